From an optimization exercise on the open Yosys and OpenROAD flow, aimed at small area, a short achievable clock period and few clock cycles; shortcuts taken in it are not production practice. Where RTL was checked, it was by simulation tests only, not by an equivalence proof against the original. Order is by start time. A run may have started before the one above it ended, and the first run may already hold edits. Not every run is shown, and edits may drop behaviour that the tests do not exercise. The RTL of runs 3 to 7, 18, 19, 22 and 25 was laid out without a check of its function.

==> flow/design.v <==
package sclp_pkg;
  localparam int LINE_MAX     = 32;
  localparam int STAGE_COUNT  = 14;
  localparam int REVERSE_BASE = 7;
  localparam int ADDR_W = $clog2(LINE_MAX);
  localparam int LEN_W  = $clog2(LINE_MAX + 1);
  localparam int STG_W  = 6;
  localparam int SACC_W = 7;
  localparam int ARG_W  = 31;
  localparam logic [ARG_W-1:0] SAT_MAX = {ARG_W{1'b1}};
  localparam logic [7:0] CH_BS  = 8'h08;
  localparam logic [7:0] CH_DEL = 8'h7F;
  localparam logic [7:0] CH_CR  = 8'h0D;
  localparam logic [7:0] CH_LF  = 8'h0A;
  localparam logic [7:0] CH_SP  = 8'h20;
  localparam logic [7:0] CH_TAB = 8'h09;
  localparam logic [3:0] CMD_IDLE   = 4'd0;
  localparam logic [3:0] CMD_TRACK  = 4'd1;
  localparam logic [3:0] CMD_MANUAL = 4'd2;
  localparam logic [3:0] CMD_RECAL  = 4'd3;
  localparam logic [3:0] CMD_STATUS = 4'd4;
  localparam logic [3:0] CMD_CALQ   = 4'd5;
  localparam logic [3:0] CMD_CFGQ   = 4'd6;
  localparam logic [3:0] CMD_HELP   = 4'd7;
  localparam logic [3:0] CMD_PERIOD = 4'd8;
  localparam logic [3:0] CMD_STAGE  = 4'd9;
  localparam logic [1:0] SM_NUM = 2'd0;
  localparam logic [1:0] SM_F   = 2'd1;
  localparam logic [1:0] SM_R   = 2'd2;
  localparam logic [4:0] ST_IDLE   = 5'b00001;
  localparam logic [4:0] ST_TRIM_S = 5'b00010;
  localparam logic [4:0] ST_TRIM_E = 5'b00100;
  localparam logic [4:0] ST_MATCH  = 5'b01000;
  localparam logic [4:0] ST_DONE   = 5'b10000;
  localparam int KW_N = 11;
  localparam logic [63:0] PER_TXT = "PERIOD ";
  localparam int          PER_LEN = 7;
  localparam logic [63:0] MAN_TXT = "MAN ";
  localparam int          MAN_LEN = 4;
endpackage
import sclp_pkg::*;
module sclp_stage (
  input  logic             clk,
  input  logic             ctl_clr,
  input  logic             ctl_en,
  input  logic             ctl_first,
  input  logic [7:0]       ctl_c,
  output logic             res_ok,
  output logic [1:0]       res_mode,
  output logic [STG_W-1:0] res_val
);
  function automatic logic is_digit(input logic [7:0] c);
    is_digit = (c >= 8'h30) && (c <= 8'h39);
  endfunction
  logic [1:0]        mode_r, mode_nxt;
  logic              bad_r, bad_nxt;
  logic              dig_r, dig_nxt;
  logic [SACC_W-1:0] acc_r, acc_nxt;
  logic [SACC_W+3:0] prod;
  logic [SACC_W-1:0] d;
  logic [SACC_W-1:0] lim;
  always_comb begin
    mode_nxt = mode_r;
    bad_nxt  = bad_r;
    dig_nxt  = dig_r;
    acc_nxt  = acc_r;
    d        = SACC_W'(ctl_c - 8'h30);
    prod     = (SACC_W+4)'(acc_r) * (SACC_W+4)'(10) + (SACC_W+4)'(d);
    if (ctl_clr) begin
      mode_nxt = SM_NUM;
      bad_nxt  = 1'b0;
      dig_nxt  = 1'b0;
      acc_nxt  = '0;
    end else if (ctl_en && ctl_first) begin
      if (ctl_c == 8'h46) begin
        mode_nxt = SM_F;
      end else if (ctl_c == 8'h52) begin
        mode_nxt = SM_R;
      end else if (is_digit(ctl_c)) begin
        mode_nxt = SM_NUM;
        acc_nxt  = d;
        dig_nxt  = 1'b1;
      end else begin
        bad_nxt = 1'b1;
      end
    end else if (ctl_en) begin
      if (is_digit(ctl_c)) begin
        dig_nxt = 1'b1;
        acc_nxt = (prod > (SACC_W+4)'({SACC_W{1'b1}})) ? {SACC_W{1'b1}} : prod[SACC_W-1:0];
      end else begin
        bad_nxt = 1'b1;
      end
    end
  end
  always_ff @(posedge clk) begin
    mode_r <= mode_nxt;
    bad_r  <= bad_nxt;
    dig_r  <= dig_nxt;
    acc_r  <= acc_nxt;
  end
  always_comb begin
    lim      = (mode_r == SM_NUM) ? SACC_W'(STAGE_COUNT) : SACC_W'(REVERSE_BASE);
    res_mode = mode_r;
    res_ok   = !bad_r && dig_r && (acc_r != '0) && (acc_r <= lim);
    res_val  = (mode_r == SM_R) ? STG_W'(STG_W'(REVERSE_BASE) + STG_W'(acc_r) - 1'b1)
                                : STG_W'(STG_W'(acc_r) - 1'b1);
  end
endmodule
import sclp_pkg::*;
module serial_command_line_parser_top (
  input  logic        clk,
  input  logic        rst_n,
  input  logic        in_valid,
  output logic        in_ready,
  input  logic [7:0]  in_rx_byte,
  output logic        out_valid,
  input  logic        out_ready,
  output logic [3:0]  out_cmd_code,
  output logic [30:0] out_cmd_arg
);
  function automatic logic [63:0] kw_txt(input int k);
    case (k)
      0:  kw_txt = "IDLE";
      1:  kw_txt = "0";
      2:  kw_txt = "TRACK";
      3:  kw_txt = "1";
      4:  kw_txt = "MANUAL";
      5:  kw_txt = "2";
      6:  kw_txt = "RECAL";
      7:  kw_txt = "STATUS";
      8:  kw_txt = "CAL?";
      9:  kw_txt = "CFG?";
      default: kw_txt = "HELP";
    endcase
  endfunction
  function automatic int kw_len(input int k);
    case (k)
      0: kw_len = 4;  1: kw_len = 1;  2: kw_len = 5;  3: kw_len = 1;  4: kw_len = 6;  5: kw_len = 1;
      6: kw_len = 5;  7: kw_len = 6;  8: kw_len = 4;  9: kw_len = 4;  default: kw_len = 4;
    endcase
  endfunction
  function automatic logic [3:0] kw_code(input int k);
    case (k)
      0, 1: kw_code = CMD_IDLE;
      2, 3: kw_code = CMD_TRACK;
      4, 5: kw_code = CMD_MANUAL;
      6: kw_code = CMD_RECAL;
      7: kw_code = CMD_STATUS;
      8: kw_code = CMD_CALQ;
      9: kw_code = CMD_CFGQ;
      default: kw_code = CMD_HELP;
    endcase
  endfunction
  function automatic logic [7:0] txt_byte(input logic [63:0] s, input int l, input int i);
    logic [63:0] sh;
    sh = s >> (8 * (l - 1 - i));
    txt_byte = sh[7:0];
  endfunction
  function automatic logic is_digit(input logic [7:0] c);
    is_digit = (c >= 8'h30) && (c <= 8'h39);
  endfunction
  function automatic logic [7:0] to_upper(input logic [7:0] c);
    to_upper = ((c >= 8'h61) && (c <= 8'h7A)) ? (c - 8'h20) : c;
  endfunction
  logic [7:0] mem [LINE_MAX];
  logic [4:0]        state_r, state_nxt;
  logic [LEN_W-1:0]  len_r, len_nxt;
  logic [LEN_W-1:0]  ptr_r, ptr_nxt;
  logic [LEN_W-1:0]  rd_idx_r;
  logic              rd_vld_r, rd_vld_nxt;
  logic [7:0]        rd_data_r;
  logic [LEN_W-1:0]  s_r, s_nxt;
  logic [ADDR_W-1:0] n_r, n_nxt;
  logic [ADDR_W-1:0] iss_left_r, iss_left_nxt;
  logic [ADDR_W-1:0] i_r, i_nxt;
  logic              scan_r, scan_nxt;
  logic [KW_N-1:0]   kw_ok_r, kw_ok_nxt;
  logic              per_ok_r, per_ok_nxt;
  logic              man_ok_r, man_ok_nxt;
  logic [ARG_W-1:0]  acc_p_r, acc_p_nxt;
  logic              out_valid_r, out_valid_nxt;
  logic [3:0]        out_code_r, out_code_nxt;
  logic [ARG_W-1:0]  out_arg_r, out_arg_nxt;
  logic              issue;
  logic              mem_we;
  logic [7:0]        c_up;
  logic              blank;
  logic [LEN_W-1:0]  e_diff;
  logic [ARG_W+3:0]  prod_p;
  logic              hit;
  logic              kw_hit;
  logic [3:0]        hit_code;
  logic [ARG_W-1:0]  hit_arg;
  logic              in_acc;
  logic              ctl_a_clr, ctl_a_en, ctl_a_first;
  logic              ctl_b_clr, ctl_b_en, ctl_b_first;
  logic              res_a_ok, res_b_ok;
  logic [1:0]        res_a_mode, res_b_mode;
  logic [STG_W-1:0]  res_a_val, res_b_val;
  sclp_stage u_stage_man (.clk(clk), .ctl_clr(ctl_a_clr), .ctl_en(ctl_a_en),
                          .ctl_first(ctl_a_first), .ctl_c(c_up), .res_ok(res_a_ok),
                          .res_mode(res_a_mode), .res_val(res_a_val));
  sclp_stage u_stage_fr  (.clk(clk), .ctl_clr(ctl_b_clr), .ctl_en(ctl_b_en),
                          .ctl_first(ctl_b_first), .ctl_c(c_up), .res_ok(res_b_ok),
                          .res_mode(res_b_mode), .res_val(res_b_val));
  assign in_ready     = (state_r == ST_IDLE);
  assign in_acc          = in_valid && in_ready;
  assign out_valid    = out_valid_r;
  assign out_cmd_code = out_code_r;
  assign out_cmd_arg  = out_arg_r;
  assign c_up  = to_upper(rd_data_r);
  assign blank = (rd_data_r == CH_SP) || (rd_data_r == CH_TAB);
  always_comb begin
    kw_hit   = 1'b0;
    hit_code = CMD_IDLE;
    hit_arg  = '0;
    for (int k = KW_N - 1; k >= 0; k--) begin
      if (kw_ok_r[k] && (int'(n_r) == kw_len(k))) begin
        kw_hit   = 1'b1;
        hit_code = kw_code(k);
      end
    end
    hit = kw_hit;
    if (!kw_hit) begin
      if (per_ok_r && (int'(n_r) > PER_LEN)) begin
        hit      = 1'b1;
        hit_code = CMD_PERIOD;
        hit_arg  = acc_p_r;
      end else if (man_ok_r && res_a_ok) begin
        hit      = 1'b1;
        hit_code = CMD_STAGE;
        hit_arg  = ARG_W'(res_a_val);
      end else if (res_b_ok && (res_b_mode != SM_NUM)) begin
        hit      = 1'b1;
        hit_code = CMD_STAGE;
        hit_arg  = ARG_W'(res_b_val);
      end
    end
  end
  always_comb begin
    state_nxt     = state_r;
    len_nxt       = len_r;
    ptr_nxt       = ptr_r;
    s_nxt         = s_r;
    n_nxt         = n_r;
    iss_left_nxt  = iss_left_r;
    i_nxt         = i_r;
    scan_nxt      = scan_r;
    kw_ok_nxt     = kw_ok_r;
    per_ok_nxt    = per_ok_r;
    man_ok_nxt    = man_ok_r;
    acc_p_nxt     = acc_p_r;
    out_valid_nxt = out_valid_r && !out_ready;
    out_code_nxt  = out_code_r;
    out_arg_nxt   = out_arg_r;
    issue         = 1'b0;
    mem_we        = 1'b0;
    e_diff        = '0;
    prod_p        = (ARG_W+4)'(acc_p_r) * (ARG_W+4)'(10) + (ARG_W+4)'(c_up - 8'h30);
    ctl_a_clr     = 1'b0;
    ctl_a_en      = 1'b0;
    ctl_a_first   = 1'b0;
    ctl_b_clr     = 1'b0;
    ctl_b_en      = 1'b0;
    ctl_b_first   = 1'b0;
    unique case (state_r)
      ST_IDLE: begin
        if (in_acc) begin
          if ((in_rx_byte == CH_CR) || (in_rx_byte == CH_LF)) begin
            if (len_r != '0) begin
              state_nxt = ST_TRIM_S;
              ptr_nxt   = '0;
            end
          end else if ((in_rx_byte == CH_BS) || (in_rx_byte == CH_DEL)) begin
            if (len_r != '0) len_nxt = len_r - 1'b1;
          end else if (len_r < LEN_W'(LINE_MAX)) begin
            mem_we  = 1'b1;
            len_nxt = len_r + 1'b1;
          end else begin
            len_nxt = '0;
          end
        end
      end
      ST_TRIM_S: begin
        issue   = 1'b1;
        ptr_nxt = ptr_r + 1'b1;
        if (rd_vld_r) begin
          if (rd_idx_r >= len_r) begin
            state_nxt = ST_DONE;
            scan_nxt  = 1'b0;
          end else if (!blank) begin
            state_nxt = ST_TRIM_E;
            s_nxt     = rd_idx_r;
            ptr_nxt   = len_r - 1'b1;
          end
        end
      end
      ST_TRIM_E: begin
        issue   = 1'b1;
        ptr_nxt = ptr_r - 1'b1;
        if (rd_vld_r && !blank) begin
          e_diff       = rd_idx_r + 1'b1 - s_r;
          n_nxt        = (e_diff > LEN_W'(LINE_MAX - 1)) ? ADDR_W'(LINE_MAX - 1)
                                                         : e_diff[ADDR_W-1:0];
          state_nxt    = ST_MATCH;
          ptr_nxt      = s_r;
          iss_left_nxt = n_nxt;
          i_nxt        = '0;
          kw_ok_nxt    = '1;
          per_ok_nxt   = 1'b1;
          man_ok_nxt   = 1'b1;
          acc_p_nxt    = '0;
          ctl_a_clr    = 1'b1;
          ctl_b_clr    = 1'b1;
        end
      end
      ST_MATCH: begin
        if (iss_left_r != '0) begin
          issue        = 1'b1;
          ptr_nxt      = ptr_r + 1'b1;
          iss_left_nxt = iss_left_r - 1'b1;
        end
        if (rd_vld_r) begin
          for (int k = 0; k < KW_N; k++) begin
            if ((int'(i_r) >= kw_len(k)) || (c_up != txt_byte(kw_txt(k), kw_len(k), int'(i_r))))
              kw_ok_nxt[k] = 1'b0;
          end
          if (int'(i_r) < PER_LEN) begin
            if (c_up != txt_byte(PER_TXT, PER_LEN, int'(i_r))) per_ok_nxt = 1'b0;
          end else if (!is_digit(c_up)) begin
            per_ok_nxt = 1'b0;
          end else begin
            acc_p_nxt = (prod_p > (ARG_W+4)'(SAT_MAX)) ? SAT_MAX : prod_p[ARG_W-1:0];
          end
          if (int'(i_r) < MAN_LEN) begin
            if (c_up != txt_byte(MAN_TXT, MAN_LEN, int'(i_r))) man_ok_nxt = 1'b0;
          end
          ctl_a_en    = (int'(i_r) >= MAN_LEN);
          ctl_a_first = (int'(i_r) == MAN_LEN);
          ctl_b_en    = 1'b1;
          ctl_b_first = (i_r == '0);
          i_nxt       = i_r + 1'b1;
          if (i_r == n_r - 1'b1) begin
            state_nxt = ST_DONE;
            scan_nxt  = 1'b1;
          end
        end
      end
      ST_DONE: begin
        if (!(scan_r && hit)) begin
          state_nxt = ST_IDLE;
          len_nxt   = '0;
        end else if (!out_valid_nxt) begin
          out_valid_nxt = 1'b1;
          out_code_nxt  = hit_code;
          out_arg_nxt   = hit_arg;
          state_nxt     = ST_IDLE;
          len_nxt       = '0;
        end
      end
      default: state_nxt = ST_IDLE;
    endcase
    rd_vld_nxt = issue && (state_nxt == state_r);
  end
  always_ff @(posedge clk) begin
    if (mem_we) mem[len_r[ADDR_W-1:0]] <= in_rx_byte;
    rd_data_r <= mem[ptr_r[ADDR_W-1:0]];
    rd_idx_r  <= ptr_r;
  end
  always_ff @(posedge clk) begin
    if (!rst_n) begin
      state_r     <= ST_IDLE;
      len_r       <= '0;
      rd_vld_r    <= 1'b0;
      out_valid_r <= 1'b0;
    end else begin
      state_r     <= state_nxt;
      len_r       <= len_nxt;
      rd_vld_r    <= rd_vld_nxt;
      out_valid_r <= out_valid_nxt;
    end
  end
  always_ff @(posedge clk) begin
    ptr_r      <= ptr_nxt;
    s_r        <= s_nxt;
    n_r        <= n_nxt;
    iss_left_r <= iss_left_nxt;
    i_r        <= i_nxt;
    scan_r     <= scan_nxt;
    kw_ok_r    <= kw_ok_nxt;
    per_ok_r   <= per_ok_nxt;
    man_ok_r   <= man_ok_nxt;
    acc_p_r    <= acc_p_nxt;
    out_code_r <= out_code_nxt;
    out_arg_r  <= out_arg_nxt;
  end
endmodule
==> flow/run.sh <==
#!/bin/bash
# synth_recipe.tcl (not shown) runs the flow's synth.tcl, then flattens the netlist and writes it again
# the make line also repeats each setting of config.mk as NAME=value (left out here)
make -C /OpenROAD-flow-scripts/flow DESIGN_CONFIG=/design/flow/config.mk WORK_HOME=/design/flow/orfs CLKGATE_MAP_FILE= SYNTH_SCRIPT=/design/flow/synth_recipe.tcl finish
==> flow/config.mk <==
export PLATFORM = sky130hd
export DESIGN_NAME = serial_command_line_parser_top
export DESIGN_NICKNAME = serial_command_line_parser_top
export VERILOG_FILES = /design/flow/design.v
export SDC_FILE = /design/flow/constraint.sdc
export NUM_CORES = 4
export LEC_CHECK = 0
export CAP_MARGIN = 20
export CORE_MARGIN = 2
export CORE_UTILIZATION = 40
export SLEW_MARGIN = 20
==> flow/constraint.sdc <==
create_clock -name core_clock -period 8.0 [get_ports {clk}]
set_input_delay 1.6000 -clock core_clock [delete_from_list [all_inputs] [get_ports {clk}]]
set_output_delay 1.6000 -clock core_clock [all_outputs]
set_load 0.01 [all_outputs]
==> flow_summary.ini, run 1 <==
[worst_hold_path]
hp-class = reg -> reg

[setup_path]
worst_setup_path_start_kind = register
cp_max_fo = 42
max_stage_delay_ps = 720
crit_type = reg -> reg
end_kind = register
crit_chain = inv_1 -> buf_4 -> a21oi_1 -> a31oi_1 -> ha_1 -> nor3_1 -> a31oi_4 -> buf_4 -> inv_2 -> buf_4 -> ha_1 -> a21o_1 -> a21oi_1 -> nand2_1 -> or2_2 -> o311a_1 -> nand4b_1 -> a31oi_1 -> o221ai_1 -> o211ai_4 -> nor4_4 -> buf_4 -> a21oi_1
regToRegSetupSlack_ps = 1280
worstPathRequired_ps = 8280
arrival_ps = 7000
crit_slowest_cell = dfxtp_1
cp_common_cell = buf_4

[place]
hpwl_um = 44950
portBuffers = 48
gp_congestion = 0.8943
post-place-ws_ps = 1404
post-place-cells = 3110

[sta]
hold_slack_ps = 474.5
setup_violations = 0
worst_slew_pin_slew_ps = 1072
relSlewSlack_pct = 28.34
final_hold_viol_count = 0
setup_ws_ps = 1282
rsz0062_at_grt = no
final.period_utilization_pct = 83.98
period_minus_slack_ps = 6718
maxSlewViolCount = 0
fin_skew_ps = 51.09
max_freq_mhz = 148.9
tns_ps = 0

[die]
dieArea_mm2 = 0.06488
pin_count = 49
num_rows = 91
start_util_pct = 40.59
coreArea_mm2 = 0.06194
dieHeight_um = 254.7
fp.dieW_um = 254.7

[yosys]
synth_common_cells = edfxtp_1 (363), nor2_1 (202), a21oi_1 (181), ha_1 (167), nand2_1 (167)
synthCells = 2303
ys_warn_count = 2
synth-seq-area-share_pct = 47.25
synthFlopType = edfxtp_1
ys_seq_elements = 412
synth.top_cell.area_share_pct = 43.35
avgSynthCellArea_um2 = 10.92
synth_area_leader_cell = edfxtp_1
synth-edff-count = 363
mappedNetlistArea_mm2 = 0.02514
syn-num-nets = 2489
yosys.cell_types.count = 104
async_flop_share_pct = 0
synth.most_common_cell = edfxtp_1
synth_top_cells_by_area = edfxtp_1 (43%), ha_1 (8.3%), dfxtp_1 (3.9%)

[global_routing]
grt_max_degree = 56
grt_overflow = 0
grt_pass1_vias = 18183
antenna_found_initial = 0
grt_pass1_wl_um = 101200
grt_use_total_pct = 19.75

[routing]
vias = 18430
wl_um = 64290
drcViolationCount = 0
drt_iter0_markers = 1499
ant_nets = 0
firstDrtPassIters = 6
via_per_inst = 5.765
routedWlPerCell_um = 20.11

[finish]
drive_above_1_share_pct = 9.156
nNetsFinal = 2507
area_delta_synth_final_pct = 11.25
finalNonFillerCells = 3197
n_fill_cell = 5687

[cts]
cts_buffers = 46
post_cts_resize_count = 0
clkSlewWorstSetupHoldPaths_ps = 70
postCtsSetupBuffers = 0
clk_path_buf_depth = 3
htree_levels = 2
cts_tree = done
cts_hold_buf = 0
clock-sinks = 412
clkLatencyLatePin_ps = 610
ctsRootBufferMaster = clkbuf_16

[job]
drv_cap = 0

[status]
status = timing/DRC/antenna clean
metal layers:
layer,wire length (um),share of wire (%),GRT usage (%)
met5,0,0,0
met2,30620,48,33.51
met3,3277,5.1,2.582
met4,1431,2.2,5.347
met1,28970,45,26.55
flip-flops by register name (all words and copies together), names as in the netlist, 2 cells and up:
| name | flops |
|---|---|
| s_r | 6 |
| n_r | 5 |
| u_stage_man.mode_r | 2 |
| u_stage_man.acc_r | 7 |
| ptr_r | 6 |
| out_code_r | 4 |
| i_r | 5 |
| iss_left_r | 5 |
| rd_data_r | 8 |
| out_arg_r | 31 |
| len_r | 6 |
| u_stage_fr.mode_r | 2 |
| state_r | 5 |
| kw_ok_r | 11 |
| acc_p_r | 31 |
| rd_idx_r | 6 |
| u_stage_fr.acc_r | 7 |
| mem | 256 |
stage by stage:
stage	cell area (um2)	utilization (%)
5_1_grt	27970	45.16
3_5_place_dp	26470	42.73
2_1_floorplan	25140	-
3_3_place_gp	26470	42.73
4_1_cts	27970	45.16
6_report	27970	45.16
critical path, delay by kind of cell (launching register included):
family / cells / cell delay [ps]
AOI/OAI and AO/OA: 10 / 2230
buffers and inverters: 6 / 1490
and+or+nand+nor: 5 / 1230
DFF: 1 / 720
adders and majority gates: 2 / 700
area by class of cell:
type                    count  area, um2  area share [%]
clock buffers              55       1185           4.236
flip-flops and latches    412      11880           42.47
well taps                 837       1047           3.744
repair buffers             77      698.2           2.496
clock inverters            31      320.3           1.145
diodes                      1      2.502        0.008946
inverters                  80      300.3           1.073
multi-input cells        1704      12540           44.82
cells by family after synthesis:
kind of cell,Yosys count,share of synthesized area [%]
simple gates,687,13.44
buf+inv,187,2.976
flops,412,47.25
xor+xnor,129,4.523
mux,119,6.842
fa+ha+maj,175,8.907
compound gates,594,16.06
path summary, 6_finish.rpt:
path | startpoint | end | cells after the start
min | u_stage_fr.bad_r | u_stage_fr.bad_r | 2
max reg2reg | rd_data_r[4] | acc_p_r[19] | 23
max | rd_data_r[4] | acc_p_r[19] | 23
min reg2reg | u_stage_fr.bad_r | u_stage_fr.bad_r | 2
layout by cell type (no fill, tap or decap), types with 46 or more instances in the layout:
| cell type | count |
|---|---|
| mux2i_1 | 65 |
| nor2_1 | 201 |
| dfxtp_1 | 49 |
| inv_1 | 76 |
| xnor2_1 | 86 |
| and2_1 | 47 |
| clkbuf_16 | 46 |
| clkdlybuf4s50_1 | 48 |
| nand3_1 | 47 |
| a21oi_1 | 181 |
| ha_1 | 167 |
| nor3_1 | 49 |
| nand2_1 | 167 |
| o21ai_0 | 88 |
| edfxtp_1 | 363 |
Testbench counts, summed over its fixed seeds: cycles 58,142.
Power of run 1 is not shown: the default activity estimate is doubtful for this run.
==> run 2, diff against run 1 <==
==> flow/design.v (replaced) <==
package sclp_pkg;
  localparam int LINE_MAX = 32;
  localparam int ARG_W    = 31;
  localparam logic [ARG_W-1:0] SAT_MAX = {ARG_W{1'b1}};
  localparam logic [5:0] K_A     = 6'd10;
  localparam logic [5:0] K_C     = 6'd11;
  localparam logic [5:0] K_D     = 6'd12;
  localparam logic [5:0] K_E     = 6'd13;
  localparam logic [5:0] K_F     = 6'd14;
  localparam logic [5:0] K_G     = 6'd15;
  localparam logic [5:0] K_H     = 6'd16;
  localparam logic [5:0] K_I     = 6'd17;
  localparam logic [5:0] K_K     = 6'd18;
  localparam logic [5:0] K_L     = 6'd19;
  localparam logic [5:0] K_M     = 6'd20;
  localparam logic [5:0] K_N     = 6'd21;
  localparam logic [5:0] K_O     = 6'd22;
  localparam logic [5:0] K_P     = 6'd23;
  localparam logic [5:0] K_R     = 6'd24;
  localparam logic [5:0] K_S     = 6'd25;
  localparam logic [5:0] K_T     = 6'd26;
  localparam logic [5:0] K_U     = 6'd27;
  localparam logic [5:0] K_Q     = 6'd28;
  localparam logic [5:0] K_BLANK = 6'd29;
  localparam logic [5:0] K_OTHER = 6'd30;
  localparam logic [5:0] K_EOL   = 6'd32;
  localparam logic [5:0] K_BS    = 6'd33;
  localparam logic [3:0] CMD_PERIOD = 4'd8;
  localparam logic [3:0] CMD_STAGE  = 4'd9;
  localparam logic [5:0] S_START = 6'd0;    
  localparam logic [5:0] S_I1  = 6'd1;      
  localparam logic [5:0] S_I2  = 6'd2;      
  localparam logic [5:0] S_I3  = 6'd3;      
  localparam logic [5:0] S_I4  = 6'd4;      
  localparam logic [5:0] S_T1  = 6'd5;      
  localparam logic [5:0] S_T2  = 6'd6;      
  localparam logic [5:0] S_T3  = 6'd7;      
  localparam logic [5:0] S_T4  = 6'd8;      
  localparam logic [5:0] S_T5  = 6'd9;      
  localparam logic [5:0] S_M1  = 6'd10;     
  localparam logic [5:0] S_M2  = 6'd11;     
  localparam logic [5:0] S_M3  = 6'd12;     
  localparam logic [5:0] S_M4  = 6'd13;     
  localparam logic [5:0] S_M5  = 6'd14;     
  localparam logic [5:0] S_M6  = 6'd15;     
  localparam logic [5:0] S_MSP = 6'd16;     
  localparam logic [5:0] S_RST = 6'd17;     
  localparam logic [5:0] S_RE2 = 6'd18;     
  localparam logic [5:0] S_RE3 = 6'd19;     
  localparam logic [5:0] S_RE4 = 6'd20;     
  localparam logic [5:0] S_RE5 = 6'd21;     
  localparam logic [5:0] S_S1  = 6'd22;     
  localparam logic [5:0] S_S2  = 6'd23;     
  localparam logic [5:0] S_S3  = 6'd24;     
  localparam logic [5:0] S_S4  = 6'd25;     
  localparam logic [5:0] S_S5  = 6'd26;     
  localparam logic [5:0] S_S6  = 6'd27;     
  localparam logic [5:0] S_C1  = 6'd28;     
  localparam logic [5:0] S_CA2 = 6'd29;     
  localparam logic [5:0] S_CA3 = 6'd30;     
  localparam logic [5:0] S_CA4 = 6'd31;     
  localparam logic [5:0] S_CF2 = 6'd32;     
  localparam logic [5:0] S_CF3 = 6'd33;     
  localparam logic [5:0] S_CF4 = 6'd34;     
  localparam logic [5:0] S_H1  = 6'd35;     
  localparam logic [5:0] S_H2  = 6'd36;     
  localparam logic [5:0] S_H3  = 6'd37;     
  localparam logic [5:0] S_H4  = 6'd38;     
  localparam logic [5:0] S_P1  = 6'd39;     
  localparam logic [5:0] S_P2  = 6'd40;     
  localparam logic [5:0] S_P3  = 6'd41;     
  localparam logic [5:0] S_P4  = 6'd42;     
  localparam logic [5:0] S_P5  = 6'd43;     
  localparam logic [5:0] S_P6  = 6'd44;     
  localparam logic [5:0] S_PSP = 6'd45;     
  localparam logic [5:0] S_PD  = 6'd46;     
  localparam logic [5:0] S_K0  = 6'd47;     
  localparam logic [5:0] S_K1  = 6'd48;     
  localparam logic [5:0] S_K2  = 6'd49;     
  localparam logic [5:0] S_FS  = 6'd50;     
  localparam logic [5:0] S_RS  = 6'd51;     
  localparam logic [5:0] S_NS  = 6'd52;     
  localparam logic [5:0] S_FSM = 6'd53;     
  localparam logic [5:0] S_RSM = 6'd54;     
endpackage
import sclp_pkg::*;
module sclp_stage (
  input  logic [7:0] c,
  output logic [5:0] cls
);
  always_comb begin
    case (c)
      8'h30, 8'h31, 8'h32, 8'h33, 8'h34,
      8'h35, 8'h36, 8'h37, 8'h38, 8'h39: cls = {2'b00, c[3:0]};
      8'h41, 8'h61: cls = K_A;
      8'h43, 8'h63: cls = K_C;
      8'h44, 8'h64: cls = K_D;
      8'h45, 8'h65: cls = K_E;
      8'h46, 8'h66: cls = K_F;
      8'h47, 8'h67: cls = K_G;
      8'h48, 8'h68: cls = K_H;
      8'h49, 8'h69: cls = K_I;
      8'h4B, 8'h6B: cls = K_K;
      8'h4C, 8'h6C: cls = K_L;
      8'h4D, 8'h6D: cls = K_M;
      8'h4E, 8'h6E: cls = K_N;
      8'h4F, 8'h6F: cls = K_O;
      8'h50, 8'h70: cls = K_P;
      8'h52, 8'h72: cls = K_R;
      8'h53, 8'h73: cls = K_S;
      8'h54, 8'h74: cls = K_T;
      8'h55, 8'h75: cls = K_U;
      8'h3F:        cls = K_Q;
      8'h20, 8'h09: cls = K_BLANK;
      8'h0D, 8'h0A: cls = K_EOL;
      8'h08, 8'h7F: cls = K_BS;
      default:      cls = K_OTHER;
    endcase
  end
endmodule
import sclp_pkg::*;
module serial_command_line_parser_top (
  input  logic        clk,
  input  logic        rst_n,
  input  logic        in_valid,
  output logic        in_ready,
  input  logic [7:0]  in_rx_byte,
  output logic        out_valid,
  input  logic        out_ready,
  output logic [3:0]  out_cmd_code,
  output logic [30:0] out_cmd_arg
);
  logic             rdy_r, rdy_nxt;
  logic             bv_r, bv_nxt;
  logic [5:0]       cls_r, cls_nxt, cls_in;
  logic [5:0]       len_r, len_nxt;       
  logic [5:0]       st_r, st_nxt;         
  logic [5:0]       lnb_r, lnb_nxt;       
  logic             dead_r, dead_nxt;     
  logic [5:0]       ld_r, ld_nxt;         
  logic [4:0]       ds_r, ds_nxt;         
  logic [3:0]       v_r, v_nxt;           
  logic             z0_r, z0_nxt;         
  logic [ARG_W-1:0] acc_r, acc_nxt;
  logic [3:0]       dl_r, dl_nxt;
  logic             df_r, df_nxt;
  logic             sat_r, sat_nxt;       
  logic [5:0]       ls_r, ls_nxt;         
  logic             busy_r, busy_nxt;     
  logic             ov_r, ov_nxt;
  logic [3:0]       code_r, code_nxt;
  logic             consume;
  logic             is_eol, is_bs, is_blank, is_dig;
  logic [3:0]       dv;
  logic [34:0]      m;
  logic             m_sat;
  logic [ARG_W-1:0] m_val;
  logic [5:0]       k;
  logic [4:0]       t;
  logic             hit;
  logic [3:0]       hit_code;
  logic [ARG_W-1:0] hit_arg;
  logic             go_dead;
  sclp_stage u_cls (.c(in_rx_byte), .cls(cls_in));
  assign in_ready     = rdy_r;
  assign out_valid    = ov_r;
  assign out_cmd_code = code_r;
  assign out_cmd_arg  = acc_r;
  assign is_eol   = (cls_r == K_EOL);
  assign is_bs    = (cls_r == K_BS);
  assign is_blank = (cls_r == K_BLANK);
  assign is_dig   = (cls_r[5:4] == 2'b00) && (cls_r[3:0] <= 4'd9);
  assign dv       = cls_r[3:0];
  assign m     = {acc_r, 3'b000} + {3'b000, acc_r, 1'b0} + {31'd0, dl_r};
  assign m_sat = |m[34:31];
  assign m_val = m_sat ? SAT_MAX : m[ARG_W-1:0];
  assign k     = lnb_r - {1'b0, ds_r};
  assign t     = {dl_r, acc_r[ARG_W-1]};
  always_comb begin
    hit      = 1'b1;
    hit_code = 4'd0;
    hit_arg  = '0;
    case (st_r)
      S_I4, S_K0: hit_code = 4'd0;
      S_T5, S_K1: hit_code = 4'd1;
      S_M6, S_K2: hit_code = 4'd2;
      S_RE5:      hit_code = 4'd3;
      S_S6:       hit_code = 4'd4;
      S_CA4:      hit_code = 4'd5;
      S_CF4:      hit_code = 4'd6;
      S_H4:       hit_code = 4'd7;
      S_PD: begin
        hit_code = CMD_PERIOD;
        hit_arg  = df_r ? m_val : acc_r;
      end
      S_FS, S_FSM, S_NS: begin
        hit      = (v_r != 4'd0);
        hit_code = CMD_STAGE;
        hit_arg  = ARG_W'(v_r - 4'd1);
      end
      S_RS, S_RSM: begin
        hit      = (v_r != 4'd0);
        hit_code = CMD_STAGE;
        hit_arg  = ARG_W'(v_r + 4'd6);
      end
      default: hit = 1'b0;
    endcase
  end
  assign consume = bv_r && !busy_r && !(ov_r && (is_eol || (st_r == S_P6)));
  always_comb begin
    len_nxt  = len_r;
    st_nxt   = st_r;
    lnb_nxt  = lnb_r;
    dead_nxt = dead_r;
    ld_nxt   = ld_r;
    ds_nxt   = ds_r;
    v_nxt    = v_r;
    z0_nxt   = z0_r;
    acc_nxt  = acc_r;
    dl_nxt   = dl_r;
    df_nxt   = df_r;
    sat_nxt  = sat_r;
    ls_nxt   = ls_r;
    busy_nxt = busy_r;
    ov_nxt   = ov_r && !out_ready;
    code_nxt = code_r;
    go_dead  = 1'b0;
    if (busy_r) begin
      acc_nxt = {acc_r[ARG_W-2:0], (t >= 5'd10)};
      dl_nxt  = (t >= 5'd10) ? 4'(t - 5'd10) : t[3:0];
      ls_nxt  = ls_r - 6'd1;
      if (ls_r == 6'd0) busy_nxt = 1'b0;
    end else if (consume) begin
      if (is_eol) begin
        if (len_r != 6'd0) begin
          if (!dead_r && hit) begin
            ov_nxt   = 1'b1;
            code_nxt = hit_code;
            acc_nxt  = hit_arg;
          end
          len_nxt  = 6'd0;
          st_nxt   = S_START;
          dead_nxt = 1'b0;
        end
      end else if (is_bs) begin
        if (len_r != 6'd0) begin
          len_nxt = len_r - 6'd1;
          if (dead_r) begin
            if (len_r == ld_r) dead_nxt = 1'b0;
          end else if ((st_r != S_START) && (len_r == lnb_r)) begin
            lnb_nxt = lnb_r - 6'd1;
            case (st_r)
              S_I1, S_T1, S_M1, S_RST, S_S1, S_C1, S_H1, S_P1,
              S_K0, S_K1, S_K2:  st_nxt = S_START;
              S_I2:  st_nxt = S_I1;
              S_I3:  st_nxt = S_I2;
              S_I4:  st_nxt = S_I3;
              S_T2:  st_nxt = S_T1;
              S_T3:  st_nxt = S_T2;
              S_T4:  st_nxt = S_T3;
              S_T5:  st_nxt = S_T4;
              S_M2:  st_nxt = S_M1;
              S_M3:  st_nxt = S_M2;
              S_M4:  st_nxt = S_M3;
              S_M5:  st_nxt = S_M4;
              S_M6:  st_nxt = S_M5;
              S_MSP: st_nxt = S_M3;
              S_RE2: st_nxt = S_RST;
              S_RE3: st_nxt = S_RE2;
              S_RE4: st_nxt = S_RE3;
              S_RE5: st_nxt = S_RE4;
              S_S2:  st_nxt = S_S1;
              S_S3:  st_nxt = S_S2;
              S_S4:  st_nxt = S_S3;
              S_S5:  st_nxt = S_S4;
              S_S6:  st_nxt = S_S5;
              S_CA2: st_nxt = S_C1;
              S_CA3: st_nxt = S_CA2;
              S_CA4: st_nxt = S_CA3;
              S_CF2: st_nxt = S_C1;
              S_CF3: st_nxt = S_CF2;
              S_CF4: st_nxt = S_CF3;
              S_H2:  st_nxt = S_H1;
              S_H3:  st_nxt = S_H2;
              S_H4:  st_nxt = S_H3;
              S_P2:  st_nxt = S_P1;
              S_P3:  st_nxt = S_P2;
              S_P4:  st_nxt = S_P3;
              S_P5:  st_nxt = S_P4;
              S_P6:  st_nxt = S_P5;
              S_PSP: st_nxt = S_P6;
              S_FS: begin
                if (k == 6'd0) st_nxt = S_START;
                v_nxt = 4'd0;
              end
              S_FSM, S_RSM: begin
                if (k == 6'd0) st_nxt = S_MSP;
                v_nxt = 4'd0;
              end
              S_RS: begin
                if (k == 6'd1) st_nxt = S_RST;
                v_nxt = 4'd0;
              end
              S_NS: begin
                if (k == 6'd1) st_nxt = S_MSP;
                v_nxt = {3'b000, (v_r >= 4'd10)};
              end
              S_PD: begin
                if (sat_r) begin
                  if (len_nxt == ls_r) sat_nxt = 1'b0;
                end else if (df_r) begin
                  df_nxt = 1'b0;
                  if (k == 6'd1) st_nxt = S_PSP;
                end else if (k == 6'd1) begin
                  st_nxt  = S_PSP;
                  acc_nxt = '0;
                end else begin
                  busy_nxt = 1'b1;
                  ls_nxt   = 6'd30;
                  dl_nxt   = 4'd0;
                end
              end
              default: ;
            endcase
          end
        end
      end else if (len_r == 6'(LINE_MAX)) begin
        len_nxt  = 6'd0;
        st_nxt   = S_START;
        dead_nxt = 1'b0;
      end else begin
        len_nxt = len_r + 6'd1;
        if (len_r == 6'd0) z0_nxt = !is_blank;
        if (dead_r) begin
        end else if (is_blank) begin
          if (len_r == lnb_r) begin
            if (st_r == S_M3) begin
              st_nxt  = S_MSP;
              lnb_nxt = len_nxt;
            end else if (st_r == S_P6) begin
              st_nxt  = S_PSP;
              lnb_nxt = len_nxt;
              acc_nxt = '0;
              df_nxt  = 1'b0;
              sat_nxt = 1'b0;
            end
          end
        end else if ((st_r != S_START) && (len_r != lnb_r)) begin
          go_dead = 1'b1;     
        end else if ((len_r == 6'(LINE_MAX - 1)) && z0_r) begin
        end else begin
          lnb_nxt = len_nxt;
          case (st_r)
            S_START: begin
              case (cls_r)
                K_I: st_nxt = S_I1;
                K_T: st_nxt = S_T1;
                K_M: st_nxt = S_M1;
                K_R: st_nxt = S_RST;
                K_S: st_nxt = S_S1;
                K_C: st_nxt = S_C1;
                K_H: st_nxt = S_H1;
                K_P: st_nxt = S_P1;
                K_F: begin
                  st_nxt = S_FS;
                  v_nxt  = 4'd0;
                  ds_nxt = 5'(len_nxt);
                end
                6'd0: st_nxt = S_K0;
                6'd1: st_nxt = S_K1;
                6'd2: st_nxt = S_K2;
                default: go_dead = 1'b1;
              endcase
            end
            S_I1: if (cls_r == K_D) st_nxt = S_I2; else go_dead = 1'b1;
            S_I2: if (cls_r == K_L) st_nxt = S_I3; else go_dead = 1'b1;
            S_I3: if (cls_r == K_E) st_nxt = S_I4; else go_dead = 1'b1;
            S_T1: if (cls_r == K_R) st_nxt = S_T2; else go_dead = 1'b1;
            S_T2: if (cls_r == K_A) st_nxt = S_T3; else go_dead = 1'b1;
            S_T3: if (cls_r == K_C) st_nxt = S_T4; else go_dead = 1'b1;
            S_T4: if (cls_r == K_K) st_nxt = S_T5; else go_dead = 1'b1;
            S_M1: if (cls_r == K_A) st_nxt = S_M2; else go_dead = 1'b1;
            S_M2: if (cls_r == K_N) st_nxt = S_M3; else go_dead = 1'b1;
            S_M3: if (cls_r == K_U) st_nxt = S_M4; else go_dead = 1'b1;
            S_M4: if (cls_r == K_A) st_nxt = S_M5; else go_dead = 1'b1;
            S_M5: if (cls_r == K_L) st_nxt = S_M6; else go_dead = 1'b1;
            S_RE2: if (cls_r == K_C) st_nxt = S_RE3; else go_dead = 1'b1;
            S_RE3: if (cls_r == K_A) st_nxt = S_RE4; else go_dead = 1'b1;
            S_RE4: if (cls_r == K_L) st_nxt = S_RE5; else go_dead = 1'b1;
            S_S1: if (cls_r == K_T) st_nxt = S_S2; else go_dead = 1'b1;
            S_S2: if (cls_r == K_A) st_nxt = S_S3; else go_dead = 1'b1;
            S_S3: if (cls_r == K_T) st_nxt = S_S4; else go_dead = 1'b1;
            S_S4: if (cls_r == K_U) st_nxt = S_S5; else go_dead = 1'b1;
            S_S5: if (cls_r == K_S) st_nxt = S_S6; else go_dead = 1'b1;
            S_C1: if (cls_r == K_A) st_nxt = S_CA2;
                  else if (cls_r == K_F) st_nxt = S_CF2;
                  else go_dead = 1'b1;
            S_CA2: if (cls_r == K_L) st_nxt = S_CA3; else go_dead = 1'b1;
            S_CA3: if (cls_r == K_Q) st_nxt = S_CA4; else go_dead = 1'b1;
            S_CF2: if (cls_r == K_G) st_nxt = S_CF3; else go_dead = 1'b1;
            S_CF3: if (cls_r == K_Q) st_nxt = S_CF4; else go_dead = 1'b1;
            S_H1: if (cls_r == K_E) st_nxt = S_H2; else go_dead = 1'b1;
            S_H2: if (cls_r == K_L) st_nxt = S_H3; else go_dead = 1'b1;
            S_H3: if (cls_r == K_P) st_nxt = S_H4; else go_dead = 1'b1;
            S_P1: if (cls_r == K_E) st_nxt = S_P2; else go_dead = 1'b1;
            S_P2: if (cls_r == K_R) st_nxt = S_P3; else go_dead = 1'b1;
            S_P3: if (cls_r == K_I) st_nxt = S_P4; else go_dead = 1'b1;
            S_P4: if (cls_r == K_O) st_nxt = S_P5; else go_dead = 1'b1;
            S_P5: if (cls_r == K_D) st_nxt = S_P6; else go_dead = 1'b1;
            S_RST: begin
              if (cls_r == K_E) st_nxt = S_RE2;
              else if (is_dig && (dv <= 4'd7)) begin
                st_nxt = S_RS;
                v_nxt  = dv;
                ds_nxt = 5'(len_r);
              end else go_dead = 1'b1;
            end
            S_MSP: begin
              if (cls_r == K_F) begin
                st_nxt = S_FSM;
                v_nxt  = 4'd0;
                ds_nxt = 5'(len_nxt);
              end else if (cls_r == K_R) begin
                st_nxt = S_RSM;
                v_nxt  = 4'd0;
                ds_nxt = 5'(len_nxt);
              end else if (is_dig) begin
                st_nxt = S_NS;
                v_nxt  = dv;
                ds_nxt = 5'(len_r);
              end else go_dead = 1'b1;
            end
            S_FS, S_FSM, S_RS, S_RSM: begin
              if (is_dig && (v_r == 4'd0) && (dv <= 4'd7)) v_nxt = dv;
              else go_dead = 1'b1;
            end
            S_NS: begin
              if (is_dig && (v_r == 4'd0)) v_nxt = dv;
              else if (is_dig && (v_r == 4'd1) && (dv <= 4'd4)) v_nxt = 4'd10 + dv;
              else go_dead = 1'b1;
            end
            S_PSP: begin
              if (is_dig) begin
                st_nxt = S_PD;
                ds_nxt = 5'(len_r);
                dl_nxt = dv;
                df_nxt = 1'b1;
              end else go_dead = 1'b1;
            end
            S_PD: begin
              if (!is_dig) go_dead = 1'b1;
              else if (sat_r) begin
              end else if (!df_r) begin
                dl_nxt = dv;
                df_nxt = 1'b1;
              end else if (m_sat) begin
                sat_nxt = 1'b1;
                ls_nxt  = len_r;
              end else begin
                acc_nxt = m[ARG_W-1:0];
                dl_nxt  = dv;
              end
            end
            default: go_dead = 1'b1;
          endcase
        end
        if (go_dead) begin
          st_nxt   = st_r;
          lnb_nxt  = lnb_r;
          v_nxt    = v_r;
          ds_nxt   = ds_r;
          acc_nxt  = acc_r;
          dl_nxt   = dl_r;
          df_nxt   = df_r;
          sat_nxt  = sat_r;
          ls_nxt   = ls_r;
          dead_nxt = 1'b1;
          ld_nxt   = len_nxt;
        end
      end
    end
    bv_nxt  = (in_valid && rdy_r) || (bv_r && !consume);
    cls_nxt = (in_valid && rdy_r) ? cls_in : cls_r;
    rdy_nxt = !bv_nxt || (!busy_nxt &&
              !(ov_nxt && ((cls_nxt == K_EOL) || (st_nxt == S_P6))));
  end
  always_ff @(posedge clk) begin
    if (!rst_n) begin
      rdy_r  <= 1'b1;
      bv_r   <= 1'b0;
      len_r  <= 6'd0;
      st_r   <= S_START;
      dead_r <= 1'b0;
      busy_r <= 1'b0;
      ov_r   <= 1'b0;
    end else begin
      rdy_r  <= rdy_nxt;
      bv_r   <= bv_nxt;
      len_r  <= len_nxt;
      st_r   <= st_nxt;
      dead_r <= dead_nxt;
      busy_r <= busy_nxt;
      ov_r   <= ov_nxt;
    end
  end
  always_ff @(posedge clk) begin
    cls_r  <= cls_nxt;
    lnb_r  <= lnb_nxt;
    ld_r   <= ld_nxt;
    ds_r   <= ds_nxt;
    v_r    <= v_nxt;
    z0_r   <= z0_nxt;
    acc_r  <= acc_nxt;
    dl_r   <= dl_nxt;
    df_r   <= df_nxt;
    sat_r  <= sat_nxt;
    ls_r   <= ls_nxt;
    code_r <= code_nxt;
  end
endmodule
==> run 2 against run 1 <==
  * Global-route usage up 7.8 points
  * Maximum frequency up 37%
  * Synthesized area decreased by 53%
  * Sequential cell count down 320
  * Via count shrank 31%
  * Register-to-register slack better by 1800 ps
  * Routed wire length fell by 32%
==> flow_summary.ini, run 2 <==
[status]
status = timing/DRC/antenna clean

[routing]
routedWlPerCell_um = 22.46
via_per_inst = 6.573
wl_um = 43500
drt_iter0_markers = 1663
firstDrtPassIters = 6
ant_nets = 0
drcViolationCount = 0
vias = 12732

[finish]
drive_above_1_share_pct = 6.399
area_delta_synth_final_pct = 8.093
nNetsFinal = 1636
final_cell_mix = nor2_1 (150), nand2_1 (141), a21oi_1 (111), o21ai_0 (111), ha_1 (79)
largest_reg_flops = 31
utilization_pct = 43.59
diodes = 0
final_common_cell = nor2_1
design_area_mm2 = 0.01282

[sta]
relSlewSlack_pct = 33.82
worst_slew_pin_slew_ps = 985.1
maxSlewViolCount = 0
final.period_utilization_pct = 61.20
final_hold_viol_count = 0
rsz0062_at_grt = no
fin_skew_ps = 16.58
period_minus_slack_ps = 4896
tns_ps = 0
max_freq_mhz = 204.3
setup_violations = 0

[cts]
cts_buffers = 9
clkLatencyLatePin_ps = 370
ctsRootBufferMaster = clkbuf_16
cts_tree = done
clk_path_buf_depth = 2
clkSlewWorstSetupHoldPaths_ps = 80
postCtsSetupBuffers = 0
cts_hold_buf = 0
post_cts_resize_count = 0
htree_levels = 3
clock-sinks = 92

[setup_path]
end_kind = register
crit_chain = fa_1 -> inv_1 -> fa_1 -> nor2b_1 -> o21a_1 -> o21ai_1 -> a2111oi_1 -> o21a_1 -> nor3_2 -> a311o_1 -> a21oi_2 -> nor3_1 -> o31ai_1
path_buf_inv = 1
max_stage_delay_ps = 740
worstPathRequired_ps = 7990
crit_slowest_cell = o31ai_1
cp_max_fo = 7
arrival_ps = 4890
worst_setup_path_start_kind = register
crit_type = reg -> reg
critPathTopFamily = compound AO/OA/AOI/OAI gates

[yosys]
synth_area_leader_cell = edfxtp_1
muxShareOfSynthArea_pct = 0.7070
synth.top_cell.area_share_pct = 17.47
synth-seq-area-share_pct = 21.36
synth-edff-count = 69
synth_compound_gate_area_share_pct = 29.81
synth.most_common_cell = nor2_1
synth_common_cells = nor2_1 (150), nand2_1 (141), a21oi_1 (111), o21ai_0 (111), ha_1 (79)
synth_top_cells_by_area = edfxtp_1 (17%), ha_1 (8.3%), nor2_1 (4.7%)
yosys.cell_types.count = 108
synthAdderAreaFrac_pct = 8.842
synthFlopType = edfxtp_1
synthCells = 1571
synthSimpleGateAreaFrac_pct = 28.64
mappedNetlistArea_mm2 = 0.01186
ys_warn_count = 2
syn-num-nets = 1665
synth-xor-area-share_pct = 4.727
avgSynthCellArea_um2 = 7.548
synth_comb_area_leader = compound AO/OA/AOI/OAI gates
ys_seq_elements = 92
async_flop_share_pct = 0

[global_routing]
grt_max_degree = 61
grt_pass1_vias = 11892
grt_overflow = 0
antenna_found_initial = 0
grt_pass1_wl_um = 67830
grt_use_total_pct = 27.60

[job]
drv_cap = 0

[die]
dieHeight_um = 176.2
pin_count = 49
coreArea_mm2 = 0.02940
start_util_pct = 40.33
fp.dieW_um = 176.2
dieArea_mm2 = 0.03104
num_rows = 63

[worst_hold_path]
hp-class = reg -> reg

[place]
portBuffers = 48
placed_cell_area_mm2 = 0.01253
gp_congestion = 1.052
hpwl_um = 31820
[run 2: cell type report]
class	instances	area [um2]
clock inverters	4	31.28
multi-input cells	1313	8636
fillers	3017	16580
repair buffers	74	675.6
flip-flops and latches	92	2535
inverters	52	195.2
well taps	390	488.0
clock buffers	12	256.5
[run 2: worst register-to-register path: stages, from the launching register on]
cell and delay [ps]:
edfxtp_1 460, fa_1 590, inv_1 70, fa_1 450, nor2b_1 150, o21a_1 140
o21ai_1 100, a2111oi_1 700, o21a_1 240, nor3_2 70, a311o_1 300, a21oi_2 380
nor3_1 120, o31ai_1 740
[run 2: cell families (layout without fill, tap and decap cells)]
group	count (synthesis)	after routing
XOR/XNOR	64	64
AND/OR/NAND/NOR	643	643
adder cells (fa/ha/maj)	82	82
multiplexers	8	8
AO/OA/AOI/OAI	516	516
flip-flops	92	92
buffers and inverters	166	142
[run 2: per-layer routing]
| layer | share of wire, % | vias to the layer above | wire, um | GRT usage (%) |
|---|---|---|---|---|
| met4 | 5.0 | 0 | 2162 | 13.67 |
| met1 | 43 | 6059 | 18840 | 37.28 |
| li1 | - | 5893 | - | - |
| met5 | 0 | - | 0 | 0 |
| met3 | 7.3 | 157 | 3163 | 4.414 |
| met2 | 44 | 623 | 19340 | 42.75 |
[run 2: final timing paths]
check	start	endpoint	slack, ps	cells after the start
worst max register to register	acc_r[0]	ls_r[3]	3100	13
worst min register to register	ds_r[3]	ds_r[3]	610	2
worst min-delay path	ds_r[3]	ds_r[3]	610	2
worst max-delay path	acc_r[0]	ls_r[3]	3100	13
[run 2: stage by stage]
stage / hold WS [ps] / setup slack [ps] / std cells
after floorplan: 526.3 / 2644 / 1571
after CTS: 599.7 / 3103 / 1937
after detailed placement: 582.5 / 2986 / 1921
after global placement: 574.5 / 3077 / 1921
final: 605.7 / 3104 / 1937
after global routing: 644.5 / 2760 / 1937
Testbench counts for the RTL of run 2, summed over its fixed seeds: cycles 21,597.
Power of run 2 is not shown: the default activity estimate is doubtful for this run.
==> run 3, diff against run 2 <==
==> flow/design.v (replaced) <==
package sclp_pkg;
  localparam int LINE_MAX = 32;
  localparam int ARG_W    = 31;
  localparam logic [ARG_W-1:0] SAT_MAX = {ARG_W{1'b1}};
  localparam logic [5:0] K_NONE  = 6'd10;   
  localparam logic [5:0] K_BLANK = 6'd12;
  localparam logic [5:0] K_EOL   = 6'd13;
  localparam logic [5:0] K_BS    = 6'd14;
  localparam logic [5:0] K_OTHER = 6'd15;
  localparam logic [5:0] K_Q     = 6'd31;   
  localparam logic [5:0] K_A     = 6'd33;
  localparam logic [5:0] K_C     = 6'd35;
  localparam logic [5:0] K_D     = 6'd36;
  localparam logic [5:0] K_E     = 6'd37;
  localparam logic [5:0] K_F     = 6'd38;
  localparam logic [5:0] K_G     = 6'd39;
  localparam logic [5:0] K_H     = 6'd40;
  localparam logic [5:0] K_I     = 6'd41;
  localparam logic [5:0] K_K     = 6'd43;
  localparam logic [5:0] K_L     = 6'd44;
  localparam logic [5:0] K_M     = 6'd45;
  localparam logic [5:0] K_N     = 6'd46;
  localparam logic [5:0] K_O     = 6'd47;
  localparam logic [5:0] K_P     = 6'd48;
  localparam logic [5:0] K_R     = 6'd50;
  localparam logic [5:0] K_S     = 6'd51;
  localparam logic [5:0] K_T     = 6'd52;
  localparam logic [5:0] K_U     = 6'd53;
  localparam logic [3:0] CMD_PERIOD = 4'd8;
  localparam logic [3:0] CMD_STAGE  = 4'd9;
  localparam logic [5:0] S_START = 6'd0;    
  localparam logic [5:0] S_I1  = 6'd1;      
  localparam logic [5:0] S_I4  = 6'd4;      
  localparam logic [5:0] S_T1  = 6'd5;      
  localparam logic [5:0] S_T5  = 6'd9;      
  localparam logic [5:0] S_M1  = 6'd10;     
  localparam logic [5:0] S_M3  = 6'd12;     
  localparam logic [5:0] S_M6  = 6'd15;     
  localparam logic [5:0] S_RST = 6'd16;     
  localparam logic [5:0] S_RE5 = 6'd20;     
  localparam logic [5:0] S_S1  = 6'd21;     
  localparam logic [5:0] S_S6  = 6'd26;     
  localparam logic [5:0] S_C1  = 6'd27;     
  localparam logic [5:0] S_CA4 = 6'd30;     
  localparam logic [5:0] S_CF2 = 6'd31;     
  localparam logic [5:0] S_CF4 = 6'd33;     
  localparam logic [5:0] S_H1  = 6'd34;     
  localparam logic [5:0] S_H4  = 6'd37;     
  localparam logic [5:0] S_P1  = 6'd38;     
  localparam logic [5:0] S_P6  = 6'd43;     
  localparam logic [5:0] S_PSP = 6'd44;     
  localparam logic [5:0] S_K0  = 6'd46;     
  localparam logic [5:0] S_K1  = 6'd47;     
  localparam logic [5:0] S_K2  = 6'd48;     
  localparam logic [5:0] S_MSP = 6'd49;     
  localparam logic [5:0] S_PD  = 6'd56;     
  localparam logic [5:0] S_FS  = 6'd57;     
  localparam logic [5:0] S_RS  = 6'd58;     
  localparam logic [5:0] S_NS  = 6'd59;     
  localparam logic [5:0] S_FSM = 6'd60;     
  localparam logic [5:0] S_RSM = 6'd61;     
endpackage
import sclp_pkg::*;
module sclp_stage (
  input  logic [7:0] c,
  output logic [5:0] cls
);
  always_comb begin
    if ((c == 8'h08) || (c == 8'h7F))
      cls = K_BS;
    else if ((c == 8'h0D) || (c == 8'h0A))
      cls = K_EOL;
    else if ((c == 8'h20) || (c == 8'h09))
      cls = K_BLANK;
    else if (c[7:6] == 2'b01)
      cls = {1'b1, c[4:0]};            
    else if ((c[7:4] == 4'h3) && (c[3:0] <= 4'd9))
      cls = {2'b00, c[3:0]};
    else if (c == 8'h3F)
      cls = K_Q;
    else
      cls = K_OTHER;
  end
endmodule
import sclp_pkg::*;
module serial_command_line_parser_top (
  input  logic        clk,
  input  logic        rst_n,
  input  logic        in_valid,
  output logic        in_ready,
  input  logic [7:0]  in_rx_byte,
  output logic        out_valid,
  input  logic        out_ready,
  output logic [3:0]  out_cmd_code,
  output logic [30:0] out_cmd_arg
);
  function automatic logic [5:0] chain_cls(input logic [5:0] s);
    case (s)
      6'd1:  chain_cls = K_D;   
      6'd2:  chain_cls = K_L;
      6'd3:  chain_cls = K_E;
      6'd5:  chain_cls = K_R;   
      6'd6:  chain_cls = K_A;
      6'd7:  chain_cls = K_C;
      6'd8:  chain_cls = K_K;
      6'd10: chain_cls = K_A;   
      6'd11: chain_cls = K_N;
      6'd12: chain_cls = K_U;
      6'd13: chain_cls = K_A;
      6'd14: chain_cls = K_L;
      6'd16: chain_cls = K_E;   
      6'd17: chain_cls = K_C;
      6'd18: chain_cls = K_A;
      6'd19: chain_cls = K_L;
      6'd21: chain_cls = K_T;   
      6'd22: chain_cls = K_A;
      6'd23: chain_cls = K_T;
      6'd24: chain_cls = K_U;
      6'd25: chain_cls = K_S;
      6'd27: chain_cls = K_A;   
      6'd28: chain_cls = K_L;
      6'd29: chain_cls = K_Q;
      6'd31: chain_cls = K_G;   
      6'd32: chain_cls = K_Q;
      6'd34: chain_cls = K_E;   
      6'd35: chain_cls = K_L;
      6'd36: chain_cls = K_P;
      6'd38: chain_cls = K_E;   
      6'd39: chain_cls = K_R;
      6'd40: chain_cls = K_I;
      6'd41: chain_cls = K_O;
      6'd42: chain_cls = K_D;
      6'd43: chain_cls = K_BLANK;
      default: chain_cls = K_NONE;
    endcase
  endfunction
  function automatic logic [5:0] start_st(input logic [5:0] c);
    case (c)
      K_I:     start_st = S_I1;
      K_T:     start_st = S_T1;
      K_M:     start_st = S_M1;
      K_R:     start_st = S_RST;
      K_S:     start_st = S_S1;
      K_C:     start_st = S_C1;
      K_H:     start_st = S_H1;
      K_P:     start_st = S_P1;
      K_F:     start_st = S_FS;
      6'd0:    start_st = S_K0;
      6'd1:    start_st = S_K1;
      6'd2:    start_st = S_K2;
      default: start_st = S_START;
    endcase
  endfunction
  logic             rdy_r, rdy_nxt;
  logic             bv_r, bv_nxt, take;
  logic [5:0]       cls_r, cls_nxt, cls_in;
  logic [5:0]       len_r;                
  logic [5:0]       st_r, st_nxt;         
  logic [5:0]       lnb_r;                
  logic             dead_r;               
  logic [5:0]       ld_r;                 
  logic [5:0]       ds_r;                 
  logic [3:0]       v_r;                  
  logic             z0_r;                 
  logic [ARG_W-1:0] acc_r;
  logic [3:0]       dl_r;
  logic             df_r;
  logic             sat_r;                
  logic [5:0]       ls_r;                 
  logic             busy_r, busy_nxt;     
  logic             ov_r, ov_nxt;
  logic [3:0]       code_r;
  logic             is_eol, is_bs, is_blank, is_dig;
  logic [3:0]       dv;
  logic             j0, base, dig_st, at_start, st_pd;
  logic [5:0]       len_p1, len_m1;
  logic [ARG_W:0]   m_w;
  logic [ARG_W-1:0] m;
  logic             m_sat;
  logic [4:0]       t;
  logic             t_ge;
  logic             t_ok;
  logic [5:0]       t_st;
  logic [3:0]       t_v;
  logic [5:0]       p_st;
  logic             hit;
  logic [3:0]       hit_code;
  logic             stg_r;
  logic consume, eol, emit, bsp, app, ovf, clr, live, trunc;
  logic core, kill, bs_core, undie;
  logic pd_init, pd_dig, pd_first, pd_sat, pd_commit, bs_pd, bs_unsat, bs_df, bs_div;
  logic div_end, acc_en, sel_m, sel_sat, sel_stg;
  logic [ARG_W-1:0] acc_d;
  sclp_stage u_cls (.c(in_rx_byte), .cls(cls_in));
  assign in_ready     = rdy_r;
  assign out_valid    = ov_r;
  assign out_cmd_code = code_r;
  assign out_cmd_arg  = acc_r;
  assign is_eol   = (cls_r == K_EOL);
  assign is_bs    = (cls_r == K_BS);
  assign is_blank = (cls_r == K_BLANK);
  assign is_dig   = (cls_r < 6'd10);
  assign dv       = cls_r[3:0];
  assign at_start = (st_r == S_START);
  assign st_pd    = (st_r == S_PD);
  assign j0       = (len_r == lnb_r);
  assign base     = (lnb_r == ds_r);
  assign dig_st   = (st_r[5:3] == 3'b111);
  assign len_p1   = len_r + 6'd1;
  assign len_m1   = len_r - 6'd1;
  assign m_w   = {acc_r[ARG_W-4:0], (dl_r[3] ? 3'b111 : dl_r[2:0]), 1'b1} +
                 {acc_r[ARG_W-2:0], dl_r[3], dl_r[3] & dl_r[0]};
  assign m     = m_w[ARG_W:1];
  assign m_sat = (acc_r > ARG_W'(SAT_MAX / 10)) ||
                 ((acc_r == ARG_W'(SAT_MAX / 10)) && (dl_r > 4'(SAT_MAX % 10)));
  assign t     = {dl_r, acc_r[ARG_W-1]};
  assign t_ge  = (t >= 5'd10);
  always_comb begin
    hit      = 1'b1;
    hit_code = 4'd0;
    case (st_r)
      S_I4, S_K0: hit_code = 4'd0;
      S_T5, S_K1: hit_code = 4'd1;
      S_M6, S_K2: hit_code = 4'd2;
      S_RE5:      hit_code = 4'd3;
      S_S6:       hit_code = 4'd4;
      S_CA4:      hit_code = 4'd5;
      S_CF4:      hit_code = 4'd6;
      S_H4:       hit_code = 4'd7;
      S_PD:       hit_code = CMD_PERIOD;
      S_FS, S_FSM, S_NS, S_RS, S_RSM: begin
        hit      = (v_r != 4'd0);
        hit_code = CMD_STAGE;
      end
      default: hit = 1'b0;
    endcase
  end
  assign stg_r = dig_st && !st_pd;
  always_comb begin
    t_ok = 1'b0;
    t_st = st_r + 6'd1;
    t_v  = dv;
    if (at_start) begin
      t_st = start_st(cls_r);
      t_ok = (t_st != S_START);
      t_v  = 4'd0;
    end else if (cls_r == chain_cls(st_r)) begin
      t_ok = 1'b1;
    end else begin
      case (st_r)
        S_C1: begin
          t_st = S_CF2;
          t_ok = (cls_r == K_F);
        end
        S_M3: begin
          t_st = S_MSP;
          t_ok = is_blank;
        end
        S_RST: begin
          t_st = S_RS;
          t_ok = is_dig && (dv <= 4'd7);
        end
        S_PSP: begin
          t_st = S_PD;
          t_ok = is_dig;
        end
        S_MSP: begin
          t_st = (cls_r == K_F) ? S_FSM : (cls_r == K_R) ? S_RSM : S_NS;
          t_v  = (cls_r == K_F) || (cls_r == K_R) ? 4'd0 : dv;
          t_ok = (cls_r == K_F) || (cls_r == K_R) || is_dig;
        end
        S_PD: begin
          t_st = S_PD;
          t_ok = is_dig;
        end
        S_FS, S_RS, S_FSM, S_RSM: begin
          t_st = st_r;
          t_ok = is_dig && (v_r == 4'd0) && (dv <= 4'd7);
        end
        S_NS: begin
          t_st = S_NS;
          t_v  = (v_r == 4'd0) ? dv : 4'd10 + dv;
          t_ok = is_dig && ((v_r == 4'd0) || ((v_r == 4'd1) && (dv <= 4'd4)));
        end
        default: ;
      endcase
    end
  end
  always_comb begin
    p_st = st_r - 6'd1;
    case (st_r)
      S_I1, S_T1, S_M1, S_RST, S_S1, S_C1, S_H1, S_P1,
      S_K0, S_K1, S_K2:   p_st = S_START;
      S_CF2:              p_st = S_C1;
      S_MSP:              p_st = S_M3;
      S_PD:               p_st = base ? S_PSP : S_PD;
      S_FS:               p_st = base ? S_START : S_FS;
      S_FSM, S_RSM, S_NS: p_st = base ? S_MSP : st_r;
      S_RS:               p_st = base ? S_RST : S_RS;
      default: ;
    endcase
  end
  assign consume = bv_r && !busy_r && !(ov_r && (is_eol || (st_r == S_PSP)));
  assign eol     = consume && is_eol && (len_r != 6'd0);
  assign emit    = eol && !dead_r && hit;
  assign bsp     = consume && is_bs && (len_r != 6'd0);
  assign ovf     = consume && !is_eol && !is_bs && (len_r == 6'(LINE_MAX));
  assign app     = consume && !is_eol && !is_bs && (len_r != 6'(LINE_MAX));
  assign clr     = eol || ovf;
  assign live    = app && !dead_r;
  assign trunc   = (len_r == 6'(LINE_MAX - 1)) && z0_r;    
  assign core    = live && (at_start || j0) && !trunc && t_ok;
  assign kill    = live && !is_blank && ((!at_start && !j0) || (!trunc && !t_ok));
  assign bs_core = bsp && !dead_r && !at_start && j0;
  assign undie   = bsp && dead_r && (len_r == ld_r);
  assign pd_init   = core && (st_r == S_PSP);
  assign pd_dig    = core && st_pd && !sat_r;
  assign pd_first  = pd_dig && !df_r;
  assign pd_sat    = pd_dig && df_r && m_sat;
  assign pd_commit = pd_dig && df_r && !m_sat;
  assign bs_pd     = bs_core && st_pd;
  assign bs_unsat  = bs_pd && sat_r && (len_m1 == ls_r);
  assign bs_df     = bs_pd && !sat_r;
  assign bs_div    = bs_df && !df_r && !base;
  assign div_end   = busy_r && (ls_r == 6'd0);
  assign sel_m   = pd_commit || (emit && st_pd && df_r && !m_sat);
  assign sel_sat = emit && st_pd && df_r && m_sat;
  assign sel_stg = emit && stg_r;
  assign acc_en  = busy_r || pd_init || pd_commit || (emit && !(st_pd && !df_r));
  always_comb begin
    acc_d = ({ARG_W{busy_r}} & {acc_r[ARG_W-2:0], t_ge}) |
            ({ARG_W{sel_m}} & m) |
            {ARG_W{sel_sat}};
    if (sel_stg)
      acc_d[3:0] = ((st_r == S_RS) || (st_r == S_RSM)) ? v_r + 4'd6 : v_r - 4'd1;
  end
  always_comb begin
    if (clr)
      st_nxt = S_START;
    else if (bs_core)
      st_nxt = p_st;
    else if (core)
      st_nxt = t_st;
    else
      st_nxt = st_r;
  end
  assign take     = in_valid && rdy_r;
  assign bv_nxt   = take || (bv_r && !consume);
  assign cls_nxt  = take ? cls_in : cls_r;
  assign busy_nxt = bs_div || (busy_r && !div_end);
  assign ov_nxt   = (ov_r && !out_ready) || emit;
  assign rdy_nxt  = !bv_nxt || (!busy_nxt &&
                    !(ov_nxt && ((cls_nxt == K_EOL) || (st_nxt == S_PSP))));
  always_ff @(posedge clk) begin
    if (!rst_n) begin
      rdy_r  <= 1'b1;
      bv_r   <= 1'b0;
      len_r  <= 6'd0;
      st_r   <= S_START;
      dead_r <= 1'b0;
      busy_r <= 1'b0;
      ov_r   <= 1'b0;
    end else begin
      rdy_r  <= rdy_nxt;
      bv_r   <= bv_nxt;
      st_r   <= st_nxt;
      busy_r <= busy_nxt;
      ov_r   <= ov_nxt;
      if (clr)
        len_r <= 6'd0;
      else if (bsp)
        len_r <= len_m1;
      else if (app)
        len_r <= len_p1;
      if (clr || undie)
        dead_r <= 1'b0;
      else if (kill)
        dead_r <= 1'b1;
    end
  end
  always_ff @(posedge clk) begin
    if (take) cls_r <= cls_in;
    if (core || bs_core) begin
      lnb_r <= core ? len_p1 : len_m1;
      v_r   <= core ? t_v : {3'b000, v_r[3] & (v_r[2] | v_r[1])};
    end
    if (kill) ld_r <= len_p1;
    if (core && !dig_st) ds_r <= len_p1;
    if (app && (len_r == 6'd0)) z0_r <= !is_blank;
    if (acc_en) acc_r <= acc_d;
    if (busy_r)
      dl_r <= t_ge ? 4'(t - 5'd10) : t[3:0];
    else if (bs_div)
      dl_r <= 4'd0;
    else if (pd_init || pd_first || pd_commit)
      dl_r <= dv;
    if (pd_init || pd_first)
      df_r <= 1'b1;
    else if (bs_df)
      df_r <= 1'b0;
    if (pd_sat)
      sat_r <= 1'b1;
    else if (pd_init || bs_unsat)
      sat_r <= 1'b0;
    if (busy_r)
      ls_r <= ls_r - 6'd1;
    else if (bs_div)
      ls_r <= 6'd30;
    else if (pd_sat)
      ls_r <= len_r;
    if (emit) code_r <= hit_code;
  end
endmodule
==> run 3 against run 2 <==
  * Sequential share of layout area up 6.9 points
  * Maximum frequency down 7.8%
  * Non-clock buffer count down 13
  * Die area down 23%
  * Count of clock-buffer cells in the layout unchanged
  * Design area down 22%
  * Sequential cell count up 7
  * Utilization up 0.90 points
  * Via count down 35%
  * Critical path type unchanged
==> flow_summary.ini, run 3 <==
[status]
status = timing/DRC/antenna clean

[finish]
regArea_mm2 = 0.002663
drive_above_1_share_pct = 6.169
finalNonFillerCells = 1371
final_common_cell = nor2_1
diodes = 0
n_fill_cell = 2223
nNetsFinal = 1147
multi_input_area_mm2 = 0.005947
largest_reg_flops = 31
area_delta_synth_final_pct = 9.950
final_cell_mix = nor2_1 (96), nand2_1 (78), a21oi_1 (71)

[die]
dieArea_mm2 = 0.02392
dieHeight_um = 154.7
num_rows = 55
fp.dieW_um = 154.7
start_util_pct = 40.47
pin_count = 49
coreArea_mm2 = 0.02243

[routing]
firstDrtPassIters = 5
wl_um = 25820
drcViolationCount = 0
vias = 8287
ant_nets = 0
drt_iter0_markers = 546
routedWlPerCell_um = 18.83
via_per_inst = 6.044

[yosys]
ys_seq_elements = 99
synth.top_cell.area_share_pct = 22.49
synth.most_common_cell = nor2_1
synth-seq-area-share_pct = 29.33
synth_top_cells_by_area = edfxtp_1 (22%), ha_1 (7.4%), dfxtp_1 (6.8%)
synthFlopType = edfxtp_1
ys_warn_count = 2
avgSynthCellArea_um2 = 8.477
synth_area_leader_cell = edfxtp_1
syn-num-nets = 1137
synth-edff-count = 68
synthCells = 1071
mappedNetlistArea_mm2 = 0.009079
synth_common_cells = nor2_1 (96), nand2_1 (78), a21oi_1 (71), edfxtp_1 (68), xnor2_1 (65)
async_flop_share_pct = 0
yosys.cell_types.count = 96

[sta]
max_freq_mhz = 188.3
tns_ps = 0
worst_slew_pin_slew_ps = 1083
fin_skew_ps = 12.06
rsz0062_at_grt = no
maxSlewViolCount = 0
final_hold_viol_count = 0
final.period_utilization_pct = 66.40
setup_violations = 0
period_minus_slack_ps = 5312
relSlewSlack_pct = 27.68

[job]
drv_cap = 0

[cts]
cts_tree = done
ctsRootBufferMaster = clkbuf_16
clkLatencyLatePin_ps = 360
clock-sinks = 99
clk_path_buf_depth = 2
htree_levels = 3
cts_hold_buf = 0
post_cts_resize_count = 0
cts_buffers = 9
postCtsSetupBuffers = 0
clkSlewWorstSetupHoldPaths_ps = 80

[place]
hpwl_um = 18610
portBuffers = 48
post-place-cells = 1355
gp_congestion = 0.8995

[setup_path]
arrival_ps = 5550
worst_setup_path_start_kind = register
worstPathRequired_ps = 8240
end_kind = register
crit_type = reg -> reg
cp_max_fo = 13

[global_routing]
grt_max_degree = 42
grt_use_total_pct = 21.40
grt_overflow = 0
antenna_found_initial = 0
grt_pass1_vias = 7746
grt_pass1_wl_um = 41510

[worst_hold_path]
hp-class = reg -> reg
## run 3: cell count changes in the layout (fill, tap and decap cells not counted), sizes merged, moves of 20 or more
cell	change
a221o	+25
o21ai	-57
nand2b	-20
xnor2	+30
nand2	-63
a21oi	-42
ha	-25
nor2	-55
a22oi	-25
nand3	-32
nor2b	-22
## run 3: critical path, stage by stage, from the launching register on
cell	delay, ps
dfxtp_1	490
inv_1	190
ha_1	410
o211ai_1	380
a2bb2oi_1	280
o21ai_0	150
a2111oi_2	550
a2111o_1	670
mux2i_1	260
nor3_2	550
inv_1	200
ha_1	400
a2111oi_0	110
or4_1	530
## run 3: area by class of cell
class | count | area share, %
timing repair buffer | 61 | 5.791
multi-input combinational | 863 | 59.58
inverter | 47 | 1.767
clock inverter | 4 | 0.2507
clock buffer | 12 | 2.369
sequential | 99 | 26.67
tap | 285 | 3.572
## run 3: kinds of logic (layout without fill, tap and decap cells)
group                      after synthesis  after routing  share of synthesized area [%]
muxes                                   20             20                          2.301
AOI/OAI and AO/OA                      322            322                          25.26
DFF                                     99             99                          29.33
buffers and inverters                  109            124                          5.333
xor gates and xnor gates                89             89                          8.586
adders and majority gates               54             54                          7.442
and+or+nand+nor                        378            378                          21.75
## run 3: path summary, 6_finish.rpt
| check | from | endpoint | slack (ps) | depth (start not counted) |
|---|---|---|---|---|
| hold reg to reg | bv_r | bv_r | 520 | 2 |
| hold / removal | bv_r | bv_r | 520 | 2 |
| setup reg to reg | st_r[0] | register | 2690 | 13 |
| setup / recovery | st_r[0] | register | 2690 | 13 |
## run 3: routing by layer
metal	wire length, um	track usage [%]	vias to the layer above
met2	12400	36.20	263
li1	-	-	4060
met4	216	3.748	0
met5	0	0	-
met1	11750	29.31	3945
met3	1452	3.306	19
## run 3: metrics by stage
step | util [%] | setup WS, ps | area, um2 | hold WS, ps
finish | 44.50 | 2688 | 9982 | 518.4
floorplan | - | 3672 | 9079 | 454.5
CTS | 44.47 | 2422 | 9977 | 529.9
detailed placement | 43.31 | 2422 | 9716 | 519.3
global placement | 43.31 | 2676 | 9716 | 520.3
global route | 44.50 | 2212 | 9982 | 560.8
Power of run 3 is not shown: the default activity estimate is doubtful for this run.
==> run 4, diff against run 3 <==
--- a/flow/config.mk
+++ b/flow/config.mk
@@ -10,2 +10,3 @@
 export CORE_UTILIZATION = 40
+export SETUP_SLACK_MARGIN = 5
 export SLEW_MARGIN = 20
==> run 4 against run 3 <==
  * Highest routed layer unchanged
  * Clock skew rose by 1.8 ps
  * Design area rose by 24%
  * Global-route usage grew 3.0 points
  * Sequential cell count unchanged
  * Non-clock buffer count up 165
  * Count of clock-buffer cells in the layout fell by 2
  * Synthesized area unchanged
  * Register-to-register slack better by 1400 ps
==> flow_summary.ini, run 4 <==
[routing]
ant_nets = 0
wl_um = 30130
routedWlPerCell_um = 19.57
drt_iter0_markers = 801
firstDrtPassIters = 5
drcViolationCount = 0
vias = 9345
via_per_inst = 6.072

[die]
fp.dieW_um = 154.7
pin_count = 49
num_rows = 55
dieArea_mm2 = 0.02392
coreArea_mm2 = 0.02243
dieHeight_um = 154.7
start_util_pct = 40.47

[status]
status = timing/DRC/antenna clean

[yosys]
yosys.cell_types.count = 96
synth_common_cells = nor2_1 (96), nand2_1 (78), a21oi_1 (71), edfxtp_1 (68), xnor2_1 (65)
synth_comb_area_leader = compound AO/OA/AOI/OAI gates
async_flop_share_pct = 0
synth-seq-area-share_pct = 29.33
muxShareOfSynthArea_pct = 2.302
synth_compound_gate_area_share_pct = 25.26
synth_top_cells_by_area = edfxtp_1 (22%), ha_1 (7.4%), dfxtp_1 (6.8%)
syn-num-nets = 1137
synthAdderAreaFrac_pct = 7.442
ys_seq_elements = 99
avgSynthCellArea_um2 = 8.477
synth_area_leader_cell = edfxtp_1
synth-edff-count = 68
synthSimpleGateAreaFrac_pct = 21.75
synth.top_cell.area_share_pct = 22.49
synth-xor-area-share_pct = 8.586
mappedNetlistArea_mm2 = 0.009079
synthFlopType = edfxtp_1
ys_warn_count = 2
synth.most_common_cell = nor2_1
synthCells = 1071

[sta]
maxSlewViolCount = 0
worst_slew_pin_slew_ps = 830.9
relSlewSlack_pct = 44.18
rsz0062_at_grt = yes
final.period_utilization_pct = 48.37
final_hold_viol_count = 0
setup_violations = 0
fin_skew_ps = 13.84
period_minus_slack_ps = 3870
tns_ps = 0
hold_slack_ps = 501.9
max_freq_mhz = 258.4

[finish]
area_delta_synth_final_pct = 36.53
final_cell_mix = buf_4 (149), nor2_1 (90), nand2_1 (74)
final_common_cell = buf_4
largest_reg_flops = 31
drive_above_1_share_pct = 29.51
nNetsFinal = 1315
diodes = 0

[global_routing]
grt_max_degree = 42
grt_pass1_wl_um = 47370
grt_use_total_pct = 24.41
grt_pass1_vias = 8978
antenna_found_initial = 0
grt_overflow = 0

[setup_path]
arrival_ps = 4150
crit_chain = clkinv_4 -> ha_4 -> nand2b_4 -> or4_4 -> o21a_4 -> a2111o_1 -> a2111o_2 -> mux2i_4 -> nor3_4 -> inv_2 -> ha_4 -> mux2i_1 -> mux2_4 -> a221oi_2
worst_setup_path_start_kind = register
crit_slowest_cell = or4_4
worstPathRequired_ps = 8280
cp_common_cell = ha_4
end_kind = register
max_stage_delay_ps = 550
cp_max_fo = 6
crit_type = reg -> reg

[job]
drv_cap = 0

[worst_hold_path]
hp-class = reg -> reg

[cts]
ctsRootBufferMaster = clkbuf_16
cts_tree = done
clkLatencyLatePin_ps = 360
clkSlewWorstSetupHoldPaths_ps = 80
clock-sinks = 99
clk_path_buf_depth = 2
cts_buffers = 9
htree_levels = 3

[place]
hpwl_um = 18670
gp_congestion = 0.9112
portBuffers = 48
## run 4: cell counts after synthesis
No cell type changed its count.
## run 4: cells by family after synthesis
kind of cell,count (synthesis)
flops,99
simple gates,378
compound gates,322
xor+xnor,89
buf+inv,109
mux,20
fa+ha+maj,54
## run 4: repair_timing
| action | CTS | global route |
|---|---|---|
| hold buffers | 0 | 0 |
| pin swaps | 57 | 34 |
| cloned | 7 | 1 |
| gates resized for setup | 154 | 76 |
| setup endpoints to repair | 157 | 134 |
| setup buffers | 116 | 45 |
## run 4: final timing paths
path              startpoint  endpoint  slack, ps  depth (start not counted)
hold reg to reg         bv_r      bv_r        500                          2
setup reg to reg     st_r[0]  register       4130                         14
hold / removal          bv_r      bv_r        500                          2
setup / recovery     st_r[0]  register       4130                         14
## run 4: final cells by class
class,count,area (um2)
Timing Repair Buffer,226,2072
Tap cell,285,356.6
Clock buffer,10,239.0
Sequential cell,99,2705
Fill cell,2046,10040
Inverter,47,198.9
Multi-Input combinational cell,866,6770
Clock inverter,6,53.80
## run 4: metal layers
metal | routed length [um] | share of wire (%) | GRT usage, %
met2 | 14740 | 49 | 42.11
met4 | 944 | 3.1 | 8.377
met1 | 12790 | 42 | 31.37
met3 | 1649 | 5.5 | 3.418
met5 | 0 | 0 | 0
## run 4: critical path: cells and delay by family, from the launching register on
kind	cells	cell delay (ps)
muxes	3	570
AOI/OAI and AO/OA	4	1160
and+or+nand+nor	3	970
adders and majority gates	2	500
DFF	1	380
buffers and inverters	2	200
## run 4: stage by stage
stage / setup WS (ps) / util (%) / cell area (um2) / instances
6_report: 4130 / 55.25 / 12400 / 1539
5_1_grt: 4061 / 55.25 / 12400 / 1539
4_1_cts: 4210 / 52.39 / 11750 / 1493
3_5_place_dp: 3123 / 44.27 / 9931 / 1354
3_3_place_gp: 3233 / 44.24 / 9926 / 1354
2_1_floorplan: 4210 / - / 9359 / 1071
Power of run 4 is not shown: the default activity estimate is doubtful for this run.
==> run 5, diff against run 4 <==
--- a/flow/design.v
+++ b/flow/design.v
@@ -65,10 +65,18 @@
   input  logic [7:0] c,
-  output logic [5:0] cls
+  output logic [5:0] cls,
+  output logic       f_eol,
+  output logic       f_bs,
+  output logic       f_blank,
+  output logic       f_dig
 );
+  assign f_bs    = (c == 8'h08) || (c == 8'h7F);
+  assign f_eol   = (c == 8'h0D) || (c == 8'h0A);
+  assign f_blank = (c == 8'h20) || (c == 8'h09);
+  assign f_dig   = (c[7:4] == 4'h3) && (c[3:0] <= 4'd9);
   always_comb begin
-    if ((c == 8'h08) || (c == 8'h7F))
+    if (f_bs)
       cls = K_BS;
-    else if ((c == 8'h0D) || (c == 8'h0A))
+    else if (f_eol)
       cls = K_EOL;
-    else if ((c == 8'h20) || (c == 8'h09))
+    else if (f_blank)
       cls = K_BLANK;
@@ -76,3 +84,3 @@
       cls = {1'b1, c[4:0]};            
-    else if ((c[7:4] == 4'h3) && (c[3:0] <= 4'd9))
+    else if (f_dig)
       cls = {2'b00, c[3:0]};
@@ -155,3 +163,5 @@
   logic             bv_r, bv_nxt, take;
-  logic [5:0]       cls_r, cls_nxt, cls_in;
+  logic [5:0]       cls_r, cls_in;
+  logic             fe_r, fb_r, fk_r, fd_r;   
+  logic             fe_in, fb_in, fk_in, fd_in;
   logic [5:0]       len_r;                
@@ -164,2 +174,7 @@
   logic             z0_r;                 
+  logic             j0_r;                 
+  logic             len0_r, full_r;       
+  logic             trunc_r;              
+  logic [5:0]       len_nxt;
+  logic             z0_nxt;
   logic [ARG_W-1:0] acc_r;
@@ -193,3 +208,4 @@
   logic [ARG_W-1:0] acc_d;
-  sclp_stage u_cls (.c(in_rx_byte), .cls(cls_in));
+  sclp_stage u_cls (.c(in_rx_byte), .cls(cls_in), .f_eol(fe_in), .f_bs(fb_in),
+                    .f_blank(fk_in), .f_dig(fd_in));
   assign in_ready     = rdy_r;
@@ -198,6 +214,6 @@
   assign out_cmd_arg  = acc_r;
-  assign is_eol   = (cls_r == K_EOL);
-  assign is_bs    = (cls_r == K_BS);
-  assign is_blank = (cls_r == K_BLANK);
-  assign is_dig   = (cls_r < 6'd10);
+  assign is_eol   = fe_r;
+  assign is_bs    = fb_r;
+  assign is_blank = fk_r;
+  assign is_dig   = fd_r;
   assign dv       = cls_r[3:0];
@@ -205,3 +221,3 @@
   assign st_pd    = (st_r == S_PD);
-  assign j0       = (len_r == lnb_r);
+  assign j0       = j0_r;
   assign base     = (lnb_r == ds_r);
@@ -303,10 +319,10 @@
   assign consume = bv_r && !busy_r && !(ov_r && (is_eol || (st_r == S_PSP)));
-  assign eol     = consume && is_eol && (len_r != 6'd0);
+  assign eol     = consume && is_eol && !len0_r;
   assign emit    = eol && !dead_r && hit;
-  assign bsp     = consume && is_bs && (len_r != 6'd0);
-  assign ovf     = consume && !is_eol && !is_bs && (len_r == 6'(LINE_MAX));
-  assign app     = consume && !is_eol && !is_bs && (len_r != 6'(LINE_MAX));
+  assign bsp     = consume && is_bs && !len0_r;
+  assign ovf     = consume && !is_eol && !is_bs && full_r;
+  assign app     = consume && !is_eol && !is_bs && !full_r;
   assign clr     = eol || ovf;
   assign live    = app && !dead_r;
-  assign trunc   = (len_r == 6'(LINE_MAX - 1)) && z0_r;    
+  assign trunc   = trunc_r;           
   assign core    = live && (at_start || j0) && !trunc && t_ok;
@@ -348,12 +364,28 @@
   assign bv_nxt   = take || (bv_r && !consume);
-  assign cls_nxt  = take ? cls_in : cls_r;
   assign busy_nxt = bs_div || (busy_r && !div_end);
   assign ov_nxt   = (ov_r && !out_ready) || emit;
-  assign rdy_nxt  = !bv_nxt || (!busy_nxt &&
-                    !(ov_nxt && ((cls_nxt == K_EOL) || (st_nxt == S_PSP))));
+  assign rdy_nxt  = !bv_nxt ||
+                    (!((busy_r && !div_end) || (bv_r && fb_r && st_pd && !df_r && !sat_r)) &&
+                     !(((ov_r && !out_ready) || (bv_r && fe_r)) &&
+                       ((take ? fe_in : fe_r) ||
+                        (((st_r == S_P6) || (st_r == S_PSP) || st_pd) && !(bv_r && fe_r)))));
+  always_comb begin
+    if (clr)
+      len_nxt = 6'd0;
+    else if (bsp)
+      len_nxt = len_m1;
+    else if (app)
+      len_nxt = len_p1;
+    else
+      len_nxt = len_r;
+  end
+  assign z0_nxt = (app && len0_r) ? !is_blank : z0_r;
   always_ff @(posedge clk) begin
     if (!rst_n) begin
-      rdy_r  <= 1'b1;
-      bv_r   <= 1'b0;
-      len_r  <= 6'd0;
+      rdy_r   <= 1'b1;
+      bv_r    <= 1'b0;
+      len_r   <= 6'd0;
+      len0_r  <= 1'b1;
+      full_r  <= 1'b0;
+      trunc_r <= 1'b0;
       st_r   <= S_START;
@@ -368,8 +400,6 @@
       ov_r   <= ov_nxt;
-      if (clr)
-        len_r <= 6'd0;
-      else if (bsp)
-        len_r <= len_m1;
-      else if (app)
-        len_r <= len_p1;
+      len_r   <= len_nxt;
+      len0_r  <= (len_nxt == 6'd0);
+      full_r  <= (len_nxt == 6'(LINE_MAX));
+      trunc_r <= (len_nxt == 6'(LINE_MAX - 1)) && z0_nxt;
       if (clr || undie)
@@ -381,3 +411,15 @@
   always_ff @(posedge clk) begin
-    if (take) cls_r <= cls_in;
+    if (take) begin
+      cls_r <= cls_in;
+      fe_r  <= fe_in;
+      fb_r  <= fb_in;
+      fk_r  <= fk_in;
+      fd_r  <= fd_in;
+    end
+    if (core || bs_core)
+      j0_r <= 1'b1;
+    else if (live && !kill)
+      j0_r <= 1'b0;
+    else if (bsp && !dead_r && !at_start && !j0_r)
+      j0_r <= (len_m1 == lnb_r);
     if (core || bs_core) begin
@@ -388,3 +430,3 @@
     if (core && !dig_st) ds_r <= len_p1;
-    if (app && (len_r == 6'd0)) z0_r <= !is_blank;
+    z0_r <= z0_nxt;
     if (acc_en) acc_r <= acc_d;
--- a/flow/config.mk
+++ b/flow/config.mk
@@ -10,3 +10,2 @@
 export CORE_UTILIZATION = 40
-export SETUP_SLACK_MARGIN = 5
 export SLEW_MARGIN = 20
==> run 5 against run 4 <==
  * Synthesized cell count is 0.47% higher
  * Global-route usage is 2.8 points lower
  * Highest routed layer unchanged
  * Critical path depth is 1 higher
  * Die area is 0.67% higher
  * Routed wire length is 14% lower
  * Clock skew is 5.2 ps lower
  * Largest cell class unchanged
  * Register-to-register slack worse by 1100 ps
==> flow_summary.ini, run 5 <==
[status]
status = timing/DRC/antenna clean

[finish]
multi_input_area_mm2 = 0.005828
drive_above_1_share_pct = 5.418
design_area_mm2 = 0.01011
n_fill_cell = 2219
diodes = 0
final_common_cell = a21oi_1
final_cell_mix = a21oi_1 (99), nor2_1 (90), nand2_1 (83)
largest_reg_flops = 31
regArea_mm2 = 0.002903
nNetsFinal = 1150
area_delta_synth_final_pct = 10.62

[yosys]
synth_top_cells_by_area = edfxtp_1 (25%), ha_1 (7.4%), dfxtp_1 (6.8%)
synthSimpleGateAreaFrac_pct = 20.89
syn-num-nets = 1142
mappedNetlistArea_mm2 = 0.009141
synth-edff-count = 76
yosys.cell_types.count = 90
synth_compound_gate_area_share_pct = 23.68
synthAdderAreaFrac_pct = 7.391
synth_area_leader_cell = edfxtp_1
ys_seq_elements = 107
avgSynthCellArea_um2 = 8.496
synth_comb_area_leader = compound AO/OA/AOI/OAI gates
synth.top_cell.area_share_pct = 24.97
synthCells = 1076
muxShareOfSynthArea_pct = 3.121
async_flop_share_pct = 0
synth-xor-area-share_pct = 8.431
synthFlopType = edfxtp_1
synth-seq-area-share_pct = 31.75
ys_warn_count = 2
synth.most_common_cell = a21oi_1
synth_common_cells = a21oi_1 (99), nor2_1 (90), nand2_1 (83), o21ai_0 (80), edfxtp_1 (76)

[sta]
tns_ps = 0
maxSlewViolCount = 0
relSlewSlack_pct = 25.47
rsz0062_at_grt = no
worst_slew_pin_slew_ps = 1116
setup_ws_ps = 3073
setup_violations = 0
period_minus_slack_ps = 4927
fin_skew_ps = 8.611
max_freq_mhz = 203.0
final.period_utilization_pct = 61.59
final_hold_viol_count = 0

[global_routing]
antenna_found_initial = 0
grt_use_total_pct = 21.57
grt_pass1_wl_um = 41640
grt_max_degree = 42
grt_overflow = 0
grt_pass1_vias = 7628

[die]
fp.dieW_um = 155.2
pin_count = 49
dieHeight_um = 155.2
num_rows = 55
coreArea_mm2 = 0.02250
start_util_pct = 40.62
dieArea_mm2 = 0.02408

[setup_path]
cp_num_cells = 15
path_buf_inv = 2
ff2ff_path_depth = 15
crit_slowest_cell = ha_1
worst_setup_path_start_kind = register
end_kind = register
crit_chain = inv_1 -> ha_1 -> nor4b_4 -> and2b_2 -> nor2_1 -> or4_4 -> a2111oi_4 -> o2111a_1 -> a31o_1 -> inv_1 -> ha_1 -> mux2i_1 -> mux2_2 -> mux2i_1 -> o22a_1
cp_max_fo = 16
crit_type = reg -> reg
worstPathRequired_ps = 8300
arrival_ps = 5230
critPathTopFamily = simple AND/OR/NAND/NOR gates
max_stage_delay_ps = 550

[routing]
wl_um = 25830
drcViolationCount = 0
firstDrtPassIters = 5
ant_nets = 0
via_per_inst = 5.994
vias = 8236
drt_iter0_markers = 697
routedWlPerCell_um = 18.80

[worst_hold_path]
min_path_cells = 2
hp-class = reg -> reg

[cts]
clkSlewWorstSetupHoldPaths_ps = 70
clock-sinks = 107
cts_buffers = 9
post_cts_resize_count = 0
clk_path_buf_depth = 2
cts_hold_buf = 0
ctsRootBufferMaster = clkbuf_16
htree_levels = 3
clkLatencyLatePin_ps = 360
cts_tree = done
postCtsSetupBuffers = 0

[place]
gp_congestion = 0.9472
placed_cell_area_mm2 = 0.009774
portBuffers = 48
post-place-ws_ps = 3203
hpwl_um = 19080

[job]
drv_cap = 0
run 5: cells by family (layout without fill, tap and decap cells):
logic type / Yosys count / count (layout)
flip-flops: 107 / 107
buffers and inverters: 101 / 114
AND/OR/NAND/NOR: 368 / 368
XOR/XNOR: 88 / 88
adder cells (fa/ha/maj): 54 / 54
multiplexers: 26 / 26
AO/OA/AOI/OAI: 332 / 332
run 5: through the flow:
step	std cells	utilization (%)	hold WS, ps
detailed placement	1357	43.44	460.0
global placement	1357	43.44	451.7
finish	1374	44.94	466.1
global route	1374	44.94	506.8
CTS	1373	44.82	470.1
floorplan	1076	-	438.4
run 5: final timing paths:
kind,slack (ps),startpoint,to
max,3070,st_r[0],register
max reg2reg,3070,st_r[0],register
min,470,z0_r,z0_r
min reg2reg,470,z0_r,z0_r
run 5: area by class of cell:
class,instances,share of cell area [%]
Inverter,43,1.596
Clock inverter,5,0.7671
Sequential cell,107,28.71
Tap cell,285,3.526
Timing Repair Buffer,55,5.469
Clock buffer,11,2.301
Multi-Input combinational cell,868,57.63
run 5: metal layers:
metal	global-route usage, %	vias up	part of all wire (%)
li1	-	4021	-
met1	30.69	3882	46
met2	33.80	295	45
met3	3.426	38	7.0
met4	6.509	0	2.1
met5	0	-	0
run 5: tightest hold or removal path: stages, from the launching register on:
cell and delay (ps):
dfxtp_1 300, inv_1 40, mux2i_1 70
Power of run 5 is not shown: the default activity estimate is doubtful for this run.
==> run 6, diff against run 5 <==
--- a/flow/design.v
+++ b/flow/design.v
@@ -331,4 +331,4 @@
   assign undie   = bsp && dead_r && (len_r == ld_r);
-  assign pd_init   = core && (st_r == S_PSP);
-  assign pd_dig    = core && st_pd && !sat_r;
+  assign pd_init   = live && j0 && !trunc && (st_r == S_PSP) && is_dig;
+  assign pd_dig    = live && j0 && !trunc && st_pd && is_dig && !sat_r;
   assign pd_first  = pd_dig && !df_r;
@@ -341,6 +341,7 @@
   assign div_end   = busy_r && (ls_r == 6'd0);
-  assign sel_m   = pd_commit || (emit && st_pd && df_r && !m_sat);
-  assign sel_sat = emit && st_pd && df_r && m_sat;
+  assign sel_m   = st_pd && df_r && !m_sat && ((live && j0 && !trunc && is_dig && !sat_r) ||
+                                               (eol && !dead_r));
+  assign sel_sat = eol && !dead_r && st_pd && df_r && m_sat;
   assign sel_stg = emit && stg_r;
-  assign acc_en  = busy_r || pd_init || pd_commit || (emit && !(st_pd && !df_r));
+  assign acc_en  = busy_r || pd_init || sel_m || sel_sat || (emit && !st_pd);
   always_comb begin
--- a/flow/config.mk
+++ b/flow/config.mk
@@ -10,2 +10,3 @@
 export CORE_UTILIZATION = 40
+export SETUP_SLACK_MARGIN = 5
 export SLEW_MARGIN = 20
==> run 6 against run 5 <==
  * Still clean on timing, DRC and antenna
  * Design area is 23% higher
  * Worst setup slack better by 1500 ps
  * Via count is 12% higher
  * Routed wire length is 13% higher
  * First-iteration DRC count is 3.7% lower
  * Non-clock buffer count is 164 higher
  * Clock skew is 7.6 ps higher
  * Critical path depth is 2 lower
  * Count of clock-buffer cells in the layout is 1 lower
  * Register-to-register slack better by 1500 ps
  * Critical path type unchanged
  * Largest cell class unchanged
==> flow_summary.ini, run 6 <==
[global_routing]
grt_pass1_vias = 8552
grt_max_degree = 47
grt_overflow = 0
met3_usage_pct = 3.343
antenna_found_initial = 0
grt_pass1_wl_um = 45140
use_met2_pct = 38.14
grt-busiest-layer = met2
grt_use_total_pct = 23.27
met1_usage_pct = 30.50

[cts]
clock-sinks = 107
clk_path_buf_depth = 2
cts_buffers = 9
cts_hold_buf = 0
clkSlewWorstSetupHoldPaths_ps = 70
htree_levels = 3
clkLatencyLatePin_ps = 370
cts_tree = done
ctsRootBufferMaster = clkbuf_16

[sta]
setup_violations = 0
period_minus_slack_ps = 3415
worst_slew_pin_slew_ps = 696.7
tns_ps = 0
final_hold_viol_count = 0
fin_skew_ps = 16.20
maxSlewViolCount = 0
final.period_utilization_pct = 42.69
setup_ws_ps = 4585
max_freq_mhz = 292.8
relSlewSlack_pct = 53.06
rsz0062_at_grt = yes

[finish]
utilization_pct = 54.91
diodes = 0
largest_reg_flops = 31
nNetsFinal = 1300
drive_above_1_share_pct = 29.30
n_fill_cell = 2044
finalNonFillerCells = 1524
final_cell_mix = buf_4 (145), nand2_1 (92), nor2_1 (87)
area_delta_synth_final_pct = 35.03
final_common_cell = buf_4

[yosys]
ys_warn_count = 2
synthFlopType = edfxtp_1
synth.top_cell.area_share_pct = 24.86
mappedNetlistArea_mm2 = 0.009179
ys_seq_elements = 107
yosys.cell_types.count = 92
synth_common_cells = nand2_1 (100), nor2_1 (91), edfxtp_1 (76), a21oi_1 (73), ha_1 (54)
syn-num-nets = 1125
synthCells = 1059
synth_area_leader_cell = edfxtp_1
async_flop_share_pct = 0
synth-seq-area-share_pct = 31.62
avgSynthCellArea_um2 = 8.667
synth.most_common_cell = nand2_1
synth_top_cells_by_area = edfxtp_1 (25%), ha_1 (7.4%), dfxtp_1 (6.8%)
synth-edff-count = 76

[worst_hold_path]
hold_start = z0_r
holdPathEnd = z0_r
hp-class = reg -> reg
min_path_cells = 2

[job]
drv_cap = 0

[die]
dieHeight_um = 155.5
start_util_pct = 40.67
num_rows = 55
fp.dieW_um = 155.5
pin_count = 49
dieArea_mm2 = 0.02417
coreArea_mm2 = 0.02257

[setup_path]
ff2ff_path_depth = 13
worstPathRequired_ps = 8270
cp_max_fo = 6
critPathTopFamily = compound AO/OA/AOI/OAI gates
crit_chain = inv_4 -> ha_4 -> and4bb_2 -> a32o_2 -> o32a_1 -> a211oi_1 -> o21ai_0 -> o221ai_4 -> a21oi_4 -> buf_4 -> or3_4 -> or3_1 -> o311ai_1
path_buf_inv = 2
worst_setup_path_start_kind = register
end_kind = register
max_stage_delay_ps = 420
crit_type = reg -> reg
regToRegSetupSlack_ps = 4590
r2r-start = st_r[1]
crit_slowest_cell = o32a_1
arrival_ps = 3680

[place]
post-place-cells = 1338
hpwl_um = 18340
portBuffers = 48
gp_congestion = 0.8957
post-place-ws_ps = 3505

[routing]
wl_um = 29230
via_per_inst = 6.031
ant_nets = 0
routedWlPerCell_um = 19.18
drt_iter0_markers = 671
firstDrtPassIters = 5
drcViolationCount = 0
vias = 9191

[status]
status = timing/DRC/antenna clean
[run 6: cell count changes in the layout (fill, tap and decap cells not counted), moves of 10 or more]
cell | previous run | this run
a221o_1 | 4 | 25
inv_1 | 41 | 25
o21ai_1 | 1 | 13
a21oi_1 | 99 | 57
buf_6 | 0 | 15
ha_1 | 54 | 38
dlygate4sd2_1 | 0 | 17
a21oi_2 | 1 | 15
clkdlybuf4s50_1 | 48 | 23
ha_4 | 0 | 13
o21ai_0 | 80 | 29
buf_4 | 6 | 145
or3_4 | 0 | 10
[run 6: metal layers]
| metal | part of all wire [%] | up-vias |
|---|---|---|
| met2 | 47 | 382 |
| met1 | 42 | 4382 |
| met4 | 4.1 | 0 |
| li1 | - | 4355 |
| met5 | 0 | - |
| met3 | 6.6 | 72 |
[run 6: how the worst max path moves through the flow]
stage	from	depth (start not counted)	to	slack (ps)
2_1_floorplan	st_r[1]	14	register	4710
3_3_place_gp	rst_n	9	register	3590
3_5_place_dp	rst_n	9	register	3510
4_1_cts	st_r[0]	16	register	4630
5_1_grt	st_r[0]	16	register	4490
6_report	st_r[1]	13	register	4590
[run 6: per-stage QoR]
| step | cell area (um2) | hold WS (ps) |
|---|---|---|
| final | 12390 | 479.7 |
| after global routing | 12390 | 502.8 |
| after CTS | 11800 | 484.5 |
| after detailed placement | 10010 | 462.3 |
| after global placement | 10010 | 465.4 |
| after floorplan | 9400 | 432.8 |
[run 6: cell type report]
class                   count  area, um2  area share, %
flip-flops and latches    107       2919          23.55
inverters                  38      175.2          1.413
multi-input cells         859       6764          54.57
repair buffers            219       1901          15.33
clock inverters             6      50.05         0.4038
clock buffers              10      229.0          1.847
well taps                 285      356.6          2.877
[run 6: timing repair]
item | CTS | global route
pin swaps | 64 | 36
setup buffers | 123 | 41
endpoints found under the setup margin | 162 | 104
gates resized for setup | 145 | 64
cloned | 5 | 1
[run 6: kinds of logic after synthesis]
family                   after synthesis  share of synthesized area [%]
multiplexers                          18                          2.031
AO/OA/AOI/OAI                        305                          24.62
flip-flops                           107                          31.62
buffers and inverters                 97                          4.348
AND/OR/NAND/NOR                      389                          21.52
adder cells (fa/ha/maj)               54                          7.361
XOR/XNOR                              89                          8.492
[run 6: worst register-to-register path, stage by stage, from the launching register on]
cell	delay [ps]
dfxtp_4	380
inv_4	60
ha_4	190
and4bb_2	250
a32o_2	260
o32a_1	430
a211oi_1	320
o21ai_0	210
o221ai_4	110
a21oi_4	110
buf_4	150
or3_4	390
or3_1	380
o311ai_1	90
Power of run 6 is not shown: the default activity estimate is doubtful for this run.
==> run 7, diff against run 6 <==
--- a/flow/config.mk
+++ b/flow/config.mk
@@ -7,2 +7,3 @@
 export LEC_CHECK = 0
+export ABC_AREA = 1
 export CAP_MARGIN = 20
==> run 7 against run 6 <==
  * Worst setup slack gained 350 ps
  * Routed wire length shrank 4.7%
  * Sequential share of layout area grew 1.2 points
  * Critical path depth grew 9
  * Utilization shrank 2.8 points
==> flow_summary.ini, run 7 <==
[sta]
setup_violations = 0
maxSlewViolCount = 0
rsz0062_at_grt = yes
final_hold_viol_count = 0
max_freq_mhz = 326.6
period_minus_slack_ps = 3062
relSlewSlack_pct = 33.19
worst_slew_pin_slew_ps = 989.6
tns_ps = 0
final.period_utilization_pct = 38.27
fin_skew_ps = 15.26
setup_ws_ps = 4938

[global_routing]
grt_overflow = 0
grt_pass1_wl_um = 43170
antenna_found_initial = 0
grt_pass1_vias = 8654
grt_max_degree = 32
grt_use_total_pct = 22.01

[yosys]
synth_common_cells = nand2_1 (303), inv_1 (148), nor2_1 (116), nand3_1 (94), edfxtp_1 (76)
synth-edff-count = 76
synth.most_common_cell = nand2_1
avgSynthCellArea_um2 = 7.241
yosys.cell_types.count = 58
syn-num-nets = 1341
mappedNetlistArea_mm2 = 0.009233
synthFlopType = edfxtp_1
synthCells = 1275
synth_top_cells_by_area = edfxtp_1 (25%), nand2_1 (12%), ha_1 (7.3%)
ys_seq_elements = 107
synth_area_leader_cell = edfxtp_1
ys_warn_count = 2
synth-seq-area-share_pct = 31.44
async_flop_share_pct = 0
synth.top_cell.area_share_pct = 24.72

[place]
hpwl_um = 19270
gp_congestion = 0.9139
portBuffers = 48
post-place-ws_ps = 4056

[die]
dieHeight_um = 155.9
coreArea_mm2 = 0.02264
num_rows = 55
dieArea_mm2 = 0.02431
fp.dieW_um = 155.9
pin_count = 49
start_util_pct = 40.78

[cts]
clkSlewWorstSetupHoldPaths_ps = 70
htree_levels = 3
clock-sinks = 107
cts_hold_buf = 0
clk_path_buf_depth = 2
cts_buffers = 9
ctsRootBufferMaster = clkbuf_16
cts_tree = done
clkLatencyLatePin_ps = 370

[job]
drv_cap = 0

[setup_path]
end_kind = register
worstPathRequired_ps = 8260
arrival_ps = 3320
regToRegSetupSlack_ps = 4940
cp_max_fo = 7
worst_setup_path_start_kind = register
crit_type = reg -> reg

[finish]
area_delta_synth_final_pct = 27.89
drive_above_1_share_pct = 21.70
largest_reg_flops = 31
final_cell_mix = nand2_1 (280), inv_1 (138), buf_4 (108)
diodes = 0
final_common_cell = nand2_1
n_fill_cell = 2145
nNetsFinal = 1499

[routing]
drcViolationCount = 0
vias = 9425
routedWlPerCell_um = 16.16
drt_iter0_markers = 666
ant_nets = 0
firstDrtPassIters = 5
via_per_inst = 5.470
wl_um = 27840

[status]
status = timing/DRC/antenna clean

[worst_hold_path]
hp-class = reg -> reg
run 7: cell type report:
type                            instances  area, um2  share of cell area, %
Multi-Input combinational cell        978       6131                  51.92
Clock inverter                          6      50.05                 0.4239
Inverter                              171      695.7                  5.892
Sequential cell                       107       2925                  24.77
Tap cell                              285      356.6                  3.020
Timing Repair Buffer                  166       1420                  12.03
Clock buffer                           10      229.0                  1.939
run 7: final timing paths:
kind | cells past startpoint | endpoint | start
worst max-delay path | 22 | register | st_r[0]
worst min-delay path | 2 | z0_r | z0_r
worst max register to register | 22 | register | st_r[0]
worst min register to register | 2 | z0_r | z0_r
run 7: worst max-delay path, cell delays in order (launching register included):
cell and delay (ps):
dfxtp_4 410, inv_8 60, ha_4 200, nand3_4 110, nor2_4 50, o21ai_2 170, nand4_1 180, nor2_4 180
buf_6 150, buf_8 120, nand3_1 80, nand2_1 110, inv_1 60, nand3_2 90, nand3_4 150, buf_4 190
ha_4 160, inv_1 80, nand2_1 90, nand3_1 120, a21oi_2 60, nand2_1 70, nand2_1 50
run 7: routing by layer:
metal	part of all wire [%]	vias up	wire length, um	track usage, %
met3	4.6	53	1280	2.056
met4	2.7	0	749	7.165
met2	49	299	13560	38.16
li1	-	4673	-	-
met1	44	4400	12250	28.91
met5	0	-	0	0
run 7: repair_timing:
item | CTS | global route
pin swaps | 13 | 36
resized for setup | 59 | 120
cloned | 5 | 2
setup endpoints to repair | 116 | 72
setup buffers | 61 | 54
run 7: cell families (layout without fill, tap and decap cells):
family,count (synthesis),in the layout,share of synthesized area (%)
compound gates,231,231,14.97
buf+inv,197,353,8.849
fa+ha+maj,54,54,7.318
xor+xnor,57,57,5.407
flops,107,107,31.44
simple gates,629,636,32.01
run 7: through the flow:
stage / hold WS (ps) / area [um2] / util [%] / std cells
after floorplan: 475.2 / 9256 / - / 1275
after global placement: 493.8 / 9951 / 43.95 / 1585
after detailed placement: 504.6 / 9951 / 43.95 / 1585
after CTS: 511.5 / 10940 / 48.34 / 1667
after global routing: 578.3 / 11810 / 52.15 / 1723
final: 511.9 / 11810 / 52.15 / 1723
Power of run 7 is not shown: the default activity estimate is doubtful for this run.
==> run 8, diff against run 7 <==
--- a/flow/design.v
+++ b/flow/design.v
@@ -32,31 +32,31 @@
   localparam logic [5:0] S_I1  = 6'd1;      
-  localparam logic [5:0] S_I4  = 6'd4;      
-  localparam logic [5:0] S_T1  = 6'd5;      
-  localparam logic [5:0] S_T5  = 6'd9;      
-  localparam logic [5:0] S_M1  = 6'd10;     
-  localparam logic [5:0] S_M3  = 6'd12;     
-  localparam logic [5:0] S_M6  = 6'd15;     
-  localparam logic [5:0] S_RST = 6'd16;     
-  localparam logic [5:0] S_RE5 = 6'd20;     
-  localparam logic [5:0] S_S1  = 6'd21;     
-  localparam logic [5:0] S_S6  = 6'd26;     
-  localparam logic [5:0] S_C1  = 6'd27;     
-  localparam logic [5:0] S_CA4 = 6'd30;     
-  localparam logic [5:0] S_CF2 = 6'd31;     
-  localparam logic [5:0] S_CF4 = 6'd33;     
-  localparam logic [5:0] S_H1  = 6'd34;     
-  localparam logic [5:0] S_H4  = 6'd37;     
-  localparam logic [5:0] S_P1  = 6'd38;     
-  localparam logic [5:0] S_P6  = 6'd43;     
-  localparam logic [5:0] S_PSP = 6'd44;     
-  localparam logic [5:0] S_K0  = 6'd46;     
-  localparam logic [5:0] S_K1  = 6'd47;     
-  localparam logic [5:0] S_K2  = 6'd48;     
-  localparam logic [5:0] S_MSP = 6'd49;     
-  localparam logic [5:0] S_PD  = 6'd56;     
-  localparam logic [5:0] S_FS  = 6'd57;     
-  localparam logic [5:0] S_RS  = 6'd58;     
-  localparam logic [5:0] S_NS  = 6'd59;     
+  localparam logic [5:0] S_I4  = 6'd8;      
+  localparam logic [5:0] S_T1  = 6'd16;      
+  localparam logic [5:0] S_T5  = 6'd12;      
+  localparam logic [5:0] S_M1  = 6'd24;     
+  localparam logic [5:0] S_M3  = 6'd34;     
+  localparam logic [5:0] S_M6  = 6'd20;     
+  localparam logic [5:0] S_RST = 6'd41;     
+  localparam logic [5:0] S_RE5 = 6'd30;     
+  localparam logic [5:0] S_S1  = 6'd61;     
+  localparam logic [5:0] S_S6  = 6'd35;     
+  localparam logic [5:0] S_C1  = 6'd7;     
+  localparam logic [5:0] S_CA4 = 6'd57;     
+  localparam logic [5:0] S_CF2 = 6'd50;     
+  localparam logic [5:0] S_CF4 = 6'd9;     
+  localparam logic [5:0] S_H1  = 6'd18;     
+  localparam logic [5:0] S_H4  = 6'd22;     
+  localparam logic [5:0] S_P1  = 6'd45;     
+  localparam logic [5:0] S_P6  = 6'd59;     
+  localparam logic [5:0] S_PSP = 6'd54;     
+  localparam logic [5:0] S_K0  = 6'd25;     
+  localparam logic [5:0] S_K1  = 6'd51;     
+  localparam logic [5:0] S_K2  = 6'd38;     
+  localparam logic [5:0] S_MSP = 6'd13;     
+  localparam logic [5:0] S_PD  = 6'd47;     
+  localparam logic [5:0] S_FS  = 6'd31;     
+  localparam logic [5:0] S_RS  = 6'd63;     
+  localparam logic [5:0] S_NS  = 6'd62;     
   localparam logic [5:0] S_FSM = 6'd60;     
-  localparam logic [5:0] S_RSM = 6'd61;     
+  localparam logic [5:0] S_RSM = 6'd56;     
 endpackage
@@ -104,41 +104,39 @@
 );
-  function automatic logic [5:0] chain_cls(input logic [5:0] s);
-    case (s)
-      6'd1:  chain_cls = K_D;   
-      6'd2:  chain_cls = K_L;
-      6'd3:  chain_cls = K_E;
-      6'd5:  chain_cls = K_R;   
-      6'd6:  chain_cls = K_A;
-      6'd7:  chain_cls = K_C;
-      6'd8:  chain_cls = K_K;
-      6'd10: chain_cls = K_A;   
-      6'd11: chain_cls = K_N;
-      6'd12: chain_cls = K_U;
-      6'd13: chain_cls = K_A;
-      6'd14: chain_cls = K_L;
-      6'd16: chain_cls = K_E;   
-      6'd17: chain_cls = K_C;
-      6'd18: chain_cls = K_A;
-      6'd19: chain_cls = K_L;
-      6'd21: chain_cls = K_T;   
-      6'd22: chain_cls = K_A;
-      6'd23: chain_cls = K_T;
-      6'd24: chain_cls = K_U;
-      6'd25: chain_cls = K_S;
-      6'd27: chain_cls = K_A;   
-      6'd28: chain_cls = K_L;
-      6'd29: chain_cls = K_Q;
-      6'd31: chain_cls = K_G;   
-      6'd32: chain_cls = K_Q;
-      6'd34: chain_cls = K_E;   
-      6'd35: chain_cls = K_L;
-      6'd36: chain_cls = K_P;
-      6'd38: chain_cls = K_E;   
-      6'd39: chain_cls = K_R;
-      6'd40: chain_cls = K_I;
-      6'd41: chain_cls = K_O;
-      6'd42: chain_cls = K_D;
-      6'd43: chain_cls = K_BLANK;
-      default: chain_cls = K_NONE;
-    endcase
+  function automatic logic chain_hit(input logic [5:0] s, input logic [5:0] c);
+    chain_hit =
+      ((s == 6'd1) && (c == K_D)) ||   
+      ((s == 6'd2) && (c == K_L)) ||
+      ((s == 6'd4) && (c == K_E)) ||
+      ((s == 6'd16) && (c == K_R)) ||   
+      ((s == 6'd33) && (c == K_A)) ||
+      ((s == 6'd3) && (c == K_C)) ||
+      ((s == 6'd6) && (c == K_K)) ||
+      ((s == 6'd24) && (c == K_A)) ||   
+      ((s == 6'd49) && (c == K_N)) ||
+      ((s == 6'd34) && (c == K_U)) ||
+      ((s == 6'd5) && (c == K_A)) ||
+      ((s == 6'd10) && (c == K_L)) ||
+      ((s == 6'd41) && (c == K_E)) ||   
+      ((s == 6'd19) && (c == K_C)) ||
+      ((s == 6'd39) && (c == K_A)) ||
+      ((s == 6'd15) && (c == K_L)) ||
+      ((s == 6'd61) && (c == K_T)) ||   
+      ((s == 6'd58) && (c == K_A)) ||
+      ((s == 6'd52) && (c == K_T)) ||
+      ((s == 6'd40) && (c == K_U)) ||
+      ((s == 6'd17) && (c == K_S)) ||
+      ((s == 6'd7) && (c == K_A)) ||   
+      ((s == 6'd14) && (c == K_L)) ||
+      ((s == 6'd28) && (c == K_Q)) ||
+      ((s == 6'd50) && (c == K_G)) ||   
+      ((s == 6'd36) && (c == K_Q)) ||
+      ((s == 6'd18) && (c == K_E)) ||   
+      ((s == 6'd37) && (c == K_L)) ||
+      ((s == 6'd11) && (c == K_P)) ||
+      ((s == 6'd45) && (c == K_E)) ||   
+      ((s == 6'd27) && (c == K_R)) ||
+      ((s == 6'd55) && (c == K_I)) ||
+      ((s == 6'd46) && (c == K_O)) ||
+      ((s == 6'd29) && (c == K_D)) ||
+      ((s == 6'd59) && (c == K_BLANK));
   endfunction
@@ -223,3 +221,4 @@
   assign base     = (lnb_r == ds_r);
-  assign dig_st   = (st_r[5:3] == 3'b111);
+  assign dig_st   = (st_r == S_PD) || (st_r == S_FS) || (st_r == S_RS) || (st_r == S_NS) ||
+                    (st_r == S_FSM) || (st_r == S_RSM);
   assign len_p1   = len_r + 6'd1;
@@ -256,3 +255,3 @@
     t_ok = 1'b0;
-    t_st = st_r + 6'd1;
+    t_st = {st_r[4:0], st_r[5] ^ st_r[4]};
     t_v  = dv;
@@ -262,3 +261,3 @@
       t_v  = 4'd0;
-    end else if (cls_r == chain_cls(st_r)) begin
+    end else if (chain_hit(st_r, cls_r)) begin
       t_ok = 1'b1;
@@ -305,3 +304,3 @@
   always_comb begin
-    p_st = st_r - 6'd1;
+    p_st = {st_r[0] ^ st_r[5], st_r[5:1]};
     case (st_r)
--- a/flow/config.mk
+++ b/flow/config.mk
@@ -7,3 +7,2 @@
 export LEC_CHECK = 0
-export ABC_AREA = 1
 export CAP_MARGIN = 20
==> run 8 against run 7 <==
  * Still clean
  * Utilization up 0.43 points
  * Global-route usage up 0.74 points
  * Routed wire length down 3.7%
  * Synthesized cell count down 20%
  * Register-to-register slack better by 100 ps
  * Critical path type is now reg -> out
==> flow_summary.ini, run 8 <==
[yosys]
avgSynthCellArea_um2 = 8.417
synth-edff-count = 76
synth_top_cells_by_area = edfxtp_1 (27%), ha_1 (6.5%), dfxtp_1 (5.9%)
synth_common_cells = a21oi_1 (95), nand2_1 (86), nor2_1 (78), edfxtp_1 (76), o21ai_0 (74)
ys_seq_elements = 101
yosys.cell_types.count = 89
synth-seq-area-share_pct = 32.61
muxShareOfSynthArea_pct = 1.393
synthSimpleGateAreaFrac_pct = 23.65
synth_area_leader_cell = edfxtp_1
synthFlopType = edfxtp_1
syn-num-nets = 1070
synth_compound_gate_area_share_pct = 23.03
synth_comb_area_leader = simple AND/OR/NAND/NOR gates
synthCells = 1014
mappedNetlistArea_mm2 = 0.008534
synth.top_cell.area_share_pct = 26.74
synth-xor-area-share_pct = 8.210
ys_warn_count = 2
async_flop_share_pct = 0
synthAdderAreaFrac_pct = 6.451
synth.most_common_cell = a21oi_1

[global_routing]
grt_overflow = 0
grt_pass1_wl_um = 40850
grt_use_total_pct = 22.75
antenna_found_initial = 0
grt_pass1_vias = 7618
grt_max_degree = 42

[sta]
rsz0062_at_grt = yes
final.period_utilization_pct = 37.73
max_freq_mhz = 331.3
relSlewSlack_pct = 51.06
maxSlewViolCount = 0
setup_violations = 0
tns_ps = 0
final_hold_viol_count = 0
worst_slew_pin_slew_ps = 731.8
period_minus_slack_ps = 3018
fin_skew_ps = 10.54

[routing]
via_per_inst = 6.022
vias = 8461
routedWlPerCell_um = 19.09
wl_um = 26820
firstDrtPassIters = 7
ant_nets = 0
drt_iter0_markers = 817
drcViolationCount = 0

[place]
gp_congestion = 0.9655
hpwl_um = 17430
portBuffers = 48

[finish]
utilization_pct = 52.59
final_common_cell = buf_4
largest_reg_flops = 31
n_fill_cell = 1926
diodes = 0
final_cell_mix = buf_4 (92), nand2_1 (84), a21oi_1 (84)
area_delta_synth_final_pct = 29.12
nNetsFinal = 1181
drive_above_1_share_pct = 20.71

[setup_path]
crit_slowest_cell = edfxtp_1
max_stage_delay_ps = 400
arrival_ps = 1420
crit_type = reg -> out
cp_max_fo = 2
end_kind = output port
crit_chain = buf_6 -> buf_4 -> buf_4 -> dlygate4sd2_1
path_buf_inv = 4
worst_setup_path_start_kind = register
worstPathRequired_ps = 6400
critPathTopFamily = buffers and inverters
cp_common_cell = buf_4

[cts]
ctsRootBufferMaster = clkbuf_16
clock-sinks = 101
cts_tree = done
cts_buffers = 9
clk_path_buf_depth = 2
clkLatencyLatePin_ps = 350
htree_levels = 3
cts_hold_buf = 0
clkSlewWorstSetupHoldPaths_ps = 70

[status]
status = timing/DRC/antenna clean

[die]
dieHeight_um = 150.1
dieArea_mm2 = 0.02252
num_rows = 53
fp.dieW_um = 150.1
start_util_pct = 40.73
coreArea_mm2 = 0.02096
pin_count = 49

[job]
drv_cap = 0

[worst_hold_path]
hp-class = reg -> reg
run 8: cell types whose count changed after synthesis, sizes merged, moves of 18 or more:
cell    previous run  this run
and3               1        19
nor2             133        79
nand2            314        86
clkbuf            12        31
nor2b              0        18
nand2b             0        19
nand3            110        40
xnor2             18        40
inv              168        32
a21oi             73        95
run 8: worst min-delay path, stage by stage (launching register included):
cell and delay (ps):
dfxtp_1 300, nand2_1 40, o21ai_0 90
run 8: final timing paths:
kind / start / end / slack, ps / depth (start not counted)
max: acc_r[3] / out_cmd_arg[3] / 4980 / 4
min reg2reg: z0_r / z0_r / 470 / 2
min: z0_r / z0_r / 470 / 2
max reg2reg: acc_r[5] / acc_r[6] / 5040 / 10
run 8: through the flow:
step                setup WS, ps  instances  area (um2)  hold slack [ps]
floorplan                   5059       1014        8553            432.8
global placement            4097       1289        9183            465.3
detailed placement          3969       1289        9183            471.9
CTS                         4945       1354       10160            487.3
global route                4876       1405       11020            543.7
finish                      4982       1405       11020            472.6
run 8: per-layer routing:
metal  share of wire, %  track usage (%)  wire (um)
met1                 44            31.99      11920
met2                 47            37.28      12620
met3                6.5            2.835       1742
met4                2.0            5.283        531
met5                  0                0          0
run 8: logic make-up after synthesis:
group / after synthesis
adders and majority gates: 44
xor gates and xnor gates: 80
and+or+nand+nor: 376
muxes: 11
AOI/OAI and AO/OA: 311
buffers and inverters: 91
DFF: 101
run 8: timing repair:
action                                  4_1_cts  5_1_grt
gates cloned                                  4        4
pin swaps                                    20       27
setup buffers                                45       47
gates resized for setup                      69       99
endpoints found under the setup margin      149      128
run 8: area by class of cell:
cell class | count | area, um2 | area share, %
Sequential cell | 101 | 2795 | 25.37
Clock buffer | 12 | 236.5 | 2.146
Multi-Input combinational cell | 825 | 6007 | 54.51
Timing Repair Buffer | 156 | 1450 | 13.16
Tap cell | 275 | 344.1 | 3.123
Inverter | 32 | 127.6 | 1.158
Clock inverter | 4 | 58.81 | 0.5337
Testbench counts for the RTL of run 8, summed over its fixed seeds: cycles 21,597.
Power of run 8 is not shown: the default activity estimate is doubtful for this run.
==> run 9, diff against run 8 <==
--- a/flow/config.mk
+++ b/flow/config.mk
@@ -7,2 +7,3 @@
 export LEC_CHECK = 0
+export ABC_AREA = 1
 export CAP_MARGIN = 20
==> run 9 against run 8 <==
  * Utilization down 5.0 points
  * Sequential cell count unchanged
  * Count of clock-buffer cells in the layout down 2
  * Synthesized area up 4.6%
  * Routed wire length up 4.2%
  * Critical path depth down 3
  * Design area down 5.6%
  * Sequential share of layout area up 1.4 points
  * Critical path type unchanged
  * Highest routed layer unchanged
==> flow_summary.ini, run 9 <==
[yosys]
avgSynthCellArea_um2 = 6.990
synth_common_cells = nand2_1 (280), nor2_1 (168), inv_1 (148), nand3_1 (96), edfxtp_1 (76)
mappedNetlistArea_mm2 = 0.008926
synth-edff-count = 76
synth-seq-area-share_pct = 31.17
synth_comb_area_leader = simple AND/OR/NAND/NOR gates
muxShareOfSynthArea_pct = 0
synth.most_common_cell = nand2_1
async_flop_share_pct = 0
ys_seq_elements = 101
ys_warn_count = 2
synth_compound_gate_area_share_pct = 15.64
synth.top_cell.area_share_pct = 25.57
synthAdderAreaFrac_pct = 6.168
synth_top_cells_by_area = edfxtp_1 (26%), nand2_1 (12%), nor2_1 (7.1%)
synth_area_leader_cell = edfxtp_1
synth-xor-area-share_pct = 5.004
synthSimpleGateAreaFrac_pct = 33.22
synthFlopType = edfxtp_1
synthCells = 1277
yosys.cell_types.count = 57
syn-num-nets = 1333

[sta]
maxSlewViolCount = 0
setup_ws_ps = 5037
setup_violations = 0
hold_slack_ps = 489.4
worst_slew_pin_slew_ps = 605.4
relSlewSlack_pct = 59.13
tns_ps = 0
final_hold_viol_count = 0
final.period_utilization_pct = 37.04
rsz0062_at_grt = no
fin_skew_ps = 11.97
period_minus_slack_ps = 2963
max_freq_mhz = 337.5

[cts]
cts_hold_buf = 0
clkSlewWorstSetupHoldPaths_ps = 80
clkLatencyLatePin_ps = 370
ctsRootBufferMaster = clkbuf_16
htree_levels = 3
cts_tree = done
clk_path_buf_depth = 2
clock-sinks = 101
cts_buffers = 9

[place]
hpwl_um = 21180
post-place-ws_ps = 4058
post-place-cells = 1581
portBuffers = 48
gp_congestion = 0.9624

[routing]
drt_iter0_markers = 810
routedWlPerCell_um = 17.03
via_per_inst = 5.501
vias = 9021
firstDrtPassIters = 6
wl_um = 27940
ant_nets = 0
drcViolationCount = 0

[setup_path]
crit_slowest_cell = clkdlybuf4s50_1
worst_setup_path_start_kind = register
arrival_ps = 1360
cp_max_fo = 4
critPathTopFamily = buffers and inverters
crit_type = reg -> out
end_kind = output port
worstPathRequired_ps = 6400
crit_chain = clkdlybuf4s50_1
max_stage_delay_ps = 600
path_buf_inv = 1

[die]
fp.dieW_um = 153.4
dieArea_mm2 = 0.02353
coreArea_mm2 = 0.02189
dieHeight_um = 153.4
start_util_pct = 40.78
pin_count = 49
num_rows = 54

[finish]
final_common_cell = nand2_1
area_delta_synth_final_pct = 16.58
finalNonFillerCells = 1640
final_cell_mix = nand2_1 (278), nor2_1 (164), inv_1 (145)
largest_reg_flops = 31
diodes = 0
drive_above_1_share_pct = 11.62
nNetsFinal = 1411

[global_routing]
grt_use_total_pct = 23.21
grt_pass1_vias = 8499
antenna_found_initial = 0
grt_max_degree = 26
grt_overflow = 0
grt_pass1_wl_um = 43900

[job]
drv_cap = 0

[worst_hold_path]
hp-class = reg -> reg

[status]
status = timing/DRC/antenna clean
-- run 9: cell types whose count changed after synthesis, sizes merged, moves of 19 or more --
cell	delta
nand3	+63
nand2	+204
inv	+131
nor2	+108
clkbuf	-22
nand2b	-19
a21oi	-20
-- run 9: cell type report --
type | instances | area, um2
clock buffers | 10 | 229.0
clock inverters | 6 | 57.56
fillers | 2303 | 11480
inverters | 164 | 625.6
multi-input cells | 986 | 5522
flip-flops and latches | 101 | 2786
well taps | 280 | 350.3
repair buffers | 93 | 835.8
-- run 9: final timing paths --
| path | start | endpoint | slack, ps | depth (start not counted) |
|---|---|---|---|---|
| worst min-delay path | sat_r | sat_r | 490 | 2 |
| worst max-delay path | acc_r[28] | out_cmd_arg[28] | 5040 | 1 |
| worst max register to register | acc_r[7] | acc_r[27] | 5150 | 9 |
| worst min register to register | sat_r | sat_r | 490 | 2 |
-- run 9: through the flow --
step / instance area [um2] / util (%)
4_1_cts: 10160 / 46.39
5_1_grt: 10410 / 47.54
6_report: 10410 / 47.54
3_5_place_dp: 9623 / 43.96
2_1_floorplan: 8931 / -
3_3_place_gp: 9623 / 43.96
-- run 9: layer usage --
metal  wire length [um]  track usage, %  up-vias
li1                   -               -     4490
met1              12430           31.10     4169
met2              13210           39.35      326
met3               1766           3.771       36
met4                535           5.461        0
met5                  0               0        -
-- run 9: kinds of logic (layout without fill, tap and decap cells) --
| group | count (synthesis) | count (layout) |
|---|---|---|
| AOI/OAI and AO/OA | 230 | 230 |
| xor gates and xnor gates | 51 | 51 |
| adders and majority gates | 44 | 44 |
| buffers and inverters | 191 | 273 |
| DFF | 101 | 101 |
| and+or+nand+nor | 660 | 661 |
-- run 9: what timing repair did --
| item | CTS | global route |
|---|---|---|
| setup endpoints to repair | 105 | 95 |
| pin swaps | 4 | 5 |
| setup buffers | 21 | 21 |
| endpoints found under the hold margin | 0 | 0 |
| cloned | 1 | 0 |
| resized for setup | 19 | 29 |
Power of run 9 is not shown: the default activity estimate is doubtful for this run.
==> run 10, diff against run 9 <==
--- a/flow/config.mk
+++ b/flow/config.mk
@@ -10,3 +10,3 @@
 export CORE_MARGIN = 2
-export CORE_UTILIZATION = 40
+export CORE_UTILIZATION = 65
 export SETUP_SLACK_MARGIN = 5
==> run 10 against run 9 <==
  * Still clean
  * Synthesized cell count unchanged
  * Maximum frequency down 0.55%
  * Non-clock buffer count unchanged
  * Critical path type unchanged
==> flow_summary.ini, run 10 <==
[yosys]
mappedNetlistArea_mm2 = 0.008926
ys_warn_count = 2
synthFlopType = edfxtp_1
yosys.cell_types.count = 57
synth.most_common_cell = nand2_1
synthCells = 1277
ys_seq_elements = 101
async_flop_share_pct = 0
synth_top_cells_by_area = edfxtp_1 (26%), nand2_1 (12%), nor2_1 (7.1%)
avgSynthCellArea_um2 = 6.990
synth_common_cells = nand2_1 (280), nor2_1 (168), inv_1 (148), nand3_1 (96), edfxtp_1 (76)
synth-edff-count = 76
syn-num-nets = 1333
synth_area_leader_cell = edfxtp_1
synth-seq-area-share_pct = 31.17
synth.top_cell.area_share_pct = 25.57

[cts]
clk_path_buf_depth = 2
clock-sinks = 101
clkSlewWorstSetupHoldPaths_ps = 80
cts_buffers = 9
cts_tree = done
ctsRootBufferMaster = clkbuf_16
cts_hold_buf = 0
clkLatencyLatePin_ps = 380
htree_levels = 3

[routing]
routedWlPerCell_um = 17.58
vias = 9443
drt_iter0_markers = 1188
wl_um = 27010
firstDrtPassIters = 6
ant_nets = 0
via_per_inst = 6.148
drcViolationCount = 0

[finish]
final_common_cell = nand2_1
n_fill_cell = 1077
drive_above_1_share_pct = 11.76
utilization_pct = 77.05
nNetsFinal = 1411
finalNonFillerCells = 1536
area_delta_synth_final_pct = 15.22
largest_reg_flops = 31
final_cell_mix = nand2_1 (278), nor2_1 (164), inv_1 (142)
diodes = 0

[global_routing]
antenna_found_initial = 0
grt_use_total_pct = 36.41
grt_overflow = 0
grt_pass1_vias = 8612
grt_max_degree = 26
grt_pass1_wl_um = 41870

[worst_hold_path]
min_path_cells = 2
hp-class = reg -> reg
hold_start = sat_r

[die]
dieHeight_um = 121.2
num_rows = 42
coreArea_mm2 = 0.01335
fp.dieW_um = 121.2
start_util_pct = 66.87
pin_count = 49
dieArea_mm2 = 0.01469

[setup_path]
path_buf_inv = 1
cp_max_fo = 5
ff2ff_path_depth = 9
end_kind = output port
crit_type = reg -> out
crit_path_start = acc_r[8]
crit_slowest_cell = clkdlybuf4s50_1
regToRegSetupSlack_ps = 5070
worst_setup_path_start_kind = register
worstPathRequired_ps = 6400
arrival_ps = 1380
critPathTopFamily = buffers and inverters
r2r-start = acc_r[8]
max_stage_delay_ps = 570
cp_num_cells = 1
crit_chain = clkdlybuf4s50_1

[sta]
worst_slew_pin_slew_ps = 981.3
rsz0062_at_grt = yes
fin_skew_ps = 13.17
max_freq_mhz = 335.6
final.period_utilization_pct = 37.24
tns_ps = 0
setup_violations = 0
final_hold_viol_count = 0
period_minus_slack_ps = 2980
relSlewSlack_pct = 34.51
hold_slack_ps = 504.3
maxSlewViolCount = 0

[status]
status = timing/DRC/antenna clean

[place]
portBuffers = 48
post-place-cells = 1476
gp_congestion = 1.039
hpwl_um = 19920

[job]
drv_cap = 0
[run 10: cell counts after synthesis]
Identical to the previous run, type by type.
[run 10: layer usage]
| layer | wire length (um) | share of wire, % | vias to the layer above | track usage [%] |
|---|---|---|---|---|
| met5 | 0 | 0 | - | 0 |
| met4 | 1351 | 5.0 | 0 | 19.61 |
| met3 | 2285 | 8.5 | 117 | 6.250 |
| met2 | 12730 | 47 | 552 | 60.22 |
| met1 | 10650 | 39 | 4294 | 45.32 |
| li1 | - | - | 4480 | - |
[run 10: metrics by stage]
| step | setup WS, ps | area [um2] |
|---|---|---|
| after floorplan | 5289 | 8931 |
| after global placement | 4209 | 9485 |
| after detailed placement | 4126 | 9485 |
| after CTS | 5002 | 9985 |
| after global routing | 4985 | 10280 |
| final | 5020 | 10280 |
[run 10: cell families after synthesis]
kind of cell	after synthesis	share of synthesized area [%]
AO/OA/AOI/OAI	230	15.64
XOR/XNOR	51	5.004
adder cells (fa/ha/maj)	44	6.168
buffers and inverters	191	8.789
flip-flops	101	31.17
AND/OR/NAND/NOR	660	33.22
[run 10: worst paths after layout]
check	to
worst max register to register	acc_r[27]
worst max-delay path	out_cmd_arg[8]
worst min register to register	sat_r
worst min-delay path	sat_r
[run 10: final cells by class]
cell class	instances	area [um2]	area share, %
flip-flops and latches	101	2786	27.09
clock buffers	9	225.2	2.190
multi-input cells	986	5508	53.55
inverters	164	625.6	6.083
well taps	176	220.2	2.141
repair buffers	93	835.8	8.126
clock inverters	7	83.83	0.8151
[run 10: what timing repair did]
action,CTS,global route
resized for setup,11,39
setup buffers,17,26
gates cloned,1,0
pin swaps,3,3
setup endpoints to repair,78,123
Power of run 10 is not shown: the default activity estimate is doubtful for this run.
==> run 11, diff against run 10 <==
==> flow/flow/run.sh (new file) <==
#!/bin/bash
set -euo pipefail
bash standard.sh SETUP_SLACK_MARGIN=5.6 finish > flow_make.log 2>&1
==> flow/standard.sh (new file) <==
#!/bin/bash
# synth_recipe.tcl (not shown) runs the flow's synth.tcl, then flattens the netlist and writes it again
# the make line also repeats each setting of config.mk as NAME=value (left out here)
make -C /OpenROAD-flow-scripts/flow DESIGN_CONFIG=/design/flow/config.mk WORK_HOME=/design/flow/orfs CLKGATE_MAP_FILE= SYNTH_SCRIPT=/design/flow/synth_recipe.tcl "${@:-finish}"
--- a/flow/config.mk
+++ b/flow/config.mk
@@ -10,3 +10,3 @@
 export CORE_MARGIN = 2
-export CORE_UTILIZATION = 65
+export CORE_UTILIZATION = 40
 export SETUP_SLACK_MARGIN = 5
removed: flow/run.sh
==> run 11 against run 10 <==
  * Still clean
  * Routed wire length is 30% higher
  * Non-clock buffer count up 153
  * Final cell count grew 17%
  * Sequential cell count unchanged
  * Critical endpoint is now acc_r[6]
  * Count of clock-buffer cells in the layout did not move
  * Sequential share of layout area is 6.1 points lower
  * Synthesized cell count stayed put
  * First-iteration DRC count decreased by 1.3%
==> flow_summary.ini, run 11 <==
[status]
status = timing/DRC/antenna clean

[die]
fp.dieW_um = 153.4
num_rows = 54
coreArea_mm2 = 0.02189
pin_count = 49
dieHeight_um = 153.4
start_util_pct = 40.78
dieArea_mm2 = 0.02353

[sta]
maxSlewViolCount = 0
relSlewSlack_pct = 62.94
tns_ps = 0
final_hold_viol_count = 0
fin_skew_ps = 11.95
max_freq_mhz = 374.1
rsz0062_at_grt = yes
final.period_utilization_pct = 33.42
setup_violations = 0
period_minus_slack_ps = 2673
worst_slew_pin_slew_ps = 554.1

[worst_hold_path]
holdPathEnd = bv_r
hold_start = bv_r
min_path_cells = 2
hp-class = reg -> reg

[global_routing]
grt_max_degree = 25
grt_overflow = 0
grt_pass1_vias = 9616
grt_use_total_pct = 26.73
grt_pass1_wl_um = 50670
antenna_found_initial = 0

[yosys]
synthFlopType = edfxtp_1
synth.top_cell.area_share_pct = 25.57
synth-edff-count = 76
ys_warn_count = 2
mappedNetlistArea_mm2 = 0.008926
synth-seq-area-share_pct = 31.17
async_flop_share_pct = 0
synthCells = 1277
syn-num-nets = 1333
yosys.cell_types.count = 57
synth_top_cells_by_area = edfxtp_1 (26%), nand2_1 (12%), nor2_1 (7.1%)
synth.most_common_cell = nand2_1
avgSynthCellArea_um2 = 6.990
synth_area_leader_cell = edfxtp_1
synth_common_cells = nand2_1 (280), nor2_1 (168), inv_1 (148), nand3_1 (96), edfxtp_1 (76)
ys_seq_elements = 101

[finish]
final_common_cell = nand2_1
largest_reg_flops = 31
regArea_mm2 = 0.002809
design_area_mm2 = 0.01338
drive_above_1_share_pct = 40.03
nNetsFinal = 1570
final_cell_mix = nand2_1 (221), buf_4 (142), nor2_1 (131)
n_fill_cell = 1820
multi_input_area_mm2 = 0.007056
area_delta_synth_final_pct = 49.89
diodes = 0

[place]
portBuffers = 48
placed_cell_area_mm2 = 0.009672
gp_congestion = 1.008
hpwl_um = 21260

[routing]
wl_um = 35070
drcViolationCount = 0
vias = 10535
firstDrtPassIters = 6
via_per_inst = 5.856
ant_nets = 0
drt_iter0_markers = 1173
routedWlPerCell_um = 19.50

[setup_path]
arrival_ps = 2750
regToRegSetupSlack_ps = 5330
worstPathRequired_ps = 8080
rr_endpoint = acc_r[6]
crit_type = reg -> reg
r2r-start = acc_r[21]
worst_setup_path_start_kind = register
end_kind = register
cp_max_fo = 8
ff2ff_path_depth = 13

[cts]
ctsRootBufferMaster = clkbuf_16
clkSlewWorstSetupHoldPaths_ps = 80
clock-sinks = 101
clkLatencyLatePin_ps = 370
cts_tree = done
clk_path_buf_depth = 2
htree_levels = 3
cts_buffers = 9

[job]
drv_cap = 0
==> run 11: cell counts after synthesis <==
Identical to the previous run, type by type.
==> run 11: logic make-up after synthesis <==
group                      after synthesis  synth area share [%]
and+or+nand+nor                        660                 33.22
AOI/OAI and AO/OA                      230                 15.64
buffers and inverters                  191                 8.789
DFF                                    101                 31.17
xor gates and xnor gates                51                 5.004
adders and majority gates               44                 6.168
==> run 11: worst max-delay path, cell delays in order (launching register included) <==
cell and delay (ps):
edfxtp_1 440, buf_6 150, inv_2 40, nand4_1 190, nor4_4 370, nand3_1 180
nor2_2 190, a21oi_4 70, buf_6 130, nor2_4 160, nand2_8 110, nand3_4 110
buf_6 120, buf_12 120
==> run 11: through the flow <==
stage | setup slack (ps) | instances | hold slack, ps | util [%]
after global placement | 4470 | 1580 | 483.2 | 44.18
final | 5327 | 1799 | 502.4 | 61.12
after floorplan | 5388 | 1277 | 452.1 | -
after CTS | 5366 | 1735 | 496.4 | 54.74
after detailed placement | 4360 | 1580 | 490.5 | 44.18
after global routing | 5221 | 1799 | 517.5 | 61.12
==> run 11: layout make-up <==
cell class	count	share of cell area, %
well taps	280	2.619
clock inverters	7	0.5985
flip-flops and latches	101	20.99
multi-input cells	992	52.74
clock buffers	9	1.683
inverters	164	5.097
repair buffers	246	16.27
==> run 11: repair_timing <==
action	in CTS	in global routing
pin swaps	76	115
hold buffers	0	0
gates resized for setup	426	220
cloned	6	4
setup buffers	133	60
endpoints found under the setup margin	190	169
==> run 11: worst max-delay path by stage <==
stage	to	cells past startpoint	startpoint
6_report	acc_r[6]	13	acc_r[21]
5_1_grt	acc_r[6]	13	acc_r[21]
4_1_cts	out_cmd_arg[26]	1	acc_r[26]
3_5_place_dp	acc_r[18]	12	st_r[5]
3_3_place_gp	acc_r[18]	12	st_r[5]
2_1_floorplan	cls_r[4]	9	in_rx_byte[0]
==> run 11: metal layers <==
layer	vias up	wire length (um)	global-route usage (%)	part of all wire (%)
met1	4938	13950	35.73	40
met2	619	16320	44.24	47
met5	-	0	0	0
met3	155	2946	3.714	8.4
met4	0	1860	9.611	5.3
li1	4823	-	-	-
Power of run 11 is not shown: the default activity estimate is doubtful for this run.
==> run 12, diff against run 11 <==
==> flow/flow/run.sh (replaced) <==
#!/bin/bash
set -euo pipefail
bash standard.sh SETUP_SLACK_MARGIN=5.3 finish > flow_make.log 2>&1
==> run 12 against run 11 <==
  * Non-clock buffer count is 114 lower
  * Die area is the same
  * Sequential share of layout area increased by 4.4 points
  * Synthesized area did not move
  * Sequential cell count unchanged
  * Synthesized cell count did not move
  * Utilization shrank 11 points
  * Global-route usage is 2.7 points lower
  * Routed wire length decreased by 16%
  * Still clean
  * Final cell count is 6.5% lower
  * Register-to-register slack improved by 60 ps
==> flow_summary.ini, run 12 <==
[global_routing]
grt_max_degree = 26
antenna_found_initial = 0
grt_use_total_pct = 24.00
grt_overflow = 0
grt_pass1_vias = 8808
grt_pass1_wl_um = 45770

[cts]
clk_path_buf_depth = 2
cts_hold_buf = 0
cts_tree = done
cts_buffers = 9
clkSlewWorstSetupHoldPaths_ps = 90
clkLatencyLatePin_ps = 370
htree_levels = 3
ctsRootBufferMaster = clkbuf_16
clock-sinks = 101

[sta]
hold_slack_ps = 498.7
rsz0062_at_grt = yes
worst_slew_pin_slew_ps = 542.0
setup_violations = 0
relSlewSlack_pct = 63.61
final.period_utilization_pct = 34.11
period_minus_slack_ps = 2729
final_hold_viol_count = 0
maxSlewViolCount = 0
fin_skew_ps = 19.98
max_freq_mhz = 366.4
tns_ps = 0

[routing]
routedWlPerCell_um = 17.54
wl_um = 29510
ant_nets = 0
drt_iter0_markers = 810
vias = 9425
firstDrtPassIters = 8
via_per_inst = 5.603
drcViolationCount = 0

[die]
num_rows = 54
pin_count = 49
start_util_pct = 40.78
fp.dieW_um = 153.4
coreArea_mm2 = 0.02189
dieArea_mm2 = 0.02353
dieHeight_um = 153.4

[setup_path]
arrival_ps = 1130
path_buf_inv = 2
crit_slowest_cell = edfxtp_1
crit_type = reg -> out
end_kind = output port
worstPathRequired_ps = 6400
cp_max_fo = 2
worst_setup_path_start_kind = register
max_stage_delay_ps = 390
critPathTopFamily = flip-flops
crit_chain = buf_4 -> clkdlybuf4s15_1

[yosys]
yosys.cell_types.count = 57
syn-num-nets = 1333
synth-seq-area-share_pct = 31.17
ys_warn_count = 2
synthFlopType = edfxtp_1
mappedNetlistArea_mm2 = 0.008926
synth.top_cell.area_share_pct = 25.57
synth-edff-count = 76
synthCells = 1277
async_flop_share_pct = 0
synth_top_cells_by_area = edfxtp_1 (26%), nand2_1 (12%), nor2_1 (7.1%)
synth_common_cells = nand2_1 (280), nor2_1 (168), inv_1 (148), nand3_1 (96), edfxtp_1 (76)
synth.most_common_cell = nand2_1
avgSynthCellArea_um2 = 6.990
ys_seq_elements = 101
synth_area_leader_cell = edfxtp_1

[finish]
nNetsFinal = 1453
final_common_cell = nand2_1
regArea_mm2 = 0.002803
area_delta_synth_final_pct = 23.44
drive_above_1_share_pct = 18.62
multi_input_area_mm2 = 0.005839
n_fill_cell = 2213
final_cell_mix = nand2_1 (268), nor2_1 (158), inv_1 (139)
largest_reg_flops = 31
diodes = 0

[job]
drv_cap = 0

[place]
gp_congestion = 0.9772
hpwl_um = 21360
portBuffers = 48

[status]
status = timing/DRC/antenna clean

[worst_hold_path]
hp-class = reg -> reg
run 12: cell counts after synthesis:
Identical to the previous run, type by type.
run 12: per-layer routing:
| layer | track usage (%) | share of wire [%] | wire length (um) |
|---|---|---|---|
| met3 | 2.325 | 7.1 | 2097 |
| met4 | 7.864 | 2.9 | 859 |
| met5 | 0 | 0 | 0 |
| met1 | 32.99 | 44 | 12940 |
| met2 | 39.80 | 46 | 13610 |
run 12: timing repair:
action                     CTS  global route
gates cloned                 2             2
setup buffers               56            25
setup endpoints to repair  170           120
hold endpoints to repair     0             0
gates resized for setup    114            84
pin swaps                   12            20
run 12: cell families (layout without fill, tap and decap cells):
logic type,after synthesis,after routing,share of synthesized area [%]
buf+inv,191,312,8.789
flops,101,101,31.17
xor+xnor,51,51,5.004
compound gates,230,230,15.64
simple gates,660,664,33.22
fa+ha+maj,44,44,6.168
run 12: path summary, 6_finish.rpt:
kind	startpoint	end	slack [ps]	depth (start not counted)
worst max register to register	acc_r[0]	acc_r[24]	5390	12
worst min register to register	sat_r	sat_r	500	2
worst max-delay path	acc_r[0]	out_cmd_arg[0]	5270	2
worst min-delay path	sat_r	sat_r	500	2
run 12: area by class of cell:
class / count / share of cell area (%)
clock buffer: 10 / 2.169
clock inverter: 6 / 0.7154
tap: 280 / 3.180
sequential: 101 / 25.44
inverter: 164 / 5.735
timing repair buffer: 132 / 9.766
multi-input combinational: 989 / 53.00
run 12: stage by stage:
step                area (um2)  setup slack (ps)  utilization [%]  instances
detailed placement        9630              4381            43.99       1581
floorplan                 8939              5323                -       1277
global placement          9630              4499            43.99       1581
global route             11020              5248            50.33       1682
finish                   11020              5271            50.33       1682
CTS                      10560              5293            48.26       1655
run 12: worst register-to-register path: cells and delay by family, from the launching register on:
family	cells	cell delay [ps]
fa+ha+maj	1	350
flops	1	390
simple gates	5	660
compound gates	3	610
buf+inv	3	370
Power of run 12 is not shown: the default activity estimate is doubtful for this run.
==> run 13, diff against run 12 <==
==> flow/run.sh (new file) <==
#!/bin/bash
# synth_recipe.tcl (not shown) runs the flow's synth.tcl, then flattens the netlist and writes it again
# the make line also repeats each setting of config.mk as NAME=value (left out here)
make -C /OpenROAD-flow-scripts/flow DESIGN_CONFIG=/design/flow/config.mk WORK_HOME=/design/flow/orfs CLKGATE_MAP_FILE= SYNTH_SCRIPT=/design/flow/synth_recipe.tcl finish
--- a/flow/config.mk
+++ b/flow/config.mk
@@ -8,3 +8,3 @@
 export ABC_AREA = 1
-export CAP_MARGIN = 20
+export CAP_MARGIN = 0
 export CORE_MARGIN = 2
@@ -12,2 +12,2 @@
 export SETUP_SLACK_MARGIN = 5
-export SLEW_MARGIN = 20
+export SLEW_MARGIN = 0
removed: flow/flow/run.sh
removed: flow/standard.sh
==> run 13 against run 12 <==
  * Still clean
  * Synthesized cell count unchanged
  * Clock skew decreased by 8.0 ps
  * Global-route usage fell by 0.80 points
  * Synthesized area is the same
  * Non-clock buffer count is 39 lower
  * Sequential share of layout area rose by 1.3 points
  * First-iteration DRC count did not move
  * Maximum frequency shrank 7.9%
  * Utilization fell by 2.8 points
  * Count of clock-buffer cells in the layout is the same
  * Critical path type unchanged
  * Largest cell class unchanged
==> flow_summary.ini, run 13 <==
[status]
status = timing/DRC/antenna clean

[finish]
final_common_cell = nand2_1
nNetsFinal = 1411
largest_reg_flops = 31
final_cell_mix = nand2_1 (278), nor2_1 (164), inv_1 (145)
drive_above_1_share_pct = 11.62
finalNonFillerCells = 1640
area_delta_synth_final_pct = 16.58
diodes = 0

[die]
num_rows = 54
dieHeight_um = 153.4
start_util_pct = 40.78
pin_count = 49
dieArea_mm2 = 0.02353
coreArea_mm2 = 0.02189
fp.dieW_um = 153.4

[cts]
clock-sinks = 101
cts_tree = done
clkSlewWorstSetupHoldPaths_ps = 80
cts_hold_buf = 0
cts_buffers = 9
clk_path_buf_depth = 2
clkLatencyLatePin_ps = 370
htree_levels = 3
ctsRootBufferMaster = clkbuf_16

[sta]
final_hold_viol_count = 0
hold_slack_ps = 489.4
fin_skew_ps = 11.97
relSlewSlack_pct = 59.13
rsz0062_at_grt = no
maxSlewViolCount = 0
worst_slew_pin_slew_ps = 605.4
period_minus_slack_ps = 2963
tns_ps = 0
max_freq_mhz = 337.5
setup_violations = 0
final.period_utilization_pct = 37.04
setup_ws_ps = 5037

[setup_path]
max_stage_delay_ps = 600
path_buf_inv = 1
worstPathRequired_ps = 6400
critPathTopFamily = buffers and inverters
end_kind = output port
cp_max_fo = 4
crit_type = reg -> out
arrival_ps = 1360
crit_chain = clkdlybuf4s50_1
crit_slowest_cell = clkdlybuf4s50_1
worst_setup_path_start_kind = register
regToRegSetupSlack_ps = 5150

[routing]
wl_um = 27940
ant_nets = 0
via_per_inst = 5.501
firstDrtPassIters = 6
drt_iter0_markers = 810
vias = 9021
routedWlPerCell_um = 17.03
drcViolationCount = 0

[yosys]
synth.top_cell.area_share_pct = 25.57
avgSynthCellArea_um2 = 6.990
synthCells = 1277
async_flop_share_pct = 0
ys_warn_count = 2
synthFlopType = edfxtp_1
yosys.cell_types.count = 57
mappedNetlistArea_mm2 = 0.008926
synth-edff-count = 76
synth-seq-area-share_pct = 31.17
synth_common_cells = nand2_1 (280), nor2_1 (168), inv_1 (148), nand3_1 (96), edfxtp_1 (76)
ys_seq_elements = 101
synth.most_common_cell = nand2_1
synth_top_cells_by_area = edfxtp_1 (26%), nand2_1 (12%), nor2_1 (7.1%)
synth_area_leader_cell = edfxtp_1
syn-num-nets = 1333

[place]
post-place-cells = 1581
portBuffers = 48
hpwl_um = 21180
gp_congestion = 0.9624
post-place-ws_ps = 4058

[job]
drv_cap = 0

[global_routing]
antenna_found_initial = 0
grt_overflow = 0
grt_max_degree = 26
grt_pass1_vias = 8499
grt-busiest-layer = met2
met3_usage_pct = 3.771
use_met2_pct = 39.35
grt_pass1_wl_um = 43900
met1_usage_pct = 31.10
grt_use_total_pct = 23.21

[worst_hold_path]
hp-class = reg -> reg
-- run 13: changes by cell type in the layout (fill, tap and decap cells not counted), sizes merged --
cell / previous run / this run
dlygate4sd2: 23 / 2
buf: 85 / 45
bufinv: 1 / 0
clkbuf: 14 / 10
clkdlybuf4s50: 3 / 43
dlymetal6s2s: 1 / 3
clkinv: 3 / 1
inv: 165 / 169
clkinvlp: 1 / 0
nand2: 291 / 290
clkdlybuf4s15: 16 / 0
nand3: 106 / 104
-- run 13: what timing repair did --
action / in CTS / in global routing
endpoints found under the setup margin: 105 / 95
resized for setup: 19 / 29
setup buffers: 21 / 21
gates cloned: 1 / 0
pin swaps: 4 / 5
-- run 13: per-layer routing --
layer  up-vias  wire [um]
met5         -          0
met4         0        535
met3        36       1766
met2       326      13210
met1      4169      12430
li1       4490          -
-- run 13: cell type report --
type | instances | area, um2
multi-input combinational | 986 | 5522
clock inverter | 6 | 57.56
inverter | 164 | 625.6
sequential | 101 | 2786
tap | 280 | 350.3
timing repair buffer | 93 | 835.8
fill | 2303 | 11480
clock buffer | 10 | 229.0
-- run 13: logic make-up (layout without fill, tap and decap cells) --
logic type | count (synthesis) | after routing | synth area share (%)
and+or+nand+nor | 660 | 661 | 33.22
AOI/OAI and AO/OA | 230 | 230 | 15.64
buffers and inverters | 191 | 273 | 8.789
DFF | 101 | 101 | 31.17
xor gates and xnor gates | 51 | 51 | 5.004
adders and majority gates | 44 | 44 | 6.168
-- run 13: per-stage QoR --
step | cell area, um2 | util, %
4_1_cts | 10160 | 46.39
3_3_place_gp | 9623 | 43.96
5_1_grt | 10410 | 47.54
2_1_floorplan | 8931 | -
3_5_place_dp | 9623 | 43.96
6_report | 10410 | 47.54
-- run 13: path summary, 6_finish.rpt --
check	to	start	cells past startpoint
hold reg to reg	sat_r	sat_r	2
setup / recovery	out_cmd_arg[28]	acc_r[28]	1
setup reg to reg	acc_r[27]	acc_r[7]	9
hold / removal	sat_r	sat_r	2
-- run 13: worst min-delay path: cells and delay by family, from the launching register on --
kind	cells	cell delay (ps)
flip-flops	1	330
AND/OR/NAND/NOR	2	120
Power of run 13 is not shown: the default activity estimate is doubtful for this run.
==> run 14, diff against run 13 <==
--- a/flow/config.mk
+++ b/flow/config.mk
@@ -8,6 +8,8 @@
 export ABC_AREA = 1
-export CAP_MARGIN = 0
+export CAP_MARGIN = 20
 export CORE_MARGIN = 2
 export CORE_UTILIZATION = 40
+export CTS_CLUSTER_DIAMETER = 100
+export CTS_CLUSTER_SIZE = 40
 export SETUP_SLACK_MARGIN = 5
-export SLEW_MARGIN = 0
+export SLEW_MARGIN = 20
==> run 14 against run 13 <==
  * Still clean
  * Global-route usage stayed put
  * Worst setup slack did not move
  * Final cell count unchanged
  * Clock skew stayed put
  * Design area is the same
  * Synthesized area did not move
  * Utilization unchanged
  * First-iteration DRC count is the same
  * Sequential cell count is the same
  * Routed wire length stayed put
  * Critical endpoint unchanged
  * Largest cell class unchanged
==> flow_summary.ini, run 14 <==
[die]
coreArea_mm2 = 0.02189
start_util_pct = 40.78
dieArea_mm2 = 0.02353
num_rows = 54
dieHeight_um = 153.4
fp.dieW_um = 153.4
pin_count = 49

[place]
portBuffers = 48
hpwl_um = 21180
gp_congestion = 0.9624

[routing]
via_per_inst = 5.501
routedWlPerCell_um = 17.03
wl_um = 27940
drt_iter0_markers = 810
firstDrtPassIters = 6
vias = 9021
ant_nets = 0
drcViolationCount = 0

[global_routing]
grt_max_degree = 26
grt_pass1_wl_um = 43900
grt_use_total_pct = 23.21
grt_overflow = 0
grt_pass1_vias = 8499
antenna_found_initial = 0

[setup_path]
max_stage_delay_ps = 600
critPathTopFamily = buffers and inverters
worstPathRequired_ps = 6400
cp_max_fo = 4
end_kind = output port
crit_chain = clkdlybuf4s50_1
crit_slowest_cell = clkdlybuf4s50_1
crit_type = reg -> out
worst_setup_path_start_kind = register
path_buf_inv = 1
arrival_ps = 1360

[cts]
htree_levels = 3
clkLatencyLatePin_ps = 370
ctsRootBufferMaster = clkbuf_16
clk_path_buf_depth = 2
cts_tree = done
clkSlewWorstSetupHoldPaths_ps = 80
cts_buffers = 9
clock-sinks = 101
cts_hold_buf = 0

[sta]
rsz0062_at_grt = no
maxSlewViolCount = 0
period_minus_slack_ps = 2963
setup_violations = 0
worst_slew_pin_slew_ps = 605.4
relSlewSlack_pct = 59.13
fin_skew_ps = 11.97
final.period_utilization_pct = 37.04
max_freq_mhz = 337.5
tns_ps = 0
final_hold_viol_count = 0

[yosys]
avgSynthCellArea_um2 = 6.990
synth_top_cells_by_area = edfxtp_1 (26%), nand2_1 (12%), nor2_1 (7.1%)
synth.most_common_cell = nand2_1
synth-edff-count = 76
async_flop_share_pct = 0
yosys.cell_types.count = 57
ys_warn_count = 2
synthCells = 1277
synth.top_cell.area_share_pct = 25.57
synth_common_cells = nand2_1 (280), nor2_1 (168), inv_1 (148), nand3_1 (96), edfxtp_1 (76)
mappedNetlistArea_mm2 = 0.008926
syn-num-nets = 1333
synth_area_leader_cell = edfxtp_1
synthFlopType = edfxtp_1
ys_seq_elements = 101
synth-seq-area-share_pct = 31.17

[status]
status = timing/DRC/antenna clean

[finish]
nNetsFinal = 1411
multi_input_area_mm2 = 0.005522
diodes = 0
n_fill_cell = 2303
regArea_mm2 = 0.002786
area_delta_synth_final_pct = 16.58
largest_reg_flops = 31
drive_above_1_share_pct = 11.62
final_common_cell = nand2_1
final_cell_mix = nand2_1 (278), nor2_1 (164), inv_1 (145)

[worst_hold_path]
hp-class = reg -> reg

[job]
drv_cap = 0
## run 14: final timing paths
check	from	end	slack, ps	cells past startpoint
max	acc_r[28]	out_cmd_arg[28]	5040	1
max reg2reg	acc_r[7]	acc_r[27]	5150	9
min	sat_r	sat_r	490	2
min reg2reg	sat_r	sat_r	490	2
## run 14: cell type report
class                      instances  share of cell area (%)
clock buffer                      10                   2.200
clock inverter                     6                  0.5531
inverter                         164                   6.012
multi-input combinational        986                   53.06
sequential                       101                   26.78
tap                              280                   3.367
timing repair buffer              93                   8.032
## run 14: metal layers
layer	vias to the layer above	routed length, um	GRT usage, %
li1	4490	-	-
met3	36	1766	3.771
met2	326	13210	39.35
met4	0	535	5.461
met1	4169	12430	31.10
met5	-	0	0
## run 14: what timing repair did
item | in CTS | in global routing
pin swaps | 4 | 5
gates resized for setup | 19 | 29
setup buffers | 21 | 21
endpoints found under the setup margin | 105 | 95
cloned | 1 | 0
## run 14: through the flow
stage,utilization (%),setup slack [ps],cells,area [um2],hold WS [ps]
detailed placement,43.96,4058,1581,9623,482.1
global route,47.54,4973,1640,10410,518.5
CTS,46.39,5000,1619,10160,491.8
finish,47.54,5037,1640,10410,489.4
global placement,43.96,4154,1581,9623,480.8
floorplan,-,5289,1277,8931,452.1
## run 14: cells by family after synthesis
group / after synthesis / share of synthesized area (%)
AO/OA/AOI/OAI: 230 / 15.64
XOR/XNOR: 51 / 5.004
adder cells (fa/ha/maj): 44 / 6.168
buffers and inverters: 191 / 8.789
flip-flops: 101 / 31.17
AND/OR/NAND/NOR: 660 / 33.22
Power of run 14 is not shown: the default activity estimate is doubtful for this run.
==> run 15, diff against run 14 <==
--- a/flow/design.v
+++ b/flow/design.v
@@ -5,3 +5,4 @@
   localparam logic [5:0] K_NONE  = 6'd10;   
-  localparam logic [5:0] K_BLANK = 6'd12;
+  localparam logic [5:0] K_TAB   = 6'd11;
+  localparam logic [5:0] K_SPACE = 6'd12;
   localparam logic [5:0] K_EOL   = 6'd13;
@@ -80,4 +81,6 @@
       cls = K_EOL;
-    else if (f_blank)
-      cls = K_BLANK;
+    else if (c == 8'h20)
+      cls = K_SPACE;
+    else if (c == 8'h09)
+      cls = K_TAB;
     else if (c[7:6] == 2'b01)
@@ -140,3 +143,3 @@
       ((s == 6'd29) && (c == K_D)) ||
-      ((s == 6'd59) && (c == K_BLANK));
+      ((s == 6'd59) && (c == K_SPACE));
   endfunction
@@ -271,3 +274,3 @@
           t_st = S_MSP;
-          t_ok = is_blank;
+          t_ok = (cls_r == K_SPACE);
         end
--- a/flow/config.mk
+++ b/flow/config.mk
@@ -11,4 +11,2 @@
 export CORE_UTILIZATION = 40
-export CTS_CLUSTER_DIAMETER = 100
-export CTS_CLUSTER_SIZE = 40
 export SETUP_SLACK_MARGIN = 5
==> run 15 against run 14 <==
  * Clock skew decreased by 3.4 ps
  * Worst setup slack got worse by 74 ps
  * Hold slack gained 4.3 ps
  * Utilization barely moved
==> flow_summary.ini, run 15 <==
[setup_path]
regToRegSetupSlack_ps = 5090
endpoint = cls_r[4]
end_kind = register
crit_type = in -> reg
arrival_ps = 3190
crit_path_start = in_rx_byte[1]
worst_setup_path_start_kind = input pin
rr_endpoint = acc_r[27]
r2r-start = acc_r[6]
cp_max_fo = 6
ff2ff_path_depth = 9
worstPathRequired_ps = 8150

[finish]
largest_reg_flops = 31
drive_above_1_share_pct = 7.787
design_area_mm2 = 0.01033
final_cell_mix = nand2_1 (315), nor2_1 (172), inv_1 (170)
area_delta_synth_final_pct = 17.14
diodes = 0
final_common_cell = nand2_1
nNetsFinal = 1438

[yosys]
syn-num-nets = 1370
synth.most_common_cell = nand2_1
yosys.cell_types.count = 52
synthFlopType = edfxtp_1
synth_top_cells_by_area = edfxtp_1 (26%), nand2_1 (14%), nor2_1 (7.6%)
synth_common_cells = nand2_1 (320), nor2_1 (178), inv_1 (170), nand3_1 (104), o21ai_0 (87)
synthSimpleGateAreaFrac_pct = 33.68
synth-edff-count = 76
mappedNetlistArea_mm2 = 0.008820
async_flop_share_pct = 0
muxShareOfSynthArea_pct = 0
synth_compound_gate_area_share_pct = 14.95
ys_warn_count = 2
synthAdderAreaFrac_pct = 6.242
ys_seq_elements = 101
avgSynthCellArea_um2 = 6.712
synthCells = 1314
synth-xor-area-share_pct = 4.767
synth_area_leader_cell = edfxtp_1
synth_comb_area_leader = simple AND/OR/NAND/NOR gates
synth.top_cell.area_share_pct = 25.88
synth-seq-area-share_pct = 31.55

[routing]
vias = 9121
ant_nets = 0
wl_um = 28060
via_per_inst = 5.472
firstDrtPassIters = 5
drt_iter0_markers = 691
drcViolationCount = 0
routedWlPerCell_um = 16.83

[sta]
final.period_utilization_pct = 37.96
fin_skew_ps = 8.614
setup_violations = 0
relSlewSlack_pct = 53.20
worst_slew_pin_slew_ps = 695.5
final_hold_viol_count = 0
tns_ps = 0
rsz0062_at_grt = yes
hold_slack_ps = 493.7
maxSlewViolCount = 0
max_freq_mhz = 329.3
period_minus_slack_ps = 3037

[job]
drv_cap = 0

[place]
portBuffers = 48
hpwl_um = 21520
gp_congestion = 0.9556
placed_cell_area_mm2 = 0.009558

[cts]
cts_buffers = 9
clkLatencyLatePin_ps = 360
clk_path_buf_depth = 2
clock-sinks = 101
clkSlewWorstSetupHoldPaths_ps = 80
cts_tree = done
htree_levels = 3
ctsRootBufferMaster = clkbuf_16

[global_routing]
grt_use_total_pct = 23.75
grt_overflow = 0
grt_pass1_vias = 8651
grt_pass1_wl_um = 44590
grt_max_degree = 28
antenna_found_initial = 0

[status]
status = timing/DRC/antenna clean

[die]
num_rows = 54
coreArea_mm2 = 0.02176
fp.dieW_um = 152.5
start_util_pct = 40.54
dieArea_mm2 = 0.02325
dieHeight_um = 152.5
pin_count = 49

[worst_hold_path]
min_path_cells = 2
hp-class = reg -> reg
[run 15: changes by cell type in the layout (fill, tap and decap cells not counted), sizes merged, moves of 5 or more]
cell    before  now
a21oi       75   67
buf         45   30
clkinv       1    6
inv        169  178
nand2      290  329
nor3        19   24
o211ai      19    4
o21ai       89   97
o21bai       5   13
o221ai      10    5
o31ai        0    5
[run 15: worst min path at each step]
stage | startpoint | to
4_1_cts | fk_r | z0_r
2_1_floorplan | fk_r | z0_r
3_5_place_dp | fk_r | z0_r
3_3_place_gp | z0_r | z0_r
6_report | z0_r | z0_r
5_1_grt | fk_r | z0_r
[run 15: critical path, cell delays in order]
cell and delay (ps):
clkdlybuf4s50_1 580, nor2_1 90, nand4_1 160, nand2_1 120
a2111oi_2 440, nand2_1 100, o41ai_1 90
[run 15: what timing repair did]
action,CTS,global route
setup buffers,20,8
setup endpoints to repair,115,67
endpoints found under the hold margin,0,0
gates resized for setup,29,31
cloned,1,0
pin swaps,3,1
hold buffers,0,0
[run 15: kinds of logic (layout without fill, tap and decap cells)]
logic type	after synthesis	after routing
xor gates and xnor gates	48	48
DFF	101	101
buffers and inverters	199	271
adders and majority gates	44	44
and+or+nand+nor	694	695
AOI/OAI and AO/OA	228	228
[run 15: layout make-up]
cell class                      count  area (um2)
Clock inverter                      7       93.84
Fill cell                        2296       11420
Timing Repair Buffer               78       721.9
Sequential cell                   101        2785
Inverter                          177       664.4
Multi-Input combinational cell   1015        5490
Clock buffer                        9       225.2
Tap cell                          280       350.3
[run 15: stage by stage]
stage	instances	setup WS [ps]	util [%]
6_report	1667	4963	47.49
5_1_grt	1667	4834	47.49
4_1_cts	1659	5002	46.62
3_5_place_dp	1622	3928	43.93
3_3_place_gp	1622	4035	43.93
2_1_floorplan	1314	5210	-
[run 15: metal layers]
layer,wire length (um),track usage [%]
met5,0,0
met4,1077,10.36
met3,1459,2.503
met2,13420,41.10
met1,12100,30.12
Testbench counts for the RTL of run 15, summed over its fixed seeds: cycles 21,597.
Power of run 15 is not shown: the default activity estimate is doubtful for this run.
==> run 16, diff against run 15 <==
==> flow/flow/run.sh (new file) <==
#!/bin/bash
set -euo pipefail
bash standard.sh SETUP_SLACK_MARGIN=5.4 finish > flow_make.log 2>&1
==> flow/standard.sh (new file) <==
#!/bin/bash
# synth_recipe.tcl (not shown) runs the flow's synth.tcl, then flattens the netlist and writes it again
# the make line also repeats each setting of config.mk as NAME=value (left out here)
make -C /OpenROAD-flow-scripts/flow DESIGN_CONFIG=/design/flow/config.mk WORK_HOME=/design/flow/orfs CLKGATE_MAP_FILE= SYNTH_SCRIPT=/design/flow/synth_recipe.tcl "${@:-finish}"
removed: flow/run.sh
==> run 16 against run 15 <==
  * Still clean on timing, DRC and antenna
  * Sequential cell count is the same
  * Die area stayed put
  * Sequential share of layout area down 2.9 points
  * Utilization grew 6.0 points
  * Count of clock-buffer cells in the layout is 2 higher
  * Critical endpoint is now out_cmd_arg[3]
==> flow_summary.ini, run 16 <==
[status]
status = timing/DRC/antenna clean

[yosys]
synth_compound_gate_area_share_pct = 14.95
synthCells = 1314
synth_area_leader_cell = edfxtp_1
synth.top_cell.area_share_pct = 25.88
synthSimpleGateAreaFrac_pct = 33.68
synth-xor-area-share_pct = 4.767
synth-edff-count = 76
synth-seq-area-share_pct = 31.55
ys_warn_count = 2
syn-num-nets = 1370
synth.most_common_cell = nand2_1
synthAdderAreaFrac_pct = 6.242
synth_top_cells_by_area = edfxtp_1 (26%), nand2_1 (14%), nor2_1 (7.6%)
ys_seq_elements = 101
synth_common_cells = nand2_1 (320), nor2_1 (178), inv_1 (170), nand3_1 (104), o21ai_0 (87)
yosys.cell_types.count = 52
mappedNetlistArea_mm2 = 0.008820
synthFlopType = edfxtp_1
synth_comb_area_leader = simple AND/OR/NAND/NOR gates
async_flop_share_pct = 0
muxShareOfSynthArea_pct = 0
avgSynthCellArea_um2 = 6.712

[sta]
final_hold_viol_count = 0
worst_slew_pin_slew_ps = 762.5
final.period_utilization_pct = 32.62
rsz0062_at_grt = yes
maxSlewViolCount = 0
relSlewSlack_pct = 49.11
period_minus_slack_ps = 2609
setup_violations = 0
max_freq_mhz = 383.2
tns_ps = 0
fin_skew_ps = 14.82

[finish]
final_common_cell = nand2_1
nNetsFinal = 1538
diodes = 0
n_fill_cell = 2153
area_delta_synth_final_pct = 31.96
final_cell_mix = nand2_1 (297), inv_1 (156), nor2_1 (152)
drive_above_1_share_pct = 24.75
largest_reg_flops = 31

[global_routing]
grt_use_total_pct = 24.36
grt_overflow = 0
grt_max_degree = 28
antenna_found_initial = 0
grt_pass1_wl_um = 46140
grt_pass1_vias = 9164

[cts]
clkSlewWorstSetupHoldPaths_ps = 80
clock-sinks = 101
htree_levels = 3
cts_tree = done
cts_buffers = 9
cts_hold_buf = 0
clk_path_buf_depth = 2
ctsRootBufferMaster = clkbuf_16
clkLatencyLatePin_ps = 360

[die]
coreArea_mm2 = 0.02176
pin_count = 49
start_util_pct = 40.54
dieHeight_um = 152.5
fp.dieW_um = 152.5
num_rows = 54
dieArea_mm2 = 0.02325

[routing]
routedWlPerCell_um = 17.28
via_per_inst = 5.553
ant_nets = 0
wl_um = 30530
drcViolationCount = 0
firstDrtPassIters = 6
vias = 9813
drt_iter0_markers = 709

[setup_path]
crit_type = reg -> out
rr_endpoint = acc_r[4]
arrival_ps = 1010
cp_max_fo = 2
r2r-start = st_r[5]
end_kind = output port
worstPathRequired_ps = 6400
worst_setup_path_start_kind = register
endpoint = out_cmd_arg[3]
ff2ff_path_depth = 12
regToRegSetupSlack_ps = 5420
crit_path_start = acc_r[3]

[place]
gp_congestion = 0.9934
hpwl_um = 21510
portBuffers = 48

[job]
drv_cap = 0

[worst_hold_path]
hp-class = reg -> reg
## run 16: changes by cell type in the layout (fill, tap and decap cells not counted), sizes merged, moves of 3 or more
cell | before | now
buf | 30 | 149
clkbuf | 9 | 29
clkdlybuf4s50 | 39 | 3
clkinv | 6 | 3
dlygate4sd2 | 5 | 1
dlymetal6s2s | 4 | 0
## run 16: cells by family (layout without fill, tap and decap cells)
logic type | Yosys count | after routing
and+or+nand+nor | 694 | 700
buffers and inverters | 199 | 366
xor gates and xnor gates | 48 | 48
DFF | 101 | 101
AOI/OAI and AO/OA | 228 | 228
adders and majority gates | 44 | 44
## run 16: cell type report
cell class              count  area, um2  area share, %
clock buffers              11      254.0          2.182
clock inverters             5      51.30         0.4408
flip-flops and latches    101       2799          24.05
repair buffers            173       1313          11.28
multi-input cells        1020       6196          53.24
well taps                 280      350.3          3.010
inverters                 177      675.6          5.805
## run 16: worst max-delay path, cell delays in order, from the launching register on
cell	delay, ps
edfxtp_1	410
buf_6	140
buf_6	110
## run 16: repair_timing
item                                    4_1_cts  5_1_grt
endpoints found under the setup margin      177      133
pin swaps                                    24       35
resized for setup                           238      145
setup buffers                                73       49
gates cloned                                  4        4
## run 16: per-layer routing
layer	track usage, %	vias up	share of wire [%]
li1	-	4754	-
met1	30.93	4576	41
met2	41.85	393	49
met3	2.673	90	5.6
met4	10.98	0	4.4
met5	0	-	0
## run 16: worst min-delay path by stage
stage,from,endpoint,slack [ps],depth (start not counted)
floorplan,fk_r,z0_r,440,1
global placement,z0_r,z0_r,480,2
detailed placement,z0_r,z0_r,480,2
CTS,z0_r,z0_r,490,2
global route,sat_r,sat_r,530,2
finish,z0_r,z0_r,500,2
## run 16: metrics by stage
step                      util [%]  std cells  hold slack [ps]  cell area, um2  worst slack, ps
final                        53.50       1767            497.0           11640             5391
after global placement       44.08       1621            480.7            9589             4183
after global routing         53.50       1767            528.9           11640             5290
after floorplan                  -       1314            441.5            8864             5393
after detailed placement     44.08       1621            482.2            9589             4019
after CTS                    49.95       1714            494.9           10870             5301
Power of run 16 is not shown: the default activity estimate is doubtful for this run.
==> run 17, diff against run 16 <==
==> flow/flow/run.sh (replaced) <==
#!/bin/bash
set -euo pipefail
bash standard.sh SETUP_SLACK_MARGIN=5.3 finish > flow_make.log 2>&1
==> run 17 against run 16 <==
  * Still clean on timing, DRC and antenna
  * Worst setup slack worse by 54 ps
  * Global-route usage is 0.65 points lower
  * Final cell count down 2.4%
  * Register-to-register slack got worse by 50 ps
  * Count of clock-buffer cells in the layout decreased by 2
  * Non-clock buffer count decreased by 41
  * Clock skew decreased by 6.9 ps
  * Utilization decreased by 2.4 points
  * Die area unchanged
  * Largest cell class unchanged
==> flow_summary.ini, run 17 <==
[global_routing]
antenna_found_initial = 0
grt-busiest-layer = met2
grt_overflow = 0
grt_pass1_vias = 8723
use_met2_pct = 39.85
met1_usage_pct = 30.57
grt_use_total_pct = 23.71
grt_pass1_wl_um = 44540
met3_usage_pct = 3.555
grt_max_degree = 28

[sta]
final.period_utilization_pct = 33.30
setup_violations = 0
maxSlewViolCount = 0
period_minus_slack_ps = 2664
final_hold_viol_count = 0
max_freq_mhz = 375.4
worst_slew_pin_slew_ps = 757.5
hold_slack_ps = 502.5
fin_skew_ps = 7.918
relSlewSlack_pct = 49.44
tns_ps = 0
setup_ws_ps = 5336
rsz0062_at_grt = yes

[finish]
final_cell_mix = nand2_1 (302), inv_1 (159), nor2_1 (158)
final_common_cell = nand2_1
nNetsFinal = 1495
drive_above_1_share_pct = 16.97
finalNonFillerCells = 1724
largest_reg_flops = 31
area_delta_synth_final_pct = 26.13
diodes = 0

[die]
coreArea_mm2 = 0.02176
num_rows = 54
pin_count = 49
dieHeight_um = 152.5
dieArea_mm2 = 0.02325
start_util_pct = 40.54
fp.dieW_um = 152.5

[setup_path]
max_stage_delay_ps = 400
crit_chain = dlygate4sd2_1
critPathTopFamily = flip-flops
ff2ff_path_depth = 11
cp_max_fo = 2
regToRegSetupSlack_ps = 5370
r2r-start = acc_r[10]
arrival_ps = 1060
end_kind = output port
crit_type = reg -> out
rr_endpoint = acc_r[26]
worstPathRequired_ps = 6400
path_buf_inv = 1
crit_slowest_cell = edfxtp_1
worst_setup_path_start_kind = register

[routing]
ant_nets = 0
routedWlPerCell_um = 16.93
via_per_inst = 5.475
drt_iter0_markers = 735
wl_um = 29190
vias = 9439
firstDrtPassIters = 6
drcViolationCount = 0

[yosys]
avgSynthCellArea_um2 = 6.712
synthCells = 1314
synth.top_cell.area_share_pct = 25.88
synth_common_cells = nand2_1 (320), nor2_1 (178), inv_1 (170), nand3_1 (104), o21ai_0 (87)
synth-edff-count = 76
synthFlopType = edfxtp_1
syn-num-nets = 1370
synth.most_common_cell = nand2_1
synth-seq-area-share_pct = 31.55
ys_warn_count = 2
synth_area_leader_cell = edfxtp_1
synth_top_cells_by_area = edfxtp_1 (26%), nand2_1 (14%), nor2_1 (7.6%)
async_flop_share_pct = 0
mappedNetlistArea_mm2 = 0.008820
ys_seq_elements = 101
yosys.cell_types.count = 52

[cts]
cts_buffers = 9
clkLatencyLatePin_ps = 360
clock-sinks = 101
htree_levels = 3
ctsRootBufferMaster = clkbuf_16
clkSlewWorstSetupHoldPaths_ps = 80
clk_path_buf_depth = 2
cts_tree = done

[place]
gp_congestion = 0.9763
hpwl_um = 21180
post-place-cells = 1622
portBuffers = 48
post-place-ws_ps = 3982

[job]
drv_cap = 0

[worst_hold_path]
holdPathEnd = z0_r
hp-class = reg -> reg
hold_start = z0_r
min_path_cells = 2

[status]
status = timing/DRC/antenna clean
==> run 17: logic make-up (layout without fill, tap and decap cells) <==
logic type / Yosys count / count (layout) / synth area share (%)
fa+ha+maj: 44 / 44 / 6.242
xor+xnor: 48 / 48 / 4.767
simple gates: 694 / 698 / 33.68
buf+inv: 199 / 325 / 8.810
flops: 101 / 101 / 31.55
compound gates: 228 / 228 / 14.95
==> run 17: repair_timing <==
action,4_1_cts,5_1_grt
hold buffers,0,0
resized for setup,125,103
setup endpoints to repair,171,124
setup buffers,50,32
pin swaps,14,19
cloned,2,2
==> run 17: area by class of cell <==
type	instances	area (um2)
clock inverter	7	67.56
tap	280	350.3
clock buffer	9	225.2
inverter	177	674.4
multi-input combinational	1018	5924
sequential	101	2791
timing repair buffer	132	1091
fill	2209	10630
==> run 17: how the worst max path moves through the flow <==
stage	start	endpoint	slack, ps	cells past startpoint
3_5_place_dp	acc_r[4]	acc_r[10]	3980	9
3_3_place_gp	acc_r[4]	acc_r[10]	4180	9
4_1_cts	st_r[5]	acc_r[3]	5270	13
5_1_grt	cls_r[3]	v_r[2]	5230	14
2_1_floorplan	in_rx_byte[6]	cls_r[4]	5330	8
6_report	acc_r[26]	out_cmd_arg[26]	5340	1
==> run 17: layer usage <==
metal	wire length (um)	vias up
met5	0	-
met1	12290	4362
met3	1761	63
met2	14070	351
li1	-	4663
met4	1071	0
==> run 17: through the flow <==
| step | utilization, % | area [um2] |
|---|---|---|
| global route | 51.13 | 11120 |
| detailed placement | 43.99 | 9570 |
| finish | 51.13 | 11120 |
| floorplan | - | 8837 |
| global placement | 43.99 | 9570 |
| CTS | 48.38 | 10530 |
Power of run 17 is not shown: the default activity estimate is doubtful for this run.
==> run 18, diff against run 17 <==
--- a/flow/design.v
+++ b/flow/design.v
@@ -4,9 +4,2 @@
   localparam logic [ARG_W-1:0] SAT_MAX = {ARG_W{1'b1}};
-  localparam logic [5:0] K_NONE  = 6'd10;   
-  localparam logic [5:0] K_TAB   = 6'd11;
-  localparam logic [5:0] K_SPACE = 6'd12;
-  localparam logic [5:0] K_EOL   = 6'd13;
-  localparam logic [5:0] K_BS    = 6'd14;
-  localparam logic [5:0] K_OTHER = 6'd15;
-  localparam logic [5:0] K_Q     = 6'd31;   
   localparam logic [5:0] K_A     = 6'd33;
@@ -66,3 +59,2 @@
   input  logic [7:0] c,
-  output logic [5:0] cls,
   output logic       f_eol,
@@ -70,3 +62,6 @@
   output logic       f_blank,
-  output logic       f_dig
+  output logic       f_space,
+  output logic       f_dig,
+  output logic       f_let,
+  output logic       f_q
 );
@@ -74,22 +69,7 @@
   assign f_eol   = (c == 8'h0D) || (c == 8'h0A);
+  assign f_space = (c == 8'h20);
   assign f_blank = (c == 8'h20) || (c == 8'h09);
   assign f_dig   = (c[7:4] == 4'h3) && (c[3:0] <= 4'd9);
-  always_comb begin
-    if (f_bs)
-      cls = K_BS;
-    else if (f_eol)
-      cls = K_EOL;
-    else if (c == 8'h20)
-      cls = K_SPACE;
-    else if (c == 8'h09)
-      cls = K_TAB;
-    else if (c[7:6] == 2'b01)
-      cls = {1'b1, c[4:0]};            
-    else if (f_dig)
-      cls = {2'b00, c[3:0]};
-    else if (c == 8'h3F)
-      cls = K_Q;
-    else
-      cls = K_OTHER;
-  end
+  assign f_let   = (c[7:6] == 2'b01) && (c != 8'h7F);
+  assign f_q     = (c == 8'h3F);
 endmodule
@@ -107,3 +87,4 @@
 );
-  function automatic logic chain_hit(input logic [5:0] s, input logic [5:0] c);
+  function automatic logic chain_hit(input logic [5:0] s, input logic [5:0] c, input logic q,
+                                     input logic sp);
     chain_hit =
@@ -132,5 +113,5 @@
       ((s == 6'd14) && (c == K_L)) ||
-      ((s == 6'd28) && (c == K_Q)) ||
+      ((s == 6'd28) && q) ||
       ((s == 6'd50) && (c == K_G)) ||   
-      ((s == 6'd36) && (c == K_Q)) ||
+      ((s == 6'd36) && q) ||
       ((s == 6'd18) && (c == K_E)) ||   
@@ -143,3 +124,3 @@
       ((s == 6'd29) && (c == K_D)) ||
-      ((s == 6'd59) && (c == K_SPACE));
+      ((s == 6'd59) && sp);
   endfunction
@@ -156,5 +137,2 @@
       K_F:     start_st = S_FS;
-      6'd0:    start_st = S_K0;
-      6'd1:    start_st = S_K1;
-      6'd2:    start_st = S_K2;
       default: start_st = S_START;
@@ -164,5 +142,6 @@
   logic             bv_r, bv_nxt, take;
-  logic [5:0]       cls_r, cls_in;
-  logic             fe_r, fb_r, fk_r, fd_r;   
-  logic             fe_in, fb_in, fk_in, fd_in;
+  logic [4:0]       c5_r;
+  logic             fe_r, fb_r, fk_r, fs_r, fd_r, fl_r, fq_r;   
+  logic             fe_in, fb_in, fk_in, fs_in, fd_in, fl_in, fq_in;
+  logic [5:0]       cls_r;                                  
   logic [5:0]       len_r;                
@@ -209,4 +188,4 @@
   logic [ARG_W-1:0] acc_d;
-  sclp_stage u_cls (.c(in_rx_byte), .cls(cls_in), .f_eol(fe_in), .f_bs(fb_in),
-                    .f_blank(fk_in), .f_dig(fd_in));
+  sclp_stage u_cls (.c(in_rx_byte), .f_eol(fe_in), .f_bs(fb_in), .f_blank(fk_in),
+                    .f_space(fs_in), .f_dig(fd_in), .f_let(fl_in), .f_q(fq_in));
   assign in_ready     = rdy_r;
@@ -219,3 +198,4 @@
   assign is_dig   = fd_r;
-  assign dv       = cls_r[3:0];
+  assign cls_r    = {fl_r, c5_r};
+  assign dv       = c5_r[3:0];
   assign at_start = (st_r == S_START);
@@ -261,6 +241,6 @@
     if (at_start) begin
-      t_st = start_st(cls_r);
-      t_ok = (t_st != S_START);
+      t_st = is_dig ? ((dv == 4'd0) ? S_K0 : (dv == 4'd1) ? S_K1 : S_K2) : start_st(cls_r);
+      t_ok = is_dig ? (dv <= 4'd2) : (t_st != S_START);
       t_v  = 4'd0;
-    end else if (chain_hit(st_r, cls_r)) begin
+    end else if (chain_hit(st_r, cls_r, fq_r, fs_r)) begin
       t_ok = 1'b1;
@@ -274,3 +254,3 @@
           t_st = S_MSP;
-          t_ok = (cls_r == K_SPACE);
+          t_ok = fs_r;
         end
@@ -415,3 +395,3 @@
     if (take) begin
-      cls_r <= cls_in;
+      c5_r  <= in_rx_byte[4:0];
       fe_r  <= fe_in;
@@ -419,3 +399,6 @@
       fk_r  <= fk_in;
+      fs_r  <= fs_in;
       fd_r  <= fd_in;
+      fl_r  <= fl_in;
+      fq_r  <= fq_in;
     end
@@ -431,4 +414,4 @@
     end
-    if (kill) ld_r <= len_p1;
-    if (core && !dig_st) ds_r <= len_p1;
+    if (live) ld_r <= len_p1;
+    if (live && !dig_st) ds_r <= len_p1;
     z0_r <= z0_nxt;
==> run 18 against run 17 <==
  * Count of clock-buffer cells in the layout up 1
  * Critical path type unchanged
  * Non-clock buffer count decreased by 1
  * Hold slack lost 11 ps
  * Worst setup slack lost 83 ps
  * Utilization shrank 0.057 points
  * Design area decreased by 0.11%
  * Final cell count fell by 2.7%
  * Sequential cell count grew 2
  * First-iteration DRC count rose by 6.1%
  * Largest cell class unchanged
  * Maximum frequency shrank 3.0%
  * Synthesized cell count decreased by 3.4%
==> flow_summary.ini, run 18 <==
[status]
status = timing/DRC/antenna clean

[sta]
max_freq_mhz = 364.0
hold_slack_ps = 491.7
setup_ws_ps = 5253
rsz0062_at_grt = yes
final.period_utilization_pct = 34.34
tns_ps = 0
setup_violations = 0
period_minus_slack_ps = 2747
relSlewSlack_pct = 52.66
final_hold_viol_count = 0
fin_skew_ps = 12.09
worst_slew_pin_slew_ps = 709.4
maxSlewViolCount = 0

[cts]
ctsRootBufferMaster = clkbuf_16
cts_tree = done
cts_hold_buf = 0
clk_path_buf_depth = 2
clkSlewWorstSetupHoldPaths_ps = 70
cts_buffers = 9
clkLatencyLatePin_ps = 370
htree_levels = 3
clock-sinks = 103

[setup_path]
r2r-start = st_r[4]
ff2ff_path_depth = 11
path_buf_inv = 2
cp_max_fo = 3
rr_endpoint = acc_r[26]
worstPathRequired_ps = 6400
arrival_ps = 1150
crit_type = reg -> out
critPathTopFamily = flip-flops
crit_chain = buf_4 -> buf_2
cp_num_cells = 2
crit_path_start = acc_r[3]
crit_slowest_cell = edfxtp_1
end_kind = output port
max_stage_delay_ps = 480
worst_setup_path_start_kind = register
endpoint = out_cmd_arg[3]
regToRegSetupSlack_ps = 5340

[die]
pin_count = 49
dieHeight_um = 152.8
start_util_pct = 40.71
num_rows = 54
coreArea_mm2 = 0.02176
dieArea_mm2 = 0.02335
fp.dieW_um = 152.8

[global_routing]
grt_max_degree = 30
antenna_found_initial = 0
grt_pass1_vias = 9010
grt_use_total_pct = 25.09
grt_pass1_wl_um = 47270
grt_overflow = 0

[finish]
nNetsFinal = 1449
final_cell_mix = nand2_1 (290), inv_1 (135), nor2_1 (133)
design_area_mm2 = 0.01111
largest_reg_flops = 31
drive_above_1_share_pct = 19.11
area_delta_synth_final_pct = 25.47
diodes = 0
n_fill_cell = 2147
final_common_cell = nand2_1

[routing]
firstDrtPassIters = 5
routedWlPerCell_um = 17.75
vias = 9393
via_per_inst = 5.601
drcViolationCount = 0
ant_nets = 0
wl_um = 29770
drt_iter0_markers = 780

[yosys]
synthAdderAreaFrac_pct = 6.358
ys_warn_count = 1
synth_common_cells = nand2_1 (302), nor2_1 (154), inv_1 (147), nand3_1 (110), edfxtp_1 (78)
muxShareOfSynthArea_pct = 0
synth_top_cells_by_area = edfxtp_1 (26%), nand2_1 (13%), nor2_1 (6.5%)
synth-xor-area-share_pct = 4.846
synthSimpleGateAreaFrac_pct = 33.74
synth.top_cell.area_share_pct = 26.45
syn-num-nets = 1326
avgSynthCellArea_um2 = 6.979
synthFlopType = edfxtp_1
synth_area_leader_cell = edfxtp_1
synth_compound_gate_area_share_pct = 14.71
async_flop_share_pct = 0
ys_seq_elements = 103
synth-seq-area-share_pct = 32.10
synth-edff-count = 78
mappedNetlistArea_mm2 = 0.008856
synth.most_common_cell = nand2_1
yosys.cell_types.count = 50
synth_comb_area_leader = simple AND/OR/NAND/NOR gates
synthCells = 1269

[place]
post-place-ws_ps = 4521
placed_cell_area_mm2 = 0.009569
gp_congestion = 1.009
hpwl_um = 21640
portBuffers = 48

[worst_hold_path]
min_path_cells = 2
hp-class = reg -> reg

[job]
drv_cap = 0
[run 18: cell types whose count changed in the layout (fill, tap and decap cells not counted), sizes merged, moves of 5 or more]
cell,change
nor2,-21
inv,-20
o21ai,-13
nor3,+7
o211ai,+16
nand3,+7
o21bai,-6
dlygate4sd2,-11
clkdlybuf4s50,+5
nand2,-15
[run 18: worst min path at each step]
stage                     start     to  slack (ps)
after floorplan            fk_r   z0_r         440
after global placement    sat_r  sat_r         480
after detailed placement  sat_r  sat_r         480
after CTS                 sat_r  sat_r         490
after global routing      sat_r  sat_r         520
final                     sat_r  sat_r         490
[run 18: cell families after synthesis]
| logic type | Yosys count |
|---|---|
| buffers and inverters | 181 |
| flip-flops | 103 |
| AND/OR/NAND/NOR | 672 |
| XOR/XNOR | 49 |
| AO/OA/AOI/OAI | 219 |
| adder cells (fa/ha/maj) | 45 |
[run 18: metrics by stage]
step / cells / utilization, %
floorplan: 1269 / -
global placement: 1575 / 43.98
detailed placement: 1575 / 43.98
CTS: 1649 / 48.14
global route: 1677 / 51.08
finish: 1677 / 51.08
[run 18: worst register-to-register path: cells and delay by family (launching register included)]
family,cells,cell delay (ps)
adders and majority gates,1,250
DFF,1,410
AOI/OAI and AO/OA,2,280
buffers and inverters,3,520
and+or+nand+nor,5,900
[run 18: repair_timing]
action,CTS,global route
gates cloned,4,0
pin swaps,11,21
endpoints found under the setup margin,153,122
gates resized for setup,107,122
setup buffers,54,28
[run 18: layout make-up]
| type | instances | area [um2] | share of cell area [%] |
|---|---|---|---|
| clock buffers | 10 | 229.0 | 2.061 |
| clock inverters | 6 | 57.56 | 0.5180 |
| inverters | 158 | 621.8 | 5.596 |
| multi-input cells | 989 | 5889 | 53.00 |
| flip-flops and latches | 103 | 2856 | 25.71 |
| well taps | 280 | 350.3 | 3.153 |
| repair buffers | 131 | 1107 | 9.965 |
[run 18: per-layer routing]
metal / vias up / part of all wire (%) / GRT usage (%)
met2: 344 / 46 / 40.53
li1: 4561 / - / -
met4: 0 / 1.8 / 6.790
met5: - / 0 / 0
met3: 41 / 6.8 / 4.551
met1: 4447 / 45 / 34.62
Power of run 18 is not shown: the default activity estimate is doubtful for this run.
==> run 19, diff against run 18 <==
--- a/flow/design.v
+++ b/flow/design.v
@@ -4,2 +4,9 @@
   localparam logic [ARG_W-1:0] SAT_MAX = {ARG_W{1'b1}};
+  localparam logic [5:0] K_NONE  = 6'd10;   
+  localparam logic [5:0] K_TAB   = 6'd11;
+  localparam logic [5:0] K_SPACE = 6'd12;
+  localparam logic [5:0] K_EOL   = 6'd13;
+  localparam logic [5:0] K_BS    = 6'd14;
+  localparam logic [5:0] K_OTHER = 6'd15;
+  localparam logic [5:0] K_Q     = 6'd31;   
   localparam logic [5:0] K_A     = 6'd33;
@@ -59,2 +66,3 @@
   input  logic [7:0] c,
+  output logic [5:0] cls,
   output logic       f_eol,
@@ -62,6 +70,3 @@
   output logic       f_blank,
-  output logic       f_space,
-  output logic       f_dig,
-  output logic       f_let,
-  output logic       f_q
+  output logic       f_dig
 );
@@ -69,7 +74,22 @@
   assign f_eol   = (c == 8'h0D) || (c == 8'h0A);
-  assign f_space = (c == 8'h20);
   assign f_blank = (c == 8'h20) || (c == 8'h09);
   assign f_dig   = (c[7:4] == 4'h3) && (c[3:0] <= 4'd9);
-  assign f_let   = (c[7:6] == 2'b01) && (c != 8'h7F);
-  assign f_q     = (c == 8'h3F);
+  always_comb begin
+    if (f_bs)
+      cls = K_BS;
+    else if (f_eol)
+      cls = K_EOL;
+    else if (c == 8'h20)
+      cls = K_SPACE;
+    else if (c == 8'h09)
+      cls = K_TAB;
+    else if (c[7:6] == 2'b01)
+      cls = {1'b1, c[4:0]};            
+    else if (f_dig)
+      cls = {2'b00, c[3:0]};
+    else if (c == 8'h3F)
+      cls = K_Q;
+    else
+      cls = K_OTHER;
+  end
 endmodule
@@ -87,4 +107,3 @@
 );
-  function automatic logic chain_hit(input logic [5:0] s, input logic [5:0] c, input logic q,
-                                     input logic sp);
+  function automatic logic chain_hit(input logic [5:0] s, input logic [5:0] c);
     chain_hit =
@@ -113,5 +132,5 @@
       ((s == 6'd14) && (c == K_L)) ||
-      ((s == 6'd28) && q) ||
+      ((s == 6'd28) && (c == K_Q)) ||
       ((s == 6'd50) && (c == K_G)) ||   
-      ((s == 6'd36) && q) ||
+      ((s == 6'd36) && (c == K_Q)) ||
       ((s == 6'd18) && (c == K_E)) ||   
@@ -124,3 +143,3 @@
       ((s == 6'd29) && (c == K_D)) ||
-      ((s == 6'd59) && sp);
+      ((s == 6'd59) && (c == K_SPACE));
   endfunction
@@ -137,2 +156,5 @@
       K_F:     start_st = S_FS;
+      6'd0:    start_st = S_K0;
+      6'd1:    start_st = S_K1;
+      6'd2:    start_st = S_K2;
       default: start_st = S_START;
@@ -142,6 +164,5 @@
   logic             bv_r, bv_nxt, take;
-  logic [4:0]       c5_r;
-  logic             fe_r, fb_r, fk_r, fs_r, fd_r, fl_r, fq_r;   
-  logic             fe_in, fb_in, fk_in, fs_in, fd_in, fl_in, fq_in;
-  logic [5:0]       cls_r;                                  
+  logic [5:0]       cls_r, cls_in;
+  logic             fe_r, fb_r, fk_r, fd_r;   
+  logic             fe_in, fb_in, fk_in, fd_in;
   logic [5:0]       len_r;                
@@ -188,4 +209,4 @@
   logic [ARG_W-1:0] acc_d;
-  sclp_stage u_cls (.c(in_rx_byte), .f_eol(fe_in), .f_bs(fb_in), .f_blank(fk_in),
-                    .f_space(fs_in), .f_dig(fd_in), .f_let(fl_in), .f_q(fq_in));
+  sclp_stage u_cls (.c(in_rx_byte), .cls(cls_in), .f_eol(fe_in), .f_bs(fb_in),
+                    .f_blank(fk_in), .f_dig(fd_in));
   assign in_ready     = rdy_r;
@@ -198,4 +219,3 @@
   assign is_dig   = fd_r;
-  assign cls_r    = {fl_r, c5_r};
-  assign dv       = c5_r[3:0];
+  assign dv       = cls_r[3:0];
   assign at_start = (st_r == S_START);
@@ -241,6 +261,6 @@
     if (at_start) begin
-      t_st = is_dig ? ((dv == 4'd0) ? S_K0 : (dv == 4'd1) ? S_K1 : S_K2) : start_st(cls_r);
-      t_ok = is_dig ? (dv <= 4'd2) : (t_st != S_START);
+      t_st = start_st(cls_r);
+      t_ok = (t_st != S_START);
       t_v  = 4'd0;
-    end else if (chain_hit(st_r, cls_r, fq_r, fs_r)) begin
+    end else if (chain_hit(st_r, cls_r)) begin
       t_ok = 1'b1;
@@ -254,3 +274,3 @@
           t_st = S_MSP;
-          t_ok = fs_r;
+          t_ok = (cls_r == K_SPACE);
         end
@@ -395,3 +415,3 @@
     if (take) begin
-      c5_r  <= in_rx_byte[4:0];
+      cls_r <= cls_in;
       fe_r  <= fe_in;
@@ -399,6 +419,3 @@
       fk_r  <= fk_in;
-      fs_r  <= fs_in;
       fd_r  <= fd_in;
-      fl_r  <= fl_in;
-      fq_r  <= fq_in;
     end
==> run 19 against run 18 <==
  * Register-to-register slack improved by 20 ps
  * Maximum frequency increased by 1.1%
  * Routed wire length decreased by 1.1%
  * Still clean on timing, DRC and antenna
  * Synthesized area decreased by 0.86%
  * Via count increased by 0.96%
  * Final cell count increased by 2.5%
  * Global-route usage decreased by 1.0 points
  * Largest cell class unchanged
  * Sequential share of layout area decreased by 0.62 points
  * Utilization increased by 0.37 points
==> flow_summary.ini, run 19 <==
[setup_path]
worst_setup_path_start_kind = register
crit_chain = buf_4 -> clkdlybuf4s15_1
cp_num_cells = 2
end_kind = output port
crit_path_start = acc_r[0]
ff2ff_path_depth = 9
path_buf_inv = 2
crit_type = reg -> out
r2r-start = acc_r[5]
cp_max_fo = 2
max_stage_delay_ps = 390
worstPathRequired_ps = 6400
crit_slowest_cell = edfxtp_1
rr_endpoint = acc_r[30]
arrival_ps = 1120
regToRegSetupSlack_ps = 5360
critPathTopFamily = flip-flops

[worst_hold_path]
hp-class = reg -> reg
holdPathEnd = z0_r
min_path_cells = 2
hold_start = z0_r

[cts]
cts_hold_buf = 0
ctsRootBufferMaster = clkbuf_16
htree_levels = 3
clock-sinks = 101
clk_path_buf_depth = 2
clkSlewWorstSetupHoldPaths_ps = 70
cts_tree = done
clkLatencyLatePin_ps = 370
cts_buffers = 9

[finish]
final_cell_mix = nand2_1 (289), inv_1 (151), nor2_1 (149)
largest_reg_flops = 31
drive_above_1_share_pct = 18.35
nNetsFinal = 1490
final_common_cell = nand2_1
diodes = 0
n_fill_cell = 2104
area_delta_synth_final_pct = 27.08

[sta]
fin_skew_ps = 12.12
final_hold_viol_count = 0
setup_violations = 0
period_minus_slack_ps = 2718
rsz0062_at_grt = yes
tns_ps = 0
max_freq_mhz = 367.9
worst_slew_pin_slew_ps = 603.8
hold_slack_ps = 493.0
final.period_utilization_pct = 33.97
relSlewSlack_pct = 59.40
maxSlewViolCount = 0

[die]
start_util_pct = 40.48
dieHeight_um = 152.2
dieArea_mm2 = 0.02315
pin_count = 49
num_rows = 54
fp.dieW_um = 152.2
coreArea_mm2 = 0.02169

[yosys]
synth-edff-count = 76
yosys.cell_types.count = 47
synth.most_common_cell = nand2_1
ys_seq_elements = 101
mappedNetlistArea_mm2 = 0.008780
synth_top_cells_by_area = edfxtp_1 (26%), nand2_1 (13%), nor2_1 (7.5%)
synth_common_cells = nand2_1 (308), nor2_1 (176), inv_1 (166), o21ai_0 (91), nand3_1 (90)
synth.top_cell.area_share_pct = 25.99
synth_area_leader_cell = edfxtp_1
avgSynthCellArea_um2 = 6.759
async_flop_share_pct = 0
ys_warn_count = 2
syn-num-nets = 1355
synth-seq-area-share_pct = 31.69
synthCells = 1299
synthFlopType = edfxtp_1

[place]
hpwl_um = 21050
portBuffers = 48
gp_congestion = 0.9547

[global_routing]
grt_pass1_vias = 8833
antenna_found_initial = 0
grt_overflow = 0
grt_max_degree = 27
grt_use_total_pct = 24.06
grt_pass1_wl_um = 45030

[routing]
via_per_inst = 5.517
drt_iter0_markers = 882
vias = 9483
wl_um = 29450
drcViolationCount = 0
routedWlPerCell_um = 17.13
ant_nets = 0
firstDrtPassIters = 7

[status]
status = timing/DRC/antenna clean

[job]
drv_cap = 0
## run 19: cell types whose count changed after synthesis, sizes merged, moves of 4 or more
| cell | delta |
|---|---|
| nand3 | -22 |
| o21ai | +21 |
| inv | +19 |
| nor2 | +18 |
| o211ai | -10 |
| o21bai | +10 |
| a21oi | +4 |
| nor3 | -4 |
| nor4 | -4 |
| o221ai | -4 |
| xnor2 | +4 |
| xor2 | -4 |
## run 19: worst max-delay path by stage
stage,slack (ps),end
after floorplan,5360,cls_r[4]
after global placement,3980,acc_r[4]
after detailed placement,3890,acc_r[1]
after CTS,5190,acc_r[29]
after global routing,5180,acc_r[26]
final,5280,out_cmd_arg[0]
## run 19: timing repair
action                                  CTS  global route
gates cloned                              2             2
pin swaps                                17            27
setup buffers                            54            40
gates resized for setup                 153           104
endpoints found under the setup margin  168           109
## run 19: cell families after synthesis
| group | after synthesis | synth area share [%] |
|---|---|---|
| AOI/OAI and AO/OA | 243 | 16.03 |
| xor gates and xnor gates | 49 | 4.888 |
| adders and majority gates | 44 | 6.271 |
| buffers and inverters | 199 | 8.921 |
| DFF | 101 | 31.69 |
| and+or+nand+nor | 663 | 32.19 |
## run 19: worst register-to-register path, cell delays in order, from the launching register on
cell and delay (ps):
edfxtp_1 480, inv_1 140, nand4_1 70, o21ai_0 210, nand2_1 80, o211ai_1 110, nand3_1 120, a21boi_2 410
nand3_2 420, nand2_8 290
## run 19: cell type report
cell class	count	area [um2]	area share [%]
Clock buffer	11	254.0	2.277
Sequential cell	101	2799	25.09
Tap cell	280	350.3	3.140
Timing Repair inverter	1	5.005	0.04486
Multi-Input combinational cell	1002	5866	52.57
Inverter	177	693.2	6.213
Timing Repair Buffer	142	1150	10.31
Clock inverter	5	40.04	0.3589
## run 19: per-stage QoR
stage | setup slack [ps] | std cells | utilization, % | cell area (um2)
2_1_floorplan | 5364 | 1299 | - | 8800
3_3_place_gp | 3982 | 1605 | 43.86 | 9512
3_5_place_dp | 3889 | 1605 | 43.86 | 9512
4_1_cts | 5194 | 1677 | 48.45 | 10510
5_1_grt | 5178 | 1719 | 51.44 | 11160
6_report | 5282 | 1719 | 51.44 | 11160
## run 19: metal layers
metal	track usage [%]	share of wire [%]
met1	31.30	43
met2	40.20	48
met3	2.560	5.7
met4	11.44	3.8
met5	0	0
Power of run 19 is not shown: the default activity estimate is doubtful for this run.
==> run 20, diff against run 19 <==
--- a/flow/design.v
+++ b/flow/design.v
@@ -431,4 +431,4 @@
     end
-    if (live) ld_r <= len_p1;
-    if (live && !dig_st) ds_r <= len_p1;
+    if (kill) ld_r <= len_p1;
+    if (core && !dig_st) ds_r <= len_p1;
     z0_r <= z0_nxt;
--- a/flow/config.mk
+++ b/flow/config.mk
@@ -10,3 +10,3 @@
 export CORE_MARGIN = 2
-export CORE_UTILIZATION = 40
+export CORE_UTILIZATION = 60
 export SETUP_SLACK_MARGIN = 5
==> run 20 against run 19 <==
  * Non-clock buffer count shrank 11
  * Maximum frequency shrank 3.2%
  * Count of clock-buffer cells in the layout shrank 2
  * Synthesized cell count grew 1.2%
  * Critical path type is now reg -> reg
  * Critical endpoint is now acc_r[15]
==> flow_summary.ini, run 20 <==
[sta]
period_minus_slack_ps = 2808
rsz0062_at_grt = yes
relSlewSlack_pct = 53.10
worst_slew_pin_slew_ps = 702.7
maxSlewViolCount = 0
max_freq_mhz = 356.1
setup_violations = 0
final.period_utilization_pct = 35.10
fin_skew_ps = 13.42
final_hold_viol_count = 0
tns_ps = 0

[finish]
final_common_cell = nand2_1
final_cell_mix = nand2_1 (299), inv_1 (158), nor2_1 (157)
area_delta_synth_final_pct = 24.33
largest_reg_flops = 31
drive_above_1_share_pct = 17.41
nNetsFinal = 1493
diodes = 0

[cts]
clk_path_buf_depth = 2
clkLatencyLatePin_ps = 360
cts_buffers = 9
cts_tree = done
htree_levels = 3
ctsRootBufferMaster = clkbuf_16
clkSlewWorstSetupHoldPaths_ps = 80
clock-sinks = 101

[global_routing]
grt_max_degree = 28
grt_pass1_vias = 9269
antenna_found_initial = 0
grt_overflow = 0
grt_pass1_wl_um = 45680
grt_use_total_pct = 35.90

[routing]
vias = 9988
drt_iter0_markers = 1311
wl_um = 29740
ant_nets = 0
firstDrtPassIters = 6
routedWlPerCell_um = 18.29
drcViolationCount = 0
via_per_inst = 6.143

[die]
fp.dieW_um = 125.2
pin_count = 49
num_rows = 44
dieHeight_um = 125.2
start_util_pct = 61.15
coreArea_mm2 = 0.01442
dieArea_mm2 = 0.01569

[yosys]
synth.most_common_cell = nand2_1
mappedNetlistArea_mm2 = 0.008820
synth.top_cell.area_share_pct = 25.88
synth_top_cells_by_area = edfxtp_1 (26%), nand2_1 (14%), nor2_1 (7.6%)
synthFlopType = edfxtp_1
synth-edff-count = 76
ys_seq_elements = 101
synth_area_leader_cell = edfxtp_1
async_flop_share_pct = 0
avgSynthCellArea_um2 = 6.712
yosys.cell_types.count = 52
synthCells = 1314
ys_warn_count = 2
synth-seq-area-share_pct = 31.55
syn-num-nets = 1370
synth_common_cells = nand2_1 (320), nor2_1 (178), inv_1 (170), nand3_1 (104), o21ai_0 (87)

[setup_path]
arrival_ps = 2880
worstPathRequired_ps = 8070
end_kind = register
cp_max_fo = 9
worst_setup_path_start_kind = register
crit_type = reg -> reg

[worst_hold_path]
hp-class = reg -> reg

[status]
status = timing/DRC/antenna clean

[place]
portBuffers = 48
hpwl_um = 20070
gp_congestion = 1.052

[job]
drv_cap = 0
-- run 20: changes by cell type after synthesis, moves of 4 or more --
cell | before | now
xor2_1 | 24 | 29
o21ai_1 | 14 | 8
inv_2 | 10 | 6
nand2_1 | 308 | 320
nand3_1 | 90 | 104
xnor2_1 | 25 | 19
o211ai_1 | 10 | 4
o21ai_0 | 91 | 87
inv_1 | 166 | 170
-- run 20: cell type report --
type	count	area (um2)
repair buffers	131	1080
flip-flops and latches	101	2791
well taps	184	230.2
clock inverters	7	102.6
inverters	177	670.6
multi-input cells	1017	5866
clock buffers	9	225.2
fillers	1100	3458
-- run 20: worst max-delay path, cell delays in order (launching register included) --
cell,delay [ps]
edfxtp_1,460
buf_4,170
buf_4,130
o21ai_0,230
o21ai_0,210
nand2_1,100
o211ai_1,140
nand3_1,150
a21boi_4,70
buf_12,150
nor2_4,240
nand2_4,150
nand3_4,100
buf_4,200
-- run 20: final timing paths --
check        startpoint        end  slack [ps]  cells after the start
max            acc_r[4]  acc_r[15]        5190                     13
min                z0_r       z0_r         500                      2
max reg2reg    acc_r[4]  acc_r[15]        5190                     13
min reg2reg        z0_r       z0_r         500                      2
-- run 20: cells by family (layout without fill, tap and decap cells) --
group / Yosys count / in the layout / synth area share [%]
flops: 101 / 101 / 31.55
fa+ha+maj: 44 / 44 / 6.242
simple gates: 694 / 697 / 33.68
xor+xnor: 48 / 48 / 4.767
buf+inv: 199 / 324 / 8.810
compound gates: 228 / 228 / 14.95
-- run 20: repair_timing --
| action | CTS | global route |
|---|---|---|
| cloned | 2 | 1 |
| hold buffers | 0 | 0 |
| setup buffers | 57 | 24 |
| endpoints found under the setup margin | 164 | 134 |
| pin swaps | 13 | 19 |
| gates resized for setup | 110 | 111 |
-- run 20: stage by stage --
stage	cell area [um2]	hold slack, ps	instances	utilization [%]	setup slack (ps)
CTS	10410	494.7	1601	72.16	5180
detailed placement	9450	484.8	1526	65.52	4118
global route	10970	526.7	1626	76.02	5101
global placement	9450	481.7	1526	65.52	4252
finish	10970	495.6	1626	76.02	5192
floorplan	8837	441.5	1314	-	5335
-- run 20: per-layer routing --
metal | global-route usage (%) | wire length [um] | vias up
met5 | 0 | 0 | -
met4 | 18.63 | 1801 | 0
met3 | 6.076 | 2679 | 165
met2 | 58.73 | 13830 | 653
met1 | 45.89 | 11430 | 4499
li1 | - | - | 4671
Testbench counts for the RTL of run 20, summed over its fixed seeds: cycles 21,597.
Power of run 20 is not shown: the default activity estimate is doubtful for this run.
==> run 21, diff against run 20 <==
--- a/flow/config.mk
+++ b/flow/config.mk
@@ -10,3 +10,5 @@
 export CORE_MARGIN = 2
-export CORE_UTILIZATION = 60
+export CORE_UTILIZATION = 40
+export GPL_ROUTABILITY_DRIVEN = 0
+export GPL_TIMING_DRIVEN = 1
 export SETUP_SLACK_MARGIN = 5
==> run 21 against run 20 <==
  * Design area up 2.5%
  * Count of clock-buffer cells in the layout unchanged
  * First-iteration DRC count down 36%
  * Sequential cell count unchanged
  * Sequential share of layout area down 0.64 points
  * Via count down 4.1%
  * Non-clock buffer count up 12
  * Clock skew down 2.7 ps
  * Die area up 48%
  * Worst setup slack better by 120 ps
  * Hold slack worse by 0.61 ps
  * Critical path type is now reg -> out
  * Highest routed layer unchanged
==> flow_summary.ini, run 21 <==
[status]
status = timing/DRC/antenna clean

[sta]
max_freq_mhz = 372.3
relSlewSlack_pct = 47.32
maxSlewViolCount = 0
tns_ps = 0
final_hold_viol_count = 0
rsz0062_at_grt = yes
final.period_utilization_pct = 33.57
fin_skew_ps = 10.71
period_minus_slack_ps = 2686
setup_violations = 0
worst_slew_pin_slew_ps = 789.3

[yosys]
ys_warn_count = 2
async_flop_share_pct = 0
synth-seq-area-share_pct = 31.55
mappedNetlistArea_mm2 = 0.008820
syn-num-nets = 1370
synth-edff-count = 76
avgSynthCellArea_um2 = 6.712
synth_top_cells_by_area = edfxtp_1 (26%), nand2_1 (14%), nor2_1 (7.6%)
synth_common_cells = nand2_1 (320), nor2_1 (178), inv_1 (170), nand3_1 (104), o21ai_0 (87)
yosys.cell_types.count = 52
synthCells = 1314
synth.most_common_cell = nand2_1
synth_area_leader_cell = edfxtp_1
synthFlopType = edfxtp_1
ys_seq_elements = 101
synth.top_cell.area_share_pct = 25.88

[finish]
nNetsFinal = 1505
largest_reg_flops = 31
diodes = 0
drive_above_1_share_pct = 17.81
finalNonFillerCells = 1734
final_common_cell = nand2_1
n_fill_cell = 2231
area_delta_synth_final_pct = 27.48
final_cell_mix = nand2_1 (306), inv_1 (161), nor2_1 (158)

[place]
post-place-cells = 1622
portBuffers = 48
hpwl_um = 21070

[cts]
clkLatencyLatePin_ps = 360
clk_path_buf_depth = 2
ctsRootBufferMaster = clkbuf_16
clkSlewWorstSetupHoldPaths_ps = 80
clock-sinks = 101
htree_levels = 3
cts_hold_buf = 0
cts_tree = done
cts_buffers = 9

[job]
drv_cap = 0

[worst_hold_path]
hold_start = z0_r
hp-class = reg -> reg
holdPathEnd = z0_r
min_path_cells = 2

[setup_path]
worst_setup_path_start_kind = register
path_buf_inv = 1
rr_endpoint = acc_r[15]
crit_chain = clkdlybuf4s15_1
crit_type = reg -> out
max_stage_delay_ps = 460
cp_max_fo = 2
end_kind = output port
critPathTopFamily = flip-flops
r2r-start = acc_r[1]
crit_slowest_cell = edfxtp_1
ff2ff_path_depth = 11
arrival_ps = 1090
worstPathRequired_ps = 6400
regToRegSetupSlack_ps = 5360

[die]
start_util_pct = 40.54
pin_count = 49
dieHeight_um = 152.5
dieArea_mm2 = 0.02325
num_rows = 54
coreArea_mm2 = 0.02176
fp.dieW_um = 152.5

[routing]
met2_length_um = 13870
via_per_inst = 5.526
met3_wirelength_um = 1931
vias = 9582
highest_layer = met4
ant_nets = 0
wl_um = 29400
routedWlPerCell_um = 16.95
drt_iter0_markers = 843
drcViolationCount = 0
firstDrtPassIters = 6
met1_length_um = 12470

[global_routing]
grt_pass1_wl_um = 46130
antenna_found_initial = 0
grt_max_degree = 28
grt_pass1_vias = 8908
grt_overflow = 0
grt_use_total_pct = 24.33
## run 21: cell counts after synthesis
Identical to the previous run, type by type.
## run 21: logic make-up (layout without fill, tap and decap cells)
| group | after synthesis | in the layout | synth area share, % |
|---|---|---|---|
| simple gates | 694 | 697 | 33.68 |
| xor+xnor | 48 | 48 | 4.767 |
| buf+inv | 199 | 336 | 8.810 |
| fa+ha+maj | 44 | 44 | 6.242 |
| flops | 101 | 101 | 31.55 |
| compound gates | 228 | 228 | 14.95 |
## run 21: per-layer routing
layer | global-route usage (%) | up-vias
li1 | - | 4683
met1 | 32.36 | 4442
met2 | 40.73 | 382
met3 | 2.730 | 75
met4 | 9.436 | 0
met5 | 0 | -
## run 21: what timing repair did
item,CTS,global route
setup buffers,66,27
gates resized for setup,130,105
endpoints found under the setup margin,171,116
pin swaps,17,28
cloned,2,1
hold endpoints to repair,0,0
## run 21: per-stage QoR
step                      setup slack (ps)  area [um2]  utilization (%)  hold WS (ps)
final                                 5314       11240            51.68         495.0
after global routing                  5252       11240            51.68         549.0
after CTS                             5303       10690            49.12         495.2
after detailed placement              4041        9570            43.99         482.2
after global placement                4148        9570            43.99         482.3
after floorplan                       5335        8837                -         441.5
## run 21: layout make-up
| type | count | area, um2 | share of cell area (%) |
|---|---|---|---|
| Tap cell | 280 | 350.3 | 3.116 |
| Clock inverter | 7 | 65.06 | 0.5787 |
| Multi-Input combinational cell | 1017 | 5976 | 53.15 |
| Timing Repair Buffer | 143 | 1162 | 10.34 |
| Inverter | 177 | 674.4 | 5.998 |
| Sequential cell | 101 | 2790 | 24.82 |
| Clock buffer | 9 | 225.2 | 2.003 |
## run 21: worst max-delay path by stage
stage | from | to | slack [ps] | depth (start not counted)
after floorplan | in_rx_byte[6] | cls_r[4] | 5330 | 8
after global placement | acc_r[4] | acc_r[20] | 4150 | 9
after detailed placement | acc_r[4] | acc_r[20] | 4040 | 9
after CTS | acc_r[27] | out_cmd_arg[27] | 5300 | 1
after global routing | in_rx_byte[0] | rdy_r | 5250 | 10
final | acc_r[0] | out_cmd_arg[0] | 5310 | 1
Power of run 21 is not shown: the default activity estimate is doubtful for this run.
==> run 22, diff against run 21 <==
--- a/flow/design.v
+++ b/flow/design.v
@@ -414,3 +414,3 @@
   always_ff @(posedge clk) begin
-    if (take) begin
+    if (rdy_r) begin
       cls_r <= cls_in;
@@ -431,4 +431,4 @@
     end
-    if (kill) ld_r <= len_p1;
-    if (core && !dig_st) ds_r <= len_p1;
+    if (live) ld_r <= len_p1;
+    if (live && !dig_st) ds_r <= len_p1;
     z0_r <= z0_nxt;
@@ -455,3 +455,3 @@
       ls_r <= len_r;
-    if (emit) code_r <= hit_code;
+    if (!ov_r) code_r <= hit_code;
   end
--- a/flow/config.mk
+++ b/flow/config.mk
@@ -11,4 +11,2 @@
 export CORE_UTILIZATION = 40
-export GPL_ROUTABILITY_DRIVEN = 0
-export GPL_TIMING_DRIVEN = 1
 export SETUP_SLACK_MARGIN = 5
==> run 22 against run 21 <==
  * Via count is 3.0% higher
  * Count of clock-buffer cells in the layout is 3 higher
  * Worst setup slack worse by 0.52 ps
  * Clock skew is 2.2 ps lower
  * Largest cell class unchanged
  * First-iteration DRC count is 13% lower
  * Maximum frequency hardly changed
  * Still clean
  * Utilization is 0.49 points higher
==> flow_summary.ini, run 22 <==
[yosys]
syn-num-nets = 1376
synth-edff-count = 77
synthFlopType = edfxtp_1
yosys.cell_types.count = 52
synth.top_cell.area_share_pct = 25.85
synth_area_leader_cell = edfxtp_1
async_flop_share_pct = 0
synth-seq-area-share_pct = 31.22
synth_top_cells_by_area = edfxtp_1 (26%), nand2_1 (13%), nor2_1 (7.4%)
avgSynthCellArea_um2 = 6.776
ys_warn_count = 2
synth_common_cells = nand2_1 (309), nor2_1 (176), inv_1 (153), nand3_1 (128), o21ai_0 (78)
mappedNetlistArea_mm2 = 0.008945
synthCells = 1320
synth.most_common_cell = nand2_1
ys_seq_elements = 101

[cts]
clock-sinks = 101
clkLatencyLatePin_ps = 360
cts_buffers = 9
htree_levels = 3
clk_path_buf_depth = 2
ctsRootBufferMaster = clkbuf_16
clkSlewWorstSetupHoldPaths_ps = 70
cts_tree = done

[die]
coreArea_mm2 = 0.02189
dieHeight_um = 153.5
dieArea_mm2 = 0.02357
start_util_pct = 40.86
pin_count = 49
fp.dieW_um = 153.5
num_rows = 54

[global_routing]
grt_max_degree = 33
grt_pass1_vias = 9355
grt_pass1_wl_um = 48750
grt_overflow = 0
antenna_found_initial = 0
grt_use_total_pct = 25.79

[routing]
firstDrtPassIters = 5
vias = 9869
drcViolationCount = 0
drt_iter0_markers = 730
via_per_inst = 5.708
routedWlPerCell_um = 18.17
wl_um = 31420
ant_nets = 0

[place]
portBuffers = 48
post-place-ws_ps = 4312
hpwl_um = 22380
placed_cell_area_mm2 = 0.009687
post-place-cells = 1626
gp_congestion = 0.9481

[setup_path]
cp_max_fo = 2
path_buf_inv = 1
critPathTopFamily = flip-flops
crit_chain = dlygate4sd2_1
crit_type = reg -> out
ff2ff_path_depth = 11
arrival_ps = 1090
end_kind = output port
crit_slowest_cell = edfxtp_1
max_stage_delay_ps = 420
worst_setup_path_start_kind = register
cp_num_cells = 1
worstPathRequired_ps = 6400

[sta]
final_hold_viol_count = 0
rsz0062_at_grt = yes
setup_ws_ps = 5314
worst_slew_pin_slew_ps = 610.7
maxSlewViolCount = 0
max_freq_mhz = 372.3
period_minus_slack_ps = 2686
setup_violations = 0
tns_ps = 0
fin_skew_ps = 8.513
relSlewSlack_pct = 59.24
final.period_utilization_pct = 33.58

[finish]
final_common_cell = nand2_1
multi_input_area_mm2 = 0.006222
drive_above_1_share_pct = 19.81
area_delta_synth_final_pct = 27.67
regArea_mm2 = 0.002813
n_fill_cell = 2162
nNetsFinal = 1500
diodes = 0
design_area_mm2 = 0.01142
finalNonFillerCells = 1729
largest_reg_flops = 31
final_cell_mix = nand2_1 (285), nor2_1 (156), inv_1 (136)

[status]
status = timing/DRC/antenna clean

[worst_hold_path]
min_path_cells = 2
hp-class = reg -> reg

[job]
drv_cap = 0
run 22: cell count changes after synthesis, moves of 7 or more:
cell / previous run / this run
nand3_1: 104 / 128
inv_1: 170 / 153
nand2_1: 320 / 309
o211ai_1: 4 / 15
o21bai_1: 13 / 3
o21ai_0: 87 / 78
nor4_1: 7 / 14
run 22: per-stage QoR:
stage	hold WS, ps	utilization [%]
after floorplan	441.4	-
after global placement	480.1	44.25
after detailed placement	483.0	44.25
after CTS	493.5	49.19
after global routing	502.6	52.17
final	486.6	52.17
run 22: what timing repair did:
item / 4_1_cts / 5_1_grt
cloned: 4 / 1
endpoints found under the hold margin: 0 / 0
setup buffers: 54 / 28
hold buffers: 0 / 0
setup endpoints to repair: 162 / 128
pin swaps: 23 / 21
resized for setup: 149 / 141
run 22: cells by family (layout without fill, tap and decap cells):
| logic type | count (synthesis) | count (layout) | synth area share (%) |
|---|---|---|---|
| adder cells (fa/ha/maj) | 44 | 44 | 6.155 |
| AO/OA/AOI/OAI | 219 | 219 | 14.20 |
| XOR/XNOR | 49 | 49 | 4.798 |
| flip-flops | 101 | 101 | 31.22 |
| AND/OR/NAND/NOR | 719 | 724 | 35.38 |
| buffers and inverters | 188 | 312 | 8.253 |
run 22: final cells by class:
| cell class | instances | area share, % |
|---|---|---|
| inverters | 164 | 5.665 |
| multi-input cells | 1036 | 54.49 |
| repair buffers | 132 | 9.576 |
| well taps | 280 | 3.068 |
| clock buffers | 12 | 2.246 |
| clock inverters | 4 | 0.3287 |
| flip-flops and latches | 101 | 24.63 |
run 22: worst paths after layout:
kind         slack [ps]               to      start
max                5310  out_cmd_arg[14]  acc_r[14]
min                 490             z0_r       z0_r
max reg2reg        5340        acc_r[28]    st_r[4]
min reg2reg         490             z0_r       z0_r
run 22: routing by layer:
layer | share of wire, % | wire length (um) | track usage, %
met1 | 43 | 13510 | 33.81
met2 | 49 | 15270 | 44.51
met3 | 5.3 | 1662 | 2.678
met4 | 3.1 | 981 | 8.650
met5 | 0 | 0 | 0
Power of run 22 is not shown: the default activity estimate is doubtful for this run.
==> run 23, diff against run 22 <==
--- a/flow/design.v
+++ b/flow/design.v
@@ -414,3 +414,3 @@
   always_ff @(posedge clk) begin
-    if (rdy_r) begin
+    if (take) begin
       cls_r <= cls_in;
==> flow/flow/run.sh (replaced) <==
#!/bin/bash
set -euo pipefail
bash standard.sh SETUP_SLACK_MARGIN=5.35 finish > flow_make.log 2>&1
==> run 23 against run 22 <==
  * Non-clock buffer count increased by 38
  * Clock skew up 7.9 ps
  * Synthesized cell count shrank 2.6%
  * First-iteration DRC count rose by 14%
  * Global-route usage decreased by 0.77 points
  * Critical path type unchanged
  * Sequential cell count stayed put
  * Hold slack gained 8.5 ps
  * Synthesized area decreased by 0.88%
  * Critical path depth did not move
  * Final cell count barely moved
  * Maximum frequency is 2.3% higher
  * Utilization decreased by 0.079 points
==> flow_summary.ini, run 23 <==
[setup_path]
worst_setup_path_start_kind = register
worstPathRequired_ps = 6400
end_kind = output port
path_buf_inv = 1
cp_num_cells = 1
arrival_ps = 1030
crit_path_start = ov_r
crit_chain = dlygate4sd2_1
crit_slowest_cell = dfxtp_4
endpoint = out_valid
rr_endpoint = v_r[1]
r2r-start = cls_r[1]
critPathTopFamily = flip-flops
regToRegSetupSlack_ps = 5420
ff2ff_path_depth = 16
cp_max_fo = 3
max_stage_delay_ps = 370
crit_type = reg -> out

[routing]
wl_um = 29920
ant_nets = 0
via_per_inst = 5.520
vias = 9549
drcViolationCount = 0
drt_iter0_markers = 832
routedWlPerCell_um = 17.30
firstDrtPassIters = 5

[global_routing]
grt_pass1_wl_um = 46840
grt_pass1_vias = 8968
antenna_found_initial = 0
grt_use_total_pct = 25.03
grt_max_degree = 26
grt_overflow = 0

[yosys]
ys_warn_count = 2
synth.most_common_cell = nand2_1
synth-edff-count = 76
avgSynthCellArea_um2 = 6.894
mappedNetlistArea_mm2 = 0.008866
ys_seq_elements = 101
synth_common_cells = nand2_1 (291), nor2_1 (181), inv_1 (158), nand3_1 (94), o21ai_0 (79)
synth-seq-area-share_pct = 31.39
async_flop_share_pct = 0
synthCells = 1286
synth_top_cells_by_area = edfxtp_1 (26%), nand2_1 (12%), nor2_1 (7.7%)
synth.top_cell.area_share_pct = 25.74
synthFlopType = edfxtp_1
synth_area_leader_cell = edfxtp_1
syn-num-nets = 1342
yosys.cell_types.count = 57

[sta]
fin_skew_ps = 16.39
worst_slew_pin_slew_ps = 785.8
final.period_utilization_pct = 32.83
rsz0062_at_grt = yes
final_hold_viol_count = 0
setup_ws_ps = 5374
setup_violations = 0
period_minus_slack_ps = 2626
maxSlewViolCount = 0
max_freq_mhz = 380.8
relSlewSlack_pct = 47.56
tns_ps = 0

[finish]
largest_reg_flops = 31
final_common_cell = nand2_1
final_cell_mix = nand2_1 (283), nor2_1 (164), inv_1 (147)
area_delta_synth_final_pct = 28.21
diodes = 0
nNetsFinal = 1501
drive_above_1_share_pct = 21.03
n_fill_cell = 2162

[worst_hold_path]
hp-class = reg -> reg

[place]
hpwl_um = 21450
gp_congestion = 0.9952
portBuffers = 48
post-place-ws_ps = 4147

[cts]
clkLatencyLatePin_ps = 370
htree_levels = 3
clkSlewWorstSetupHoldPaths_ps = 80
cts_hold_buf = 0
clock-sinks = 101
cts_buffers = 9
cts_tree = done
clk_path_buf_depth = 2
ctsRootBufferMaster = clkbuf_16

[die]
dieHeight_um = 152.9
fp.dieW_um = 152.9
pin_count = 49
coreArea_mm2 = 0.02182
num_rows = 54
start_util_pct = 40.63
dieArea_mm2 = 0.02337

[status]
status = timing/DRC/antenna clean

[job]
drv_cap = 0
## run 23: layer usage
| layer | vias up | global-route usage, % | wire [um] |
|---|---|---|---|
| met3 | 64 | 4.508 | 2064 |
| met1 | 4431 | 33.79 | 13290 |
| met5 | - | 0 | 0 |
| met4 | 0 | 7.981 | 848 |
| li1 | 4666 | - | - |
| met2 | 388 | 40.83 | 13720 |
## run 23: final cells by class
class	count	area [um2]	share of cell area [%]
tap	280	350.3	3.082
sequential	101	2805	24.68
multi-input combinational	992	5919	52.07
timing repair buffer	170	1319	11.60
inverter	171	665.6	5.856
clock buffer	9	225.2	1.981
clock inverter	7	82.58	0.7265
## run 23: logic make-up (layout without fill, tap and decap cells)
| group | after synthesis | after routing | synth area share, % |
|---|---|---|---|
| compound gates | 231 | 231 | 15.61 |
| xor+xnor | 49 | 49 | 4.841 |
| fa+ha+maj | 44 | 44 | 6.209 |
| buf+inv | 198 | 357 | 9.046 |
| flops | 101 | 101 | 31.39 |
| simple gates | 663 | 668 | 32.91 |
## run 23: per-stage QoR
step	utilization, %	instance area (um2)	hold slack, ps	cells
finish	52.09	11370	495.1	1730
floorplan	-	8897	441.4	1286
detailed placement	43.89	9578	477.8	1588
global route	52.09	11370	514.2	1730
global placement	43.89	9578	478.8	1588
CTS	49.27	10750	490.4	1679
## run 23: worst min path at each step
stage	from	cells past startpoint	slack, ps	endpoint
after global placement	z0_r	2	480	z0_r
after detailed placement	fk_r	1	480	z0_r
final	z0_r	2	500	z0_r
after floorplan	fk_r	1	440	z0_r
after global routing	bv_r	2	510	bv_r
after CTS	fk_r	1	490	z0_r
## run 23: timing repair
action	in CTS	in global routing
setup buffers	71	50
gates resized for setup	173	96
gates cloned	4	1
setup endpoints to repair	160	130
pin swaps	28	23
Testbench counts for the RTL of run 23, summed over its fixed seeds: cycles 21,597.
Power of run 23 is not shown: the default activity estimate is doubtful for this run.
==> run 24, diff against run 23 <==
==> flow/flow/run.sh (replaced) <==
#!/bin/bash
set -euo pipefail
bash standard.sh SETUP_SLACK_MARGIN=5.3 finish > flow_make.log 2>&1
--- a/flow/config.mk
+++ b/flow/config.mk
@@ -7,3 +7,2 @@
 export LEC_CHECK = 0
-export ABC_AREA = 1
 export CAP_MARGIN = 20
==> run 24 against run 23 <==
  * Still clean on timing, DRC and antenna
  * Via count fell by 4.5%
  * Critical path depth rose by 12
  * First-iteration DRC count rose by 2.6%
  * Worst setup slack got worse by 580 ps
  * Die area fell by 3.2%
  * Sequential cell count did not move
  * Maximum frequency fell by 18%
  * Sequential share of layout area fell by 2.0 points
  * Non-clock buffer count rose by 66
  * Synthesized area fell by 3.3%
==> flow_summary.ini, run 24 <==
[global_routing]
antenna_found_initial = 0
grt_overflow = 0
grt_pass1_wl_um = 45990
grt_pass1_vias = 8633
grt_use_total_pct = 25.75
grt_max_degree = 42

[routing]
vias = 9116
routedWlPerCell_um = 20.70
drcViolationCount = 0
firstDrtPassIters = 7
ant_nets = 0
via_per_inst = 6.193
drt_iter0_markers = 854
wl_um = 30470

[yosys]
synth-edff-count = 76
yosys.cell_types.count = 87
synth_common_cells = a21oi_1 (83), nand2_1 (82), nor2_1 (81), edfxtp_1 (76)
ys_seq_elements = 101
synthFlopType = edfxtp_1
synth-seq-area-share_pct = 32.45
synth.top_cell.area_share_pct = 26.61
synth.most_common_cell = a21oi_1
synth_area_leader_cell = edfxtp_1
async_flop_share_pct = 0
ys_warn_count = 2
avgSynthCellArea_um2 = 8.619
mappedNetlistArea_mm2 = 0.008576
syn-num-nets = 1051
synth_top_cells_by_area = edfxtp_1 (27%), ha_1 (6.4%), dfxtp_1 (5.8%)
synthCells = 995

[sta]
rsz0062_at_grt = yes
relSlewSlack_pct = 50.84
final.period_utilization_pct = 40.04
worst_slew_pin_slew_ps = 737.4
fin_skew_ps = 13.11
max_freq_mhz = 312.2
setup_violations = 0
period_minus_slack_ps = 3203
maxSlewViolCount = 0
tns_ps = 0
setup_ws_ps = 4797
final_hold_viol_count = 0

[die]
pin_count = 49
start_util_pct = 40.80
dieHeight_um = 150.4
coreArea_mm2 = 0.02102
num_rows = 53
fp.dieW_um = 150.4
dieArea_mm2 = 0.02263

[cts]
htree_levels = 3
ctsRootBufferMaster = clkbuf_16
clkSlewWorstSetupHoldPaths_ps = 80
cts_buffers = 9
cts_tree = done
clock-sinks = 101
clk_path_buf_depth = 2
clkLatencyLatePin_ps = 360

[place]
gp_congestion = 0.9530
portBuffers = 48
post-place-ws_ps = 4190
hpwl_um = 17980

[finish]
largest_reg_flops = 31
final_common_cell = buf_4
area_delta_synth_final_pct = 44.51
drive_above_1_share_pct = 35.51
nNetsFinal = 1248
diodes = 0
final_cell_mix = buf_4 (115), nor2_1 (77), edfxtp_1 (76)

[status]
status = timing/DRC/antenna clean

[setup_path]
end_kind = register
worstPathRequired_ps = 8110
worst_setup_path_start_kind = register
cp_max_fo = 5
crit_type = reg -> reg
arrival_ps = 3310

[job]
drv_cap = 0

[worst_hold_path]
hp-class = reg -> reg
==> run 24: cell types whose count changed in the layout (fill, tap and decap cells not counted), moves of 27 or more <==
| cell | delta |
|---|---|
| xnor2_1 | +29 |
| inv_1 | -118 |
| a221o_1 | +27 |
| buf_6 | +67 |
| nand2_1 | -209 |
| nor2_1 | -87 |
| nand3_1 | -43 |
| o21ai_0 | -37 |
==> run 24: cell type report <==
class	instances	area, um2
fillers	1751	8628
multi-input cells	807	6516
flip-flops and latches	101	2806
repair buffers	236	2290
well taps	275	344.1
clock buffers	10	229.0
inverters	37	156.4
clock inverters	6	51.30
==> run 24: path summary, 6_finish.rpt <==
kind / endpoint / start / slack [ps] / depth (start not counted)
worst max-delay path: acc_r[28] / acc_r[14] / 4800 / 13
worst min-delay path: z0_r / z0_r / 490 / 1
worst max register to register: acc_r[28] / acc_r[14] / 4800 / 13
worst min register to register: z0_r / z0_r / 490 / 1
==> run 24: metal layers <==
| metal | part of all wire (%) | track usage, % | vias up |
|---|---|---|---|
| met5 | 0 | 0 | - |
| met1 | 40 | 32.77 | 4303 |
| met3 | 7.6 | 4.091 | 144 |
| met2 | 47 | 43.55 | 508 |
| li1 | - | - | 4161 |
| met4 | 4.9 | 10.38 | 0 |
==> run 24: per-stage QoR <==
step,utilization (%),cells,hold WS (ps),cell area [um2]
3_5_place_dp,44.97,1272,473.7,9454
5_1_grt,58.95,1472,508.2,12390
3_3_place_gp,44.97,1272,462.4,9454
6_report,58.95,1472,493.1,12390
2_1_floorplan,-,995,449.7,8838
4_1_cts,54.87,1428,491.7,11530
==> run 24: kinds of logic (layout without fill, tap and decap cells) <==
| logic type | after synthesis | after routing | share of synthesized area [%] |
|---|---|---|---|
| adders and majority gates | 44 | 44 | 6.420 |
| buffers and inverters | 92 | 289 | 4.742 |
| xor gates and xnor gates | 77 | 77 | 7.864 |
| DFF | 101 | 101 | 32.45 |
| AOI/OAI and AO/OA | 287 | 288 | 22.89 |
| muxes | 19 | 19 | 2.261 |
| and+or+nand+nor | 375 | 379 | 23.37 |
==> run 24: critical path, stage by stage, from the launching register on <==
cell and delay [ps]:
edfxtp_1 460, buf_4 190, ha_4 260, a21o_1 200
a21o_1 220, a21oi_2 210, o21ai_1 140, a2111oi_4 350
nor3_2 90, buf_4 140, and2_4 150, o21ai_1 150
a221oi_2 80, a221o_1 320
==> run 24: timing repair <==
action | 4_1_cts | 5_1_grt
setup buffers | 131 | 40
endpoints found under the setup margin | 168 | 139
pin swaps | 56 | 65
hold buffers | 0 | 0
resized for setup | 269 | 141
cloned | 9 | 4
Power of run 24 is not shown: the default activity estimate is doubtful for this run.
==> run 25, diff against run 24 <==
--- a/flow/design.v
+++ b/flow/design.v
@@ -40,2 +40,3 @@
   localparam logic [5:0] S_RST = 6'd41;     
+  localparam logic [5:0] S_RE2 = 6'd19;     
   localparam logic [5:0] S_RE5 = 6'd30;     
@@ -173,3 +174,2 @@
   logic [5:0]       ds_r;                 
-  logic [3:0]       v_r;                  
   logic             z0_r;                 
@@ -203,3 +203,4 @@
   logic [3:0]       hit_code;
-  logic             stg_r;
+  logic             stg_r, stg_w;
+  logic [3:0]       v_r;                  
   logic consume, eol, emit, bsp, app, ovf, clr, live, trunc;
@@ -207,3 +208,3 @@
   logic pd_init, pd_dig, pd_first, pd_sat, pd_commit, bs_pd, bs_unsat, bs_df, bs_div;
-  logic div_end, acc_en, sel_m, sel_sat, sel_stg;
+  logic div_end, acc_en, sel_m, sel_sat, sel_stg, acc_busy;
   logic [ARG_W-1:0] acc_d;
@@ -256,2 +257,4 @@
   assign stg_r = dig_st && !st_pd;
+  assign v_r   = (base && ((st_r == S_FS) || (st_r == S_FSM) || (st_r == S_RSM))) ? 4'd0
+                                                                                 : acc_r[3:0];
   always_comb begin
@@ -320,3 +323,4 @@
   end
-  assign consume = bv_r && !busy_r && !(ov_r && (is_eol || (st_r == S_PSP)));
+  assign acc_busy = (st_r == S_PSP) || (st_r == S_RST) || (st_r == S_MSP) || stg_r;
+  assign consume = bv_r && !busy_r && !(ov_r && (is_eol || acc_busy));
   assign eol     = consume && is_eol && !len0_r;
@@ -347,3 +351,4 @@
   assign sel_stg = emit && stg_r;
-  assign acc_en  = busy_r || pd_init || sel_m || sel_sat || (emit && !st_pd);
+  assign stg_w   = (core || bs_core) && (stg_r || (((st_r == S_RST) || (st_r == S_MSP)) && is_dig));
+  assign acc_en  = busy_r || pd_init || sel_m || sel_sat || (emit && !st_pd) || stg_w;
   always_comb begin
@@ -354,2 +359,4 @@
       acc_d[3:0] = ((st_r == S_RS) || (st_r == S_RSM)) ? v_r + 4'd6 : v_r - 4'd1;
+    else if (stg_w)
+      acc_d[3:0] = core ? t_v : {3'b000, v_r[3] & (v_r[2] | v_r[1])};
   end
@@ -373,3 +380,5 @@
                        ((take ? fe_in : fe_r) ||
-                        (((st_r == S_P6) || (st_r == S_PSP) || st_pd) && !(bv_r && fe_r)))));
+                        (((st_r == S_P6) || (st_r == S_PSP) || st_pd || at_start ||
+                          (st_r == S_RST) || (st_r == S_RE2) || (st_r == S_M3) ||
+                          (st_r == S_MSP) || stg_r) && !(bv_r && fe_r)))));
   always_comb begin
@@ -427,6 +436,3 @@
       j0_r <= (len_m1 == lnb_r);
-    if (core || bs_core) begin
-      lnb_r <= core ? len_p1 : len_m1;
-      v_r   <= core ? t_v : {3'b000, v_r[3] & (v_r[2] | v_r[1])};
-    end
+    if (core || bs_core) lnb_r <= core ? len_p1 : len_m1;
     if (live) ld_r <= len_p1;
--- a/flow/config.mk
+++ b/flow/config.mk
@@ -7,2 +7,3 @@
 export LEC_CHECK = 0
+export ABC_AREA = 1
 export CAP_MARGIN = 20
==> run 25 against run 24 <==
  * Still clean on timing, DRC and antenna
  * Maximum frequency grew 8.7%
  * Critical path depth grew 7
  * Utilization shrank 5.8 points
  * Highest routed layer unchanged
==> flow_summary.ini, run 25 <==
[routing]
via_per_inst = 5.605
firstDrtPassIters = 5
vias = 9898
drt_iter0_markers = 1026
routedWlPerCell_um = 18.11
ant_nets = 0
wl_um = 31980
drcViolationCount = 0

[global_routing]
use_met2_pct = 40.95
grt_overflow = 0
grt_max_degree = 33
met1_usage_pct = 35.95
grt_use_total_pct = 25.65
grt_pass1_vias = 9111
grt_pass1_wl_um = 48560
antenna_found_initial = 0
met3_usage_pct = 3.844
grt-busiest-layer = met2

[sta]
period_minus_slack_ps = 2947
maxSlewViolCount = 0
final.period_utilization_pct = 36.84
fin_skew_ps = 12.25
hold_slack_ps = 491.2
final_hold_viol_count = 0
relSlewSlack_pct = 59.75
rsz0062_at_grt = yes
tns_ps = 0
worst_slew_pin_slew_ps = 600.5
setup_ws_ps = 5053
setup_violations = 0
max_freq_mhz = 339.3

[finish]
area_delta_synth_final_pct = 31.10
final_cell_mix = nand2_1 (266), inv_1 (161), nor2_1 (135)
final_common_cell = nand2_1
largest_reg_flops = 31
diodes = 0
drive_above_1_share_pct = 25.39
nNetsFinal = 1532

[yosys]
async_flop_share_pct = 0
syn-num-nets = 1366
synth-edff-count = 72
avgSynthCellArea_um2 = 6.959
mappedNetlistArea_mm2 = 0.009116
muxShareOfSynthArea_pct = 0
synth_compound_gate_area_share_pct = 17.55
synth.top_cell.area_share_pct = 23.72
synth.most_common_cell = nand2_1
ys_seq_elements = 97
synth-seq-area-share_pct = 29.21
synthAdderAreaFrac_pct = 6.039
synth_top_cells_by_area = edfxtp_1 (24%), nand2_1 (12%), inv_1 (7.2%)
synth-xor-area-share_pct = 4.323
yosys.cell_types.count = 62
synthFlopType = edfxtp_1
synth_common_cells = nand2_1 (292), inv_1 (176), nor2_1 (159), nand3_1 (85), o21ai_0 (84)
ys_warn_count = 2
synthSimpleGateAreaFrac_pct = 33.68
synth_area_leader_cell = edfxtp_1
synthCells = 1310
synth_comb_area_leader = simple AND/OR/NAND/NOR gates

[setup_path]
cp_max_fo = 11
arrival_ps = 3070
crit_type = reg -> reg
worstPathRequired_ps = 8130
crit_slowest_cell = dfxtp_4
crit_chain = inv_4 -> ha_4 -> buf_4 -> buf_4 -> inv_1 -> nor2_1 -> nand2_1 -> nand2_1 -> nor2_1 -> nand3_1 -> nor2_2 -> nand2_4 -> nor2_4 -> nand2_2 -> nand3_4 -> nand2_8 -> nand2_4 -> nand3b_1 -> buf_6 -> clkbuf_16
worst_setup_path_start_kind = register
max_stage_delay_ps = 390
end_kind = register

[die]
num_rows = 55
fp.dieW_um = 155.0
start_util_pct = 40.51
dieHeight_um = 155.0
dieArea_mm2 = 0.02401
coreArea_mm2 = 0.02250
pin_count = 49

[place]
portBuffers = 48
post-place-ws_ps = 4347
gp_congestion = 0.9721
hpwl_um = 22330

[cts]
htree_levels = 3
ctsRootBufferMaster = clkbuf_16
cts_hold_buf = 0
clock-sinks = 97
clkLatencyLatePin_ps = 360
clkSlewWorstSetupHoldPaths_ps = 80
cts_tree = done
cts_buffers = 9
clk_path_buf_depth = 2

[worst_hold_path]
hp-class = reg -> reg

[status]
status = timing/DRC/antenna clean

[job]
drv_cap = 0
-- run 25: layout make-up --
type,instances,area [um2]
Fill cell,2192,10550
Sequential cell,97,2685
Timing Repair Buffer,177,1550
Inverter,187,735.7
Multi-Input combinational cell,1004,6337
Clock inverter,5,43.79
Clock buffer,11,242.7
Tap cell,285,356.6
-- run 25: repair_timing --
action | 4_1_cts | 5_1_grt
pin swaps | 30 | 35
setup buffers | 86 | 35
endpoints found under the setup margin | 154 | 107
gates cloned | 3 | 3
gates resized for setup | 155 | 131
-- run 25: routing by layer --
metal,vias up,wire length [um]
met2,433,14610
met4,0,832
met5,-,0
li1,4762,-
met1,4641,14080
met3,62,2457
-- run 25: worst max-delay path: cells and delay by family (launching register included) --
family	cells	cell delay, ps
simple gates	13	1310
flops	1	390
fa+ha+maj	1	170
buf+inv	6	820
-- run 25: cell families (layout without fill, tap and decap cells) --
logic type               count (synthesis)  after routing
AO/OA/AOI/OAI                          251            251
XOR/XNOR                                45             45
adder cells (fa/ha/maj)                 44             44
buffers and inverters                  211            380
flip-flops                              97             97
AND/OR/NAND/NOR                        662            664
-- run 25: metrics by stage --
step / util [%] / std cells / instance area (um2)
6_report: 53.11 / 1766 / 11950
4_1_cts: 49.90 / 1728 / 11230
5_1_grt: 53.11 / 1766 / 11950
3_5_place_dp: 44.12 / 1623 / 9928
3_3_place_gp: 44.12 / 1623 / 9928
2_1_floorplan: - / 1310 / 9200
-- run 25: worst paths after layout --
kind / startpoint / end / slack, ps / depth (start not counted)
max: st_r[5] / acc_r[1] / 5050 / 20
min: z0_r / z0_r / 490 / 2
min reg2reg: z0_r / z0_r / 490 / 2
max reg2reg: st_r[5] / acc_r[1] / 5050 / 20
Power of run 25 is not shown: the default activity estimate is doubtful for this run.
==> run 26, diff against run 25 <==
==> flow/design.v: back to that of run 23 <==
==> run 26 against run 25 <==
  * Via count decreased by 4.4%
  * Synthesized cell count decreased by 1.8%
  * Count of clock-buffer cells in the layout decreased by 2
  * Critical path type is now reg -> out
==> flow_summary.ini, run 26 <==
[sta]
final.period_utilization_pct = 33.52
setup_violations = 0
relSlewSlack_pct = 47.66
final_hold_viol_count = 0
worst_slew_pin_slew_ps = 784.2
maxSlewViolCount = 0
tns_ps = 0
max_freq_mhz = 372.9
period_minus_slack_ps = 2681
rsz0062_at_grt = yes
fin_skew_ps = 18.51

[cts]
clk_path_buf_depth = 2
clock-sinks = 101
ctsRootBufferMaster = clkbuf_16
cts_tree = done
clkSlewWorstSetupHoldPaths_ps = 80
cts_hold_buf = 0
htree_levels = 3
clkLatencyLatePin_ps = 370
cts_buffers = 9

[global_routing]
grt_pass1_wl_um = 47280
antenna_found_initial = 0
grt_use_total_pct = 25.10
grt_max_degree = 32
grt_overflow = 0
grt_pass1_vias = 8887

[routing]
routedWlPerCell_um = 17.75
vias = 9463
drcViolationCount = 0
drt_iter0_markers = 870
firstDrtPassIters = 5
via_per_inst = 5.534
wl_um = 30360
ant_nets = 0

[setup_path]
end_kind = output port
cp_max_fo = 2
crit_slowest_cell = edfxtp_1
max_stage_delay_ps = 430
rr_endpoint = acc_r[21]
critPathTopFamily = flip-flops
crit_path_start = acc_r[25]
endpoint = out_cmd_arg[25]
crit_type = reg -> out
path_buf_inv = 1
worstPathRequired_ps = 6400
worst_setup_path_start_kind = register
r2r-start = dl_r[3]
ff2ff_path_depth = 15
cp_num_cells = 1
crit_chain = clkdlybuf4s15_1
arrival_ps = 1080
regToRegSetupSlack_ps = 5350

[worst_hold_path]
hp-class = reg -> reg

[die]
dieHeight_um = 152.9
num_rows = 54
start_util_pct = 40.63
coreArea_mm2 = 0.02182
dieArea_mm2 = 0.02337
pin_count = 49
fp.dieW_um = 152.9

[yosys]
mappedNetlistArea_mm2 = 0.008866
synth.most_common_cell = nand2_1
async_flop_share_pct = 0
synth-seq-area-share_pct = 31.39
synth-edff-count = 76
synth_top_cells_by_area = edfxtp_1 (26%), nand2_1 (12%), nor2_1 (7.7%)
synthCells = 1286
synth.top_cell.area_share_pct = 25.74
yosys.cell_types.count = 57
synth_area_leader_cell = edfxtp_1
ys_warn_count = 2
synthFlopType = edfxtp_1
ys_seq_elements = 101
avgSynthCellArea_um2 = 6.894
synth_common_cells = nand2_1 (291), nor2_1 (181), inv_1 (158), nand3_1 (94), o21ai_0 (79)
syn-num-nets = 1342

[finish]
final_common_cell = nand2_1
final_cell_mix = nand2_1 (286), nor2_1 (168), inv_1 (148)
n_fill_cell = 2209
largest_reg_flops = 31
area_delta_synth_final_pct = 24.60
multi_input_area_mm2 = 0.005736
drive_above_1_share_pct = 16.64
regArea_mm2 = 0.002795
diodes = 0
nNetsFinal = 1481

[place]
portBuffers = 48
gp_congestion = 0.9728
hpwl_um = 21810

[status]
status = timing/DRC/antenna clean

[job]
drv_cap = 0
## run 26: cell families after synthesis
| kind of cell | Yosys count | share of synthesized area [%] |
|---|---|---|
| fa+ha+maj | 44 | 6.209 |
| simple gates | 663 | 32.91 |
| compound gates | 231 | 15.61 |
| flops | 101 | 31.39 |
| xor+xnor | 49 | 4.841 |
| buf+inv | 198 | 9.046 |
## run 26: worst min-delay path by stage
stage	end	cells past startpoint	slack, ps	from
final	z0_r	2	500	z0_r
after global routing	z0_r	1	540	fk_r
after CTS	z0_r	2	500	z0_r
after detailed placement	z0_r	2	480	z0_r
after global placement	z0_r	1	480	fk_r
after floorplan	z0_r	1	440	fk_r
## run 26: layout make-up
cell class,instances,area share (%)
multi-input combinational,992,51.92
sequential,101,25.30
timing repair buffer,150,10.96
inverter,171,5.992
tap,280,3.171
clock buffer,9,2.039
clock inverter,7,0.6116
## run 26: stage by stage
stage / area, um2 / hold slack (ps) / setup WS [ps] / utilization, % / instances
6_report: 11050 / 500.4 / 5319 / 50.62 / 1710
3_5_place_dp: 9557 / 484.9 / 3735 / 43.79 / 1588
5_1_grt: 11050 / 535.6 / 5165 / 50.62 / 1710
2_1_floorplan: 8876 / 441.4 / 5301 / - / 1286
4_1_cts: 10630 / 496.8 / 5300 / 48.69 / 1675
3_3_place_gp: 9557 / 478.0 / 3898 / 43.79 / 1588
## run 26: what timing repair did
action                     CTS  global route
cloned                       4             1
setup buffers               67            34
gates resized for setup    123            69
pin swaps                   23            18
setup endpoints to repair  160           129
## run 26: metal layers
layer  vias to the layer above  wire [um]  track usage, %
met3                        54       2131           3.544
met2                       364      14030           40.55
met5                         -          0               0
met4                         0        599           6.393
met1                      4430      13600           35.46
li1                       4615          -               -
Testbench counts for the RTL of run 26, summed over its fixed seeds: cycles 21,597.
Power of run 26 is not shown: the default activity estimate is doubtful for this run.

[separate check: timing with driven ports]
The results above use ideal ports. As a check the final layouts listed here were re-extracted and re-timed, cells and wires unchanged. Step 1 assumes that a clkbuf_16 drives the clock port and a buf_2 every other input. Step 2 adds t to the input delays and takes it off the output delays; t is the mean of the earliest and latest rising clock arrival at the registers after step 1. Input paths then give back, and output paths get back, about the clock's delay inside the block. a / b / c = no drivers / after step 1 / after step 2; a / b = the first two.
| run | t (ns) | setup slack, ns | hold slack, ns | worst setup path after step 2 |
|---|---|---|---|---|
| run 1 | 0.643 | 1.282 / 1.282 / 1.282 | 0.475 / 0.475 / 0.475 | register to register |
| run 2 | 0.418 | 3.104 / 3.104 / 2.994 | 0.606 / 0.606 / 0.606 | input to register |
| run 3 | 0.396 | 2.688 / 2.688 / 2.688 | 0.518 / 0.518 / 0.518 | register to register |
| run 4 | 0.401 | 4.130 / 4.130 / 4.130 | 0.502 / 0.502 / 0.502 | register to register |
| run 5 | 0.402 | 3.073 / 3.073 / 3.073 | 0.466 / 0.466 / 0.466 | register to register |
| run 6 | 0.410 | 4.585 / 4.585 / 4.229 | 0.480 / 0.480 / 0.480 | input to register |
| run 7 | 0.409 | 4.938 / 4.938 / 4.648 | 0.512 / 0.512 / 0.512 | input to register |
| run 8 | 0.396 | 4.982 / 4.932 / 4.708 | 0.473 / 0.473 / 0.473 | input to register |
| run 9 | 0.406 | 5.037 / 4.993 / 4.659 | 0.489 / 0.489 / 0.489 | input to register |
| run 10 | 0.411 | 5.020 / 4.977 / 4.785 | 0.504 / 0.504 / 0.504 | input to register |
| run 11 | 0.404 | 5.327 / 5.320 / 4.985 | 0.502 / 0.502 / 0.502 | input to register |
| run 12 | 0.408 | 5.271 / 5.225 / 4.990 | 0.499 / 0.499 / 0.499 | input to register |
| run 13 | 0.406 | 5.037 / 4.993 / 4.659 | 0.489 / 0.489 / 0.489 | input to register |
| run 14 | 0.406 | 5.037 / 4.993 / 4.659 | 0.489 / 0.489 / 0.489 | input to register |
| run 15 | 0.403 | 4.963 / 4.988 / 4.585 | 0.494 / 0.494 / 0.494 | input to register |
| run 16 | 0.399 | 5.391 / 5.344 / 5.125 | 0.497 / 0.497 / 0.497 | input to register |
| run 17 | 0.400 | 5.336 / 5.290 / 4.963 | 0.503 / 0.503 / 0.503 | input to register |
| run 18 | 0.410 | 5.253 / 5.210 / 5.034 | 0.492 / 0.492 / 0.492 | input to register |
| run 19 | 0.401 | 5.282 / 5.240 / 4.962 | 0.493 / 0.493 / 0.493 | input to register |
| run 20 | 0.398 | 5.192 / 5.192 / 4.909 | 0.496 / 0.496 / 0.496 | input to register |
| run 21 | 0.403 | 5.314 / 5.268 / 5.007 | 0.495 / 0.495 / 0.495 | input to register |
| run 22 | 0.393 | 5.314 / 5.274 / 5.005 | 0.487 / 0.487 / 0.487 | input to register |
| run 23 | 0.408 | 5.374 / 5.329 / 5.013 | 0.495 / 0.495 / 0.495 | input to register |
| run 24 | 0.400 | 4.797 / 4.797 / 4.797 | 0.493 / 0.493 / 0.493 | register to register |
| run 25 | 0.400 | 5.053 / 5.053 / 4.975 | 0.491 / 0.491 / 0.491 | input to register |
| run 26 | 0.408 | 5.319 / 5.272 / 4.958 | 0.500 / 0.500 / 0.500 | input to register |
After both steps setup and hold are still met in every run listed.
